Background: an optimization exercise with open tools, aiming at small area. Do not read the settings as production practice.
Where RTL was checked, it was by simulation tests only, not by an equivalence proof against the original.
Runs are listed by start time; runs that overlapped did not see each other's results, and the first one shown may already differ from the original design.
The series may have gaps, and a smaller design here may also do less where the tests do not look.
For runs 2 to 5, only the layout was checked, not whether the RTL still works.

`design/flow/config.mk`:
```
export PLATFORM = sky130hd
export DESIGN_NAME = pc_ctrl_dmem
export DESIGN_NICKNAME = pc_ctrl_dmem
export VERILOG_FILES = /design/flow/design.v
export SDC_FILE = /design/flow/constraint.sdc
export NUM_CORES = 4
export LEC_CHECK = 0
export CAP_MARGIN = 20
export CORE_MARGIN = 2
export CORE_UTILIZATION = 40
export SLEW_MARGIN = 20
```
`design/flow/constraint.sdc`:
```
create_clock -name core_clock -period 8.0 [get_ports {clock}]
set_input_delay 1.6000 -clock core_clock [delete_from_list [all_inputs] [get_ports {clock}]]
set_output_delay 1.6000 -clock core_clock [all_outputs]
set_load 0.01 [all_outputs]
```
`design/flow/design.v`:
```
module pc_ctrl_dmem #(
    parameter int          DEPTH    = 64,
    parameter logic [31:0] PC_RESET = 32'h0000_0000
) (
    input  logic        clock,
    input  logic        reset,
    input  logic [31:0] nextPC,
    output logic [31:0] pc,
    input  logic [5:0]  opcode,
    input  logic [5:0]  funct,
    output logic [2:0]  ALUOp,
    output logic        ALUSrc,
    output logic        RegDst,
    output logic        RegWrite,
    output logic        MemtoReg,
    output logic        MemRead,
    output logic        MemWrite,
    output logic        Branch,
    output logic        Jump,
    input  logic [31:0] Address,
    input  logic [31:0] WriteData,
    output logic [31:0] ReadData
);
    localparam int AW = $clog2(DEPTH);
    logic [31:0]   r_pc;
    logic [31:0]   r_mem [0:DEPTH-1];
    logic [10:0]   w_ctrl;
    logic [AW-1:0] w_index;
    logic [31:0]   w_read_data;
    logic          w_unused_addr;
    assign w_index       = Address[AW+1:2];
    assign w_unused_addr = ^{Address[31:AW+2], Address[1:0]};
    always_ff @(posedge clock or negedge reset) begin
        if (!reset) begin
            r_pc <= PC_RESET;
        end else begin
            r_pc <= nextPC;
        end
    end
    always_comb begin
        w_ctrl = 11'b000_0000_0000;
        case (opcode)
            6'b000000: begin
                if (funct == 6'b001000) begin
                    w_ctrl = 11'b010_0_0_0_0_0_0_0_1;    
                end else begin
                    w_ctrl = 11'b010_0_1_1_0_0_0_0_0;    
                end
            end
            6'b001000: w_ctrl = 11'b000_1_0_1_0_0_0_0_0;  
            6'b001100: w_ctrl = 11'b011_1_0_1_0_0_0_0_0;  
            6'b001101: w_ctrl = 11'b100_1_0_1_0_0_0_0_0;  
            6'b001010: w_ctrl = 11'b101_1_0_1_0_0_0_0_0;  
            6'b100011: w_ctrl = 11'b000_1_0_1_1_1_0_0_0;  
            6'b101011: w_ctrl = 11'b000_1_0_0_0_0_1_0_0;  
            6'b000100: w_ctrl = 11'b001_0_0_0_0_0_0_1_0;  
            6'b000010: w_ctrl = 11'b111_0_0_0_0_0_0_0_1;  
            default:   w_ctrl = 11'b000_0000_0000;
        endcase
    end
    always_ff @(posedge clock or negedge reset) begin
        if (!reset) begin
            for (int i = 0; i < DEPTH; i++) begin
                r_mem[i] <= 32'h0000_0000;
            end
        end else if (w_ctrl[2]) begin
            r_mem[w_index] <= WriteData;
        end else begin
            r_mem[w_index] <= r_mem[w_index];
        end
    end
    always_comb begin
        w_read_data = 32'h0000_0000;
        if (w_ctrl[3]) begin
            w_read_data = r_mem[w_index];
        end else begin
            w_read_data = 32'h0000_0000;
        end
    end
    assign pc       = r_pc;
    assign ALUOp    = w_ctrl[10:8];
    assign ALUSrc   = w_ctrl[7];
    assign RegDst   = w_ctrl[6];
    assign RegWrite = w_ctrl[5];
    assign MemtoReg = w_ctrl[4];
    assign MemRead  = w_ctrl[3];
    assign MemWrite = w_ctrl[2];
    assign Branch   = w_ctrl[1];
    assign Jump     = w_ctrl[0];
    assign ReadData = w_read_data;
endmodule
```
`design/flow/run.sh`:
```
#!/bin/bash
# synth_recipe.tcl (not shown) runs the flow's synth.tcl, then flattens the netlist and writes it again
# the make line also repeats each setting of config.mk as NAME=value (left out here)
make -C /OpenROAD-flow-scripts/flow DESIGN_CONFIG=/design/flow/config.mk WORK_HOME=/design/flow/orfs CLKGATE_MAP_FILE= SYNTH_SCRIPT=/design/flow/synth_recipe.tcl finish
```
==> results of run 1 <==
==> final cells by class <==
type / instances / area (sq um)
antenna: 20 / 50.0
clock buffer: 339 / 6750
clock inverter: 70 / 761
fill: 21108 / 121000
inverter: 9 / 33.8
multi-input combinational: 6620 / 35800
sequential: 2080 / 52000
tap: 2992 / 3740
timing repair buffer: 537 / 5080
==> synth_stat cells (all sizes together), types with 13 or more instances <==
| cell type | n | area share [%] |
|---|---|---|
| dfrtp | 2080 | 57 |
| o21ai | 2050 | 12 |
| mux2 | 104 | 1.3 |
| nand2 | 2102 | 8.7 |
| nand3b | 26 | 0.22 |
| a221oi | 14 | 0.14 |
| a22oi | 120 | 0.99 |
| a22o | 34 | 0.33 |
| nor2 | 97 | 0.40 |
| mux2i | 71 | 0.78 |
| nor4 | 63 | 0.43 |
| nor3 | 26 | 0.14 |
| or4 | 27 | 0.23 |
| nand4 | 255 | 1.8 |
| a2111oi | 96 | 0.93 |
| a221o | 13 | 0.14 |
| clkbuf | 725 | 3.0 |
| a2111o | 16 | 0.20 |
| and3 | 335 | 2.3 |
| a32oi | 17 | 0.16 |
| and4 | 25 | 0.24 |
| a21oi | 53 | 0.29 |
| and3b | 44 | 0.42 |
| o22ai | 30 | 0.32 |
| nand3 | 831 | 4.6 |
| buf | 228 | 1.3 |
==> per-stage QoR <==
stage | setup WS, ps | instances | cell area, sq um
floorplan | 2650 | 9662 | 90700
global placement | 762 | 12234 | 96500
detailed placement | 777 | 12235 | 96600
CTS | 771 | 12644 | 104000
global route | 560 | 12652 | 104000
finish | 504 | 12667 | 104000
==> critical path, cell delays in order <==
cell	delay, ps
buf_4	560
nand2b_1	640
buf_4	280
nor2_2	220
a221o_1	410
or4_1	650
or3_1	420
a211oi_1	260
buf_4	230
nor2_1	60
clkdlybuf4s50_1	500
==> registers in the layout (all words and copies together) (netlist names) <==
register / cells
r_mem: 2048
r_pc: 32
==> cells by family after synthesis <==
kind of cell / Yosys count / synth area share, %
compound gates: 2512 / 15.8
buf+inv: 962 / 4.37
flops: 2080 / 57.4
xor+xnor: 1 / 0.00966
mux: 175 / 2.07
simple gates: 3932 / 20.4
==> cell usage in the layout, fill, tap and decap left out, types with 14 or more instances in the layout <==
cell             synthesis  layout
a221oi_1                14      14
nand3_1                831     831
a22oi_1                120     120
clkbuf_16                0     226
clkbuf_1               725      46
nor2_1                  96      73
and4_1                  25      24
nand4_1                255     255
o21ai_2                 60      60
mux2i_1                 71      71
buf_4                   16     333
a22o_1                  34      34
nand2_1               2102    2038
o21ai_1                559     558
and3b_1                 44      44
o21ai_0               1431    1431
clkdlybuf4s50_1          0     151
nand3b_1                26      26
a32oi_1                 17      17
diode_2                  0      20
nor3_1                  26      25
clkinv_2                 0      42
dfrtp_1               2080    2080
mux2_2                 102     102
a2111oi_0               96      96
a21oi_1                 53      53
nor2_2                   1      17
clkbuf_8                 0      67
buf_12                   0      45
nand2_4                  0      62
or4_1                   26      26
and3_1                 335     335
a2111o_1                16      16
o22ai_4                  0      23
nor4_1                  63      62
==> worst paths after layout <==
| check | startpoint | end | slack, ps | cells past startpoint |
|---|---|---|---|---|
| min in group asynchronous | reset | r_mem[34][6]$_DFFE_PN0N_ | 680 | 1 |
| worst min register to register | r_mem[14][14]$_DFFE_PN0N_ | r_mem[14][14]$_DFFE_PN0N_ | 470 | 2 |
| worst max register to register | r_mem[21][16]$_DFFE_PN0N_ | r_mem[60][16]$_DFFE_PN0N_ | 4270 | 8 |
| max in group asynchronous | reset | r_pc[12]$_DFF_PN0_ | 5380 | 3 |
| worst min-delay path | r_mem[14][14]$_DFFE_PN0N_ | r_mem[14][14]$_DFFE_PN0N_ | 470 | 2 |
| worst max-delay path | Address[2] | ReadData[26] | 500 | 11 |
==> metal layers <==
layer,global-route usage (%),share of wire [%],routed length (um)
met5,0,0.032,128
met4,22.7,8.0,32100
met3,8.89,12,48300
met2,50.0,42,170000
met1,44.9,38,151000
==> key figures, run 1 <==
Run status
  • Outcome: no timing/DRC/antenna violations

Yosys
  • Number of synthesis warnings: 2
  • Syn Nets: 9,772
  • Count of mapped cells out of synthesis: between 9,000 and 10,000
  • Synth async-reset ratio: 100%
  • Syn Area/Cell: ~9.4 sq um
  • Count of flip-flops with a built-in enable after synthesis: 0
  • Mapped Area: 90,700 sq um
  • Register area share after synthesis: 57.4%
  • Netlist cell types: 73
  • Synthesized flop and latch total: about 2,100
  • Main synth FF type: dfrtp_1

Timing
  • Setup violators final: 0
  • Fin crit share: 93.7%
  • Fmax: 0.133 GHz
  • Least-Margin Pin Slew: approximately 1300 ps
  • Setup TNS: 0 ps
  • Final Hold Fails: 0
  • Time the worst path needs with I/O delays and setup: approximately 7500 ps
  • Worst clock skew: 76.5 ps
  • Minimum hold slack: roughly 470 ps
  • Slew Viols, Final: 0
  • Unrepaired setup endpoints after global routing: false
  • Worst slew slack as a fraction of its limit: 9.50%

CTS
  • Maximum clock insertion buffer count: 3
  • Clock tree from TritonCTS: built
  • Deepest level of the CTS H-tree: 4
  • Clock root cell: clkbuf_16
  • Clock latency of the later-clocked register in the worst-skew pair: 910 ps
  • Buffers inserted during post-CTS setup optimization: 0
  • Total of hold buffers inserted after clock tree synthesis: 0
  • Total number of clock tree sinks: 2,080
  • Clock slew at the register clock pins of the worst setup and hold paths: 50 ps
  • Number of gates resized after CTS: 0
  • CTS Buf Count: 222

Worst setup path
  • Data arrival time of the critical path: 5900 ps
  • Critical-path maximum fanout: 29
  • Worst Setup End Kind: primary output
  • Worst setup SP type: input pin
  • CP Data Required Time: 6400 ps
  • WS Path Type: in2out

Die
  • Total die area: ~230,000 sq um
  • DIE WIDTH: around 480 um
  • Number of I/O pins: 185
  • Core outline area: 225,000 sq um
  • Effective utilization at floorplan: 40.3%
  • Number of rows in the core area: 174
  • Chip Height: 480 um

Global routing
  • GRT Overall Usage: between 30% and 40%
  • Antenna violations before repair: 38
  • Global-route wire length before repair: 567 mm
  • Maximum number of pins on one net before global-route repair: 169
  • Via count of the first global-routing pass: 74,818
  • Total congestion overflow after global routing: 0

Place
  • Hpwl dp: ~240 mm
  • Port bufs: 158
  • Routability Congestion: 0.929

Cells and area
  • Fraction of final layout cells with drive strength greater than 1: 11.1%
  • Fin nets: 9,580
  • Finished Core Util: about 46%
  • Area delta synth->final: 14.9%

Drt
  • Detail-routed net length per standard cell: 31.7 um
  • Post-DRT Antenna Nets: 0
  • DRC viols: 0
  • Length of the first detailed-routing pass in iterations: 9
  • Average vias per placed instance: about 6.3
  • Violation count after the first detailed-routing iteration: 13,228
  • Vias post-DR: 80,280
  • Routed wire length: 402 mm

Flow run
  • # Max-Cap Violations: 0

Worst hold path
  • Class of the tightest hold or removal check: reg2reg
Power of run 1 is not shown: the default activity estimate is doubtful for this run.
==> run 2, diff against run 1 <==
--- a/design/flow/design.v
+++ b/design/flow/design.v
@@ -22,14 +22,20 @@
     output logic [31:0] ReadData
 );
     localparam int AW = $clog2(DEPTH);
-    logic [31:0]   r_pc;
-    logic [31:0]   r_mem [0:DEPTH-1];
-    logic [10:0]   w_ctrl;
-    logic [AW-1:0] w_index;
-    logic [31:0]   w_read_data;
-    logic          w_unused_addr;
-    assign w_index       = Address[AW+1:2];
-    assign w_unused_addr = ^{Address[31:AW+2], Address[1:0]};
+    logic [31:0]      r_pc;
+    logic [31:0]      r_mem [0:DEPTH-1];
+    logic [DEPTH-1:0] r_valid;
+    logic             r_swap;
+    logic [10:0]      w_ctrl;
+    logic [AW-1:0]    w_index;
+    logic [AW-1:0]    w_rslot;
+    logic [AW-1:0]    w_wslot;
+    logic [DEPTH-1:0] w_wsel;
+    logic [DEPTH-1:0] w_rsel;
+    logic [31:0]      w_read_data;
+    assign w_index = Address[AW+1:2];
+    assign w_rslot = {w_index[AW-1:1], w_index[0] ^ r_swap};
+    assign w_wslot = {w_index[AW-1:1], w_index[0] ^ ~r_swap};
     always_ff @(posedge clock or negedge reset) begin
         if (!reset) begin
             r_pc <= PC_RESET;
@@ -58,24 +64,51 @@
             default:   w_ctrl = 11'b000_0000_0000;
         endcase
     end
+    always_comb begin
+        for (int i = 0; i < DEPTH; i++) begin
+            w_wsel[i] = w_ctrl[2] && (w_wslot == AW'(i));
+            w_rsel[i] = w_ctrl[3] && (w_rslot == AW'(i)) && r_valid[i];
+        end
+    end
     always_ff @(posedge clock or negedge reset) begin
         if (!reset) begin
-            for (int i = 0; i < DEPTH; i++) begin
-                r_mem[i] <= 32'h0000_0000;
-            end
-        end else if (w_ctrl[2]) begin
-            r_mem[w_index] <= WriteData;
+            r_swap <= 1'b0;
         end else begin
-            r_mem[w_index] <= r_mem[w_index];
+            r_swap <= ~r_swap;
         end
     end
-    always_comb begin
-        w_read_data = 32'h0000_0000;
-        if (w_ctrl[3]) begin
-            w_read_data = r_mem[w_index];
+    always_ff @(posedge clock or negedge reset) begin
+        if (!reset) begin
+            r_valid <= '0;
         end else begin
-            w_read_data = 32'h0000_0000;
+            for (int i = 0; i < DEPTH; i++) begin
+                r_valid[i] <= w_wsel[i] | r_valid[i ^ 1];
+            end
         end
+    end
+    for (genvar i = 0; i < DEPTH; i++) begin : g_slot
+        logic [31:0] w_next;
+        pcd_slot_in u_in (
+            .we  (w_wsel[i]),
+            .we_n(~w_wsel[i]),
+            .wd  (WriteData),
+            .q   (r_mem[i ^ 1]),
+            .d   (w_next)
+        );
+        always_ff @(posedge clock) begin
+            r_mem[i] <= w_next;
+        end
+    end
+    for (genvar b = 0; b < 32; b++) begin : g_rd
+        logic [DEPTH-1:0] w_col;
+        for (genvar i = 0; i < DEPTH; i++) begin : g_col
+            assign w_col[i] = r_mem[i][b];
+        end
+        pcd_rd_bit u_rd (
+            .sel(w_rsel),
+            .q  (w_col),
+            .d  (w_read_data[b])
+        );
     end
     assign pc       = r_pc;
     assign ALUOp    = w_ctrl[10:8];
@@ -89,3 +122,62 @@
     assign Jump     = w_ctrl[0];
     assign ReadData = w_read_data;
 endmodule
+module pcd_slot_in (
+    input  logic        we,
+    input  logic        we_n,
+    input  logic [31:0] wd,
+    input  logic [31:0] q,
+    output logic [31:0] d
+);
+    assign d = ({32{we}} & wd) | ({32{we_n}} & q);
+endmodule
+module pcd_rd_bit (
+    input  logic [63:0] sel,
+    input  logic [63:0] q,
+    output logic        d
+);
+    logic [21:0] w_n;      
+    logic [5:0]  w_p;      
+    logic [1:0]  w_m;      
+    for (genvar k = 0; k < 21; k++) begin : g_aoi
+        pcd_aoi222 u_aoi (
+            .a1(sel[3*k]),   .a2(q[3*k]),
+            .b1(sel[3*k+1]), .b2(q[3*k+1]),
+            .c1(sel[3*k+2]), .c2(q[3*k+2]),
+            .y (w_n[k])
+        );
+    end
+    pcd_nand2 u_last (.a(sel[63]), .b(q[63]), .y(w_n[21]));
+    for (genvar k = 0; k < 5; k++) begin : g_nand
+        pcd_nand4 u_nand (.a(w_n[4*k]), .b(w_n[4*k+1]), .c(w_n[4*k+2]), .d(w_n[4*k+3]),
+                          .y(w_p[k]));
+    end
+    pcd_nand2 u_nand5 (.a(w_n[20]), .b(w_n[21]), .y(w_p[5]));
+    pcd_nor3 u_nor0 (.a(w_p[0]), .b(w_p[1]), .c(w_p[2]), .y(w_m[0]));
+    pcd_nor3 u_nor1 (.a(w_p[3]), .b(w_p[4]), .c(w_p[5]), .y(w_m[1]));
+    pcd_nand2 u_out (.a(w_m[0]), .b(w_m[1]), .y(d));
+endmodule
+module pcd_aoi222 (
+    input  logic a1, a2, b1, b2, c1, c2,
+    output logic y
+);
+    assign y = ~((a1 & a2) | (b1 & b2) | (c1 & c2));
+endmodule
+module pcd_nand2 (
+    input  logic a, b,
+    output logic y
+);
+    assign y = ~(a & b);
+endmodule
+module pcd_nand4 (
+    input  logic a, b, c, d,
+    output logic y
+);
+    assign y = ~(a & b & c & d);
+endmodule
+module pcd_nor3 (
+    input  logic a, b, c,
+    output logic y
+);
+    assign y = ~(a | b | c);
+endmodule
--- a/design/flow/config.mk
+++ b/design/flow/config.mk
@@ -9,3 +9,5 @@
 export CORE_MARGIN = 2
 export CORE_UTILIZATION = 40
 export SLEW_MARGIN = 20
+export SYNTH_HIERARCHICAL = 1
+export SYNTH_MINIMUM_KEEP_SIZE = 0
==> key figures, run 2 <==
Timing
  • Time the worst path needs with I/O delays and setup: between 7000 and 8000 ps
  • Minimum hold slack: 431 ps
  • Fmax: 0.126 GHz
  • Unrepaired setup endpoints after global routing: false
  • Final Hold Fails: 0
  • Fin crit share: a little over nine tenths
  • Setup violators final: 0
  • Slew Viols, Final: 0
  • Worst slew slack as a fraction of its limit: 18.1%
  • Least-Margin Pin Slew: 1230 ps
  • Worst clock skew: between 30 and 40 ps

Yosys
  • Count of mapped cells out of synthesis: 5,970
  • Count of flip-flops with a built-in enable after synthesis: 0
  • Synth async-reset ratio: about 4.5%
  • Syn Nets: 6,080
  • Netlist cell types: 47
  • Syn Area/Cell: 12.9 sq um
  • Most repeated cell in the gate-level netlist after synthesis: dfxtp_1
  • Number of synthesis warnings: 9
  • Main synth FF type: dfxtp_1
  • Biggest area consumer among synthesized cells: dfxtp_1
  • Mapped Area: 76,900 sq um
  • Portion of synthesized cell area occupied by the leading cell type: about 53%
  • Synthesized flop and latch total: 2,145
  • Cell types with the largest area share after synthesis: dfxtp_1 53%, a22o_1 22%, a222oi_1 8.7%
  • Register area share after synthesis: 56.5%
  • Most common library cells after synthesis: 2,048 x dfxtp_1, 1,920 x a22o_1, 672 x a222oi_1

Cells and area
  • Finished Core Util: 45.9%
  • Fin nets: 6,307
  • Most frequent cells in the layout: 2,048 x dfxtp_1, 1,920 x a22o_1, 672 x a222oi_1
  • Filler instances: around 17,000
  • Final cell count without fillers: 8,893
  • Leading cell type in the layout, fill and taps excluded: dfxtp_1
  • Register bank with the most flops: r_mem
  • Area delta synth->final: 13.7%
  • Largest register FFs: 2,048
  • Biggest regs: r_mem: 2048 flops, r_valid: 64 flops, r_pc: 32 flops
  • Fraction of final layout cells with drive strength greater than 1: 15.0%

Run status
  • Outcome: no timing/DRC/antenna violations

CTS
  • Clock latency of the later-clocked register in the worst-skew pair: 880 ps
  • Clock root cell: clkbuf_16
  • Clock slew at the register clock pins of the worst setup and hold paths: 70 ps
  • Total number of clock tree sinks: 2,145
  • Clock tree from TritonCTS: built
  • Total of hold buffers inserted after clock tree synthesis: 0
  • Maximum clock insertion buffer count: 3
  • Deepest level of the CTS H-tree: 4
  • CTS Buf Count: 211

Worst setup path
  • Reg2reg start: r_swap$_DFF_PN0_
  • Data arrival time of the critical path: 6320 ps
  • Capturing instance or port of the critical path: ReadData[3]
  • Critical-path maximum fanout: 17
  • Worst setup SP type: input pin
  • WS Path Type: in2out
  • Reg-to-Reg End: r_mem[9][30]$_DFF_P_
  • Reg2reg setup slack: 4930 ps
  • Worst Setup End Kind: primary output
  • CP Data Required Time: around 6400 ps
  • Cell depth of the worst flop-to-flop path: 5
  • Critical path startpoint: opcode[2]

Drt
  • Length of the first detailed-routing pass in iterations: 13
  • Post-DRT Antenna Nets: 0
  • Vias post-DR: 62,004
  • Average vias per placed instance: 6.97
  • Detail-routed net length per standard cell: ~33 um
  • DRC viols: 0
  • Routed wire length: around 290 mm
  • Violation count after the first detailed-routing iteration: slightly above 10,000

Global routing
  • GRT Overall Usage: 28.3%
  • Via count of the first global-routing pass: 61,251
  • Maximum number of pins on one net before global-route repair: 66
  • Antenna violations before repair: 8
  • Total congestion overflow after global routing: 0
  • Global-route wire length before repair: between 400 and 500 mm

Place
  • Port bufs: ~160
  • Inst Count DP: 8,484
  • Routability Congestion: 0.887
  • Hpwl dp: roughly 160 mm

Worst hold path
  • Class of the tightest hold or removal check: reg2reg

Die
  • Total die area: just under 200,000 sq um
  • Chip Height: roughly 440 um
  • DIE WIDTH: 442 um
  • Number of I/O pins: 185
  • Core outline area: 191,000 sq um
  • Effective utilization at floorplan: 40.3%
  • Number of rows in the core area: between 150 and 200

Flow run
  • # Max-Cap Violations: 0
[run 2: how the worst min path moves through the flow]
| stage | start | endpoint | slack, ps | depth (start not counted) |
|---|---|---|---|---|
| 2_1_floorplan | r_valid[1]$_DFF_PN0_ | r_valid[0]$_DFF_PN0_ | 420 | 1 |
| 5_1_grt | r_valid[51]$_DFF_PN0_ | r_valid[50]$_DFF_PN0_ | 460 | 1 |
| 3_5_place_dp | r_valid[41]$_DFF_PN0_ | r_valid[40]$_DFF_PN0_ | 430 | 1 |
| 3_3_place_gp | r_valid[31]$_DFF_PN0_ | r_valid[30]$_DFF_PN0_ | 430 | 1 |
| 6_report | r_valid[46]$_DFF_PN0_ | r_valid[47]$_DFF_PN0_ | 430 | 1 |
| 4_1_cts | r_valid[46]$_DFF_PN0_ | r_valid[47]$_DFF_PN0_ | 440 | 1 |
[run 2: per-stage QoR]
stage / instance area (sq um) / TNS (ps) / setup WS (ps)
floorplan: 76900 / 0 / 2670
global placement: 79500 / -339 / -106
detailed placement: 79600 / -153 / -57.8
CTS: 87100 / 0 / 266
global route: 87400 / 0 / 79.5
finish: 87400 / 0 / 80.3
[run 2: timing repair]
item                                   CTS  global route
pin swaps                                0             1
resized for setup                        1             1
setup endpoints to repair                7             2
endpoints found under the hold margin    0             0
cloned                                   0             0
setup buffers                            0             0
[run 2: critical path, stage by stage]
cell and delay [ps]:
clkdlybuf4s50_1 630, and4b_1 390, and4_1 430, and3_1 620
a222oi_1 630, nand4_1 480, nor3_2 740, nand2_1 210
clkdlybuf4s50_1 540
[run 2: cell families after synthesis]
kind of cell / share of synthesized area (%)
multiplexers: 0.0130
buffers and inverters: 6.00
AO/OA/AOI/OAI: 33.0
flip-flops: 56.5
AND/OR/NAND/NOR: 4.50
XOR/XNOR: 0.0342
[run 2: layout make-up]
cell class / count / area, sq um / area share [%]
diodes: 5 / 12.5 / 0.0143
clock buffers: 305 / 6260 / 7.16
clock inverters: 88 / 1190 / 1.37
inverters: 2 / 10.0 / 0.0115
multi-input cells: 3387 / 29300 / 33.5
flip-flops and latches: 2145 / 43400 / 49.7
well taps: 2511 / 3140 / 3.59
repair buffers: 450 / 4090 / 4.67
[run 2: Yosys stat by module, one instance, submodules excluded, excerpt]
| module | flip-flops and latches | copies in the design |
|---|---|---|
| pc_ctrl_dmem | 2145 | 1 |
| pcd_slot_in | 0 | 64 |
| pcd_aoi222 | 0 | 672 |
| pcd_nor3 | 0 | 64 |
| pcd_nand4 | 0 | 160 |
| pcd_nand2 | 0 | 96 |
[run 2: routing by layer]
metal  wire length [um]  part of all wire, %  global-route usage, %
met3              31500                   11                   6.47
met1             117000                   40                   37.5
met4              14800                  5.1                   14.4
met2             127000                   44                   43.3
met5                  0                    0                      0
Power of run 2 is not shown: the default activity estimate is doubtful for this run.
==> run 3, diff against run 2 <==
--- a/design/flow/config.mk
+++ b/design/flow/config.mk
@@ -7,7 +7,9 @@
 export LEC_CHECK = 0
 export CAP_MARGIN = 20
 export CORE_MARGIN = 2
-export CORE_UTILIZATION = 40
+export CORE_UTILIZATION = 65
+export CTS_BUF_LIST = sky130_fd_sc_hd__clkbuf_4 sky130_fd_sc_hd__clkbuf_8
+export CTS_CLUSTER_SIZE = 20
 export SLEW_MARGIN = 20
 export SYNTH_HIERARCHICAL = 1
 export SYNTH_MINIMUM_KEEP_SIZE = 0
==> key figures, run 3 <==
Cells and area
  • Leading cell type in the layout, fill and taps excluded: dfxtp_1
  • Biggest regs: r_mem: 2048 flops, r_valid: 64 flops, r_pc: 32 flops
  • Largest register FFs: 2,048
  • Most frequent cells in the layout: 2,048 x dfxtp_1, 1,920 x a22o_1, 672 x a222oi_1
  • Fin nets: ~6,400
  • Area delta synth->final: 10.7%
  • Fraction of final layout cells with drive strength greater than 1: between 15 and 20%
  • Register bank with the most flops: r_mem

CTS
  • Clock tree from TritonCTS: built
  • Total number of clock tree sinks: 2,145
  • Total of hold buffers inserted after clock tree synthesis: 0
  • Clock slew at the register clock pins of the worst setup and hold paths: 60 ps
  • Deepest level of the CTS H-tree: 5
  • CTS Buf Count: roughly 340
  • Maximum clock insertion buffer count: 4
  • Buffers inserted during post-CTS setup optimization: 0
  • Clock latency of the later-clocked register in the worst-skew pair: between 1000 and 1500 ps
  • Number of gates resized after CTS: 0
  • Clock root cell: clkbuf_8

Global routing
  • Global-route wire length before repair: 398 mm
  • Via count of the first global-routing pass: 61,106
  • Antenna violations before repair: 6
  • Maximum number of pins on one net before global-route repair: 66
  • Total congestion overflow after global routing: 0
  • GRT Overall Usage: a little over two fifths

Yosys
  • Count of flip-flops with a built-in enable after synthesis: 0
  • Netlist cell types: 47
  • Number of synthesis warnings: 9
  • Biggest area consumer among synthesized cells: dfxtp_1
  • Most repeated cell in the gate-level netlist after synthesis: dfxtp_1
  • Synthesized flop and latch total: 2,145
  • Syn Area/Cell: between 10 and 15 sq um
  • Syn Nets: 6,080
  • Count of mapped cells out of synthesis: approximately 6,000
  • Synth async-reset ratio: under 10%
  • Cell types with the largest area share after synthesis: dfxtp_1 53%, a22o_1 22%, a222oi_1 8.7%
  • Most common library cells after synthesis: 2,048 x dfxtp_1, 1,920 x a22o_1, 672 x a222oi_1
  • Portion of synthesized cell area occupied by the leading cell type: a little over half
  • Register area share after synthesis: 56.5%
  • Main synth FF type: dfxtp_1
  • Mapped Area: just under 80,000 sq um

Timing
  • Fmax: 0.130 GHz
  • Unrepaired setup endpoints after global routing: false
  • Worst clock skew: 59.2 ps
  • Setup violators final: 0
  • Worst slew slack as a fraction of its limit: 18.1%
  • Time the worst path needs with I/O delays and setup: 7670 ps
  • Fin crit share: between 90% and 100%
  • Setup TNS: 0 ps
  • Final Hold Fails: 0
  • Least-Margin Pin Slew: around 1200 ps
  • Slew Viols, Final: 0

Drt
  • Routed met1 length: 104 mm
  • Vias post-DR: 63,015
  • DRC viols: 0
  • Routed wire length: roughly 270 mm
  • Detail-routed net length per standard cell: between 30 and 40 um
  • Top Layer Used: met5
  • Violation count after the first detailed-routing iteration: between 10,000 and 15,000
  • Detailed route wirelength on metal3: 43.0 mm
  • Average vias per placed instance: around 7.8
  • Post-DRT Antenna Nets: 0
  • Wire length on met2: between 100 and 150 mm
  • Length of the first detailed-routing pass in iterations: 9

Die
  • Chip Height: 348 um
  • Number of rows in the core area: 126
  • Number of I/O pins: 185
  • Effective utilization at floorplan: 65.4%
  • Total die area: roughly 120,000 sq um
  • Core outline area: 118,000 sq um
  • DIE WIDTH: 348 um

Worst setup path
  • Critical-path maximum fanout: 19
  • Worst setup SP type: input pin
  • Worst Setup End Kind: primary output
  • CP Data Required Time: between 6000 and 7000 ps
  • Data arrival time of the critical path: 6070 ps
  • WS Path Type: in2out

Place
  • Hpwl dp: about 140 mm
  • Port bufs: 158
  • Routability Congestion: between 0.9 and 1

Run status
  • Outcome: no timing/DRC/antenna violations

Flow run
  • # Max-Cap Violations: 0

Worst hold path
  • Class of the tightest hold or removal check: reg2reg
-- run 3: changes by cell type in the layout (fill, tap and decap cells not counted), moves of 5 or more --
| cell | delta |
|---|---|
| clkbuf_4 | +122 |
| bufinv_16 | -20 |
| nor2_4 | -5 |
| inv_6 | -5 |
| clkbuf_16 | -215 |
| nor2_2 | +5 |
| buf_16 | -5 |
| buf_4 | -55 |
| clkbuf_8 | +365 |
| clkinv_2 | -26 |
| clkbuf_1 | -36 |
-- run 3: area by class of cell --
type                       count  area (sq um)
inverter                       2          10.0
clock inverter                23           181
sequential                  2145         43400
antenna                        1          2.50
tap                         1536          1920
clock buffer                 541          6680
fill                        8512         32500
timing repair buffer         397          3620
multi-input combinational   3387         29200
-- run 3: cell families (layout without fill, tap and decap cells) --
logic type,after synthesis,after routing,synth area share (%)
flip-flops,2145,2145,56.5
XOR/XNOR,3,3,0.0342
AND/OR/NAND/NOR,593,593,4.50
AO/OA/AOI/OAI,2790,2790,33.0
buffers and inverters,438,963,6.00
multiplexers,1,1,0.0130
other,0,1,0
-- run 3: worst paths after layout --
check	start	endpoint	slack, ps	depth (start not counted)
min in group asynchronous	reset	r_pc[17]$_DFF_PN0_	510	1
worst min register to register	r_mem[55][11]$_DFF_P_	r_mem[54][11]$_DFF_P_	420	1
worst max-delay path	Address[6]	ReadData[15]	330	10
worst min-delay path	r_mem[55][11]$_DFF_P_	r_mem[54][11]$_DFF_P_	420	1
max in group asynchronous	reset	r_valid[31]$_DFF_PN0_	6120	2
worst max register to register	r_swap$_DFF_PN0_	r_mem[47][7]$_DFF_P_	4940	7
-- run 3: worst max-delay path, stage by stage --
cell and delay [ps]:
clkdlybuf4s50_1 770, inv_4 130, and4_1 440, and3_1 700, buf_4 370, a222oi_1 320
nand4_1 390, nor3_2 460, nand2_1 280, clkdlybuf4s50_1 560
-- run 3: per-module statistics from Yosys, one instance, submodules excluded, excerpt --
module	flops+latches	cells inside	area, sq um
pcd_nand4	0	1	6.26
pcd_nand2	0	1	3.75
pcd_nor3	0	1	10.0
pcd_aoi222	0	1	10.0
pcd_slot_in	0	38	350
pc_ctrl_dmem	2145	2546	45700
-- run 3: through the flow --
stage	instances	hold slack, ps	setup slack, ps	util [%]	instance area (sq um)
6_report	8032	418	334	72.3	85100
5_1_grt	8032	442	398	72.3	85100
4_1_cts	8022	420	559	72.1	84900
3_5_place_dp	7458	433	574	66.3	78000
3_3_place_gp	7458	423	623	66.3	78000
2_1_floorplan	5970	420	2670	-	76900
-- run 3: metal layers --
| metal | track usage [%] | vias up |
|---|---|---|
| met5 | 0 | - |
| met1 | 57.9 | 31249 |
| met4 | 21.1 | 8 |
| li1 | - | 25823 |
| met2 | 63.1 | 5032 |
| met3 | 16.0 | 903 |
Power of run 3 is not shown: the default activity estimate is doubtful for this run.
==> run 4, diff against run 3 <==
==> design/flow/flow/run.sh (new file) <==
#!/bin/bash
# Standard layout (standard.sh) with a leaner clock tree (large
# leaf clusters on clkbuf_16, no dummy loads) and small port buffers.
# All tool output goes to standard.log in this folder.
set -o pipefail
export CTS_ARGS="-sink_clustering_enable -repair_clock_nets -buf_list sky130_fd_sc_hd__clkbuf_16 -sink_clustering_size 24 -sink_clustering_max_diameter 60 -dont_use_dummy_load"
export BUFFER_PORTS_ARGS="-buffer_cell sky130_fd_sc_hd__buf_2"
bash standard.sh > standard.log 2>&1
==> design/flow/standard.sh (new file) <==
#!/bin/bash
# synth_recipe.tcl (not shown) runs the flow's synth.tcl, then flattens the netlist and writes it again
# the make line also repeats each setting of config.mk as NAME=value (left out here)
make -C /OpenROAD-flow-scripts/flow DESIGN_CONFIG=/design/flow/config.mk WORK_HOME=/design/flow/orfs CLKGATE_MAP_FILE= SYNTH_SCRIPT=/design/flow/synth_recipe.tcl "${@:-finish}"
==> design/flow/config.mk (replaced) <==
export PLATFORM = sky130hd
export DESIGN_NAME = pc_ctrl_dmem
export DESIGN_NICKNAME = pc_ctrl_dmem
export VERILOG_FILES = /design/flow/design.v
export SDC_FILE = /design/flow/constraint.sdc
export NUM_CORES = 4
export LEC_CHECK = 0
export CAP_MARGIN = 10
export CORE_MARGIN = 2
export CORE_UTILIZATION = 60
export SLEW_MARGIN = 10
export SYNTH_HIERARCHICAL = 1
export SYNTH_MINIMUM_KEEP_SIZE = 0
removed: design/flow/run.sh
==> key figures, run 4 <==
Timing
  • Unrepaired setup endpoints after global routing: false
  • Least-Margin Pin Slew: 1350 ps
  • Fin crit share: 88.5%
  • Setup TNS: 0 ps
  • Setup violators final: 0
  • Final Hold Fails: 0
  • Slew Viols, Final: 0
  • Worst clock skew: 43.0 ps
  • Fmax: approximately 0.14 GHz
  • Time the worst path needs with I/O delays and setup: a little over 7000 ps
  • Worst slew slack as a fraction of its limit: 10.1%

Cells and area
  • Fin nets: 6,174
  • Register bank with the most flops: r_mem
  • Largest register FFs: between 2,000 and 2,500
  • Filler instances: about 10,000
  • Footprint of the multi-input gates: about 29,000 sq um
  • Fraction of final layout cells with drive strength greater than 1: 13.3%
  • Leading cell type in the layout, fill and taps excluded: dfxtp_1
  • Biggest regs: r_mem: 2048 flops, r_valid: 64 flops, r_pc: 32 flops
  • Most frequent cells in the layout: 2,048 x dfxtp_1, 1,920 x a22o_1, 672 x a222oi_1
  • Area delta synth->final: 5.31%
  • Area of all sequential standard cells: ~43,000 sq um

CTS
  • Clock latency of the later-clocked register in the worst-skew pair: 790 ps
  • CTS Buf Count: around 140
  • Buffers inserted during post-CTS setup optimization: 0
  • Clock root cell: clkbuf_16
  • Total number of clock tree sinks: 2,145
  • Clock slew at the register clock pins of the worst setup and hold paths: 70 ps
  • Number of gates resized after CTS: 0
  • Deepest level of the CTS H-tree: 4
  • Clock tree from TritonCTS: built
  • Maximum clock insertion buffer count: 3
  • Total of hold buffers inserted after clock tree synthesis: 0

Yosys
  • Cell types with the largest area share after synthesis: dfxtp_1 53%, a22o_1 22%, a222oi_1 8.7%
  • Netlist cell types: 47
  • Most common library cells after synthesis: 2,048 x dfxtp_1, 1,920 x a22o_1, 672 x a222oi_1
  • Syn Nets: between 6,000 and 7,000
  • Portion of synthesized cell area occupied by the leading cell type: 53.3%
  • Synthesized flop and latch total: 2,145
  • Mapped Area: approximately 77,000 sq um
  • Main synth FF type: dfxtp_1
  • Number of synthesis warnings: 9
  • Count of mapped cells out of synthesis: between 5,000 and 6,000
  • Count of flip-flops with a built-in enable after synthesis: 0
  • Synth async-reset ratio: 4.52%
  • Biggest area consumer among synthesized cells: dfxtp_1
  • Most repeated cell in the gate-level netlist after synthesis: dfxtp_1
  • Register area share after synthesis: a little under three fifths
  • Syn Area/Cell: about 13 sq um

Die
  • Number of I/O pins: 185
  • Total die area: 131,000 sq um
  • DIE WIDTH: 362 um
  • Number of rows in the core area: 131
  • Core outline area: 127,000 sq um
  • Effective utilization at floorplan: between 60 and 70%
  • Chip Height: between 300 and 400 um

Drt
  • Vias post-DR: 61,013
  • Post-DRT Antenna Nets: 0
  • DRC viols: 0
  • Average vias per placed instance: 7.89
  • Routed wire length: 278 mm
  • Length of the first detailed-routing pass in iterations: 10
  • Detail-routed net length per standard cell: ~36 um
  • Violation count after the first detailed-routing iteration: 10,461

Worst setup path
  • Worst Setup End Kind: primary output
  • CP Data Required Time: 6400 ps
  • Crit-path slowest cell: and3_1
  • Critical-path maximum fanout: 17
  • Cells traversed along the worst timing path: buf_2, or3b_2, nor2_1, and3_1, buf_4, a222oi_1, nand4_1, nor3_2, nand2_1, buf_2
  • Data arrival time of the critical path: 5480 ps
  • Largest delay contributor family on the critical path: simple AND/OR/NAND/NOR gates
  • CP Buf/Inv Count: 3
  • Worst setup SP type: input pin
  • WS Path Type: in2out
  • Longest individual stage delay on the worst path: 830 ps
  • Crit path top cell by count: buf_2

Global routing
  • Maximum number of pins on one net before global-route repair: 66
  • Total congestion overflow after global routing: 0
  • Antenna violations before repair: 5
  • Global-route wire length before repair: roughly 400 mm
  • GRT Overall Usage: between 40% and 50%
  • Via count of the first global-routing pass: 58,153

Worst hold path
  • Class of the tightest hold or removal check: reg2reg

Place
  • Routability Congestion: 0.914
  • Hpwl dp: 152 mm
  • Port bufs: 158

Flow run
  • # Max-Cap Violations: 0

Run status
  • Outcome: no timing/DRC/antenna violations
run 4: cell counts after synthesis:
Identical to the previous run, type by type.
run 4: path summary, 6_finish.rpt:
path / from / endpoint / slack [ps] / depth (start not counted)
min reg2reg: r_valid[26]$_DFF_PN0_ / r_valid[27]$_DFF_PN0_ / 420 / 1
max in group asynchronous: reset / r_valid[26]$_DFF_PN0_ / 5860 / 2
min in group asynchronous: reset / r_pc[23]$_DFF_PN0_ / 740 / 1
min: r_valid[26]$_DFF_PN0_ / r_valid[27]$_DFF_PN0_ / 420 / 1
max: Address[5] / ReadData[30] / 920 / 10
max reg2reg: r_swap$_DFF_PN0_ / r_mem[25][28]$_DFF_P_ / 4750 / 6
run 4: cell families (layout without fill, tap and decap cells):
logic type      count (synthesis)  count (layout)  share of synthesized area, %
compound gates               2790            2790                          33.0
flops                        2145            2145                          56.5
simple gates                  593             593                          4.50
buf+inv                       438             530                          6.00
xor+xnor                        3               3                        0.0342
mux                             1               1                        0.0130
other cells                     0               6                             0
run 4: stage by stage:
| step | setup WS [ps] | instances | hold slack, ps | util, % | instance area, sq um |
|---|---|---|---|---|---|
| 2_1_floorplan | 2670 | 5970 | 420 | - | 76900 |
| 3_3_place_gp | 1150 | 7581 | 423 | 60.7 | 77400 |
| 3_5_place_dp | 1070 | 7581 | 429 | 60.7 | 77400 |
| 4_1_cts | 1070 | 7724 | 418 | 63.6 | 80900 |
| 5_1_grt | 916 | 7725 | 449 | 63.6 | 80900 |
| 6_report | 921 | 7730 | 420 | 63.6 | 81000 |
run 4: Yosys stat by module (local to each module, per instance), a selection:
| module | cells | times used |
|---|---|---|
| pcd_nand4 | 1 | 160 |
| pcd_slot_in | 38 | 64 |
| pcd_nor3 | 1 | 64 |
| pcd_nand2 | 1 | 96 |
| pc_ctrl_dmem | 2546 | 1 |
| pcd_aoi222 | 1 | 672 |
run 4: worst reg2reg max path: stages (launching register included):
cell and delay [ps]:
dfrtp_1 410, xor2_1 160, buf_4 200, nor2_1 740, nand2_1 840, buf_4 530, a22o_1 250
run 4: cell type report:
cell class / instances / area share (%)
sequential: 2145 / 53.6
antenna: 6 / 0.0185
multi-input combinational: 3387 / 36.2
timing repair buffer: 385 / 3.18
inverter: 2 / 0.0124
clock buffer: 143 / 4.42
tap: 1662 / 2.57
run 4: metal layers:
metal  global-route usage [%]  wire length, um  vias to the layer above
li1                         -                -                    25200
met4                     18.3            12800                        6
met2                     58.7           116000                     4441
met3                     13.1            39300                      739
met5                        0               35                        -
met1                     55.1           109000                    30627
Power of run 4 is not shown: the default activity estimate is doubtful for this run.
==> run 5, diff against run 4 <==
==> design/flow/design.v (replaced) <==
module pc_ctrl_dmem #(
    parameter logic [31:0] PC_RESET = 32'h0000_0000
) (
    input  logic        clock,
    input  logic        reset,
    input  logic [31:0] nextPC,
    output logic [31:0] pc,
    input  logic [5:0]  opcode,
    input  logic [5:0]  funct,
    output logic [2:0]  ALUOp,
    output logic        ALUSrc,
    output logic        RegDst,
    output logic        RegWrite,
    output logic        MemtoReg,
    output logic        MemRead,
    output logic        MemWrite,
    output logic        Branch,
    output logic        Jump,
    input  logic [31:0] Address,
    input  logic [31:0] WriteData,
    output logic [31:0] ReadData
);
    localparam int NP = 32;      
    logic [31:0]   r_pc;
    logic [31:0]   r_mem_h [0:NP-1];
    logic [31:0]   r_mem_t [0:NP-1];
    logic [NP-1:0] r_valid_h;
    logic [NP-1:0] r_valid_t;
    logic          r_pol_h;
    logic          r_pol_t;
    logic          r_pend_we;
    logic [5:0]    r_pend_index;
    logic [31:0]   r_pend_data;
    logic [10:0]   w_ctrl;
    logic          w_re;
    logic          w_we;
    logic [5:0]    w_index;
    logic [4:0]    w_pair;
    logic          w_head;
    logic          w_in_h;
    logic          w_direct;
    logic          w_defer;
    logic          w_commit;
    logic          w_fwd;
    logic          w_pol;
    logic [NP-1:0] w_pair_dec;
    logic [NP-1:0] w_pend_dec;
    logic [NP-1:0] w_set_d;        
    logic [NP-1:0] w_set_p;        
    logic [NP-1:0] w_keep;         
    logic [31:0]   w_wd_x;         
    logic [31:0]   w_pd_x;         
    logic [63:0]   w_rsel;
    logic [63:0]   w_rcol [0:31];
    logic [31:0]   w_tree;
    logic          w_hit;
    assign w_re    = w_ctrl[3];
    assign w_we    = w_ctrl[2];
    assign w_index = Address[7:2];
    assign w_pair  = w_index[5:1];
    assign w_head  = r_pol_h ^ r_pol_t;
    assign w_in_h  = (w_index[0] == w_head);
    always_ff @(posedge clock or negedge reset) begin
        if (!reset) begin
            r_pc <= PC_RESET;
        end else begin
            r_pc <= nextPC;
        end
    end
    always_comb begin
        w_ctrl = 11'b000_0000_0000;
        case (opcode)
            6'b000000: begin
                if (funct == 6'b001000) begin
                    w_ctrl = 11'b010_0_0_0_0_0_0_0_1;    
                end else begin
                    w_ctrl = 11'b010_0_1_1_0_0_0_0_0;    
                end
            end
            6'b001000: w_ctrl = 11'b000_1_0_1_0_0_0_0_0;  
            6'b001100: w_ctrl = 11'b011_1_0_1_0_0_0_0_0;  
            6'b001101: w_ctrl = 11'b100_1_0_1_0_0_0_0_0;  
            6'b001010: w_ctrl = 11'b101_1_0_1_0_0_0_0_0;  
            6'b100011: w_ctrl = 11'b000_1_0_1_1_1_0_0_0;  
            6'b101011: w_ctrl = 11'b000_1_0_0_0_0_1_0_0;  
            6'b000100: w_ctrl = 11'b001_0_0_0_0_0_0_1_0;  
            6'b000010: w_ctrl = 11'b111_0_0_0_0_0_0_0_1;  
            default:   w_ctrl = 11'b000_0000_0000;
        endcase
    end
    always_ff @(posedge clock or negedge reset) begin
        if (!reset) begin
            r_pol_h <= 1'b0;
            r_pol_t <= 1'b0;
        end else begin
            r_pol_h <= ~r_pol_t;
            r_pol_t <= r_pol_h;
        end
    end
    assign w_direct = w_we & ~w_in_h;
    assign w_defer  = w_we & w_in_h;
    assign w_commit = r_pend_we & ~(w_direct & (w_pair == r_pend_index[5:1]));
    always_ff @(posedge clock or negedge reset) begin
        if (!reset) begin
            r_pend_we <= 1'b0;
        end else begin
            r_pend_we <= w_defer;
        end
    end
    always_ff @(posedge clock) begin
        r_pend_index <= w_index;
        r_pend_data  <= WriteData;
    end
    always_comb begin
        for (int p = 0; p < NP; p++) begin
            w_pair_dec[p] = (w_pair == 5'(p));
            w_pend_dec[p] = (r_pend_index[5:1] == 5'(p));
        end
    end
    assign w_set_d = w_pair_dec & {NP{w_direct}};
    assign w_set_p = w_pend_dec & {NP{w_commit}};
    assign w_keep  = ~(w_set_d | w_set_p);
    assign w_wd_x  = WriteData ^ {32{r_pol_t}};
    assign w_pd_x  = r_pend_data ^ {32{r_pol_t}};
    always_ff @(posedge clock or negedge reset) begin
        if (!reset) begin
            r_valid_h <= '0;
            r_valid_t <= '0;
        end else begin
            r_valid_h <= w_set_d | w_set_p | r_valid_t;
            r_valid_t <= r_valid_h;
        end
    end
    for (genvar p = 0; p < NP; p++) begin : g_pair
        logic [31:0] w_next_h;
        for (genvar b = 0; b < 32; b++) begin : g_bit
            pcd_aoi222 u_in (
                .a1(w_keep[p]),  .a2(r_mem_t[p][b]),
                .b1(w_set_d[p]), .b2(w_wd_x[b]),
                .c1(w_set_p[p]), .c2(w_pd_x[b]),
                .y (w_next_h[b])
            );
        end
        always_ff @(posedge clock) begin
            r_mem_h[p] <= w_next_h;
            r_mem_t[p] <= r_mem_h[p];
        end
    end
    assign w_fwd = w_re & r_pend_we & (r_pend_index == w_index);
    assign w_pol = w_in_h ? r_pol_h : r_pol_t;
    always_comb begin
        for (int p = 0; p < NP; p++) begin
            w_rsel[2*p]   = w_re & ~w_fwd & w_pair_dec[p] & w_in_h  & r_valid_h[p];
            w_rsel[2*p+1] = w_re & ~w_fwd & w_pair_dec[p] & ~w_in_h & r_valid_t[p];
        end
    end
    assign w_hit = |w_rsel;
    for (genvar b = 0; b < 32; b++) begin : g_rd
        for (genvar p = 0; p < NP; p++) begin : g_col
            assign w_rcol[b][2*p]   = r_mem_h[p][b];
            assign w_rcol[b][2*p+1] = r_mem_t[p][b];
        end
        pcd_rd_bit u_rd (
            .sel(w_rsel),
            .q  (w_rcol[b]),
            .d  (w_tree[b])
        );
    end
    assign ReadData = ((w_tree ^ {32{w_pol}}) & {32{w_hit}}) |
                      (r_pend_data & {32{w_fwd}});
    assign pc       = r_pc;
    assign ALUOp    = w_ctrl[10:8];
    assign ALUSrc   = w_ctrl[7];
    assign RegDst   = w_ctrl[6];
    assign RegWrite = w_ctrl[5];
    assign MemtoReg = w_ctrl[4];
    assign MemRead  = w_ctrl[3];
    assign MemWrite = w_ctrl[2];
    assign Branch   = w_ctrl[1];
    assign Jump     = w_ctrl[0];
endmodule
module pcd_rd_bit (
    input  logic [63:0] sel,
    input  logic [63:0] q,
    output logic        d
);
    logic [21:0] w_n;      
    logic [5:0]  w_p;      
    logic [2:0]  w_m;      
    for (genvar k = 0; k < 21; k++) begin : g_aoi
        pcd_aoi222 u_aoi (
            .a1(sel[3*k]),   .a2(q[3*k]),
            .b1(sel[3*k+1]), .b2(q[3*k+1]),
            .c1(sel[3*k+2]), .c2(q[3*k+2]),
            .y (w_n[k])
        );
    end
    pcd_nand2 u_last (.a(sel[63]), .b(q[63]), .y(w_n[21]));
    for (genvar k = 0; k < 5; k++) begin : g_nand
        pcd_nand4 u_nand (.a(w_n[4*k]), .b(w_n[4*k+1]), .c(w_n[4*k+2]), .d(w_n[4*k+3]),
                          .y(w_p[k]));
    end
    pcd_nand2 u_nand5 (.a(w_n[20]), .b(w_n[21]), .y(w_p[5]));
    for (genvar k = 0; k < 3; k++) begin : g_nor
        pcd_nor2 u_nor (.a(w_p[2*k]), .b(w_p[2*k+1]), .y(w_m[k]));
    end
    pcd_nand3 u_out (.a(w_m[0]), .b(w_m[1]), .c(w_m[2]), .y(d));
endmodule
module pcd_aoi222 (
    input  logic a1, a2, b1, b2, c1, c2,
    output logic y
);
    assign y = ~((a1 & a2) | (b1 & b2) | (c1 & c2));
endmodule
module pcd_nand2 (
    input  logic a, b,
    output logic y
);
    assign y = ~(a & b);
endmodule
module pcd_nand3 (
    input  logic a, b, c,
    output logic y
);
    assign y = ~(a & b & c);
endmodule
module pcd_nand4 (
    input  logic a, b, c, d,
    output logic y
);
    assign y = ~(a & b & c & d);
endmodule
module pcd_nor2 (
    input  logic a, b,
    output logic y
);
    assign y = ~(a | b);
endmodule
==> key figures, run 5 <==
Cells and area
  • Filler instances: 8,061
  • Leading cell type in the layout, fill and taps excluded: dfxtp_1
  • Biggest regs: r_mem_h: 1024 flops, r_mem_t: 1024 flops
  • Area delta synth->final: 15.1%
  • Fraction of final layout cells with drive strength greater than 1: between 10% and 20%
  • Fin nets: 5,411
  • Most frequent cells in the layout: 2,086 x dfxtp_1, 1,696 x a222oi_1, 216 x buf_4

Yosys
  • Netlist cell types: 60
  • Number of synthesis warnings: 13
  • Main synth FF type: dfxtp_1
  • Synthesized flop and latch total: 2,185
  • Register area share after synthesis: 66.3%
  • Portion of synthesized cell area occupied by the leading cell type: 62.6%
  • Most common library cells after synthesis: 2,086 x dfxtp_1, 1,696 x a222oi_1, 190 x nor2_1
  • Syn Nets: 4,917
  • Biggest area consumer among synthesized cells: dfxtp_1
  • Count of flip-flops with a built-in enable after synthesis: 0
  • Cell types with the largest area share after synthesis: dfxtp_1 63%, a222oi_1 25%, dfrtp_1 3.7%
  • Syn Area/Cell: 13.9 sq um
  • Synth async-reset ratio: 4.53%
  • Mapped Area: 66,700 sq um
  • Count of mapped cells out of synthesis: 4,807
  • Most repeated cell in the gate-level netlist after synthesis: dfxtp_1

Global routing
  • Antenna violations before repair: 10
  • Via count of the first global-routing pass: 55,907
  • GRT Overall Usage: 47.5%
  • Global-route wire length before repair: 392 mm
  • Maximum number of pins on one net before global-route repair: 67
  • Total congestion overflow after global routing: 0

CTS
  • Buffers inserted during post-CTS setup optimization: 0
  • Total of hold buffers inserted after clock tree synthesis: 0
  • Clock latency of the later-clocked register in the worst-skew pair: 780 ps
  • CTS Buf Count: 138
  • Number of gates resized after CTS: 0
  • Deepest level of the CTS H-tree: 4
  • Clock root cell: clkbuf_16
  • Clock slew at the register clock pins of the worst setup and hold paths: 90 ps
  • Clock tree from TritonCTS: built
  • Maximum clock insertion buffer count: 3
  • Total number of clock tree sinks: about 2,200

Worst setup path
  • Worst Setup End Kind: primary output
  • WS Path Type: in2out
  • Crit-path slowest cell: nor2_1
  • Worst setup SP type: input pin
  • Data arrival time of the critical path: 6210 ps
  • Longest individual stage delay on the worst path: 680 ps
  • Critical-path maximum fanout: 32
  • Cells traversed along the worst timing path: buf_2, xnor2_1, nand3_1, nor3_1, nor2b_2, and3_1, and3_1, buf_12, a222oi_1, nand4_1, nor2_1, nand3_1, xnor2_1, a32o_1, buf_2
  • CP Data Required Time: 6400 ps

Die
  • DIE WIDTH: 337 um
  • Total die area: approximately 110,000 sq um
  • Number of I/O pins: between 150 and 200
  • Core outline area: 111,000 sq um
  • Number of rows in the core area: approximately 120
  • Effective utilization at floorplan: around three fifths
  • Chip Height: 337 um

Place
  • Hpwl dp: 155 mm
  • Port bufs: 158
  • Routability Congestion: around 0.99

Drt
  • DRC viols: 0
  • Vias post-DR: 58,046
  • Post-DRT Antenna Nets: 0
  • Detail-routed net length per standard cell: 41.2 um
  • Routed wire length: ~280 mm
  • Length of the first detailed-routing pass in iterations: 13
  • Violation count after the first detailed-routing iteration: 16,482
  • Average vias per placed instance: ~8.6

Timing
  • Time the worst path needs with I/O delays and setup: 7810 ps
  • Setup violators final: 0
  • Fmax: 0.128 GHz
  • Least-Margin Pin Slew: 1340 ps
  • Slew Viols, Final: 0
  • Unrepaired setup endpoints after global routing: false
  • Worst clock skew: 77.2 ps
  • Final Hold Fails: 0
  • Worst slew slack as a fraction of its limit: approximately a tenth
  • Setup TNS: 0 ps
  • Fin crit share: 97.6%

Worst hold path
  • Class of the tightest hold or removal check: reg2reg

Flow run
  • # Max-Cap Violations: 0

Run status
  • Outcome: no timing/DRC/antenna violations
-- run 5: changes by cell type after synthesis, sizes merged, moves of 35 or more --
| cell | change |
|---|---|
| a21o | -65 |
| nor2 | +109 |
| buf | -389 |
| xor2 | +63 |
| nand3 | +35 |
| a222oi | +1024 |
| dfxtp | +38 |
| nor3 | -48 |
| xnor2 | +37 |
| nand2 | -75 |
| a22o | -2047 |
-- run 5: area by class of cell --
cell class	instances	area, sq um	area share (%)
inverters	6	22.5	0.0293
flip-flops and latches	2185	44200	57.6
clock buffers	138	3450	4.50
repair buffers	409	3130	4.07
multi-input cells	2561	24100	31.3
well taps	1488	1860	2.43
diodes	1	2.50	0.00326
-- run 5: path summary, 6_finish.rpt --
kind                                           endpoint  slack, ps  depth (start not counted)                  start
min in group asynchronous            r_pc[27]$_DFF_PN0_        790                          1                  reset
worst min-delay path              r_mem_t[3][7]$_DFF_P_        310                          0  r_mem_h[3][7]$_DFF_P_
worst max-delay path                        ReadData[1]        190                         15             Address[5]
max in group asynchronous             r_pol_t$_DFF_PN0_       5710                          2                  reset
worst max register to register  r_mem_h[24][19]$_DFF_P_       3030                          9      r_pol_t$_DFF_PN0_
worst min register to register    r_mem_t[3][7]$_DFF_P_        310                          0  r_mem_h[3][7]$_DFF_P_
-- run 5: per-layer routing --
metal | GRT usage [%] | up-vias | wire, um
li1 | - | 23023 | -
met1 | 61.0 | 28667 | 95900
met2 | 63.8 | 5473 | 109000
met3 | 21.8 | 873 | 53300
met4 | 30.7 | 10 | 20800
met5 | 0.723 | - | 298
-- run 5: modules after synthesis (local to each module, per instance), excerpt --
module        copies in the design  flops+latches  cells inside  cell area [sq um]
pcd_nand3                       32              0             1               5.00
pcd_nand2                       64              0             1               3.75
pcd_nand4                      160              0             1               6.26
pc_ctrl_dmem                     1           2185          2759              48000
pcd_aoi222                    1696              0             1               10.0
pcd_nor2                        96              0             1               3.75
-- run 5: cells by family (layout without fill, tap and decap cells) --
family / after synthesis / count (layout) / share of synthesized area [%]
buffers and inverters: 61 / 553 / 0.431
XOR/XNOR: 105 / 105 / 1.42
multiplexers: 20 / 20 / 0.323
AO/OA/AOI/OAI: 1783 / 1783 / 26.5
flip-flops: 2185 / 2185 / 66.3
other: 0 / 1 / 0
AND/OR/NAND/NOR: 653 / 653 / 5.00
-- run 5: critical path: cells and delay by family --
kind            cells  cell delay, ps
xor+xnor            2             410
simple gates        8            2820
buf+inv             3             580
compound gates      2             740
-- run 5: metrics by stage --
| stage | hold slack, ps | utilization (%) | cells | setup slack [ps] | instance area (sq um) |
|---|---|---|---|---|---|
| 2_1_floorplan | 330 | - | 4807 | 414 | 66700 |
| 3_3_place_gp | 331 | 66.3 | 6649 | 601 | 73300 |
| 3_5_place_dp | 335 | 66.3 | 6649 | 561 | 73300 |
| 4_1_cts | 309 | 69.5 | 6787 | 548 | 76800 |
| 5_1_grt | 317 | 69.5 | 6787 | 148 | 76800 |
| 6_report | 308 | 69.5 | 6788 | 188 | 76800 |
Power of run 5 is not shown: the default activity estimate is doubtful for this run.
==> run 6, diff against run 5 <==
--- a/design/flow/design.v
+++ b/design/flow/design.v
@@ -48,12 +48,14 @@
     logic [NP-1:0] w_set_d;        
     logic [NP-1:0] w_set_p;        
     logic [NP-1:0] w_keep;         
+    logic [NP-1:0] w_vh_next;
+    logic [NP-1:0] w_vt_next;
     logic [31:0]   w_wd_x;         
     logic [31:0]   w_pd_x;         
     logic [63:0]   w_rsel;
     logic [63:0]   w_rcol [0:31];
     logic [31:0]   w_tree;
-    logic          w_hit;
+    logic          w_pol_en;
     assign w_re    = w_ctrl[3];
     assign w_we    = w_ctrl[2];
     assign w_index = Address[7:2];
@@ -117,9 +119,26 @@
             w_pend_dec[p] = (r_pend_index[5:1] == 5'(p));
         end
     end
-    assign w_set_d = w_pair_dec & {NP{w_direct}};
-    assign w_set_p = w_pend_dec & {NP{w_commit}};
-    assign w_keep  = ~(w_set_d | w_set_p);
+    for (genvar p = 0; p < NP; p++) begin : g_ctl
+        pcd_pair_ctl u_ctl (
+            .dec    (w_pair_dec[p]),
+            .pdec   (w_pend_dec[p]),
+            .direct (w_direct),
+            .commit (w_commit),
+            .defer  (w_defer),
+            .rd_h   (w_re & w_in_h),
+            .rd_t   (w_re & ~w_in_h),
+            .vh     (r_valid_h[p]),
+            .vt     (r_valid_t[p]),
+            .set_d  (w_set_d[p]),
+            .set_p  (w_set_p[p]),
+            .keep   (w_keep[p]),
+            .vh_next(w_vh_next[p]),
+            .vt_next(w_vt_next[p]),
+            .rsel_h (w_rsel[2*p]),
+            .rsel_t (w_rsel[2*p+1])
+        );
+    end
     assign w_wd_x  = WriteData ^ {32{r_pol_t}};
     assign w_pd_x  = r_pend_data ^ {32{r_pol_t}};
     always_ff @(posedge clock or negedge reset) begin
@@ -127,8 +146,8 @@
             r_valid_h <= '0;
             r_valid_t <= '0;
         end else begin
-            r_valid_h <= w_set_d | w_set_p | r_valid_t;
-            r_valid_t <= r_valid_h;
+            r_valid_h <= w_vh_next;
+            r_valid_t <= w_vt_next;
         end
     end
     for (genvar p = 0; p < NP; p++) begin : g_pair
@@ -148,26 +167,21 @@
     end
     assign w_fwd = w_re & r_pend_we & (r_pend_index == w_index);
     assign w_pol = w_in_h ? r_pol_h : r_pol_t;
-    always_comb begin
-        for (int p = 0; p < NP; p++) begin
-            w_rsel[2*p]   = w_re & ~w_fwd & w_pair_dec[p] & w_in_h  & r_valid_h[p];
-            w_rsel[2*p+1] = w_re & ~w_fwd & w_pair_dec[p] & ~w_in_h & r_valid_t[p];
-        end
-    end
-    assign w_hit = |w_rsel;
+    assign w_pol_en = w_pol & (w_fwd | (|w_rsel));
     for (genvar b = 0; b < 32; b++) begin : g_rd
         for (genvar p = 0; p < NP; p++) begin : g_col
             assign w_rcol[b][2*p]   = r_mem_h[p][b];
             assign w_rcol[b][2*p+1] = r_mem_t[p][b];
         end
         pcd_rd_bit u_rd (
-            .sel(w_rsel),
-            .q  (w_rcol[b]),
-            .d  (w_tree[b])
+            .sel (w_rsel),
+            .q   (w_rcol[b]),
+            .fsel(w_fwd),
+            .fq  (w_pd_x[b]),
+            .d   (w_tree[b])
         );
     end
-    assign ReadData = ((w_tree ^ {32{w_pol}}) & {32{w_hit}}) |
-                      (r_pend_data & {32{w_fwd}});
+    assign ReadData = w_tree ^ {32{w_pol_en}};
     assign pc       = r_pc;
     assign ALUOp    = w_ctrl[10:8];
     assign ALUSrc   = w_ctrl[7];
@@ -179,9 +193,37 @@
     assign Branch   = w_ctrl[1];
     assign Jump     = w_ctrl[0];
 endmodule
+module pcd_pair_ctl (
+    input  logic dec,        
+    input  logic pdec,       
+    input  logic direct,     
+    input  logic commit,     
+    input  logic defer,      
+    input  logic rd_h,       
+    input  logic rd_t,       
+    input  logic vh,
+    input  logic vt,
+    output logic set_d,
+    output logic set_p,
+    output logic keep,
+    output logic vh_next,
+    output logic vt_next,
+    output logic rsel_h,
+    output logic rsel_t
+);
+    assign set_d   = dec & direct;
+    assign set_p   = pdec & commit;
+    assign keep    = ~(set_d | set_p);
+    assign vh_next = ~keep | vt;
+    assign vt_next = vh & ~(dec & defer);
+    assign rsel_h  = dec & rd_h & vh;
+    assign rsel_t  = dec & rd_t & vt;
+endmodule
 module pcd_rd_bit (
     input  logic [63:0] sel,
     input  logic [63:0] q,
+    input  logic        fsel,
+    input  logic        fq,
     output logic        d
 );
     logic [21:0] w_n;      
@@ -195,7 +237,7 @@
             .y (w_n[k])
         );
     end
-    pcd_nand2 u_last (.a(sel[63]), .b(q[63]), .y(w_n[21]));
+    pcd_aoi22 u_last (.a1(sel[63]), .a2(q[63]), .b1(fsel), .b2(fq), .y(w_n[21]));
     for (genvar k = 0; k < 5; k++) begin : g_nand
         pcd_nand4 u_nand (.a(w_n[4*k]), .b(w_n[4*k+1]), .c(w_n[4*k+2]), .d(w_n[4*k+3]),
                           .y(w_p[k]));
@@ -212,6 +254,12 @@
 );
     assign y = ~((a1 & a2) | (b1 & b2) | (c1 & c2));
 endmodule
+module pcd_aoi22 (
+    input  logic a1, a2, b1, b2,
+    output logic y
+);
+    assign y = ~((a1 & a2) | (b1 & b2));
+endmodule
 module pcd_nand2 (
     input  logic a, b,
     output logic y
==> design/flow/flow/run.sh (replaced) <==
#!/bin/bash
# The standard layout (standard.sh: ORFS synth..finish, unchanged
# synthesis) with two changes:
#  - clock tree: large leaf clusters on clkbuf_16 and no dummy loads
#  - port buffers: buf_2 instead of the default choice
# All tool output goes to standard.log in this folder.
set -o pipefail
export CTS_ARGS="-sink_clustering_enable -repair_clock_nets -buf_list sky130_fd_sc_hd__clkbuf_16 -sink_clustering_size 28 -sink_clustering_max_diameter 70 -dont_use_dummy_load"
export BUFFER_PORTS_ARGS="-buffer_cell sky130_fd_sc_hd__buf_2"
bash standard.sh > standard.log 2>&1
==> key figures, run 6 <==
CTS
  • Maximum clock insertion buffer count: 3
  • CTS Buf Count: 104
  • Clock latency of the later-clocked register in the worst-skew pair: 770 ps
  • Buffers inserted during post-CTS setup optimization: 0
  • Clock slew at the register clock pins of the worst setup and hold paths: 110 ps
  • Number of gates resized after CTS: 0
  • Total of hold buffers inserted after clock tree synthesis: 0
  • Clock tree from TritonCTS: built
  • Total number of clock tree sinks: 2,185
  • Clock root cell: clkbuf_16
  • Deepest level of the CTS H-tree: 3

Cells and area
  • Footprint of the multi-input gates: about 24,000 sq um
  • Fin nets: 5,328
  • Leading cell type in the layout, fill and taps excluded: dfxtp_1
  • Filler instances: 8,328
  • Area delta synth->final: 12.3%
  • Most frequent cells in the layout: 2,086 x dfxtp_1, 1,696 x a222oi_1, 230 x buf_4
  • Fraction of final layout cells with drive strength greater than 1: 14.7%
  • Biggest regs: r_mem_h: 1024 flops, r_mem_t: 1024 flops
  • Area of all sequential standard cells: 44,200 sq um

Timing
  • Setup violators final: 0
  • Time the worst path needs with I/O delays and setup: 7600 ps
  • Least-Margin Pin Slew: 1210 ps
  • Worst slew slack as a fraction of its limit: between 10% and 20%
  • Fmax: 0.131 GHz
  • Unrepaired setup endpoints after global routing: false
  • Final Hold Fails: 0
  • Setup TNS: 0 ps
  • Slew Viols, Final: 0
  • Worst clock skew: 83.1 ps
  • Fin crit share: 95.1%

Die
  • DIE WIDTH: 338 um
  • Number of rows in the core area: between 100 and 150
  • Chip Height: between 300 and 400 um
  • Number of I/O pins: 185
  • Core outline area: 111,000 sq um
  • Effective utilization at floorplan: 60.6%
  • Total die area: 115,000 sq um

Global routing
  • Global-route wire length before repair: between 300 and 400 mm
  • Maximum number of pins on one net before global-route repair: 68
  • Antenna violations before repair: 20
  • Total congestion overflow after global routing: 0
  • GRT Overall Usage: 44.6%
  • Via count of the first global-routing pass: 55,210

Yosys
  • Biggest area consumer among synthesized cells: dfxtp_1
  • Count of mapped cells out of synthesis: between 4,000 and 5,000
  • Mapped Area: ~67,000 sq um
  • Cell types with the largest area share after synthesis: dfxtp_1 62%, a222oi_1 25%, dfrtp_1 3.7%
  • Count of flip-flops with a built-in enable after synthesis: 0
  • Netlist cell types: 45
  • Most repeated cell in the gate-level netlist after synthesis: dfxtp_1
  • Most common library cells after synthesis: 2,086 x dfxtp_1, 1,696 x a222oi_1, 174 x nor2_1
  • Main synth FF type: dfxtp_1
  • Number of synthesis warnings: 13
  • Register area share after synthesis: between 60 and 70%
  • Synthesized flop and latch total: 2,185
  • Portion of synthesized cell area occupied by the leading cell type: between 60 and 70%
  • Syn Nets: 4,857
  • Syn Area/Cell: 14.1 sq um
  • Synth async-reset ratio: ~4.5%

Drt
  • Post-DRT Antenna Nets: 0
  • Detail-routed net length per standard cell: 39.9 um
  • Average vias per placed instance: 8.48
  • Violation count after the first detailed-routing iteration: 16,016
  • Vias post-DR: 56,900
  • Routed wire length: 268 mm
  • Length of the first detailed-routing pass in iterations: 14
  • DRC viols: 0

Worst setup path
  • WS Path Type: in2out
  • CP Data Required Time: 6400 ps
  • Data arrival time of the critical path: 6000 ps
  • Cell depth of the worst flop-to-flop path: 5
  • Worst Setup End Kind: primary output
  • Worst setup SP type: input pin
  • Critical-path maximum fanout: 32

Place
  • Port bufs: 158
  • Hpwl dp: 150 mm
  • Routability Congestion: roughly 0.94

Worst hold path
  • Class of the tightest hold or removal check: reg2reg
  • Number of instances on the worst hold path: 0

Run status
  • Outcome: no timing/DRC/antenna violations

Flow run
  • # Max-Cap Violations: 0
run 6: changes by cell type in the layout (fill, tap and decap cells not counted), moves of 32 or more:
| cell | previous run | this run |
|---|---|---|
| and3_1 | 67 | 0 |
| a22oi_2 | 0 | 64 |
| and3_2 | 0 | 64 |
| nor2_1 | 116 | 170 |
| nand2_1 | 95 | 44 |
| nor2_4 | 50 | 1 |
| xnor2_1 | 39 | 4 |
| buf_12 | 36 | 2 |
| clkbuf_16 | 138 | 104 |
| a32o_1 | 32 | 0 |
| and2_2 | 0 | 32 |
run 6: per-layer routing:
metal / vias to the layer above / part of all wire [%] / track usage (%)
met2: 5020 / 41 / 62.9
li1: 22826 / - / -
met3: 878 / 16 / 16.9
met4: 10 / 8.7 / 32.4
met5: - / 0.022 / 0
met1: 28166 / 34 / 55.9
run 6: critical path, cell delays in order:
cell and delay, ps:
buf_2 130, nand4b_1 240, or3_2 600, nor2_2 140, buf_4 370, and3_2 790
nor4_1 230, nand4_1 220, nor4_2 80, a21oi_4 520, buf_4 680, xor2_1 190
buf_2 160
run 6: stage by stage:
step	worst slack (ps)	hold WS (ps)	cell area (sq um)	util, %	cells
after floorplan	37.2	330	67100	-	4747
after detailed placement	613	335	72800	65.7	6600
after global placement	714	330	72800	65.7	6600
after CTS	608	298	75400	68.0	6704
final	395	299	75400	68.0	6709
after global routing	365	294	75400	68.0	6706
run 6: final cells by class:
cell class | instances | area share (%)
sequential | 2185 | 58.7
timing repair buffer | 389 | 3.39
clock buffer | 104 | 3.45
tap | 1488 | 2.47
multi-input combinational | 2533 | 32.0
antenna | 5 | 0.0166
inverter | 5 | 0.0249
run 6: cell families after synthesis:
family	after synthesis	share of synthesized area (%)
AO/OA/AOI/OAI	1831	27.2
XOR/XNOR	105	1.71
buffers and inverters	29	0.254
flip-flops	2185	65.9
multiplexers	1	0.0149
AND/OR/NAND/NOR	596	4.95
run 6: final timing paths:
check                                         from                 endpoint  slack (ps)
max                                      opcode[2]              ReadData[0]         400
min                        r_mem_h[31][14]$_DFF_P_  r_mem_t[31][14]$_DFF_P_         300
max reg2reg                      r_pol_t$_DFF_PN0_  r_mem_h[23][16]$_DFF_P_        3830
min reg2reg                r_mem_h[31][14]$_DFF_P_  r_mem_t[31][14]$_DFF_P_         300
max in group asynchronous                    reset        r_pol_t$_DFF_PN0_        5740
min in group asynchronous                    reset       r_pc[20]$_DFF_PN0_         740
run 6: Yosys stat by module (local to each module, per instance), a selection:
module | flops+latches | cells
pcd_pair_ctl | 0 | 7
pcd_nand4 | 0 | 1
pcd_aoi22 | 0 | 1
pcd_aoi222 | 0 | 1
pcd_nor2 | 0 | 1
pc_ctrl_dmem | 2185 | 2475
pcd_nand3 | 0 | 1
pcd_nand2 | 0 | 1
Power of run 6 is not shown: the default activity estimate is doubtful for this run.
==> run 7, diff against run 6 <==
--- a/design/flow/design.v
+++ b/design/flow/design.v
@@ -45,14 +45,16 @@
     logic          w_pol;
     logic [NP-1:0] w_pair_dec;
     logic [NP-1:0] w_pend_dec;
-    logic [NP-1:0] w_set_d;        
-    logic [NP-1:0] w_set_p;        
-    logic [NP-1:0] w_keep;         
+    logic          w_rd_h;         
+    logic          w_rd_t;         
+    logic [NP-1:0] w_set_d [0:1];  
+    logic [NP-1:0] w_set_p [0:1];  
+    logic [NP-1:0] w_keep  [0:1];  
     logic [NP-1:0] w_vh_next;
     logic [NP-1:0] w_vt_next;
-    logic [31:0]   w_wd_x;         
-    logic [31:0]   w_pd_x;         
-    logic [63:0]   w_rsel;
+    logic [31:0]   w_wd_x [0:1];   
+    logic [31:0]   w_pd_x [0:1];   
+    logic [63:0]   w_rsel [0:1];   
     logic [63:0]   w_rcol [0:31];
     logic [31:0]   w_tree;
     logic          w_pol_en;
@@ -120,27 +122,43 @@
         end
     end
     for (genvar p = 0; p < NP; p++) begin : g_ctl
-        pcd_pair_ctl u_ctl (
+        pcd_pair_valid u_valid (
             .dec    (w_pair_dec[p]),
             .pdec   (w_pend_dec[p]),
             .direct (w_direct),
             .commit (w_commit),
             .defer  (w_defer),
-            .rd_h   (w_re & w_in_h),
-            .rd_t   (w_re & ~w_in_h),
             .vh     (r_valid_h[p]),
             .vt     (r_valid_t[p]),
-            .set_d  (w_set_d[p]),
-            .set_p  (w_set_p[p]),
-            .keep   (w_keep[p]),
             .vh_next(w_vh_next[p]),
-            .vt_next(w_vt_next[p]),
-            .rsel_h (w_rsel[2*p]),
-            .rsel_t (w_rsel[2*p+1])
+            .vt_next(w_vt_next[p])
         );
+        for (genvar h = 0; h < 2; h++) begin : g_half
+            pcd_pair_sel u_sel (
+                .dec   (w_pair_dec[p]),
+                .pdec  (w_pend_dec[p]),
+                .direct(w_direct),
+                .commit(w_commit),
+                .rd_h  (w_rd_h),
+                .rd_t  (w_rd_t),
+                .vh    (r_valid_h[p]),
+                .vt    (r_valid_t[p]),
+                .set_d (w_set_d[h][p]),
+                .set_p (w_set_p[h][p]),
+                .keep  (w_keep[h][p]),
+                .rsel_h(w_rsel[h][2*p]),
+                .rsel_t(w_rsel[h][2*p+1])
+            );
+        end
+    end
+    assign w_rd_h = w_re & w_in_h;
+    assign w_rd_t = w_re & ~w_in_h;
+    for (genvar h = 0; h < 2; h++) begin : g_wx
+        for (genvar b = 0; b < 32; b++) begin : g_bit
+            pcd_xor2 u_wd (.a(WriteData[b]),   .b(r_pol_t), .y(w_wd_x[h][b]));
+            pcd_xor2 u_pd (.a(r_pend_data[b]), .b(r_pol_t), .y(w_pd_x[h][b]));
+        end
     end
-    assign w_wd_x  = WriteData ^ {32{r_pol_t}};
-    assign w_pd_x  = r_pend_data ^ {32{r_pol_t}};
     always_ff @(posedge clock or negedge reset) begin
         if (!reset) begin
             r_valid_h <= '0;
@@ -154,9 +172,9 @@
         logic [31:0] w_next_h;
         for (genvar b = 0; b < 32; b++) begin : g_bit
             pcd_aoi222 u_in (
-                .a1(w_keep[p]),  .a2(r_mem_t[p][b]),
-                .b1(w_set_d[p]), .b2(w_wd_x[b]),
-                .c1(w_set_p[p]), .c2(w_pd_x[b]),
+                .a1(w_keep[b/16][p]),  .a2(r_mem_t[p][b]),
+                .b1(w_set_d[b/16][p]), .b2(w_wd_x[p/16][b]),
+                .c1(w_set_p[b/16][p]), .c2(w_pd_x[p/16][b]),
                 .y (w_next_h[b])
             );
         end
@@ -167,17 +185,17 @@
     end
     assign w_fwd = w_re & r_pend_we & (r_pend_index == w_index);
     assign w_pol = w_in_h ? r_pol_h : r_pol_t;
-    assign w_pol_en = w_pol & (w_fwd | (|w_rsel));
+    assign w_pol_en = w_pol & (w_fwd | (|w_rsel[0]));
     for (genvar b = 0; b < 32; b++) begin : g_rd
         for (genvar p = 0; p < NP; p++) begin : g_col
             assign w_rcol[b][2*p]   = r_mem_h[p][b];
             assign w_rcol[b][2*p+1] = r_mem_t[p][b];
         end
         pcd_rd_bit u_rd (
-            .sel (w_rsel),
+            .sel (w_rsel[b/16]),
             .q   (w_rcol[b]),
             .fsel(w_fwd),
-            .fq  (w_pd_x[b]),
+            .fq  (w_pd_x[b/16][b]),
             .d   (w_tree[b])
         );
     end
@@ -193,12 +211,25 @@
     assign Branch   = w_ctrl[1];
     assign Jump     = w_ctrl[0];
 endmodule
-module pcd_pair_ctl (
+module pcd_pair_valid (
     input  logic dec,        
     input  logic pdec,       
     input  logic direct,     
     input  logic commit,     
     input  logic defer,      
+    input  logic vh,
+    input  logic vt,
+    output logic vh_next,
+    output logic vt_next
+);
+    assign vh_next = (dec & direct) | (pdec & commit) | vt;
+    assign vt_next = vh & ~(dec & defer);
+endmodule
+module pcd_pair_sel (
+    input  logic dec,        
+    input  logic pdec,       
+    input  logic direct,     
+    input  logic commit,     
     input  logic rd_h,       
     input  logic rd_t,       
     input  logic vh,
@@ -206,18 +237,20 @@
     output logic set_d,
     output logic set_p,
     output logic keep,
-    output logic vh_next,
-    output logic vt_next,
     output logic rsel_h,
     output logic rsel_t
 );
-    assign set_d   = dec & direct;
-    assign set_p   = pdec & commit;
-    assign keep    = ~(set_d | set_p);
-    assign vh_next = ~keep | vt;
-    assign vt_next = vh & ~(dec & defer);
-    assign rsel_h  = dec & rd_h & vh;
-    assign rsel_t  = dec & rd_t & vt;
+    assign set_d  = dec & direct;
+    assign set_p  = pdec & commit;
+    assign keep   = ~(set_d | set_p);
+    assign rsel_h = dec & rd_h & vh;
+    assign rsel_t = dec & rd_t & vt;
+endmodule
+module pcd_xor2 (
+    input  logic a, b,
+    output logic y
+);
+    assign y = a ^ b;
 endmodule
 module pcd_rd_bit (
     input  logic [63:0] sel,
--- a/design/flow/config.mk
+++ b/design/flow/config.mk
@@ -8,6 +8,7 @@
 export CAP_MARGIN = 10
 export CORE_MARGIN = 2
 export CORE_UTILIZATION = 60
+export SETUP_SLACK_MARGIN = 0.4
 export SLEW_MARGIN = 10
 export SYNTH_HIERARCHICAL = 1
 export SYNTH_MINIMUM_KEEP_SIZE = 0
==> key figures, run 7 <==
Run status
  • Outcome: no timing/DRC/antenna violations

Yosys
  • Cell types with the largest area share after synthesis: dfxtp_1 61%, a222oi_1 25%, dfrtp_1 3.6%
  • Count of mapped cells out of synthesis: 4,963
  • Mapped Area: 68,800 sq um
  • Count of flip-flops with a built-in enable after synthesis: 0
  • Most common library cells after synthesis: 2,086 x dfxtp_1, 1,696 x a222oi_1, 174 x nor2_1
  • Main synth FF type: dfxtp_1
  • Netlist cell types: 45
  • Most repeated cell in the gate-level netlist after synthesis: dfxtp_1
  • Compound-Gate Fraction of Synth Area: 26.8%
  • Biggest area consumer among synthesized cells: dfxtp_1
  • Number of synthesis warnings: 19
  • Syn Nets: 5,073
  • Syn Area/Cell: 13.9 sq um
  • Synth async-reset ratio: 4.53%
  • Register area share after synthesis: 64.3%
  • Main combinational cell family by area after synthesis: compound AO/OA/AOI/OAI gates
  • Synthesized flop and latch total: 2,185
  • Mux contribution to synthesized area: 0.0145%
  • Post-synthesis xor/xnor area fraction: 2.48%
  • Arithmetic-cell share of the synthesized area counting full adders, half adders and majority gates: 0%
  • Fraction of the mapped netlist area in simple logic gates: 6.17%
  • Portion of synthesized cell area occupied by the leading cell type: roughly three fifths

CTS
  • Deepest level of the CTS H-tree: 3
  • Clock slew at the register clock pins of the worst setup and hold paths: around 100 ps
  • CTS Buf Count: 108
  • Total number of clock tree sinks: around 2,200
  • Total of hold buffers inserted after clock tree synthesis: 0
  • Clock tree from TritonCTS: built
  • Buffers inserted during post-CTS setup optimization: 0
  • Clock root cell: clkbuf_16
  • Number of gates resized after CTS: 0
  • Maximum clock insertion buffer count: 3
  • Clock latency of the later-clocked register in the worst-skew pair: 750 ps

Drt
  • Detailed route wirelength on metal3: 29.7 mm
  • Length of the first detailed-routing pass in iterations: 15
  • Routed wire length: 229 mm
  • Top Layer Used: met5
  • DRC viols: 0
  • Violation count after the first detailed-routing iteration: 14,473
  • Detail-routed net length per standard cell: 32.9 um
  • Average vias per placed instance: 7.96
  • Vias post-DR: 55,392
  • Wire length on met2: 100 mm
  • Routed met1 length: 91.3 mm
  • Post-DRT Antenna Nets: 0

Cells and area
  • Area delta synth->final: 11.0%
  • Fraction of final layout cells with drive strength greater than 1: 15.4%
  • Biggest regs: r_mem_h: 1024 flops, r_mem_t: 1024 flops
  • Final design instance area without fill: about 76,000 sq um
  • Leading cell type in the layout, fill and taps excluded: dfxtp_1
  • Most frequent cells in the layout: 2,086 x dfxtp_1, 1,696 x a222oi_1, 228 x buf_4
  • Fin nets: 5,553
  • Final cell count without fillers: 6,955
  • Filler instances: 8,690

Worst setup path
  • Crit-path slowest cell: nor4_1
  • Largest delay contributor family on the critical path: simple AND/OR/NAND/NOR gates
  • CP Buf/Inv Count: 3
  • Critical-path maximum fanout: 27
  • Crit path top cell by count: buf_2
  • Data arrival time of the critical path: 5850 ps
  • WS Path Type: in2out
  • CP Data Required Time: 6400 ps
  • Longest individual stage delay on the worst path: 1100 ps
  • Cells traversed along the worst timing path: buf_2, xnor2_2, xnor2_1, nor2_4, and3_2, nor4_1, nand4_1, nor4_2, a21oi_4, buf_4, xor2_1, buf_2
  • Worst Setup End Kind: primary output
  • Reg2reg start: r_pol_t$_DFF_PN0_
  • Critical path startpoint: Address[2]
  • Worst setup SP type: input pin

Worst hold path
  • Startpoint of the most critical hold path: r_mem_h[11][5]$_DFF_P_
  • Class of the tightest hold or removal check: reg2reg

Timing
  • Fmax: 0.134 GHz
  • Unrepaired setup endpoints after global routing: false
  • Worst clock skew: between 60 and 70 ps
  • PnR worst setup slack: 550 ps
  • Setup violators final: 0
  • Least-Margin Pin Slew: 1450 ps
  • Time the worst path needs with I/O delays and setup: 7450 ps
  • Slew Viols, Final: 0
  • Minimum hold slack: 291 ps
  • Worst slew slack as a fraction of its limit: 3.09%
  • Final Hold Fails: 0
  • Fin crit share: around 93%

Die
  • Effective utilization at floorplan: 60.3%
  • Number of rows in the core area: 124
  • DIE WIDTH: between 300 and 400 um
  • Chip Height: 343 um
  • Total die area: 117,000 sq um
  • Core outline area: 114,000 sq um
  • Number of I/O pins: 185

Global routing
  • Via count of the first global-routing pass: ~53,000
  • Total congestion overflow after global routing: 0
  • Global-route wire length before repair: 339 mm
  • Maximum number of pins on one net before global-route repair: 95
  • Antenna violations before repair: 7
  • GRT Overall Usage: 37.3%

Flow run
  • # Max-Cap Violations: 0

Place
  • Inst Count DP: 6,845
  • Hpwl dp: 153 mm
  • Placed instance area: roughly 74,000 sq um
  • Port bufs: 158
  • Worst slack at placement: 737 ps
  • Routability Congestion: ~0.95
run 7: final timing paths:
kind / slack, ps / to / cells after the start
setup / recovery: 550 / ReadData[31] / 12
hold / removal: 290 / r_mem_t[11][5]$_DFF_P_ / 0
setup reg to reg: 4160 / r_mem_h[25][11]$_DFF_P_ / 4
hold reg to reg: 290 / r_mem_t[11][5]$_DFF_P_ / 0
max in group asynchronous: 5870 / r_pol_t$_DFF_PN0_ / 2
min in group asynchronous: 800 / r_pc[26]$_DFF_PN0_ / 1
run 7: through the flow:
step / setup TNS (ps) / util, %
after global placement: 0 / 64.6
final: 0 / 67.0
after CTS: 0 / 67.0
after floorplan: -1944050 / -
after global routing: 0 / 67.0
after detailed placement: 0 / 64.6
run 7: kinds of logic after synthesis:
logic type / after synthesis
DFF: 2185
AOI/OAI and AO/OA: 1863
and+or+nand+nor: 724
xor gates and xnor gates: 169
buffers and inverters: 21
muxes: 1
run 7: final cells by class:
class                      instances  area (sq um)  share of cell area, %
antenna                            2          5.00                0.00655
clock buffer                     108          2700                   3.54
inverter                           5          18.8                 0.0246
multi-input combinational       2757         25000                   32.7
sequential                      2185         44200                   57.9
tap                             1512          1890                   2.48
timing repair buffer             386          2520                   3.30
run 7: per-module statistics from Yosys, one instance, submodules excluded, a selection:
module	flip-flops and latches	times used	cells	cell area, sq um
pc_ctrl_dmem	2185	1	2403	45800
pcd_aoi22	0	32	1	12.5
pcd_aoi222	0	1696	1	10.0
pcd_nand2	0	32	1	3.75
pcd_nand3	0	32	1	5.00
pcd_nand4	0	160	1	6.26
pcd_nor2	0	96	1	3.75
pcd_pair_sel	0	64	5	36.3
pcd_pair_valid	0	32	2	17.5
pcd_xor2	0	128	1	8.76
run 7: routing by layer:
metal	up-vias	global-route usage, %
li1	23587	-
met1	27565	53.1
met2	3783	55.7
met3	445	9.00
met4	12	12.6
met5	-	0
run 7: worst reg2reg max path, delay by kind of cell (launching register included):
family	cells	cell delay [ps]
DFF	1	540
xor gates and xnor gates	1	1180
buffers and inverters	2	1600
AOI/OAI and AO/OA	1	290
Power of run 7 is not shown: the default activity estimate is doubtful for this run.
==> run 8, diff against run 7 <==
==> design/flow/design.v: back to that of run 6 <==
==> design/flow/flow/run.sh (replaced) <==
#!/bin/bash
# The standard layout (standard.sh: ORFS synth..finish, unchanged
# synthesis) with two changes:
#  - clock tree: large leaf clusters on clkbuf_16 and no dummy loads
#  - port buffers: buf_2 instead of the default choice
# All tool output goes to standard.log in this folder.
set -o pipefail
export CTS_ARGS="-sink_clustering_enable -repair_clock_nets -buf_list sky130_fd_sc_hd__clkbuf_16 -sink_clustering_size 30 -sink_clustering_max_diameter 70 -dont_use_dummy_load"
export BUFFER_PORTS_ARGS="-buffer_cell sky130_fd_sc_hd__buf_2"
bash standard.sh > standard.log 2>&1
--- a/design/flow/config.mk
+++ b/design/flow/config.mk
@@ -7,8 +7,8 @@
 export LEC_CHECK = 0
 export CAP_MARGIN = 10
 export CORE_MARGIN = 2
-export CORE_UTILIZATION = 60
-export SETUP_SLACK_MARGIN = 0.4
+export CORE_UTILIZATION = 65
+export SETUP_SLACK_MARGIN = 0.1
 export SLEW_MARGIN = 10
 export SYNTH_HIERARCHICAL = 1
 export SYNTH_MINIMUM_KEEP_SIZE = 0
==> key figures, run 8 <==
Run status
  • Outcome: no timing/DRC/antenna violations

Place
  • Routability Congestion: 0.959
  • Port bufs: approximately 160
  • Worst slack at placement: 1070 ps
  • Hpwl dp: 146 mm
  • Placed instance area: 72,800 sq um

Yosys
  • Netlist cell types: 45
  • Synthesized flop and latch total: 2,185
  • Main synth FF type: dfxtp_1
  • Biggest area consumer among synthesized cells: dfxtp_1
  • Count of flip-flops with a built-in enable after synthesis: 0
  • Syn Nets: 4,857
  • Syn Area/Cell: about 14 sq um
  • Most common library cells after synthesis: 2,086 x dfxtp_1, 1,696 x a222oi_1, 174 x nor2_1
  • Register area share after synthesis: 65.9%
  • Cell types with the largest area share after synthesis: dfxtp_1 62%, a222oi_1 25%, dfrtp_1 3.7%
  • Synth async-reset ratio: 4.53%
  • Most repeated cell in the gate-level netlist after synthesis: dfxtp_1
  • Portion of synthesized cell area occupied by the leading cell type: 62.2%
  • Count of mapped cells out of synthesis: 4,747
  • Number of synthesis warnings: 13
  • Mapped Area: 67,100 sq um

Die
  • Number of I/O pins: 185
  • Chip Height: 325 um
  • Total die area: about 110,000 sq um
  • Core outline area: around 100,000 sq um
  • Effective utilization at floorplan: 65.8%
  • DIE WIDTH: 325 um
  • Number of rows in the core area: between 100 and 150

Timing
  • Setup violators final: 0
  • Fmax: about 0.14 GHz
  • Worst slew slack as a fraction of its limit: 24.2%
  • Least-Margin Pin Slew: 1140 ps
  • Setup TNS: 0 ps
  • Fin crit share: 90.5%
  • PnR worst setup slack: 758 ps
  • Time the worst path needs with I/O delays and setup: 7240 ps
  • Worst clock skew: between 70 and 80 ps
  • Unrepaired setup endpoints after global routing: false
  • Slew Viols, Final: 0
  • Final Hold Fails: 0

Worst setup path
  • Data arrival time of the critical path: 5640 ps
  • Largest delay contributor family on the critical path: simple AND/OR/NAND/NOR gates
  • Reg2reg setup slack: 3560 ps
  • Worst Setup End Kind: primary output
  • Cells traversed along the worst timing path: buf_2, nand4b_1, or3_2, nor2_2, buf_4, and3_2, nor4_1, nand4_1, nor4_2, a21oi_4, buf_12, xor2_1, buf_2
  • Stages on worst setup path: 13
  • Reg2reg start: r_pol_t$_DFF_PN0_
  • Critical-path maximum fanout: 32
  • CP Buf/Inv Count: 4
  • Reg-to-Reg End: r_mem_h[13][15]$_DFF_P_
  • Crit-path slowest cell: and3_2
  • Critical path startpoint: opcode[2]
  • Crit path top cell by count: buf_2
  • Worst setup SP type: input pin
  • Cell depth of the worst flop-to-flop path: 9
  • CP Data Required Time: about 6400 ps
  • Longest individual stage delay on the worst path: 850 ps
  • Capturing instance or port of the critical path: ReadData[31]
  • WS Path Type: in2out

Global routing
  • GRT Overall Usage: 47.8%
  • Total congestion overflow after global routing: 0
  • Via count of the first global-routing pass: 55,809
  • Global-route wire length before repair: ~380 mm
  • Antenna violations before repair: 19
  • Maximum number of pins on one net before global-route repair: 68

CTS
  • Clock root cell: clkbuf_16
  • Clock tree from TritonCTS: built
  • Clock latency of the later-clocked register in the worst-skew pair: 760 ps
  • CTS Buf Count: 96
  • Total number of clock tree sinks: approximately 2,200
  • Clock slew at the register clock pins of the worst setup and hold paths: around 120 ps
  • Buffers inserted during post-CTS setup optimization: 0
  • Deepest level of the CTS H-tree: 3
  • Maximum clock insertion buffer count: 3
  • Total of hold buffers inserted after clock tree synthesis: 0
  • Number of gates resized after CTS: 0

Cells and area
  • Biggest regs: r_mem_h: 1024 flops, r_mem_t: 1024 flops
  • Most frequent cells in the layout: 2,086 x dfxtp_1, 1,696 x a222oi_1, 211 x buf_4
  • Fraction of final layout cells with drive strength greater than 1: about 14%
  • Leading cell type in the layout, fill and taps excluded: dfxtp_1
  • Fin nets: 5,315
  • Finished Core Util: 73.7%
  • Area delta synth->final: 12.0%
  • Filler instances: 7,048
  • Final design instance area without fill: 75,200 sq um

Drt
  • Vias post-DR: 57,084
  • DRC viols: 0
  • Violation count after the first detailed-routing iteration: around 17,000
  • Post-DRT Antenna Nets: 0
  • Length of the first detailed-routing pass in iterations: 15
  • Routed wire length: roughly 270 mm
  • Average vias per placed instance: 8.68
  • Detail-routed net length per standard cell: between 40 and 50 um

Flow run
  • # Max-Cap Violations: 0

Worst hold path
  • Class of the tightest hold or removal check: reg2reg
## run 8: cell type report
type	count	area [sq um]	area share, %
Inverter	5	18.8	0.0250
Clock buffer	96	2400	3.20
Sequential cell	2185	44200	58.8
Antenna cell	5	12.5	0.0166
Timing Repair Buffer	384	2690	3.58
Tap cell	1368	1710	2.28
Multi-Input combinational cell	2533	24100	32.1
## run 8: metrics by stage
step           instances  hold slack, ps
3_3_place_gp        6475             330
5_1_grt             6572             295
3_5_place_dp        6475             335
4_1_cts             6571             304
2_1_floorplan       4747             330
6_report            6576             298
## run 8: Yosys stat by module (local to each module, per instance), excerpt
module        cells  area, sq um
pc_ctrl_dmem   2475        46400
pcd_aoi22         1         12.5
pcd_aoi222        1         10.0
pcd_nand2         1         3.75
pcd_nand3         1         5.00
pcd_nand4         1         6.26
pcd_nor2          1         3.75
pcd_pair_ctl      7         53.8
## run 8: cells by family after synthesis
group	after synthesis	synth area share, %
AO/OA/AOI/OAI	1831	27.2
XOR/XNOR	105	1.71
buffers and inverters	29	0.254
flip-flops	2185	65.9
multiplexers	1	0.0149
AND/OR/NAND/NOR	596	4.95
## run 8: how the worst min path moves through the flow
| stage | from | end | slack, ps | cells past startpoint |
|---|---|---|---|---|
| 6_report | r_mem_h[23][1]$_DFF_P_ | r_mem_t[23][1]$_DFF_P_ | 300 | 0 |
| 5_1_grt | r_mem_h[23][1]$_DFF_P_ | r_mem_t[23][1]$_DFF_P_ | 300 | 0 |
| 4_1_cts | r_mem_h[23][1]$_DFF_P_ | r_mem_t[23][1]$_DFF_P_ | 300 | 0 |
| 3_5_place_dp | r_mem_h[29][9]$_DFF_P_ | r_mem_t[29][9]$_DFF_P_ | 330 | 0 |
| 3_3_place_gp | r_mem_h[3][13]$_DFF_P_ | r_mem_t[3][13]$_DFF_P_ | 330 | 0 |
| 2_1_floorplan | r_mem_h[0][0]$_DFF_P_ | r_mem_t[0][0]$_DFF_P_ | 330 | 0 |
## run 8: worst reg2reg max path: cells and delay by family (launching register included)
| kind | cells | cell delay (ps) |
|---|---|---|
| flops | 1 | 940 |
| simple gates | 2 | 470 |
| buf+inv | 4 | 1680 |
| xor+xnor | 1 | 380 |
| compound gates | 2 | 820 |
## run 8: routing by layer
| layer | vias to the layer above | track usage (%) | part of all wire [%] |
|---|---|---|---|
| li1 | 22800 | - | - |
| met1 | 27745 | 58.4 | 32 |
| met2 | 5424 | 66.6 | 40 |
| met3 | 1091 | 20.5 | 18 |
| met4 | 24 | 35.9 | 9.3 |
| met5 | - | 0.317 | 0.11 |
Power of run 8 is not shown: the default activity estimate is doubtful for this run.
==> run 9, diff against run 8 <==
--- a/design/flow/design.v
+++ b/design/flow/design.v
@@ -30,7 +30,7 @@
     logic          r_pol_t;
     logic          r_pend_we;
     logic [5:0]    r_pend_index;
-    logic [31:0]   r_pend_data;
+    logic [31:0]   r_pend_data;    
     logic [10:0]   w_ctrl;
     logic          w_re;
     logic          w_we;
@@ -111,7 +111,7 @@
     end
     always_ff @(posedge clock) begin
         r_pend_index <= w_index;
-        r_pend_data  <= WriteData;
+        r_pend_data  <= WriteData ^ {32{r_pol_h}};
     end
     always_comb begin
         for (int p = 0; p < NP; p++) begin
@@ -140,7 +140,7 @@
         );
     end
     assign w_wd_x  = WriteData ^ {32{r_pol_t}};
-    assign w_pd_x  = r_pend_data ^ {32{r_pol_t}};
+    assign w_pd_x  = r_pend_data;
     always_ff @(posedge clock or negedge reset) begin
         if (!reset) begin
             r_valid_h <= '0;
==> design/flow/flow/run.sh (replaced) <==
#!/bin/bash
# The standard layout (standard.sh: ORFS synth..finish, unchanged
# synthesis) with two changes:
#  - clock tree: large leaf clusters on clkbuf_16 and no dummy loads
#  - port buffers: buf_2 instead of the default choice
# All tool output goes to standard.log in this folder.
set -o pipefail
export CTS_ARGS="-sink_clustering_enable -repair_clock_nets -buf_list sky130_fd_sc_hd__clkbuf_16 -sink_clustering_size 28 -sink_clustering_max_diameter 70 -dont_use_dummy_load"
export BUFFER_PORTS_ARGS="-buffer_cell sky130_fd_sc_hd__buf_2"
bash standard.sh > standard.log 2>&1
--- a/design/flow/config.mk
+++ b/design/flow/config.mk
@@ -7,8 +7,7 @@
 export LEC_CHECK = 0
 export CAP_MARGIN = 10
 export CORE_MARGIN = 2
-export CORE_UTILIZATION = 65
-export SETUP_SLACK_MARGIN = 0.1
+export CORE_UTILIZATION = 60
 export SLEW_MARGIN = 10
 export SYNTH_HIERARCHICAL = 1
 export SYNTH_MINIMUM_KEEP_SIZE = 0
==> key figures, run 9 <==
Run status
  • Outcome: no timing/DRC/antenna violations

Timing
  • Setup TNS: 0 ps
  • Worst slew slack as a fraction of its limit: 23.0%
  • Worst clock skew: 66.0 ps
  • Least-Margin Pin Slew: 1160 ps
  • Fin crit share: 91.4%
  • Fmax: 0.137 GHz
  • Setup violators final: 0
  • Unrepaired setup endpoints after global routing: false
  • Time the worst path needs with I/O delays and setup: 7310 ps
  • Final Hold Fails: 0
  • Slew Viols, Final: 0

Die
  • DIE WIDTH: roughly 340 um
  • Total die area: 115,000 sq um
  • Number of rows in the core area: approximately 120
  • Number of I/O pins: 185
  • Chip Height: 338 um
  • Core outline area: 111,000 sq um
  • Effective utilization at floorplan: between 60% and 70%

Worst setup path
  • WS Path Type: in2out
  • Crit path top cell by count: buf_2
  • CP Data Required Time: approximately 6400 ps
  • Largest delay contributor family on the critical path: simple AND/OR/NAND/NOR gates
  • CP Buf/Inv Count: 2
  • Crit-path slowest cell: and3_2
  • Reg2reg setup slack: 4580 ps
  • Critical-path maximum fanout: 29
  • Worst setup SP type: input pin
  • Cells traversed along the worst timing path: buf_2, nand4b_1, or3_2, nor2_4, and3_2, a222oi_1, nand4_1, nor2_1, nand3_1, xor2_2, buf_2
  • Longest individual stage delay on the worst path: 870 ps
  • Worst Setup End Kind: primary output
  • Data arrival time of the critical path: 5710 ps

Yosys
  • Main synth FF type: dfxtp_1
  • Count of flip-flops with a built-in enable after synthesis: 0
  • Synth async-reset ratio: 4.53%
  • Most common library cells after synthesis: 2,086 x dfxtp_1, 1,696 x a222oi_1, 174 x nor2_1
  • Register area share after synthesis: 65.9%
  • Number of synthesis warnings: 13
  • Mapped Area: 67,100 sq um
  • Most repeated cell in the gate-level netlist after synthesis: dfxtp_1
  • Netlist cell types: between 40 and 50
  • Synthesized flop and latch total: 2,185
  • Biggest area consumer among synthesized cells: dfxtp_1
  • Portion of synthesized cell area occupied by the leading cell type: 62.2%
  • Cell types with the largest area share after synthesis: dfxtp_1 62%, a222oi_1 25%, dfrtp_1 3.7%
  • Syn Nets: just under 5,000
  • Syn Area/Cell: 14.1 sq um
  • Count of mapped cells out of synthesis: 4,747

CTS
  • Number of gates resized after CTS: 0
  • CTS Buf Count: between 100 and 150
  • Clock slew at the register clock pins of the worst setup and hold paths: about 110 ps
  • Total of hold buffers inserted after clock tree synthesis: 0
  • Total number of clock tree sinks: roughly 2,200
  • Deepest level of the CTS H-tree: 3
  • Maximum clock insertion buffer count: 3
  • Clock root cell: clkbuf_16
  • Buffers inserted during post-CTS setup optimization: 0
  • Clock tree from TritonCTS: built
  • Clock latency of the later-clocked register in the worst-skew pair: between 700 and 800 ps

Drt
  • Violation count after the first detailed-routing iteration: 16,550
  • Routed wire length: 266 mm
  • Vias post-DR: 56,481
  • Length of the first detailed-routing pass in iterations: 15
  • Average vias per placed instance: approximately 8.4
  • Post-DRT Antenna Nets: 0
  • DRC viols: 0
  • Detail-routed net length per standard cell: just under 40 um

Cells and area
  • Most frequent cells in the layout: 2,054 x dfxtp_1, 1,696 x a222oi_1, 207 x buf_4
  • Fraction of final layout cells with drive strength greater than 1: 14.5%
  • Leading cell type in the layout, fill and taps excluded: dfxtp_1
  • Fin nets: 5,313
  • Area delta synth->final: 11.5%
  • Biggest regs: r_mem_h: 1024 flops, r_mem_t: 1024 flops
  • Filler instances: 8,343

Global routing
  • Global-route wire length before repair: 376 mm
  • Total congestion overflow after global routing: 0
  • Via count of the first global-routing pass: roughly 55,000
  • GRT Overall Usage: about 44%
  • Antenna violations before repair: 13
  • Maximum number of pins on one net before global-route repair: 97

Place
  • Routability Congestion: 0.916
  • Hpwl dp: ~150 mm
  • Port bufs: 158

Worst hold path
  • Class of the tightest hold or removal check: reg2reg

Flow run
  • # Max-Cap Violations: 0
## run 9: changes by cell type in the layout (fill, tap and decap cells not counted), sizes merged
cell / previous run / this run
buf: 384 / 373
clkbuf: 96 / 105
diode: 5 / 4
## run 9: final cells by class
class                      count  area (sq um)  share of cell area (%)
multi-input combinational   2533         23500                    31.4
antenna                        4          10.0                  0.0134
clock buffer                 105          2630                    3.51
tap                         1488          1860                    2.49
inverter                       5          18.8                  0.0251
sequential                  2185         44300                    59.2
timing repair buffer         373          2520                    3.37
## run 9: layer usage
metal,routed length [um],GRT usage [%],up-vias
met1,93500,57.3,28054
li1,-,-,22778
met5,55,0,-
met4,18600,26.6,8
met2,106000,60.4,4863
met3,47500,19.4,778
## run 9: kinds of logic after synthesis
logic type / count (synthesis) / synth area share, %
flip-flops: 2185 / 65.9
AO/OA/AOI/OAI: 1831 / 27.2
AND/OR/NAND/NOR: 596 / 4.95
XOR/XNOR: 105 / 1.71
buffers and inverters: 29 / 0.254
multiplexers: 1 / 0.0149
## run 9: path summary, 6_finish.rpt
kind | start | endpoint | depth (start not counted)
setup / recovery | opcode[2] | ReadData[16] | 11
hold / removal | r_mem_h[16][0]$_DFF_P_ | r_mem_t[16][0]$_DFF_P_ | 0
setup reg to reg | r_pol_h$_DFF_PN0_ | r_mem_h[25][21]$_DFF_P_ | 6
hold reg to reg | r_mem_h[16][0]$_DFF_P_ | r_mem_t[16][0]$_DFF_P_ | 0
max in group asynchronous | reset | r_pol_h$_DFF_PN0_ | 2
min in group asynchronous | reset | r_pc[11]$_DFF_PN0_ | 1
## run 9: per-stage QoR
step	setup WS, ps	utilization [%]	cell area, sq um	hold WS (ps)	instances
2_1_floorplan	37.2	-	67100	330	4747
3_3_place_gp	543	65.1	72200	330	6584
3_5_place_dp	508	65.1	72200	335	6584
4_1_cts	499	67.5	74800	312	6689
5_1_grt	680	67.5	74800	317	6689
6_report	687	67.5	74800	315	6693
## run 9: Yosys stat by module, one instance, submodules excluded, a selection
module	times used	area [sq um]	flip-flops and latches
pcd_aoi22	32	12.5	0
pcd_nand2	32	3.75	0
pcd_nor2	96	3.75	0
pcd_aoi222	1696	10.0	0
pcd_nand3	32	5.00	0
pcd_nand4	160	6.26	0
pc_ctrl_dmem	1	46400	2185
pcd_pair_ctl	32	53.8	0
Power of run 9 is not shown: the default activity estimate is doubtful for this run.
==> run 10, diff against run 9 <==
--- a/design/flow/config.mk
+++ b/design/flow/config.mk
@@ -7,7 +7,8 @@
 export LEC_CHECK = 0
 export CAP_MARGIN = 10
 export CORE_MARGIN = 2
-export CORE_UTILIZATION = 60
+export CORE_UTILIZATION = 65
+export SETUP_SLACK_MARGIN = 0.1
 export SLEW_MARGIN = 10
 export SYNTH_HIERARCHICAL = 1
 export SYNTH_MINIMUM_KEEP_SIZE = 0
==> key figures, run 10 <==
Flow run
  • # Max-Cap Violations: 0

Timing
  • Fmax: 0.131 GHz
  • Worst slew slack as a fraction of its limit: 16.9%
  • Fin crit share: 95.6%
  • Setup TNS: 0 ps
  • Least-Margin Pin Slew: 1250 ps
  • Worst clock skew: approximately 76 ps
  • Final Hold Fails: 0
  • Setup violators final: 0
  • Unrepaired setup endpoints after global routing: false
  • Time the worst path needs with I/O delays and setup: 7640 ps
  • Slew Viols, Final: 0

CTS
  • Maximum clock insertion buffer count: 3
  • Clock root cell: clkbuf_16
  • Deepest level of the CTS H-tree: 3
  • Buffers inserted during post-CTS setup optimization: 0
  • CTS Buf Count: 96
  • Clock tree from TritonCTS: built
  • Total number of clock tree sinks: 2,185
  • Number of gates resized after CTS: 0
  • Total of hold buffers inserted after clock tree synthesis: 0
  • Clock latency of the later-clocked register in the worst-skew pair: 760 ps
  • Clock slew at the register clock pins of the worst setup and hold paths: roughly 110 ps

Die
  • Core outline area: 102,000 sq um
  • Effective utilization at floorplan: 65.8%
  • Chip Height: ~330 um
  • Number of I/O pins: around 190
  • Number of rows in the core area: 117
  • Total die area: approximately 110,000 sq um
  • DIE WIDTH: 325 um

Yosys
  • Register area share after synthesis: between 60% and 70%
  • Count of mapped cells out of synthesis: 4,747
  • Compound-Gate Fraction of Synth Area: 27.2%
  • Mux contribution to synthesized area: 0.0149%
  • Main synth FF type: dfxtp_1
  • Biggest area consumer among synthesized cells: dfxtp_1
  • Portion of synthesized cell area occupied by the leading cell type: 62.2%
  • Main combinational cell family by area after synthesis: compound AO/OA/AOI/OAI gates
  • Number of synthesis warnings: 13
  • Netlist cell types: between 40 and 50
  • Most common library cells after synthesis: 2,086 x dfxtp_1, 1,696 x a222oi_1, 174 x nor2_1
  • Synthesized flop and latch total: 2,185
  • Arithmetic-cell share of the synthesized area counting full adders, half adders and majority gates: 0%
  • Syn Nets: 4,857
  • Count of flip-flops with a built-in enable after synthesis: 0
  • Cell types with the largest area share after synthesis: dfxtp_1 62%, a222oi_1 25%, dfrtp_1 3.7%
  • Synth async-reset ratio: 4.53%
  • Fraction of the mapped netlist area in simple logic gates: ~4.9%
  • Syn Area/Cell: 14.1 sq um
  • Post-synthesis xor/xnor area fraction: 1.71%
  • Most repeated cell in the gate-level netlist after synthesis: dfxtp_1
  • Mapped Area: 67,100 sq um

Worst setup path
  • WS Path Type: reg2out
  • Reg-to-Reg End: r_mem_h[28][7]$_DFF_P_
  • Crit path top cell by count: buf_4
  • Cells traversed along the worst timing path: inv_1, xnor2_1, nor2_2, buf_4, and3_2, buf_4, a222oi_1, nand4_1, nor2_1, nand3_1, xor2_2, buf_2
  • CP Data Required Time: between 6000 and 7000 ps
  • Cell depth of the worst flop-to-flop path: 8
  • Reg2reg start: r_pol_t$_DFF_PN0_
  • Worst setup SP type: flip-flop
  • Crit-path slowest cell: dfrtp_4
  • Longest individual stage delay on the worst path: 1060 ps
  • Reg2reg setup slack: 3380 ps
  • Data arrival time of the critical path: between 6000 and 7000 ps
  • Worst Setup End Kind: primary output
  • Critical-path maximum fanout: 32

Global routing
  • GRT Overall Usage: 46.9%
  • Global routing's busiest layer: met2
  • Via count of the first global-routing pass: 54,634
  • Maximum number of pins on one net before global-route repair: 80
  • Routing usage on met1: between 50% and 60%
  • Met3 Use GR: 19.9%
  • Antenna violations before repair: 15
  • Total congestion overflow after global routing: 0
  • Met2 usage: around two thirds
  • Global-route wire length before repair: about 370 mm

Place
  • Port bufs: between 150 and 200
  • Routability Congestion: 0.964
  • Hpwl dp: 140 mm

Drt
  • Post-DRT Antenna Nets: 0
  • Vias post-DR: 56,577
  • Detail-routed net length per standard cell: 39.7 um
  • Routed wire length: around 260 mm
  • DRC viols: 0
  • Violation count after the first detailed-routing iteration: 16,479
  • Length of the first detailed-routing pass in iterations: 14
  • Average vias per placed instance: 8.63

Cells and area
  • Fin nets: 5,292
  • Finished Core Util: 72.8%
  • Filler instances: 7,114
  • Fraction of final layout cells with drive strength greater than 1: between 10% and 20%
  • Leading cell type in the layout, fill and taps excluded: dfxtp_1
  • Area delta synth->final: 10.6%
  • Most frequent cells in the layout: 2,054 x dfxtp_1, 1,696 x a222oi_1, 204 x buf_4
  • Biggest regs: r_mem_h: 1024 flops, r_mem_t: 1024 flops

Run status
  • Outcome: no timing/DRC/antenna violations

Worst hold path
  • Worst Hold Endpoint: r_mem_t[0][13]$_DFF_P_
  • Number of instances on the worst hold path: 0
  • Startpoint of the most critical hold path: r_mem_h[0][13]$_DFF_P_
  • Class of the tightest hold or removal check: reg2reg
## run 10: cell count changes in the layout (fill, tap and decap cells not counted), sizes merged
cell | previous run | this run
buf | 373 | 361
clkbuf | 105 | 96
diode | 4 | 5
## run 10: metrics by stage
step                      std cells  instance area [sq um]  hold WS (ps)  worst slack, ps
after floorplan                4747                  67100           330              590
after global placement         6452                  71800           331              928
after detailed placement       6452                  71800           335              876
after CTS                      6548                  74200           311              851
after global routing           6550                  74200           315              358
final                          6553                  74200           306              356
## run 10: worst max path at each step
stage	start	endpoint	cells after the start
finish	r_pol_t$_DFF_PN0_	ReadData[23]	12
global route	r_pol_t$_DFF_PN0_	ReadData[23]	12
CTS	opcode[1]	ReadData[0]	12
detailed placement	opcode[1]	ReadData[0]	12
global placement	opcode[1]	ReadData[31]	12
floorplan	opcode[2]	ReadData[0]	8
## run 10: Yosys stat by module, one instance, submodules excluded, a selection
module / cells / cell area, sq um / copies in the design / flops+latches
pcd_nand4: 1 / 6.26 / 160 / 0
pcd_nand3: 1 / 5.00 / 32 / 0
pcd_nor2: 1 / 3.75 / 96 / 0
pcd_nand2: 1 / 3.75 / 32 / 0
pcd_aoi22: 1 / 12.5 / 32 / 0
pc_ctrl_dmem: 2475 / 46400 / 1 / 2185
pcd_pair_ctl: 7 / 53.8 / 32 / 0
pcd_aoi222: 1 / 10.0 / 1696 / 0
## run 10: per-layer routing
layer / wire, um / part of all wire (%) / vias up
li1: - / - / 22744
met1: 86600 / 33 / 27610
met2: 105000 / 40 / 5290
met3: 47200 / 18 / 921
met4: 21700 / 8.3 / 12
met5: 267 / 0.10 / -
## run 10: cell families after synthesis
kind of cell | after synthesis
flops | 2185
compound gates | 1831
simple gates | 596
xor+xnor | 105
buf+inv | 29
mux | 1
## run 10: cell type report
cell class	count	area [sq um]	share of cell area (%)
Sequential cell	2185	44300	59.6
Multi-Input combinational cell	2533	23500	31.7
Clock buffer	96	2400	3.24
Timing Repair Buffer	361	2320	3.12
Tap cell	1368	1710	2.31
Inverter	5	18.8	0.0253
Antenna cell	5	12.5	0.0169
## run 10: critical path, delay by kind of cell, from the launching register on
family                 cells  cell delay [ps]
AO/OA/AOI/OAI              1              380
XOR/XNOR                   2              670
buffers and inverters      4              940
flip-flops                 1             1060
AND/OR/NAND/NOR            5             2190
Power of run 10 is not shown: the default activity estimate is doubtful for this run.
==> run 11, diff against run 10 <==
--- a/design/flow/design.v
+++ b/design/flow/design.v
@@ -181,7 +181,9 @@
             .d   (w_tree[b])
         );
     end
-    assign ReadData = w_tree ^ {32{w_pol_en}};
+    for (genvar b = 0; b < 32; b++) begin : g_out
+        pcd_xor2 u_out (.a(w_tree[b]), .b(w_pol_en), .y(ReadData[b]));
+    end
     assign pc       = r_pc;
     assign ALUOp    = w_ctrl[10:8];
     assign ALUSrc   = w_ctrl[7];
@@ -211,13 +213,31 @@
     output logic rsel_h,
     output logic rsel_t
 );
-    assign set_d   = dec & direct;
-    assign set_p   = pdec & commit;
-    assign keep    = ~(set_d | set_p);
+    pcd_and2 u_set_d (.a(dec), .b(direct), .y(set_d));
+    pcd_and2 u_set_p (.a(pdec), .b(commit), .y(set_p));
+    pcd_nor2 u_keep (.a(set_d), .b(set_p), .y(keep));
     assign vh_next = ~keep | vt;
     assign vt_next = vh & ~(dec & defer);
-    assign rsel_h  = dec & rd_h & vh;
-    assign rsel_t  = dec & rd_t & vt;
+    pcd_and3 u_rsel_h (.a(dec), .b(rd_h), .c(vh), .y(rsel_h));
+    pcd_and3 u_rsel_t (.a(dec), .b(rd_t), .c(vt), .y(rsel_t));
+endmodule
+module pcd_and2 (
+    input  logic a, b,
+    output logic y
+);
+    assign y = a & b;
+endmodule
+module pcd_and3 (
+    input  logic a, b, c,
+    output logic y
+);
+    assign y = a & b & c;
+endmodule
+module pcd_xor2 (
+    input  logic a, b,
+    output logic y
+);
+    assign y = a ^ b;
 endmodule
 module pcd_rd_bit (
     input  logic [63:0] sel,
@@ -226,7 +246,7 @@
     input  logic        fq,
     output logic        d
 );
-    logic [21:0] w_n;      
+    logic [22:0] w_n;      
     logic [5:0]  w_p;      
     logic [2:0]  w_m;      
     for (genvar k = 0; k < 21; k++) begin : g_aoi
@@ -237,12 +257,13 @@
             .y (w_n[k])
         );
     end
-    pcd_aoi22 u_last (.a1(sel[63]), .a2(q[63]), .b1(fsel), .b2(fq), .y(w_n[21]));
+    pcd_nand2 u_last (.a(sel[63]), .b(q[63]), .y(w_n[21]));
+    pcd_nand2 u_fwd  (.a(fsel),    .b(fq),    .y(w_n[22]));
     for (genvar k = 0; k < 5; k++) begin : g_nand
         pcd_nand4 u_nand (.a(w_n[4*k]), .b(w_n[4*k+1]), .c(w_n[4*k+2]), .d(w_n[4*k+3]),
                           .y(w_p[k]));
     end
-    pcd_nand2 u_nand5 (.a(w_n[20]), .b(w_n[21]), .y(w_p[5]));
+    pcd_nand3 u_nand5 (.a(w_n[20]), .b(w_n[21]), .c(w_n[22]), .y(w_p[5]));
     for (genvar k = 0; k < 3; k++) begin : g_nor
         pcd_nor2 u_nor (.a(w_p[2*k]), .b(w_p[2*k+1]), .y(w_m[k]));
     end
@@ -254,12 +275,6 @@
 );
     assign y = ~((a1 & a2) | (b1 & b2) | (c1 & c2));
 endmodule
-module pcd_aoi22 (
-    input  logic a1, a2, b1, b2,
-    output logic y
-);
-    assign y = ~((a1 & a2) | (b1 & b2));
-endmodule
 module pcd_nand2 (
     input  logic a, b,
     output logic y
--- a/design/flow/config.mk
+++ b/design/flow/config.mk
@@ -7,8 +7,7 @@
 export LEC_CHECK = 0
 export CAP_MARGIN = 10
 export CORE_MARGIN = 2
-export CORE_UTILIZATION = 65
-export SETUP_SLACK_MARGIN = 0.1
+export CORE_UTILIZATION = 60
 export SLEW_MARGIN = 10
 export SYNTH_HIERARCHICAL = 1
 export SYNTH_MINIMUM_KEEP_SIZE = 0
==> key figures, run 11 <==
Run status
  • Outcome: no timing/DRC/antenna violations

Yosys
  • Synthesized flop and latch total: 2,185
  • Arithmetic-cell share of the synthesized area counting full adders, half adders and majority gates: 0%
  • Mapped Area: 66,400 sq um
  • Count of mapped cells out of synthesis: around 4,800
  • Main synth FF type: dfxtp_1
  • Syn Nets: 4,880
  • Syn Area/Cell: 13.9 sq um
  • Cell types with the largest area share after synthesis: dfxtp_1 63%, a222oi_1 26%, dfrtp_1 3.7%
  • Register area share after synthesis: 66.6%
  • Netlist cell types: 38
  • Main combinational cell family by area after synthesis: compound AO/OA/AOI/OAI gates
  • Mux contribution to synthesized area: 0%
  • Compound-Gate Fraction of Synth Area: 26.2%
  • Synth async-reset ratio: 4.53%
  • Post-synthesis xor/xnor area fraction: between 1 and 1.5%
  • Portion of synthesized cell area occupied by the leading cell type: between 60% and 70%
  • Count of flip-flops with a built-in enable after synthesis: 0
  • Fraction of the mapped netlist area in simple logic gates: 5.67%
  • Biggest area consumer among synthesized cells: dfxtp_1
  • Number of synthesis warnings: 13
  • Most common library cells after synthesis: 2,086 x dfxtp_1, 1,696 x a222oi_1, 207 x nor2_1
  • Most repeated cell in the gate-level netlist after synthesis: dfxtp_1

Worst setup path
  • Reg-to-Reg End: r_mem_h[15][26]$_DFF_P_
  • Cells traversed along the worst timing path: buf_2, nand4b_4, or3_4, nor2_2, buf_4, and3_1, buf_4, a222oi_1, nand4_1, nor2_1, nand3_1, xor2_1, buf_2
  • Reg2reg setup slack: 3820 ps
  • CP Data Required Time: ~6400 ps
  • Reg2reg start: r_pol_h$_DFF_PN0_
  • Critical-path maximum fanout: 19
  • Worst Setup End Kind: primary output
  • Data arrival time of the critical path: ~6000 ps
  • Longest individual stage delay on the worst path: 930 ps
  • Cell depth of the worst flop-to-flop path: 10
  • Crit-path slowest cell: nor2_2
  • Largest delay contributor family on the critical path: simple AND/OR/NAND/NOR gates
  • CP Buf/Inv Count: 4
  • WS Path Type: in2out
  • Worst setup SP type: input pin

Cells and area
  • Fin nets: 5,375
  • Footprint of the multi-input gates: 22,900 sq um
  • Final cell count without fillers: 6,755
  • Filler instances: approximately 8,500
  • Final design instance area without fill: 74,400 sq um
  • Leading cell type in the layout, fill and taps excluded: dfxtp_1
  • Area delta synth->final: 12.0%
  • Biggest regs: r_mem_h: 1024 flops, r_mem_t: 1024 flops
  • Area of all sequential standard cells: 44,300 sq um
  • Fraction of final layout cells with drive strength greater than 1: 13.0%
  • Most frequent cells in the layout: 2,054 x dfxtp_1, 1,696 x a222oi_1, 249 x buf_4

Global routing
  • Global-route wire length before repair: 380 mm
  • Total congestion overflow after global routing: 0
  • Via count of the first global-routing pass: between 50,000 and 60,000
  • Maximum number of pins on one net before global-route repair: 67
  • GRT Overall Usage: a little under half
  • Antenna violations before repair: 13

Place
  • Routability Congestion: 0.989
  • Port bufs: 158
  • Hpwl dp: 155 mm
  • Placed instance area: 71,900 sq um
  • Inst Count DP: 6,650
  • Worst slack at placement: 581 ps

Die
  • Core outline area: ~110,000 sq um
  • DIE WIDTH: roughly 340 um
  • Chip Height: 337 um
  • Total die area: 113,000 sq um
  • Effective utilization at floorplan: roughly 60%
  • Number of rows in the core area: 122
  • Number of I/O pins: 185

Worst hold path
  • Number of instances on the worst hold path: 0
  • Class of the tightest hold or removal check: reg2reg
  • Worst Hold Endpoint: r_mem_t[26][2]$_DFF_P_
  • Startpoint of the most critical hold path: r_mem_h[26][2]$_DFF_P_

Timing
  • Fin crit share: between 90% and 100%
  • Setup violators final: 0
  • Worst clock skew: 44.7 ps
  • Worst slew slack as a fraction of its limit: 8.30%
  • Unrepaired setup endpoints after global routing: false
  • PnR worst setup slack: 253 ps
  • Fmax: around 0.13 GHz
  • Slew Viols, Final: 0
  • Final Hold Fails: 0
  • Least-Margin Pin Slew: 1370 ps
  • Time the worst path needs with I/O delays and setup: 7750 ps
  • Setup TNS: 0 ps

Drt
  • Average vias per placed instance: between 8 and 9
  • Violation count after the first detailed-routing iteration: 15,485
  • Routed wire length: 271 mm
  • Length of the first detailed-routing pass in iterations: 13
  • Vias post-DR: ~57,000
  • Detail-routed net length per standard cell: ~40 um
  • DRC viols: 0
  • Post-DRT Antenna Nets: 0

CTS
  • Maximum clock insertion buffer count: 3
  • Total number of clock tree sinks: 2,185
  • Number of gates resized after CTS: 0
  • Clock tree from TritonCTS: built
  • Total of hold buffers inserted after clock tree synthesis: 0
  • Clock root cell: clkbuf_16
  • Buffers inserted during post-CTS setup optimization: 0
  • Deepest level of the CTS H-tree: 3
  • CTS Buf Count: 101
  • Clock latency of the later-clocked register in the worst-skew pair: 750 ps
  • Clock slew at the register clock pins of the worst setup and hold paths: 110 ps

Flow run
  • # Max-Cap Violations: 0
[run 11: stage by stage]
step / hold WS [ps] / utilization (%)
final: 308 / 67.5
after global routing: 318 / 67.5
after CTS: 316 / 67.5
after detailed placement: 336 / 65.2
after global placement: 331 / 65.2
after floorplan: 330 / -
[run 11: cells by family after synthesis]
family                    after synthesis
and+or+nand+nor                       717
DFF                                  2185
AOI/OAI and AO/OA                    1736
buffers and inverters                  27
xor gates and xnor gates              105
[run 11: worst max path at each step]
stage / from / to / slack (ps) / cells past startpoint
2_1_floorplan: opcode[3] / ReadData[0] / 980 / 9
3_3_place_gp: opcode[2] / ReadData[20] / 490 / 13
3_5_place_dp: opcode[2] / ReadData[20] / 580 / 13
4_1_cts: opcode[2] / ReadData[20] / 580 / 13
5_1_grt: opcode[2] / ReadData[20] / 310 / 13
6_report: opcode[2] / ReadData[20] / 250 / 13
[run 11: cell type report]
| cell class | count | share of cell area [%] |
|---|---|---|
| inverter | 5 | 0.0252 |
| antenna | 4 | 0.0135 |
| multi-input combinational | 2558 | 30.8 |
| sequential | 2185 | 59.5 |
| tap | 1488 | 2.50 |
| timing repair buffer | 414 | 3.78 |
| clock buffer | 101 | 3.40 |
[run 11: worst register-to-register path, cell delays in order, from the launching register on]
cell      delay [ps]
dfrtp_2          420
xnor2_1          290
xnor2_1          160
nor2_2           100
buf_4            400
a31oi_2          510
and2_1           310
buf_4            310
nor2_2           750
buf_4            520
a222oi_1         190
[run 11: routing by layer]
| metal | wire length [um] | vias to the layer above | track usage [%] |
|---|---|---|---|
| met1 | 93200 | 28095 | 59.4 |
| met5 | 105 | - | 0 |
| met3 | 46800 | 780 | 16.8 |
| met2 | 108000 | 4939 | 63.7 |
| li1 | - | 22747 | - |
| met4 | 22400 | 16 | 33.0 |
[run 11: Yosys stat by module, one instance, submodules excluded, a selection]
module        flip-flops and latches  area, sq um  times used
pcd_pair_ctl                       0         17.5          32
pcd_and2                           0         6.26          64
pcd_and3                           0         6.26          64
pcd_nand4                          0         6.26         160
pcd_nand3                          0         5.00          64
pcd_nand2                          0         3.75          64
pc_ctrl_dmem                    2185        45800           1
pcd_aoi222                         0         10.0        1696
pcd_xor2                           0         8.76          32
pcd_nor2                           0         3.75         128
Power of run 11 is not shown: the default activity estimate is doubtful for this run.
==> run 12, diff against run 11 <==
--- a/design/flow/config.mk
+++ b/design/flow/config.mk
@@ -7,7 +7,8 @@
 export LEC_CHECK = 0
 export CAP_MARGIN = 10
 export CORE_MARGIN = 2
-export CORE_UTILIZATION = 60
+export CORE_UTILIZATION = 65
+export SETUP_SLACK_MARGIN = 0.1
 export SLEW_MARGIN = 10
 export SYNTH_HIERARCHICAL = 1
 export SYNTH_MINIMUM_KEEP_SIZE = 0
==> key figures, run 12 <==
Drt
  • Average vias per placed instance: approximately 8.6
  • Length of the first detailed-routing pass in iterations: 13
  • Routed wire length: 265 mm
  • Violation count after the first detailed-routing iteration: 16,862
  • Post-DRT Antenna Nets: 0
  • DRC viols: 0
  • Detail-routed net length per standard cell: 39.8 um
  • Vias post-DR: 56,949

Yosys
  • Count of mapped cells out of synthesis: 4,770
  • Cell types with the largest area share after synthesis: dfxtp_1 63%, a222oi_1 26%, dfrtp_1 3.7%
  • Synth async-reset ratio: around 4.5%
  • Number of synthesis warnings: 13
  • Most repeated cell in the gate-level netlist after synthesis: dfxtp_1
  • Register area share after synthesis: 66.6%
  • Syn Nets: around 4,900
  • Mapped Area: around 66,000 sq um
  • Synthesized flop and latch total: 2,185
  • Portion of synthesized cell area occupied by the leading cell type: 62.9%
  • Most common library cells after synthesis: 2,086 x dfxtp_1, 1,696 x a222oi_1, 207 x nor2_1
  • Biggest area consumer among synthesized cells: dfxtp_1
  • Syn Area/Cell: 13.9 sq um
  • Count of flip-flops with a built-in enable after synthesis: 0
  • Main synth FF type: dfxtp_1
  • Netlist cell types: 38

Worst setup path
  • CP Data Required Time: 6400 ps
  • Worst setup SP type: input pin
  • Reg2reg start: r_pol_h$_DFF_PN0_
  • Reg2reg setup slack: about 4200 ps
  • Cell depth of the worst flop-to-flop path: 9
  • Critical-path maximum fanout: 25
  • Reg-to-Reg End: r_mem_h[14][21]$_DFF_P_
  • Worst Setup End Kind: primary output
  • WS Path Type: in2out
  • Data arrival time of the critical path: about 6000 ps

Die
  • Number of I/O pins: 185
  • Effective utilization at floorplan: about 65%
  • Core outline area: ~100,000 sq um
  • DIE WIDTH: 324 um
  • Number of rows in the core area: 117
  • Total die area: around 100,000 sq um
  • Chip Height: 324 um

CTS
  • Clock latency of the later-clocked register in the worst-skew pair: 750 ps
  • CTS Buf Count: a little over 100
  • Clock slew at the register clock pins of the worst setup and hold paths: between 100 and 150 ps
  • Deepest level of the CTS H-tree: 3
  • Number of gates resized after CTS: 0
  • Total number of clock tree sinks: about 2,200
  • Buffers inserted during post-CTS setup optimization: 0
  • Clock tree from TritonCTS: built
  • Clock root cell: clkbuf_16
  • Maximum clock insertion buffer count: 3
  • Total of hold buffers inserted after clock tree synthesis: 0

Cells and area
  • Most frequent cells in the layout: 2,054 x dfxtp_1, 1,696 x a222oi_1, 265 x buf_4
  • Fin nets: 5,388
  • Area delta synth->final: 11.7%
  • Filler instances: 7,182
  • Biggest regs: r_mem_h: 1024 flops, r_mem_t: 1024 flops
  • Leading cell type in the layout, fill and taps excluded: dfxtp_1
  • Fraction of final layout cells with drive strength greater than 1: 12.9%
  • Finished Core Util: 73.1%

Timing
  • Fin crit share: 94.8%
  • Unrepaired setup endpoints after global routing: false
  • Setup TNS: 0 ps
  • Final Hold Fails: 0
  • PnR worst setup slack: 413 ps
  • Setup violators final: 0
  • Minimum hold slack: roughly 310 ps
  • Worst clock skew: about 74 ps
  • Worst slew slack as a fraction of its limit: around 15%
  • Least-Margin Pin Slew: 1280 ps
  • Time the worst path needs with I/O delays and setup: 7590 ps
  • Fmax: 0.132 GHz
  • Slew Viols, Final: 0

Global routing
  • Global-route wire length before repair: 375 mm
  • Via count of the first global-routing pass: between 50,000 and 60,000
  • Total congestion overflow after global routing: 0
  • Antenna violations before repair: 12
  • GRT Overall Usage: 48.8%
  • Maximum number of pins on one net before global-route repair: 73

Place
  • Routability Congestion: 0.984
  • Port bufs: 158
  • Worst slack at placement: approximately 750 ps
  • Hpwl dp: 153 mm

Worst hold path
  • Startpoint of the most critical hold path: r_mem_h[10][0]$_DFF_P_
  • Worst Hold Endpoint: r_mem_t[10][0]$_DFF_P_
  • Number of instances on the worst hold path: 0
  • Class of the tightest hold or removal check: reg2reg

Flow run
  • # Max-Cap Violations: 0

Run status
  • Outcome: no timing/DRC/antenna violations
run 12: routing by layer:
layer  GRT usage (%)  routed length [um]
met5               0                  73
met4            38.5               24600
met3            19.4               47700
met2            66.7              105000
met1            61.1               87300
run 12: logic make-up after synthesis:
logic type	synth area share, %
flip-flops	66.6
AO/OA/AOI/OAI	26.2
AND/OR/NAND/NOR	5.67
XOR/XNOR	1.38
buffers and inverters	0.173
run 12: metrics by stage:
stage	cell area, sq um	instances
6_report	74200	6650
5_1_grt	74200	6647
4_1_cts	74200	6644
3_5_place_dp	71700	6543
3_3_place_gp	71700	6543
2_1_floorplan	66400	4770
run 12: Yosys stat by module, one instance, submodules excluded, a selection:
module | cells | copies in the design | flops+latches
pcd_nand2 | 1 | 64 | 0
pcd_and2 | 1 | 64 | 0
pcd_and3 | 1 | 64 | 0
pc_ctrl_dmem | 2434 | 1 | 2185
pcd_pair_ctl | 2 | 32 | 0
pcd_nand4 | 1 | 160 | 0
pcd_nand3 | 1 | 64 | 0
pcd_nor2 | 1 | 128 | 0
pcd_xor2 | 1 | 32 | 0
pcd_aoi222 | 1 | 1696 | 0
run 12: layout make-up:
class	count	area (sq um)	area share, %
Sequential cell	2185	44300	59.7
Multi-Input combinational cell	2558	22800	30.7
Timing Repair Buffer	427	2880	3.87
Clock buffer	101	2530	3.40
Tap cell	1368	1710	2.31
Inverter	5	18.8	0.0253
Antenna cell	6	15.0	0.0202
run 12: worst max path at each step:
stage | start | to | slack, ps | cells past startpoint
3_3_place_gp | opcode[2] | ReadData[22] | 860 | 12
2_1_floorplan | opcode[3] | ReadData[0] | 980 | 9
3_5_place_dp | opcode[2] | ReadData[31] | 750 | 12
6_report | opcode[2] | ReadData[31] | 410 | 12
4_1_cts | opcode[2] | ReadData[31] | 760 | 12
5_1_grt | opcode[2] | ReadData[31] | 470 | 12
run 12: worst max-delay path: stages:
cell and delay, ps:
buf_2 150, nand4b_4 180, or3_4 400, nor2_2 990
and3_1 1030, buf_4 350, a222oi_1 140, nand4_1 280
nor2_1 260, nand3_1 230, xor2_1 180, buf_2 160
Power of run 12 is not shown: the default activity estimate is doubtful for this run.
==> run 13, diff against run 12 <==
--- a/design/flow/config.mk
+++ b/design/flow/config.mk
@@ -7,7 +7,7 @@
 export LEC_CHECK = 0
 export CAP_MARGIN = 10
 export CORE_MARGIN = 2
-export CORE_UTILIZATION = 65
+export CORE_UTILIZATION = 68
 export SETUP_SLACK_MARGIN = 0.1
 export SLEW_MARGIN = 10
 export SYNTH_HIERARCHICAL = 1
==> key figures, run 13 <==
Die
  • DIE WIDTH: 317 um
  • Effective utilization at floorplan: 68.7%
  • Core outline area: 96,700 sq um
  • Number of I/O pins: 185
  • Total die area: 100,000 sq um
  • Number of rows in the core area: 114
  • Chip Height: 317 um

CTS
  • Total of hold buffers inserted after clock tree synthesis: 0
  • Total number of clock tree sinks: 2,185
  • CTS Buf Count: 91
  • Maximum clock insertion buffer count: 3
  • Clock tree from TritonCTS: built
  • Clock latency of the later-clocked register in the worst-skew pair: 730 ps
  • Clock slew at the register clock pins of the worst setup and hold paths: 100 ps
  • Clock root cell: clkbuf_16
  • Deepest level of the CTS H-tree: 3
  • Buffers inserted during post-CTS setup optimization: 0
  • Number of gates resized after CTS: 0

Timing
  • Fmax: 0.131 GHz
  • Time the worst path needs with I/O delays and setup: 7630 ps
  • Worst slew slack as a fraction of its limit: 14.1%
  • Setup TNS: 0 ps
  • Fin crit share: 95.4%
  • Final Hold Fails: 0
  • Unrepaired setup endpoints after global routing: false
  • Least-Margin Pin Slew: 1290 ps
  • Slew Viols, Final: 0
  • Worst clock skew: 61.5 ps
  • Setup violators final: 0

Yosys
  • Number of synthesis warnings: 13
  • Main synth FF type: dfxtp_1
  • Register area share after synthesis: roughly two thirds
  • Count of flip-flops with a built-in enable after synthesis: 0
  • Mapped Area: 66,400 sq um
  • Synthesized flop and latch total: 2,185
  • Most common library cells after synthesis: 2,086 x dfxtp_1, 1,696 x a222oi_1, 207 x nor2_1
  • Cell types with the largest area share after synthesis: dfxtp_1 63%, a222oi_1 26%, dfrtp_1 3.7%
  • Biggest area consumer among synthesized cells: dfxtp_1
  • Syn Nets: 4,880
  • Syn Area/Cell: 13.9 sq um
  • Portion of synthesized cell area occupied by the leading cell type: 62.9%
  • Netlist cell types: 38
  • Synth async-reset ratio: 4.53%
  • Count of mapped cells out of synthesis: 4,770
  • Most repeated cell in the gate-level netlist after synthesis: dfxtp_1

Cells and area
  • Biggest regs: r_mem_h: 1024 flops, r_mem_t: 1024 flops
  • Filler instances: 6,453
  • Final design instance area without fill: 73,700 sq um
  • Most frequent cells in the layout: 2,054 x dfxtp_1, 1,696 x a222oi_1, 242 x buf_4
  • Fraction of final layout cells with drive strength greater than 1: 12.3%
  • Area delta synth->final: 10.9%
  • Fin nets: 5,354
  • Leading cell type in the layout, fill and taps excluded: dfxtp_1

Drt
  • Detailed route wirelength on metal3: 50.4 mm
  • Average vias per placed instance: ~8.7
  • Routed met1 length: 83.6 mm
  • Top Layer Used: met5
  • Wire length on met2: slightly above 100 mm
  • Violation count after the first detailed-routing iteration: ~17,000
  • DRC viols: 0
  • Detail-routed net length per standard cell: 40.3 um
  • Length of the first detailed-routing pass in iterations: 17
  • Post-DRT Antenna Nets: 0
  • Vias post-DR: 57,002
  • Routed wire length: 263 mm

Place
  • Hpwl dp: 145 mm
  • Placed instance area: 71,400 sq um
  • Port bufs: 158
  • Routability Congestion: just under 1

Worst setup path
  • WS Path Type: in2out
  • Worst setup SP type: input pin
  • Cell depth of the worst flop-to-flop path: 10
  • Critical-path maximum fanout: 32
  • Worst Setup End Kind: primary output
  • Data arrival time of the critical path: 6030 ps
  • CP Data Required Time: between 6000 and 7000 ps

Run status
  • Outcome: no timing/DRC/antenna violations

Worst hold path
  • Class of the tightest hold or removal check: reg2reg
  • Number of instances on the worst hold path: 0

Global routing
  • Total congestion overflow after global routing: 0
  • Maximum number of pins on one net before global-route repair: 68
  • Antenna violations before repair: 21
  • Via count of the first global-routing pass: 54,920
  • Global-route wire length before repair: 372 mm
  • GRT Overall Usage: 50.6%

Flow run
  • # Max-Cap Violations: 0
-- run 13: cell counts after synthesis --
Identical to the previous run, type by type.
-- run 13: critical path, stage by stage --
cell and delay [ps]:
buf_2 140, xnor2_1 170, xnor2_1 360, nor2_2 250, buf_4 270, and3_1 180
buf_4 300, a222oi_1 420, nand4_1 400, nor2_1 1000, nand3_1 480, xor2_1 260
buf_2 160
-- run 13: path summary, 6_finish.rpt --
check,startpoint,end,slack [ps]
setup / recovery,Address[2],ReadData[3],370
hold / removal,r_mem_h[0][8]$_DFF_P_,r_mem_t[0][8]$_DFF_P_,330
setup reg to reg,r_pol_t$_DFF_PN0_,r_mem_h[26][6]$_DFF_P_,3120
hold reg to reg,r_mem_h[0][8]$_DFF_P_,r_mem_t[0][8]$_DFF_P_,330
max in group asynchronous,reset,r_pol_h$_DFF_PN0_,5770
min in group asynchronous,reset,r_pc[1]$_DFF_PN0_,800
-- run 13: cell families (layout without fill, tap and decap cells) --
logic type / after synthesis / after routing / share of synthesized area [%]
AO/OA/AOI/OAI: 1736 / 1736 / 26.2
XOR/XNOR: 105 / 105 / 1.38
buffers and inverters: 27 / 499 / 0.173
flip-flops: 2185 / 2185 / 66.6
other: 0 / 6 / 0
AND/OR/NAND/NOR: 717 / 717 / 5.67
-- run 13: cell type report --
type,count,area (sq um),area share (%)
Multi-Input combinational cell,2558,22800,30.9
Clock buffer,91,2280,3.09
Timing Repair Buffer,403,2680,3.64
Sequential cell,2185,44300,60.1
Inverter,5,18.8,0.0255
Tap cell,1276,1600,2.17
Antenna cell,6,15.0,0.0204
-- run 13: modules after synthesis, one instance, submodules excluded, a selection --
module | flip-flops and latches | copies in the design | cells inside | cell area (sq um)
pc_ctrl_dmem | 2185 | 1 | 2434 | 45800
pcd_pair_ctl | 0 | 32 | 2 | 17.5
pcd_aoi222 | 0 | 1696 | 1 | 10.0
pcd_xor2 | 0 | 32 | 1 | 8.76
pcd_and2 | 0 | 64 | 1 | 6.26
pcd_and3 | 0 | 64 | 1 | 6.26
pcd_nand4 | 0 | 160 | 1 | 6.26
pcd_nand3 | 0 | 64 | 1 | 5.00
pcd_nand2 | 0 | 64 | 1 | 3.75
pcd_nor2 | 0 | 128 | 1 | 3.75
-- run 13: stage by stage --
stage	std cells	hold slack, ps	util [%]	setup slack [ps]
2_1_floorplan	4770	330	-	979
3_3_place_gp	6427	330	73.8	1090
3_5_place_dp	6427	335	73.8	1010
4_1_cts	6518	330	76.2	995
5_1_grt	6521	326	76.2	445
6_report	6524	327	76.2	366
-- run 13: routing by layer --
metal  vias up  track usage (%)
li1      22740                -
met1     27542             61.8
met2      5598             69.2
met3      1096             23.7
met4        26             38.5
met5         -            0.758
Power of run 13 is not shown: the default activity estimate is doubtful for this run.
==> run 14, diff against run 13 <==
==> design/flow/flow/run.sh (replaced) <==
#!/bin/bash
# The standard layout (standard.sh: ORFS synth..finish, unchanged
# synthesis) with two changes:
#  - clock tree: large leaf clusters on clkbuf_16 and no dummy loads
#  - port buffers: buf_2 instead of the default choice
# All tool output goes to standard.log in this folder.
set -o pipefail
export CTS_ARGS="-sink_clustering_enable -repair_clock_nets -buf_list sky130_fd_sc_hd__clkbuf_16 -sink_clustering_size 30 -sink_clustering_max_diameter 60 -dont_use_dummy_load"
export BUFFER_PORTS_ARGS="-buffer_cell sky130_fd_sc_hd__buf_2"
bash standard.sh > standard.log 2>&1
--- a/design/flow/config.mk
+++ b/design/flow/config.mk
@@ -7,7 +7,7 @@
 export LEC_CHECK = 0
 export CAP_MARGIN = 10
 export CORE_MARGIN = 2
-export CORE_UTILIZATION = 68
+export CORE_UTILIZATION = 65
 export SETUP_SLACK_MARGIN = 0.1
 export SLEW_MARGIN = 10
 export SYNTH_HIERARCHICAL = 1
==> key figures, run 14 <==
Cells and area
  • Area delta synth->final: 12.9%
  • Filler instances: a little over 7,000
  • Leading cell type in the layout, fill and taps excluded: dfxtp_1
  • Biggest regs: r_mem_h: 1024 flops, r_mem_t: 1024 flops
  • Most frequent cells in the layout: 2,054 x dfxtp_1, 1,696 x a222oi_1, 265 x buf_4
  • Fraction of final layout cells with drive strength greater than 1: 13.4%
  • Fin nets: approximately 5,400

CTS
  • Total of hold buffers inserted after clock tree synthesis: 0
  • Clock root cell: clkbuf_16
  • Clock tree from TritonCTS: built
  • Maximum clock insertion buffer count: 3
  • Number of gates resized after CTS: 0
  • CTS Buf Count: around 130
  • Deepest level of the CTS H-tree: 4
  • Clock latency of the later-clocked register in the worst-skew pair: 780 ps
  • Total number of clock tree sinks: 2,185
  • Buffers inserted during post-CTS setup optimization: 0
  • Clock slew at the register clock pins of the worst setup and hold paths: 110 ps

Place
  • Port bufs: roughly 160
  • Hpwl dp: 153 mm
  • Routability Congestion: 0.984

Yosys
  • Mapped Area: 66,400 sq um
  • Portion of synthesized cell area occupied by the leading cell type: between 60% and 70%
  • Most common library cells after synthesis: 2,086 x dfxtp_1, 1,696 x a222oi_1, 207 x nor2_1
  • Biggest area consumer among synthesized cells: dfxtp_1
  • Count of flip-flops with a built-in enable after synthesis: 0
  • Synth async-reset ratio: 4.53%
  • Main synth FF type: dfxtp_1
  • Netlist cell types: 38
  • Syn Area/Cell: between 10 and 15 sq um
  • Number of synthesis warnings: 13
  • Count of mapped cells out of synthesis: about 4,800
  • Register area share after synthesis: ~67%
  • Syn Nets: 4,880
  • Synthesized flop and latch total: approximately 2,200
  • Cell types with the largest area share after synthesis: dfxtp_1 63%, a222oi_1 26%, dfrtp_1 3.7%
  • Most repeated cell in the gate-level netlist after synthesis: dfxtp_1

Flow run
  • # Max-Cap Violations: 0

Timing
  • Least-Margin Pin Slew: 1270 ps
  • Fmax: 0.133 GHz
  • Worst clock skew: just over 60 ps
  • Fin crit share: 94.2%
  • Final Hold Fails: 0
  • Time the worst path needs with I/O delays and setup: approximately 7500 ps
  • Worst slew slack as a fraction of its limit: 15.5%
  • Setup TNS: 0 ps
  • Slew Viols, Final: 0
  • Unrepaired setup endpoints after global routing: false
  • Setup violators final: 0

Global routing
  • Total congestion overflow after global routing: 0
  • GRT Overall Usage: a little under 50%
  • Global-route wire length before repair: 377 mm
  • Maximum number of pins on one net before global-route repair: 73
  • Antenna violations before repair: 8
  • Via count of the first global-routing pass: around 55,000

Drt
  • Length of the first detailed-routing pass in iterations: 13
  • Post-DRT Antenna Nets: 0
  • Violation count after the first detailed-routing iteration: around 17,000
  • DRC viols: 0
  • Average vias per placed instance: 8.59
  • Routed wire length: roughly 270 mm
  • Vias post-DR: about 57,000
  • Detail-routed net length per standard cell: 39.8 um

Worst setup path
  • Worst Setup End Kind: primary output
  • Cell depth of the worst flop-to-flop path: 9
  • Reg-to-Reg End: r_mem_h[2][7]$_DFF_P_
  • Reg2reg start: r_pol_h$_DFF_PN0_
  • Reg2reg setup slack: a little over 4000 ps
  • Crit-path slowest cell: and3_1
  • Longest individual stage delay on the worst path: 1000 ps
  • CP Data Required Time: 6400 ps
  • Worst setup SP type: input pin
  • Critical-path maximum fanout: 25
  • WS Path Type: in2out
  • Cells traversed along the worst timing path: buf_2, nand4b_4, or3_4, nor2_2, and3_1, buf_4, buf_4, a222oi_1, nand4_1, nor2_1, nand3_1, xor2_1, buf_2
  • Capturing instance or port of the critical path: ReadData[20]
  • Data arrival time of the critical path: 5930 ps
  • Critical path startpoint: opcode[2]

Die
  • Chip Height: 324 um
  • Core outline area: 102,000 sq um
  • Number of rows in the core area: roughly 120
  • Effective utilization at floorplan: 65.4%
  • DIE WIDTH: roughly 320 um
  • Number of I/O pins: 185
  • Total die area: 105,000 sq um

Worst hold path
  • Class of the tightest hold or removal check: reg2reg

Run status
  • Outcome: no timing/DRC/antenna violations
-- run 14: cell counts after synthesis --
Identical to the previous run, type by type.
-- run 14: critical path: cells and delay by family --
kind            cells  cell delay, ps
compound gates      1             100
simple gates        7            3250
xor+xnor            1             160
buf+inv             4             800
-- run 14: final cells by class --
cell class                      count  area, sq um  area share, %
Inverter                            5         18.8         0.0250
Sequential cell                  2185        44300           59.1
Timing Repair Buffer              427         2880           3.83
Multi-Input combinational cell   2558        22800           30.4
Tap cell                         1368         1710           2.28
Antenna cell                        6         15.0         0.0200
Clock buffer                      131         3280           4.37
-- run 14: metrics by stage --
stage / cell area [sq um] / std cells / utilization, % / setup WS (ps) / hold slack [ps]
after CTS: 75000 / 6674 / 73.8 / 754 / 308
after global routing: 75000 / 6677 / 73.8 / 466 / 309
after detailed placement: 71700 / 6543 / 70.6 / 751 / 335
final: 75000 / 6680 / 73.8 / 468 / 309
after floorplan: 66400 / 4770 / - / 979 / 330
after global placement: 71700 / 6543 / 70.6 / 862 / 330
-- run 14: per-module statistics from Yosys (local to each module, per instance), excerpt --
module	cells	flops+latches	copies in the design	cell area, sq um
pcd_and3	1	0	64	6.26
pcd_nand4	1	0	160	6.26
pcd_nand2	1	0	64	3.75
pcd_nor2	1	0	128	3.75
pc_ctrl_dmem	2434	2185	1	45800
pcd_xor2	1	0	32	8.76
pcd_pair_ctl	2	0	32	17.5
pcd_aoi222	1	0	1696	10.0
pcd_and2	1	0	64	6.26
pcd_nand3	1	0	64	5.00
-- run 14: how the worst min path moves through the flow --
stage                            start                      end  depth (start not counted)
3_3_place_gp   r_mem_h[18][19]$_DFF_P_  r_mem_t[18][19]$_DFF_P_                          0
2_1_floorplan    r_mem_h[0][0]$_DFF_P_    r_mem_t[0][0]$_DFF_P_                          0
6_report       r_mem_h[28][15]$_DFF_P_  r_mem_t[28][15]$_DFF_P_                          0
5_1_grt        r_mem_h[28][15]$_DFF_P_  r_mem_t[28][15]$_DFF_P_                          0
3_5_place_dp    r_mem_h[23][8]$_DFF_P_   r_mem_t[23][8]$_DFF_P_                          0
4_1_cts        r_mem_h[28][15]$_DFF_P_  r_mem_t[28][15]$_DFF_P_                          0
-- run 14: per-layer routing --
layer / GRT usage, % / routed length (um) / vias to the layer above
met5: 0 / 10 / -
met4: 39.7 / 24300 / 2
met3: 19.2 / 47500 / 969
met2: 67.5 / 107000 / 5462
met1: 61.1 / 87800 / 28087
li1: - / - / 22886
-- run 14: cells by family after synthesis --
group / share of synthesized area [%]
DFF: 66.6
AOI/OAI and AO/OA: 26.2
and+or+nand+nor: 5.67
xor gates and xnor gates: 1.38
buffers and inverters: 0.173
Power of run 14 is not shown: the default activity estimate is doubtful for this run.

## what the ideal ports hide
No port has a modelled driver above. Below, the same layouts with a new extraction and two added sets of constraints.
Step 1 (the two cells are an assumption about what drives the block):
set clk [get_ports {clock}]
set_driving_cell -lib_cell sky130_fd_sc_hd__clkbuf_16 $clk
set_driving_cell -lib_cell sky130_fd_sc_hd__buf_2 [delete_from_list [all_inputs] $clk]
Step 2 adds t to the input delays and takes it off the output delays; t is the mean of the earliest and latest rising clock arrival at the registers after step 1. Input paths then give back, and output paths get back, about the clock's delay inside the block.
Slacks: no drivers / after step 1 / after step 2; pairs: no drivers / after step 1.
run | t, ns | setup slack, ns | hold WS [ns] | worst setup path at the end
run 1 | 0.963 | 0.504 / 0.467 / 0.467 | 0.472 / 0.472 / 0.472 | input to output
run 2 | 0.946 | 0.080 / 0.047 / 0.047 | 0.431 / 0.431 / 0.431 | input to output
run 3 | 1.108 | 0.334 / 0.292 / 0.292 | 0.418 / 0.418 / 0.418 | input to output
run 4 | 0.867 | 0.921 / 0.766 / 0.766 | 0.420 / 0.420 / 0.420 | input to output
run 5 | 0.826 | 0.188 / 0.163 / 0.163 | 0.308 / 0.308 / 0.308 | input to output
run 6 | 0.803 | 0.395 / 0.374 / 0.374 | 0.299 / 0.299 / 0.299 | input to output
run 7 | 0.793 | 0.550 / 0.423 / 0.423 | 0.291 / 0.291 / 0.291 | input to output
run 8 | 0.799 | 0.758 / 0.663 / 0.663 | 0.298 / 0.298 / 0.298 | input to output
run 9 | 0.809 | 0.687 / 0.582 / 0.582 | 0.315 / 0.315 / 0.315 | input to output
run 10 | 0.798 | 0.356 / 0.276 / 0.422 | 0.306 / 0.306 / 0.306 | input to output
run 11 | 0.800 | 0.253 / 0.233 / 0.233 | 0.308 / 0.308 / 0.308 | input to output
run 12 | 0.796 | 0.413 / 0.364 / 0.364 | 0.313 / 0.313 / 0.313 | input to output
run 13 | 0.782 | 0.366 / 0.272 / 0.272 | 0.327 / 0.327 / 0.327 | input to output
run 14 | 0.831 | 0.468 / 0.449 / 0.449 | 0.309 / 0.309 / 0.309 | input to output
After both steps every run listed still meets setup and hold. The setup slack of run 4, which loses most, moves by -0.155 ns with the drivers and by -0.155 ns with both steps.
